This is an optimization exercise on Yosys and OpenROAD, whose aim is small area and a short achievable clock period, not a production implementation.
Function was checked by simulation only, so behaviour that the tests miss may differ from the original.
The runs stand in the order in which they began. Some may have run side by side, so a run need not build on the results above it, and the first need not be the original design.
Not every run is shown, and edits may drop behaviour that the tests do not exercise.
Power is estimated from default activity; no workload was simulated.

--- design/flow/run.sh ---
#!/bin/bash
# synth_recipe.tcl (not shown) runs the flow's synth.tcl, then flattens the netlist and writes it again
# the make line also repeats each setting of config.mk as NAME=value (left out here)
make -C /OpenROAD-flow-scripts/flow DESIGN_CONFIG=/design/flow/config.mk WORK_HOME=/design/flow/orfs CLKGATE_MAP_FILE= SYNTH_SCRIPT=/design/flow/synth_recipe.tcl finish
--- design/flow/config.mk ---
export PLATFORM = sky130hd
export DESIGN_NAME = cpu6
export DESIGN_NICKNAME = cpu6
export VERILOG_FILES = /design/flow/design.v
export SDC_FILE = /design/flow/constraint.sdc
export NUM_CORES = 4
export LEC_CHECK = 0
export CAP_MARGIN = 20
export CORE_MARGIN = 2
export CORE_UTILIZATION = 40
export SETUP_SLACK_MARGIN = 0.3
export SLEW_MARGIN = 20
--- design/flow/constraint.sdc ---
create_clock -name core_clock -period 6.5 [get_ports {clock}]
set_input_delay 1.3000 -clock core_clock [delete_from_list [all_inputs] [get_ports {clock}]]
set_output_delay 1.3000 -clock core_clock [all_outputs]
set_load 0.01 [all_outputs]
--- design/flow/design.v ---
package cpu6_pkg;
    localparam int data_w          = 8;
    localparam int log_addr_w      = 16;
    localparam int phys_addr_w     = 19;
    localparam int page_offset_w   = 11;
    localparam int page_base_w     = 3;
    localparam int page_index_w    = log_addr_w - page_offset_w + page_base_w;
    localparam int page_entry_w    = phys_addr_w - page_offset_w;
    localparam int reg_count       = 16;
    localparam int reg_addr_w      = $clog2(reg_count);
    localparam int reg_space_limit = 256;   
    typedef enum logic [2:0] {
        dp_swap, dp_mar_hi, dp_mar_lo, dp_bus_read, dp_constant, dp_zero
    } dp_src_e;
    typedef enum logic [1:0] {
        src_ab, src_da, src_dz, src_za
    } alu_src_e;
    typedef enum logic [2:0] {
        alu_add, alu_subr, alu_subs, alu_or, alu_and, alu_notrs, alu_exor, alu_exnor
    } alu_func_e;
    typedef enum logic {dest_none, dest_ram_f} alu_dest_e;
    typedef enum logic [1:0] {carry_zero, carry_one, carry_flag} carry_sel_e;
    typedef enum logic [1:0] {
        load_none, load_result, load_mar_from_war, load_page_base
    } load_sel_e;
    typedef enum logic [2:0] {
        addr_none, addr_war_hi, addr_war_lo, addr_war_inc, addr_mar_inc, addr_swap
    } addr_op_e;
    typedef enum logic [1:0] {
        store_none, store_page_write, store_bus_write, store_bus_read
    } store_op_e;
    typedef struct packed {
        logic carry;
        logic overflow;
        logic sign;
        logic zero;
    } alu_flags_t;
    typedef struct packed {
        dp_src_e               dp_src;
        alu_src_e              alu_src;
        alu_func_e             alu_func;
        alu_dest_e             alu_dest;
        carry_sel_e            carry_sel;
        load_sel_e             load_sel;
        addr_op_e              addr_op;
        store_op_e             store_op;
        logic [data_w-1:0]     constant;
        logic [reg_addr_w-1:0] reg_a;
        logic [reg_addr_w-1:0] reg_b;
    } microword_t;
    localparam microword_t uop_none = '0;
endpackage
`timescale 1ns/10ps
import cpu6_pkg::*;
module cpu6_alu (
    input  logic                            clock,
    input  logic                            reset,
    input  logic [cpu6_pkg::reg_addr_w-1:0] reg_a,
    input  logic [cpu6_pkg::reg_addr_w-1:0] reg_b,
    input  cpu6_pkg::alu_src_e              src,
    input  cpu6_pkg::alu_func_e             func,
    input  cpu6_pkg::alu_dest_e             dest,
    input  logic                            carry_in,
    input  logic [cpu6_pkg::data_w-1:0]     d,
    output logic [cpu6_pkg::data_w-1:0]     f,
    output cpu6_pkg::alu_flags_t            flags
);
    logic [data_w-1:0] regs [reg_count];
    logic [data_w-1:0] r_op;
    logic [data_w-1:0] s_op;
    logic [data_w-1:0] add_x;
    logic [data_w-1:0] add_y;
    logic [data_w:0]   sum;
    always_comb begin
        r_op = regs[reg_a];   
        s_op = regs[reg_b];
        case (src)
            src_da: begin
                r_op = d;
                s_op = regs[reg_a];
            end
            src_dz: begin
                r_op = d;
                s_op = '0;
            end
            src_za: begin
                r_op = '0;
                s_op = regs[reg_a];
            end
            default: ;
        endcase
    end
    always_comb begin
        add_x = r_op;
        add_y = s_op;
        case (func)
            alu_subr: begin
                add_x = s_op;
                add_y = ~r_op;
            end
            alu_subs: add_y = ~s_op;
            default: ;
        endcase
    end
    assign sum = {1'b0, add_x} + {1'b0, add_y} + {{data_w{1'b0}}, carry_in};
    always_comb begin
        case (func)
            alu_or:    f = r_op | s_op;
            alu_and:   f = r_op & s_op;
            alu_notrs: f = ~r_op & s_op;
            alu_exor:  f = r_op ^ s_op;
            alu_exnor: f = ~(r_op ^ s_op);
            default:   f = sum[data_w-1:0];
        endcase
    end
    always_comb begin
        flags.carry    = 1'b0;   
        flags.overflow = 1'b0;
        if ((func == alu_add) || (func == alu_subr) || (func == alu_subs)) begin
            flags.carry    = sum[data_w];
            flags.overflow = (add_x[data_w-1] == add_y[data_w-1]) &&
                             (sum[data_w-1] != add_x[data_w-1]);
        end
        flags.sign = f[data_w-1];
        flags.zero = (f == '0);
    end
    always_ff @(posedge clock) begin
        if (!reset && dest == dest_ram_f) begin   
            regs[reg_b] <= f;
        end
    end
endmodule
`timescale 1ns/10ps
import cpu6_pkg::*;
module cpu6_datapath (
    input  logic                            clock,
    input  logic                            reset,
    input  cpu6_pkg::microword_t            uop,
    input  logic [cpu6_pkg::log_addr_w-1:0] mar,
    input  logic [cpu6_pkg::data_w-1:0]     read_byte,
    output logic [cpu6_pkg::data_w-1:0]     dp_bus,
    output logic [cpu6_pkg::data_w-1:0]     result
);
    logic [data_w-1:0] swap_reg;
    logic [data_w-1:0] alu_f;
    cpu6_pkg::alu_flags_t alu_flags;
    cpu6_pkg::alu_flags_t flag_reg;
    logic              alu_carry_in;
    always_comb begin
        case (uop.dp_src)
            dp_swap:     dp_bus = swap_reg;
            dp_mar_hi:   dp_bus = {~mar[15:12], mar[11:8]};   
            dp_mar_lo:   dp_bus = mar[7:0];
            dp_bus_read: dp_bus = read_byte;
            dp_constant: dp_bus = uop.constant;
            default:     dp_bus = '0;
        endcase
    end
    always_comb begin
        case (uop.carry_sel)
            carry_one:  alu_carry_in = 1'b1;
            carry_flag: alu_carry_in = flag_reg.carry;
            default:    alu_carry_in = 1'b0;
        endcase
    end
    cpu6_alu u_alu (
        .clock    (clock),
        .reset    (reset),
        .reg_a    (uop.reg_a),
        .reg_b    (uop.reg_b),
        .src      (uop.alu_src),
        .func     (uop.alu_func),
        .dest     (uop.alu_dest),
        .carry_in (alu_carry_in),
        .d        (dp_bus),
        .f        (alu_f),
        .flags    (alu_flags)
    );
    always_ff @(posedge clock or posedge reset) begin
        if (reset) begin
            result   <= '0;
            swap_reg <= '0;
            flag_reg <= '0;
        end else begin
            if (uop.load_sel == load_result) begin
                result <= alu_f;
            end
            if (uop.addr_op == addr_swap) begin
                swap_reg <= {dp_bus[3:0], dp_bus[7:4]};   
            end
            if (uop.alu_dest == dest_ram_f && ((uop.alu_func == alu_add) || (uop.alu_func == alu_subr) ||
                                               (uop.alu_func == alu_subs))) begin
                flag_reg <= alu_flags;
            end
        end
    end
endmodule
`timescale 1ns/10ps
import cpu6_pkg::*;
module cpu6_mmu (
    input  logic                             clock,
    input  logic                             reset,
    input  cpu6_pkg::microword_t             uop,
    input  logic [cpu6_pkg::data_w-1:0]      result,
    output logic [cpu6_pkg::log_addr_w-1:0]  mar,
    output logic [cpu6_pkg::phys_addr_w-1:0] phys_addr
);
    logic [log_addr_w-1:0]   war;
    logic [page_base_w-1:0]  page_base;
    logic [page_entry_w-1:0] page_table [2**page_index_w];
    logic [page_index_w-1:0] page_index;
    logic                    war_from_mar;
    logic [data_w-1:0]       war_hi_src;
    logic [data_w-1:0]       war_lo_src;
    assign war_from_mar = (uop.load_sel == load_mar_from_war);
    assign war_hi_src   = war_from_mar ? mar[15:8] : result;
    assign war_lo_src   = war_from_mar ? mar[7:0] : result;
    assign page_index = {mar[log_addr_w-1:page_offset_w], page_base};
    assign phys_addr  = {page_table[page_index], mar[page_offset_w-1:0]};
    always_ff @(posedge clock or posedge reset) begin
        if (reset) begin
            mar       <= '0;
            war       <= '0;
            page_base <= '0;
        end else begin
            case (uop.load_sel)
                load_mar_from_war: mar <= war;
                load_page_base:    page_base <= result[page_base_w-1:0];
                default: ;
            endcase
            case (uop.addr_op)
                addr_war_hi:  war[15:8] <= war_hi_src;
                addr_war_lo:  war[7:0] <= war_lo_src;
                addr_war_inc: war <= war + 1'b1;
                addr_mar_inc: mar <= mar + 1'b1;   
                default: ;
            endcase
        end
    end
    always_ff @(posedge clock) begin
        if (uop.store_op == store_page_write) begin
            page_table[page_index] <= result;
        end
    end
endmodule
`timescale 1ns/10ps
import cpu6_pkg::*;
module cpu6_bus_port (
    input  logic                             clock,
    input  logic                             reset,
    input  cpu6_pkg::store_op_e              store_op,
    input  logic [cpu6_pkg::data_w-1:0]      dp_bus,
    input  logic [cpu6_pkg::phys_addr_w-1:0] phys_addr,
    input  logic [cpu6_pkg::data_w-1:0]      data_in,
    output logic [cpu6_pkg::data_w-1:0]      read_byte,
    output logic                             write_en,
    output logic [cpu6_pkg::phys_addr_w-1:0] address,
    output logic [cpu6_pkg::data_w-1:0]      data_out
);
    logic              write_pending;
    logic              reg_space;
    logic [data_w-1:0] read_src;
    assign reg_space = (phys_addr < phys_addr_w'(reg_space_limit));
    assign read_src  = reg_space ? data_out : data_in;
    assign address   = phys_addr;
    always_ff @(posedge clock or posedge reset) begin
        if (reset) begin
            data_out      <= '0;
            write_pending <= 1'b0;
            write_en      <= 1'b0;
            read_byte     <= '0;
        end else begin
            write_pending <= (store_op == store_bus_write);
            write_en      <= write_pending;   
            if (store_op == store_bus_write) begin
                data_out <= dp_bus;
            end
            if (store_op == store_bus_read) begin
                read_byte <= read_src;
            end
        end
    end
endmodule
`timescale 1ns/10ps
import cpu6_pkg::*;
module cpu6 (
    input  logic                             clock,
    input  logic                             reset,
    input  logic [33:0]                      uop,    
    input  logic [cpu6_pkg::data_w-1:0]      data_in,
    output logic                             write_en,
    output logic [cpu6_pkg::phys_addr_w-1:0] address,
    output logic [cpu6_pkg::data_w-1:0]      data_out
);
    cpu6_pkg::microword_t           pipe_uop;
    cpu6_pkg::microword_t           uop_word;
    logic [data_w-1:0]      dp_bus;
    logic [data_w-1:0]      result;
    logic [data_w-1:0]      read_byte;
    logic [log_addr_w-1:0]  mar;
    logic [phys_addr_w-1:0] phys_addr;
    assign uop_word = cpu6_pkg::microword_t'(uop);
    always_ff @(posedge clock or posedge reset) begin
        if (reset) begin
            pipe_uop <= uop_none;
        end else begin
            pipe_uop <= uop_word;
        end
    end
    cpu6_datapath u_datapath (
        .clock     (clock),
        .reset     (reset),
        .uop       (pipe_uop),
        .mar       (mar),
        .read_byte (read_byte),
        .dp_bus    (dp_bus),
        .result    (result)
    );
    cpu6_mmu u_mmu (
        .clock     (clock),
        .reset     (reset),
        .uop       (pipe_uop),
        .result    (result),
        .mar       (mar),
        .phys_addr (phys_addr)
    );
    cpu6_bus_port u_bus_port (
        .clock     (clock),
        .reset     (reset),
        .store_op  (pipe_uop.store_op),
        .dp_bus    (dp_bus),
        .phys_addr (phys_addr),
        .data_in   (data_in),
        .read_byte (read_byte),
        .write_en  (write_en),
        .address   (address),
        .data_out  (data_out)
    );
endmodule
==> results of run 1 <==
[cells by family (layout without fill, tap and decap cells)]
group / after synthesis / count (layout)
buf+inv: 325 / 736
other cells: 0 / 2
simple gates: 642 / 644
compound gates: 567 / 567
fa+ha+maj: 24 / 24
flops: 2280 / 2280
mux: 685 / 685
xor+xnor: 14 / 14
[through the flow]
step | total power [W] | util (%)
after floorplan | 0.02406 | -
after global placement | 0.02755 | 42.58
after detailed placement | 0.02769 | 42.60
after CTS | 0.04039 | 45.88
after global routing | 0.04149 | 45.93
final | 0.04021 | 45.93
[area by class of cell]
type                            instances  area, um2
Antenna cell                            2      5.005
Clock buffer                          276       5831
Clock inverter                        139       1269
Fill cell                           18769     121700
Inverter                               22      85.08
Multi-Input combinational cell       1934      21500
Sequential cell                      2280      67990
Tap cell                             2992       3744
Timing Repair Buffer                  299       2958
[where the power goes]
group	total [W]	switching [W]	internal [W]
combinational	0.00960	0.00583	0.00377
clock	0.0126	0.00557	0.00705
sequential	0.0180	0.000495	0.0175
total	0.0402	0.0119	0.0283
[per-layer routing]
layer	share of wire, %	global-route usage, %
met4	3.2	6.669
met3	8.0	3.896
met1	41	29.15
met2	48	32.57
met5	0.0054	0
[what timing repair did]
action,4_1_cts,5_1_grt
pin swaps,1,1
hold buffers,0,0
gates cloned,2,1
gates resized for setup,12,5
setup buffers,13,0
setup endpoints to repair,13,5
hold endpoints to repair,0,0
[how the worst max path moves through the flow]
| stage | start | end | slack, ns |
|---|---|---|---|
| floorplan | reset | u_datapath.u_alu.regs[0][0] | 1.38 |
| finish | u_mmu.page_base[0] | address[17] | 0.33 |
| global placement | u_mmu.page_base[0] | u_bus_port.read_byte[5] | -0.04 |
| CTS | u_mmu.page_base[0] | address[17] | 0.18 |
| global route | u_mmu.page_base[0] | address[17] | 0.27 |
| detailed placement | u_mmu.page_base[0] | u_bus_port.read_byte[5] | 0.24 |
[synthesized netlist by cell type, types with 20 or more instances]
master,count,area share [%]
edfxtp_1,2176,72
a22o_1,23,0.22
buf_4,25,0.21
nor2_1,343,1.4
a22oi_1,225,1.9
nor2b_1,22,0.15
nand2_1,134,0.55
buf_6,21,0.26
ha_1,22,0.30
nand3_1,26,0.14
o21ai_0,52,0.29
dfrtp_1,104,2.9
nand2b_1,20,0.14
o41ai_1,20,0.19
mux2_2,23,0.29
buf_1,38,0.16
mux2i_1,82,0.90
mux4_2,580,14
clkbuf_1,156,0.65
a21oi_1,161,0.89
buf_2,63,0.35
==> flow_summary.toml, run 1 <==
[placement]
post-place-ws_ns = 0.2448
place_area_um2 = 95900
dp_hpwl_um = 147700
gp_congestion = 0.8344
portBuffers = 71
post-place-cells = 7510

[sta]
hold_viol_final = 0
finalSetupViolCount = 0
fin_setup_tns_ns = 0
period_needed_ns = 6.170
holdWs_ns = 0.3475
relSlewSlack_pct = 10.29
drv_slew = 0
clock_skew_ns = 0.06681
final.setup.worst_slack_ns = 0.3301
rsz0062_at_grt = "yes"
worst_slew_pin_slew_ns = 1.346
final.period_utilization_pct = 94.92
fmax_mhz = 162.1

[setup_path]
cp.depth = 10
endpoint_kind = "output pin"
worstPathRequired_ns = 5.20
cp_slowest_stage_delay_ns = 0.84
crit_fanout = 17
critPathKind = "flop to output pin"
cp_cell_sequence = "buf_12 > buf_12 > buf_12 > buf_4 > mux4_2 > a22oi_1 > a21oi_1 > o41ai_1 > nand4_1 > clkdlybuf4s50_1"
r2r_start = "u_mmu.page_base[0]"
arrival_ns = 4.87
rrSetupSlack_ns = 1.16
reg2regPathDepth = 14
cp_common_cell = "buf_12"
timing.rr.end = "u_bus_port.read_byte[5]"
cpMaxStageDelayCell = "o41ai_1"
crit_path_start_kind = "flop"
critPathTopFamily = "buffers and inverters"
crit_buf_inv = 5

[finish]
area_delta_synth_final_pct = 13.89
regMostFlops = "u_mmu.page_table"
final_nets = 4826
layout_common_cells = "2176 x edfxtp_1, 580 x mux4_2, 341 x nor2_1, 225 x a22oi_1, 225 x clkbuf_16"
layout-drive-gt1-share_pct = 24.22
layout_commonest_cell = "edfxtp_1"
top_regs = "u_mmu.page_table x2048, u_datapath.u_alu.regs x128, pipe_uop x34"
final_cell_area_um2 = 103400
final_cells = 7944
largest_reg_flops = 2048

[synth]
mappedNetlistArea_um2 = 90780
synth_compound_area_share_pct = 4.241
synth_cell_types = 68
synthCells = 4537
syn_nets = 4605
synth_seq_area_share_pct = 74.85
synth_edf_count = 2176
muxShareOfSynthArea_pct = 15.58
synth-simple-area-share_pct = 3.141
synth_warnings = 5
synthFlopType = "edfxtp_1"
synthAdderAreaFrac_pct = 0.3473
synthXorXnorAreaFrac_pct = 0.1351
ys_seq_elements = 2280
synth_comb_area_leader = "multiplexers"
syn_area_per_cell_um2 = 20.01
async_reset_ff_share_pct = 4.561

[cts]
clk_latency_ns = 0.86
cts.htree.levels = 4
cts_tree = "done"
clk_pin_slew_ns = 0.06
cts_made_buffers = 221
clockBufferDepth = 3
root_buffer = "clkbuf_16"
cts_sinks = 2280

[status]
status = "finished clean"

[hold_path]
min_path_type = "flop to flop"
hold_depth = 0
hold_path_end = "u_bus_port.write_en"
holdCritStartpoint = "u_bus_port.write_pending"

[floorplan]
boundaryPins = 72
num_rows = 174
core_area_um2 = 225100
die_y_um = 480.4
die_area_um2 = 230800
initial_core_util_pct = 40.33
dieWidth_um = 480.4

[global_route]
grt_use_total_pct = 20.67
grt_max_degree = 241
overflow = 0
grt_pass1_vias = 46920
antenna_found_initial = 5
grt_pass1_wl_um = 345500

[detailed_routing]
dr.pass1.iters = 6
ant_nets = 0
wl_per_cell_um = 30.25
vias = 47099
wl_um = 240300
drtIter0Drc = 6060
drc = 0
viasPerCell = 5.929

[flow_run]
maxCapViolations = 0

[power]
power_density_nw_per_um2 = 389.0
peakVddDrop_uv = 332.0
p_leak_nw = 32.27
==> inputs of run 2 (changes only) <==
==> design/flow/design.v (replaced) <==
package cpu6_pkg;
    localparam int data_w          = 8;
    localparam int log_addr_w      = 16;
    localparam int phys_addr_w     = 19;
    localparam int page_offset_w   = 11;
    localparam int page_base_w     = 3;
    localparam int page_index_w    = log_addr_w - page_offset_w + page_base_w;
    localparam int page_entry_w    = phys_addr_w - page_offset_w;
    localparam int reg_count       = 16;
    localparam int reg_addr_w      = $clog2(reg_count);
    localparam int reg_space_limit = 256;   
    typedef enum logic [2:0] {
        dp_swap, dp_mar_hi, dp_mar_lo, dp_bus_read, dp_constant, dp_zero
    } dp_src_e;
    typedef enum logic [1:0] {
        src_ab, src_da, src_dz, src_za
    } alu_src_e;
    typedef enum logic [2:0] {
        alu_add, alu_subr, alu_subs, alu_or, alu_and, alu_notrs, alu_exor, alu_exnor
    } alu_func_e;
    typedef enum logic {dest_none, dest_ram_f} alu_dest_e;
    typedef enum logic [1:0] {carry_zero, carry_one, carry_flag} carry_sel_e;
    typedef enum logic [1:0] {
        load_none, load_result, load_mar_from_war, load_page_base
    } load_sel_e;
    typedef enum logic [2:0] {
        addr_none, addr_war_hi, addr_war_lo, addr_war_inc, addr_mar_inc, addr_swap
    } addr_op_e;
    typedef enum logic [1:0] {
        store_none, store_page_write, store_bus_write, store_bus_read
    } store_op_e;
    typedef struct packed {
        logic carry;
        logic overflow;
        logic sign;
        logic zero;
    } alu_flags_t;
    typedef struct packed {
        dp_src_e               dp_src;
        alu_src_e              alu_src;
        alu_func_e             alu_func;
        alu_dest_e             alu_dest;
        carry_sel_e            carry_sel;
        load_sel_e             load_sel;
        addr_op_e              addr_op;
        store_op_e             store_op;
        logic [data_w-1:0]     constant;
        logic [reg_addr_w-1:0] reg_a;
        logic [reg_addr_w-1:0] reg_b;
    } microword_t;
    localparam microword_t uop_none = '0;
endpackage
`timescale 1ns/10ps
module cpu6 (
    input  logic        clock,
    input  logic        reset,
    input  logic [33:0] uop,
    input  logic [7:0]  data_in,
    output logic        write_en,
    output logic [18:0] address,
    output logic [7:0]  data_out
);
    wire [2:0] u_dp_src   = uop[33:31];
    wire [1:0] u_alu_src  = uop[30:29];
    wire [2:0] u_func     = uop[28:26];
    wire       u_dest     = uop[25];
    wire [1:0] u_carry    = uop[24:23];
    wire [1:0] u_load     = uop[22:21];
    wire [2:0] u_addr     = uop[20:18];
    wire [1:0] u_store    = uop[17:16];
    wire [7:0] u_const    = uop[15:8];
    wire [3:0] u_ra       = uop[7:4];
    wire [3:0] u_rb       = uop[3:0];
    logic        e_d_swap, e_d_mhi, e_d_mlo, e_d_rd;   
    logic [7:0]  e_const;                               
    logic        e_r_d;                                 
    logic        e_inv_r;                               
    logic        e_arith;                               
    logic [2:0]  e_func;
    logic [15:0] e_we;                                  
    logic        e_carry_upd;
    logic        e_cin_one, e_cin_flag;
    logic        e_ld_result, e_ld_mar, e_ld_pb;
    logic        e_war_hi, e_war_lo, e_war_inc, e_mar_inc, e_swap;
    logic        e_pt_write, e_bus_write, e_bus_read;
    logic [7:0]  e_r;
    logic [7:0]  e_s;
    logic [7:0]  regs [16];
    logic [7:0]  result;
    logic [7:0]  swap_reg;
    logic        carry;
    logic [15:0] mar;
    logic [15:0] war;
    logic [2:0]  page_base;
    logic [7:0]  page_table [256];
    logic [7:0]  entry;           
    logic [7:0]  read_byte;
    logic        write_pending;
    logic [7:0] dp_bus;
    assign dp_bus = ({8{e_d_swap}} & swap_reg)
                  | ({8{e_d_mhi}}  & {~mar[15:12], mar[11:8]})
                  | ({8{e_d_mlo}}  & mar[7:0])
                  | ({8{e_d_rd}}   & read_byte)
                  | e_const;
    logic [7:0] rx;
    logic [8:0] sum;
    logic [7:0] logic_f;
    logic [7:0] alu_f;
    logic       cin;
    assign rx  = e_r_d ? (dp_bus ^ {8{e_inv_r}}) : e_r;
    assign cin = e_cin_one | (e_cin_flag & carry);
    assign sum = {1'b0, rx} + {1'b0, e_s} + {8'd0, cin};
    always_comb begin
        case (e_func)
            3'd3:    logic_f = rx | e_s;
            3'd4:    logic_f = rx & e_s;
            3'd5:    logic_f = ~rx & e_s;
            3'd6:    logic_f = rx ^ e_s;
            default: logic_f = ~(rx ^ e_s);
        endcase
    end
    assign alu_f = e_arith ? sum[7:0] : logic_f;
    logic [7:0] rd_a, rd_b, op_a, op_b;
    logic [7:0] r_next, s_next;
    logic       fwd_a, fwd_b;
    assign rd_a  = regs[u_ra];
    assign rd_b  = regs[u_rb];
    assign fwd_a = e_we[u_ra];
    assign fwd_b = e_we[u_rb];
    assign op_a  = fwd_a ? alu_f : rd_a;
    assign op_b  = fwd_b ? alu_f : rd_b;
    always_comb begin
        case (u_alu_src)
            2'd0:    begin r_next = op_a;  s_next = op_b; end
            2'd1:    begin r_next = op_a;  s_next = op_a; end   
            2'd2:    begin r_next = op_a;  s_next = 8'd0; end   
            default: begin r_next = 8'd0;  s_next = op_a; end
        endcase
    end
    always_ff @(posedge clock) begin
        e_r <= r_next ^ {8{u_func == 3'd1}};
        e_s <= s_next ^ {8{u_func == 3'd2}};
    end
    always_ff @(posedge clock or posedge reset) begin
        if (reset) begin
            e_d_swap    <= 1'b1;
            e_d_mhi     <= 1'b0;
            e_d_mlo     <= 1'b0;
            e_d_rd      <= 1'b0;
            e_const     <= 8'd0;
            e_r_d       <= 1'b0;
            e_inv_r     <= 1'b0;
            e_arith     <= 1'b1;
            e_func      <= 3'd0;
            e_we        <= 16'd0;
            e_carry_upd <= 1'b0;
            e_cin_one   <= 1'b0;
            e_cin_flag  <= 1'b0;
            e_ld_result <= 1'b0;
            e_ld_mar    <= 1'b0;
            e_ld_pb     <= 1'b0;
            e_war_hi    <= 1'b0;
            e_war_lo    <= 1'b0;
            e_war_inc   <= 1'b0;
            e_mar_inc   <= 1'b0;
            e_swap      <= 1'b0;
            e_pt_write  <= 1'b0;
            e_bus_write <= 1'b0;
            e_bus_read  <= 1'b0;
        end else begin
            e_d_swap    <= (u_dp_src == 3'd0);
            e_d_mhi     <= (u_dp_src == 3'd1);
            e_d_mlo     <= (u_dp_src == 3'd2);
            e_d_rd      <= (u_dp_src == 3'd3);
            e_const     <= (u_dp_src == 3'd4) ? u_const : 8'd0;
            e_r_d       <= (u_alu_src == 2'd1) || (u_alu_src == 2'd2);
            e_inv_r     <= (u_func == 3'd1);
            e_arith     <= (u_func <= 3'd2);
            e_func      <= u_func;
            for (int i = 0; i < 16; i++) e_we[i] <= u_dest && (u_rb == 4'(i));
            e_carry_upd <= u_dest && (u_func <= 3'd2);
            e_cin_one   <= (u_carry == 2'd1);
            e_cin_flag  <= (u_carry == 2'd2);
            e_ld_result <= (u_load == 2'd1);
            e_ld_mar    <= (u_load == 2'd2);
            e_ld_pb     <= (u_load == 2'd3);
            e_war_hi    <= (u_addr == 3'd1);
            e_war_lo    <= (u_addr == 3'd2);
            e_war_inc   <= (u_addr == 3'd3);
            e_mar_inc   <= (u_addr == 3'd4);
            e_swap      <= (u_addr == 3'd5);
            e_pt_write  <= (u_store == 2'd1);
            e_bus_write <= (u_store == 2'd2);
            e_bus_read  <= (u_store == 2'd3);
        end
    end
    always_ff @(posedge clock) begin
        for (int i = 0; i < 16; i++) begin
            if (e_we[i]) regs[i] <= alu_f;
        end
    end
    always_ff @(posedge clock or posedge reset) begin
        if (reset) begin
            result   <= 8'd0;
            swap_reg <= 8'd0;
            carry    <= 1'b0;
        end else begin
            if (e_ld_result) result <= alu_f;
            if (e_swap) swap_reg <= {dp_bus[3:0], dp_bus[7:4]};
            if (e_carry_upd) carry <= sum[8];
        end
    end
    logic [15:0] mar_next;
    logic [2:0]  pb_next;
    always_comb begin
        if (e_mar_inc)     mar_next = mar + 16'd1;
        else if (e_ld_mar) mar_next = war;
        else               mar_next = mar;
    end
    assign pb_next = e_ld_pb ? result[2:0] : page_base;
    always_ff @(posedge clock or posedge reset) begin
        if (reset) begin
            mar       <= 16'd0;
            war       <= 16'd0;
            page_base <= 3'd0;
        end else begin
            mar       <= mar_next;
            page_base <= pb_next;
            if (e_war_hi)  war[15:8] <= e_ld_mar ? mar[15:8] : result;
            if (e_war_lo)  war[7:0]  <= e_ld_mar ? mar[7:0]  : result;
            if (e_war_inc) war       <= war + 16'd1;
        end
    end
    wire [7:0] index      = {mar[15:11], page_base};
    wire [7:0] index_next = {mar_next[15:11], pb_next};
    always_ff @(posedge clock) begin
        if (e_pt_write) page_table[index] <= result;
    end
    always_ff @(posedge clock) begin
        if (e_pt_write && (index_next == index)) entry <= result;
        else                                     entry <= page_table[index_next];
    end
    assign address = {entry, mar[10:0]};
    wire reg_space = (entry == 8'd0) && (mar[10:8] == 3'd0);
    always_ff @(posedge clock or posedge reset) begin
        if (reset) begin
            data_out      <= 8'd0;
            write_pending <= 1'b0;
            write_en      <= 1'b0;
            read_byte     <= 8'd0;
        end else begin
            write_pending <= e_bus_write;
            write_en      <= write_pending;
            if (e_bus_write) data_out <= dp_bus;
            if (e_bus_read)  read_byte <= reg_space ? data_out : data_in;
        end
    end
endmodule
==> run 2 against run 1 <==
  * Setup slack got worse by 0.17 ns
  * Critical path depth is 1 lower
  * Sequential cell count rose by 38
  * Via count rose by 9.6%
  * Highest routed layer unchanged
  * Fmax down 2.6%
  * Worst hold slack improved by 0.0050 ns
  * Count of clock-buffer cells in the layout grew 4
  * First-iteration DRC count is 15% higher
  * Die area rose by 2.8%
==> flow_summary.toml, run 2 <==
[sta]
relSlewSlack_pct = 19.94
finalSetupViolCount = 0
clock_skew_ns = 0.04454
worst_slew_pin_slew_ns = 1.196
fin_setup_tns_ns = 0
drv_slew = 0
period_needed_ns = 6.335
hold_viol_final = 0
holdWs_ns = 0.3525
fmax_mhz = 157.9
rsz0062_at_grt = "yes"
final.period_utilization_pct = 97.46

[floorplan]
num_rows = 177
boundaryPins = 72
core_area_um2 = 232300
initial_core_util_pct = 40.16
dieWidth_um = 487.0
die_area_um2 = 237100
die_y_um = 487.0

[finish]
layout_common_cells = "2176 x edfxtp_1, 502 x mux4_2, 431 x nor2_1, 226 x clkbuf_16, 177 x nand2_1"
final_nets = 5277
largest_reg_flops = 2048
n_fill_cell = 19623
area_delta_synth_final_pct = 12.92
layout-drive-gt1-share_pct = 20.71
layout_commonest_cell = "edfxtp_1"
final_cells = 8456
top_regs = "page_table x2048, regs x128"
regMostFlops = "page_table"

[synth]
synth_top_area_share_pct = 70.03
synth_warnings = 2
syn_area_per_cell_um2 = 18.55
muxShareOfSynthArea_pct = 14.41
synth-simple-area-share_pct = 4.704
async_reset_ff_share_pct = 5.091
synth_edf_count = 2176
synthFlopType = "edfxtp_1"
synth_seq_area_share_pct = 73.71
mappedNetlistArea_um2 = 93310
synthAdderAreaFrac_pct = 0.3111
synth_common_cells = "2176 x edfxtp_1, 502 x mux4_2, 441 x nor2_1, 178 x nand2_1, 169 x mux2i_1"
ys_seq_elements = 2318
syn_nets = 5096
synth_comb_area_leader = "multiplexers"
synth_compound_area_share_pct = 4.653
yosysMostFrequentCell = "edfxtp_1"
synthCells = 5030
synth_top_cell_by_area = "edfxtp_1"
synth_area_leaders = "edfxtp_1 70%, mux4_2 12%, dfrtp_1 3.1%, mux2i_1 1.8%, nor2_1 1.8%"
synthXorXnorAreaFrac_pct = 0.3285
synth_cell_types = 87

[detailed_routing]
drc = 0
viasPerCell = 6.103
wl_per_cell_um = 31.79
ant_nets = 0
drtIter0Drc = 6980
dr.pass1.iters = 6
wl_um = 268800
vias = 51609

[setup_path]
endpoint_kind = "output pin"
cpMaxStageDelayCell = "dfxtp_4"
worstPathRequired_ns = 5.20
critPathTopFamily = "buffers and inverters"
critPathKind = "flop to output pin"
crit_buf_inv = 3
cp_cell_sequence = "nand2_1 > buf_4 > o22ai_1 > nor3_1 > or4_1 > a2111oi_0 > buf_4 > o311a_1 > clkdlybuf4s50_1"
cp_slowest_stage_delay_ns = 0.71
crit_path_start_kind = "flop"
cp_common_cell = "buf_4"
arrival_ns = 5.04
crit_fanout = 21

[cts]
clk_latency_ns = 0.87
holdBufCountCts = 0
clockBufferDepth = 3
root_buffer = "clkbuf_16"
cts_tree = "done"
cts_made_buffers = 226
cts.htree.levels = 4
cts_sinks = 2318
clk_pin_slew_ns = 0.06

[global_route]
grt_use_total_pct = 22.34
met2_usage_pct = 34.53
grt_max_degree = 217
antenna_found_initial = 10
use_met1_pct = 31.60
grt_pass1_vias = 50375
met3_usage_pct = 4.308
grt_most_used_layer = "met2"
grt_pass1_wl_um = 381000
overflow = 0

[power]
power_density_nw_per_um2 = 425.9
p_leak_nw = 33.16
peakVddDrop_uv = 323.1

[placement]
gp_congestion = 0.8847
portBuffers = 71
dp_hpwl_um = 168500
post-place-cells = 8020

[hold_path]
min_path_type = "flop to flop"

[flow_run]
maxCapViolations = 0

[status]
status = "finished clean"
==> run 2: metrics by stage <==
stage                     utilization [%]  power [W]  area [um2]  setup WS, ns
after detailed placement            42.17    0.03217       97970        0.2430
final                               45.35    0.04487      105400        0.1650
after CTS                           45.32    0.04490      105300        0.1384
after global placement              42.16    0.03202       97950        0.2641
after global routing                45.35    0.04613      105300        0.2821
after floorplan                         -    0.02709       93310         2.074
==> run 2: where the power goes <==
group          switching, W  internal (W)  leakage, nW
Sequential         0.000824        0.0185         21.2
Clock               0.00578       0.00700         3.50
Combinational       0.00819       0.00460         8.50
==> run 2: layer usage <==
layer | share of wire, % | wire [um]
met5 | 0.015 | 40
met4 | 3.8 | 10220
met3 | 8.8 | 23540
met2 | 47 | 125000
met1 | 41 | 110000
==> run 2: timing repair <==
action                                  CTS  global route
endpoints found under the setup margin    8             5
setup buffers                             5             1
pin swaps                                 2             0
resized for setup                        14             4
hold endpoints to repair                  0             0
==> run 2: cell families (layout without fill, tap and decap cells) <==
logic type / Yosys count / after routing
AOI/OAI and AO/OA: 623 / 623
xor gates and xnor gates: 35 / 35
adders and majority gates: 22 / 22
buffers and inverters: 355 / 732
DFF: 2318 / 2318
muxes: 711 / 711
other: 0 / 6
and+or+nand+nor: 966 / 966
==> run 2: layout make-up <==
cell class              count  area, um2  area share [%]
repair buffers            254       2394           2.272
well taps                3043       3807           3.614
flip-flops and latches   2318      68830           65.33
multi-input cells        2357      22930           21.77
clock buffers             280       5913           5.612
inverters                  54      206.4          0.1959
diodes                      6      15.01         0.01425
clock inverters           144       1261           1.197
==> run 2: worst paths after layout <==
kind / start / end / slack, ns / cells past startpoint
max: flop / address[13] / 0.16 / 9
min: write_pending / write_en / 0.35 / 0
max reg2reg: flop / read_byte[3] / 1.27 / 13
min reg2reg: write_pending / write_en / 0.35 / 0
max in group asynchronous: reset / war[5] / 4.20 / 3
min in group asynchronous: reset / e_we[6] / 0.99 / 2
==> inputs of run 3 (changes only) <==
--- a/design/flow/design.v
+++ b/design/flow/design.v
@@ -232,12 +232,37 @@
         end
     end
-    wire [7:0] index      = {mar[15:11], page_base};
-    wire [7:0] index_next = {mar_next[15:11], pb_next};
-    always_ff @(posedge clock) begin
-        if (e_pt_write) page_table[index] <= result;
-    end
-    always_ff @(posedge clock) begin
-        if (e_pt_write && (index_next == index)) entry <= result;
-        else                                     entry <= page_table[index_next];
+    logic [31:0] mh_oh, mh_next_oh;
+    logic [7:0]  pb_oh, pb_next_oh;
+    always_comb begin
+        for (int i = 0; i < 32; i++) begin
+            mh_oh[i]      = (mar[15:11] == 5'(i));
+            mh_next_oh[i] = (mar_next[15:11] == 5'(i));
+        end
+        for (int j = 0; j < 8; j++) begin
+            pb_oh[j]      = (page_base == 3'(j));
+            pb_next_oh[j] = (pb_next == 3'(j));
+        end
+    end
+    always_ff @(posedge clock) begin
+        for (int i = 0; i < 32; i++) begin
+            for (int j = 0; j < 8; j++) begin
+                if (e_pt_write && mh_oh[i] && pb_oh[j]) page_table[i*8+j] <= result;
+            end
+        end
+    end
+    logic [7:0] row [32];
+    logic [7:0] lookup;
+    always_comb begin
+        for (int i = 0; i < 32; i++) begin
+            row[i] = 8'd0;
+            for (int j = 0; j < 8; j++) row[i] = row[i] | ({8{pb_next_oh[j]}} & page_table[i*8+j]);
+        end
+        lookup = 8'd0;
+        for (int i = 0; i < 32; i++) lookup = lookup | ({8{mh_next_oh[i]}} & row[i]);
+    end
+    wire same_index = (mar_next[15:11] == mar[15:11]) && (pb_next == page_base);
+    always_ff @(posedge clock) begin
+        if (e_pt_write && same_index) entry <= result;
+        else                          entry <= lookup;
     end
     assign address = {entry, mar[10:0]};
==> run 3 against run 2 <==
  * Still clean
  * Worst hold slack got worse by 0.0024 ns
  * Combinational power about the same
  * Synthesized cell count increased by 15%
  * Cell count increased by 7.3%
  * Setup slack improved by 0.98 ns
  * Synthesized area decreased by 2.9%
  * Via count increased by 14%
  * Wire length increased by 15%
  * Largest cell class unchanged
==> flow_summary.toml, run 3 <==
[finish]
layout_common_cells = "2176 x edfxtp_1, 503 x a22oi_1, 432 x nor2_1, 391 x nand2_1, 225 x clkbuf_16"
top_regs = "page_table x2048, regs x128"
layout_commonest_cell = "edfxtp_1"
layout-drive-gt1-share_pct = 10.96
finish.utilization_pct = 45.72
area_delta_synth_final_pct = 13.55
final_cells = 9071
final_nets = 5937
n_fill_cell = 19290
regMostFlops = "page_table"
largest_reg_flops = 2048

[sta]
final.period_utilization_pct = 82.39
drv_slew = 0
hold_viol_final = 0
clock_skew_ns = 0.07912
worst_slew_pin_slew_ns = 1.298
period_needed_ns = 5.356
fmax_mhz = 186.7
rsz0062_at_grt = "no"
relSlewSlack_pct = 12.95
fin_setup_tns_ns = 0
finalSetupViolCount = 0

[detailed_routing]
ant_nets = 0
drtIter0Drc = 10664
vias = 58653
wl_um = 308800
drc = 0
wl_per_cell_um = 34.04
viasPerCell = 6.466
dr.pass1.iters = 10

[floorplan]
dieWidth_um = 480.0
core_area_um2 = 225100
num_rows = 174
die_y_um = 480.0
die_area_um2 = 230400
boundaryPins = 72
initial_core_util_pct = 40.26

[hold_path]
min_path_type = "flop to flop"
hold_path_end = "write_en"
holdCritStartpoint = "write_pending"
hold_depth = 0

[synth]
synth_edf_count = 2176
syn_area_per_cell_um2 = 15.61
synth_top_area_share_pct = 72.10
synth_cell_types = 96
synthCells = 5807
synth_common_cells = "2176 x edfxtp_1, 503 x a22oi_1, 444 x nor2_1, 392 x nand2_1, 173 x a21oi_1"
synth_seq_area_share_pct = 75.89
yosysMostFrequentCell = "edfxtp_1"
synth_warnings = 4
async_reset_ff_share_pct = 5.091
synth_area_leaders = "edfxtp_1 72%, a22oi_1 4.2%, dfrtp_1 3.2%, nor2_1 1.8%, nand2_1 1.6%"
mappedNetlistArea_um2 = 90630
ys_seq_elements = 2318
synthFlopType = "edfxtp_1"
syn_nets = 5873
synth_top_cell_by_area = "edfxtp_1"

[setup_path]
cp_cell_sequence = "mux2i_4 > buf_4 > nor3_2 > buf_12 > buf_4 > a222oi_1 > o21ai_0 > a211oi_1 > o22ai_1 > o31a_1 > a2111oi_0 > a31oi_1"
endpoint_kind = "flop"
crit_fanout = 32
r2r_start = "e_ld_pb"
worstPathRequired_ns = 7.25
timing.rr.end = "entry[4]"
arrival_ns = 6.11
cp_slowest_stage_delay_ns = 0.74
critPathKind = "flop to flop"
crit_path_start_kind = "flop"
rrSetupSlack_ns = 1.14
reg2regPathDepth = 12
cp_common_cell = "buf_4"
cpMaxStageDelayCell = "dfrtp_1"

[power]
peakVddDrop_uv = 352.0
p_comb_share_pct = 27.9
power_density_nw_per_um2 = 440.1
pwr-share-clk_pct = 30.0
p_sw_w = 0.01622
swShare_pct = 35.81
pwr-share-seq_pct = 42.1
p_leak_nw = 32.60
p_int_w = 0.02907

[global_route]
antenna_found_initial = 19
grt_pass1_wl_um = 428900
grt_max_degree = 160
grt_use_total_pct = 26.06
overflow = 0
grt_pass1_vias = 54735

[cts]
postCtsSetupBuffers = 0
clk_pin_slew_ns = 0.07
cts.htree.levels = 4
cts_tree = "done"
cts_made_buffers = 223
clk_latency_ns = 0.91
clockBufferDepth = 3
cts_sinks = 2318
root_buffer = "clkbuf_16"
holdBufCountCts = 0
cts_resized = 0

[placement]
dp_hpwl_um = 187800
gp_congestion = 0.9780
post-place-cells = 8636
portBuffers = 71

[flow_run]
maxCapViolations = 0

[status]
status = "finished clean"
## run 3: cell types whose count changed after synthesis, sizes merged, moves of 32 or more
cell    previous run  this run
o21ai             72       144
a22oi             72       503
nand2            178       392
a22o              21       126
a221oi            38       139
buf              151       257
a31oi             24        56
o211ai            11        49
mux4             502        17
mux2i            169        64
a222oi             7       142
## run 3: how the worst max path moves through the flow
stage,depth (start not counted),to,slack (ns),from
final,12,entry[4],1.14,e_ld_pb
after global routing,12,entry[4],1.08,e_ld_pb
after CTS,12,entry[4],1.39,e_ld_pb
after detailed placement,12,entry[4],1.40,e_ld_pb
after global placement,11,entry[2],1.11,mar[11]
after floorplan,11,entry[4],0.64,result[0]
## run 3: cell type report
cell class / instances / area [um2] / share of cell area, %
Sequential cell: 2318 / 68810 / 66.86
Antenna cell: 9 / 22.52 / 0.02188
Inverter: 46 / 182.7 / 0.1775
Tap cell: 2992 / 3744 / 3.638
Clock buffer: 266 / 5854 / 5.688
Clock inverter: 158 / 1841 / 1.788
Multi-Input combinational cell: 3029 / 20060 / 19.49
Timing Repair Buffer: 253 / 2402 / 2.334
## run 3: metal layers
layer  vias up  track usage (%)  wire [um]
li1      23616                -          -
met1     29935            35.60     117700
met2      4290            37.91     133400
met3       796            8.293      41540
met4        16            11.95      16020
met5         -           0.1864        136
## run 3: stage by stage
| step | hold WS (ns) | instance area [um2] | power [W] | setup slack (ns) |
|---|---|---|---|---|
| after floorplan | 0.3312 | 90630 | 0.02534 | 0.6374 |
| after CTS | 0.3551 | 102900 | 0.04477 | 1.393 |
| after detailed placement | 0.3411 | 95160 | 0.03140 | 1.401 |
| after global routing | 0.3672 | 102900 | 0.04613 | 1.077 |
| final | 0.3501 | 102900 | 0.04529 | 1.144 |
| after global placement | 0.3335 | 95140 | 0.03128 | 1.112 |
## run 3: worst max-delay path: cells and delay by family (launching register included)
| kind | cells | cell delay [ns] |
|---|---|---|
| muxes | 1 | 0.64 |
| and+or+nand+nor | 1 | 0.16 |
| buffers and inverters | 3 | 1.03 |
| AOI/OAI and AO/OA | 7 | 2.59 |
| DFF | 1 | 0.74 |
## run 3: power groups by stage
| stage | clock network, W | logic, W | registers [W] |
|---|---|---|---|
| 6_report | 0.0136 | 0.0126 | 0.0191 |
| 5_1_grt | 0.0142 | 0.0128 | 0.0191 |
| 4_1_cts | 0.0136 | 0.0121 | 0.0191 |
| 3_5_place_dp | 0 | 0.0120 | 0.0194 |
| 3_3_place_gp | 0 | 0.0119 | 0.0194 |
| 2_1_floorplan | 0 | 0.00545 | 0.0199 |
## run 3: logic make-up (layout without fill, tap and decap cells)
kind of cell,Yosys count,count (layout),share of synthesized area (%)
mux,109,109,1.509
flops,2318,2318,75.89
compound gates,1594,1594,13.25
xor+xnor,54,54,0.5218
fa+ha+maj,22,22,0.3203
simple gates,1250,1250,6.292
other cells,0,9,0
buf+inv,460,723,2.218
==> inputs of run 4 (changes only) <==
--- a/design/flow/config.mk
+++ b/design/flow/config.mk
@@ -9,4 +9,4 @@
 export CORE_MARGIN = 2
 export CORE_UTILIZATION = 40
-export SETUP_SLACK_MARGIN = 0.3
+export SETUP_SLACK_MARGIN = 3.6
 export SLEW_MARGIN = 20
==> run 4 against run 3 <==
  * Register-to-register slack improved by 1.5 ns
  * Setup slack improved by 1.5 ns
  * Still clean
  * First-iteration DRC count increased by 15%
  * Wire length increased by 9.9%
  * Non-clock buffer count increased by 308
  * Global-route usage increased by 2.3 points
==> flow_summary.toml, run 4 <==
[global_route]
met3_usage_pct = 10.40
overflow = 0
grt_pass1_vias = 57208
met2_usage_pct = 40.60
grt_pass1_wl_um = 460900
grt_most_used_layer = "met2"
grt_max_degree = 199
use_met1_pct = 37.51
antenna_found_initial = 22
grt_use_total_pct = 28.38

[status]
status = "finished clean"

[power]
p_total_w = 0.04895
p_comb_share_pct = 34.7
swShare_pct = 37.29
p_sw_w = 0.01826
pwr-share-clk_pct = 26.4
p_leak_nw = 35.26
pwr-share-seq_pct = 38.9
power_density_nw_per_um2 = 447.2
peakVddDrop_uv = 356.5
p_int_w = 0.03070

[sta]
finalSetupViolCount = 0
rsz0062_at_grt = "yes"
fmax_mhz = 260.3
clock_skew_ns = 0.1072
relSlewSlack_pct = 9.048
final.period_utilization_pct = 59.09
hold_viol_final = 0
period_needed_ns = 3.841
drv_slew = 0
worst_slew_pin_slew_ns = 1.364
fin_setup_tns_ns = 0

[detailed_routing]
drc = 0
ant_nets = 0
vias = 62215
dr.pass1.iters = 10
viasPerCell = 6.636
wl_per_cell_um = 36.20
drtIter0Drc = 12278
wl_um = 339400

[setup_path]
crit_path_start_kind = "flop"
crit_fanout = 15
critPathTopFamily = "compound AO/OA/AOI/OAI gates"
reg2regPathDepth = 14
cp_slowest_stage_delay_ns = 0.47
critPathKind = "flop to flop"
cpMaxStageDelayCell = "a222oi_1"
rrSetupSlack_ns = 2.66
cp_cell_sequence = "a222oi_1 > and2_4 > xnor2_2 > mux2i_2 > inv_1 > fa_2 > fa_2 > a21o_1 > a21o_1 > a21o_1 > a21o_1 > a21o_1 > a211oi_4 > buf_4"
cp_common_cell = "a21o_1"
crit_buf_inv = 2
r2r_start = "e_d_mhi"
arrival_ns = 4.55
endpoint_kind = "flop"
worstPathRequired_ns = 7.21
timing.rr.end = "regs[7][6]"

[finish]
final_nets = 6245
n_fill_cell = 18673
area_delta_synth_final_pct = 20.77
regMostFlops = "page_table"
register_area_um2 = 68870
multi_input_area_um2 = 22520
layout_commonest_cell = "edfxtp_1"
layout_common_cells = "2176 x edfxtp_1, 496 x a22oi_1, 377 x nand2_1, 273 x buf_4, 229 x clkbuf_16"
top_regs = "page_table x2048, regs x128"
finish.utilization_pct = 48.63
largest_reg_flops = 2048
layout-drive-gt1-share_pct = 22.78

[synth]
synthCells = 5807
synthFlopType = "edfxtp_1"
syn_area_per_cell_um2 = 15.61
mappedNetlistArea_um2 = 90630
synth_common_cells = "2176 x edfxtp_1, 503 x a22oi_1, 444 x nor2_1, 392 x nand2_1, 173 x a21oi_1"
synth_warnings = 4
synth_top_area_share_pct = 72.10
yosysMostFrequentCell = "edfxtp_1"
synth_edf_count = 2176
synth_seq_area_share_pct = 75.89
ys_seq_elements = 2318
synth_top_cell_by_area = "edfxtp_1"
synth_cell_types = 96
async_reset_ff_share_pct = 5.091
syn_nets = 5873
synth_area_leaders = "edfxtp_1 72%, a22oi_1 4.2%, dfrtp_1 3.2%, nor2_1 1.8%, nand2_1 1.6%"

[floorplan]
initial_core_util_pct = 40.26
die_y_um = 480.0
die_area_um2 = 230400
dieWidth_um = 480.0
core_area_um2 = 225100
boundaryPins = 72
num_rows = 174

[placement]
gp_congestion = 0.9642
portBuffers = 71
dp_hpwl_um = 184900

[cts]
cts_sinks = 2318
root_buffer = "clkbuf_16"
clk_pin_slew_ns = 0.06
holdBufCountCts = 0
cts_tree = "done"
clockBufferDepth = 3
cts.htree.levels = 4
cts_made_buffers = 219
clk_latency_ns = 0.91

[hold_path]
min_path_type = "flop to flop"
hold_path_end = "write_en"
holdCritStartpoint = "write_pending"
hold_depth = 0

[flow_run]
maxCapViolations = 0
==> run 4: layout make-up <==
class	count	area share, %
diodes	10	0.02286
clock buffers	275	5.291
clock inverters	140	1.293
inverters	46	0.2572
multi-input cells	3031	20.58
flip-flops and latches	2318	62.92
well taps	2992	3.420
repair buffers	561	6.211
repair inverters	2	0.01143
==> run 4: power by group through the flow <==
stage          Combinational [W]  Sequential, W  Clock (W)
5_1_grt                   0.0169         0.0190     0.0135
2_1_floorplan            0.00577         0.0197          0
4_1_cts                   0.0154         0.0190     0.0129
6_report                  0.0170         0.0190     0.0129
3_5_place_dp              0.0121         0.0194          0
3_3_place_gp              0.0119         0.0194          0
==> run 4: layer usage <==
| layer | vias to the layer above | wire (um) |
|---|---|---|
| li1 | 24314 | - |
| met1 | 31383 | 121300 |
| met2 | 5351 | 143800 |
| met3 | 1145 | 52470 |
| met4 | 22 | 21460 |
| met5 | - | 397 |
==> run 4: worst max path at each step <==
stage,start,end,cells past startpoint
finish,e_d_mhi,regs[7][6],14
CTS,mar[8],e_r[6],15
global placement,mar[11],entry[1],10
global route,e_d_mhi,e_s[6],16
detailed placement,mar[4],entry[1],9
floorplan,result[0],entry[4],11
==> run 4: through the flow <==
step | cell area [um2] | std cells | hold slack (ns) | setup WS (ns)
after floorplan | 91370 | 5807 | 0.3312 | 2.099
after global placement | 95270 | 8624 | 0.3327 | 1.372
after detailed placement | 95300 | 8625 | 0.3444 | 1.494
after CTS | 108100 | 9311 | 0.3576 | 2.629
after global routing | 109400 | 9366 | 0.3611 | 2.501
final | 109500 | 9375 | 0.3540 | 2.659
==> run 4: cell families after synthesis <==
family,after synthesis,synth area share (%)
DFF,2318,75.89
and+or+nand+nor,1250,6.292
muxes,109,1.509
adders and majority gates,22,0.3203
buffers and inverters,460,2.218
xor gates and xnor gates,54,0.5218
AOI/OAI and AO/OA,1594,13.25
==> run 4: repair_timing <==
item	4_1_cts	5_1_grt
setup buffers	238	45
endpoints found under the setup margin	1844	1123
hold endpoints to repair	0	0
cloned	33	8
gates resized for setup	743	193
pin swaps	141	109
==> run 4: worst reg2reg max path: cells and delay by family (launching register included) <==
| kind | cells | cell delay (ns) |
|---|---|---|
| buf+inv | 2 | 0.37 |
| compound gates | 7 | 1.69 |
| fa+ha+maj | 2 | 0.74 |
| mux | 1 | 0.18 |
| xor+xnor | 1 | 0.06 |
| simple gates | 1 | 0.25 |
| flops | 1 | 0.42 |
==> inputs of run 5 (changes only) <==
--- a/design/flow/design.v
+++ b/design/flow/design.v
@@ -74,9 +74,8 @@
     logic        e_d_swap, e_d_mhi, e_d_mlo, e_d_rd;   
     logic [7:0]  e_const;                               
-    logic        e_r_d;                                 
-    logic        e_inv_r;                               
     logic        e_arith;                               
     logic [2:0]  e_func;
-    logic [15:0] e_we;                                  
+    logic        e_dest;                                
+    logic [3:0]  e_rb;
     logic        e_carry_upd;
     logic        e_cin_one, e_cin_flag;
@@ -96,4 +95,5 @@
     logic [7:0]  entry;           
     logic [7:0]  read_byte;
+    wire         reg_space = (entry == 8'd0) && (mar[10:8] == 3'd0);
     logic        write_pending;
     logic [7:0] dp_bus;
@@ -108,7 +108,23 @@
     logic [7:0] alu_f;
     logic       cin;
-    assign rx  = e_r_d ? (dp_bus ^ {8{e_inv_r}}) : e_r;
+    assign rx  = e_r;
     assign cin = e_cin_one | (e_cin_flag & carry);
-    assign sum = {1'b0, rx} + {1'b0, e_s} + {8'd0, cin};
+    logic [7:0] pg_g, pg_p, pk_g, pk_p;
+    logic [8:0] carries;
+    always_comb begin
+        pg_g = rx & e_s;
+        pg_p = rx ^ e_s;
+        pk_g = pg_g;
+        pk_p = pg_p;
+        for (int d = 1; d < 8; d = d * 2) begin
+            for (int i = 7; i >= d; i--) begin
+                pk_g[i] = pk_g[i] | (pk_p[i] & pk_g[i-d]);
+                pk_p[i] = pk_p[i] & pk_p[i-d];
+            end
+        end
+        carries[0] = cin;
+        for (int i = 0; i < 8; i++) carries[i+1] = pk_g[i] | (pk_p[i] & cin);
+    end
+    assign sum = {carries[8], pg_p ^ carries[7:0]};
     always_comb begin
         case (e_func)
@@ -121,4 +137,19 @@
     end
     assign alu_f = e_arith ? sum[7:0] : logic_f;
+    logic [7:0] swap_next, read_next, d_next;
+    logic [15:0] mar_next;
+    wire        u_r_d = (u_alu_src == 2'd1) || (u_alu_src == 2'd2);
+    assign swap_next = e_swap ? {dp_bus[3:0], dp_bus[7:4]} : swap_reg;
+    assign read_next = e_bus_read ? (reg_space ? data_out : data_in) : read_byte;
+    always_comb begin
+        case (u_dp_src)
+            3'd0:    d_next = swap_next;
+            3'd1:    d_next = {~mar_next[15:12], mar_next[11:8]};
+            3'd2:    d_next = mar_next[7:0];
+            3'd3:    d_next = read_next;
+            3'd4:    d_next = u_const;
+            default: d_next = 8'd0;
+        endcase
+    end
     logic [7:0] rd_a, rd_b, op_a, op_b;
     logic [7:0] r_next, s_next;
@@ -126,6 +157,6 @@
     assign rd_a  = regs[u_ra];
     assign rd_b  = regs[u_rb];
-    assign fwd_a = e_we[u_ra];
-    assign fwd_b = e_we[u_rb];
+    assign fwd_a = e_dest && (e_rb == u_ra);
+    assign fwd_b = e_dest && (e_rb == u_rb);
     assign op_a  = fwd_a ? alu_f : rd_a;
     assign op_b  = fwd_b ? alu_f : rd_b;
@@ -139,5 +170,6 @@
     end
     always_ff @(posedge clock) begin
-        e_r <= r_next ^ {8{u_func == 3'd1}};
+        e_rb <= u_rb;
+        e_r  <= (u_r_d ? d_next : r_next) ^ {8{u_func == 3'd1}};
         e_s <= s_next ^ {8{u_func == 3'd2}};
     end
@@ -149,9 +181,7 @@
             e_d_rd      <= 1'b0;
             e_const     <= 8'd0;
-            e_r_d       <= 1'b0;
-            e_inv_r     <= 1'b0;
             e_arith     <= 1'b1;
             e_func      <= 3'd0;
-            e_we        <= 16'd0;
+            e_dest      <= 1'b0;
             e_carry_upd <= 1'b0;
             e_cin_one   <= 1'b0;
@@ -174,9 +204,7 @@
             e_d_rd      <= (u_dp_src == 3'd3);
             e_const     <= (u_dp_src == 3'd4) ? u_const : 8'd0;
-            e_r_d       <= (u_alu_src == 2'd1) || (u_alu_src == 2'd2);
-            e_inv_r     <= (u_func == 3'd1);
             e_arith     <= (u_func <= 3'd2);
             e_func      <= u_func;
-            for (int i = 0; i < 16; i++) e_we[i] <= u_dest && (u_rb == 4'(i));
+            e_dest      <= u_dest;
             e_carry_upd <= u_dest && (u_func <= 3'd2);
             e_cin_one   <= (u_carry == 2'd1);
@@ -197,5 +225,5 @@
     always_ff @(posedge clock) begin
         for (int i = 0; i < 16; i++) begin
-            if (e_we[i]) regs[i] <= alu_f;
+            if (e_dest && (e_rb == 4'(i))) regs[i] <= alu_f;
         end
     end
@@ -207,9 +235,8 @@
         end else begin
             if (e_ld_result) result <= alu_f;
-            if (e_swap) swap_reg <= {dp_bus[3:0], dp_bus[7:4]};
+            swap_reg <= swap_next;
             if (e_carry_upd) carry <= sum[8];
         end
     end
-    logic [15:0] mar_next;
     logic [2:0]  pb_next;
     always_comb begin
@@ -232,14 +259,22 @@
         end
     end
-    logic [31:0] mh_oh, mh_next_oh;
-    logic [7:0]  pb_oh, pb_next_oh;
+    logic [31:0] mh_oh, war_oh, mh_next_oh;
+    logic [7:0]  pb_oh, res_oh, pb_next_oh;
+    logic        mar_lo_full;
+    assign mar_lo_full = &mar[10:0];
     always_comb begin
         for (int i = 0; i < 32; i++) begin
-            mh_oh[i]      = (mar[15:11] == 5'(i));
-            mh_next_oh[i] = (mar_next[15:11] == 5'(i));
+            mh_oh[i]  = (mar[15:11] == 5'(i));
+            war_oh[i] = (war[15:11] == 5'(i));
+        end
+        for (int i = 0; i < 32; i++) begin
+            if (e_mar_inc)     mh_next_oh[i] = mar_lo_full ? mh_oh[(i + 31) % 32] : mh_oh[i];
+            else if (e_ld_mar) mh_next_oh[i] = war_oh[i];
+            else               mh_next_oh[i] = mh_oh[i];
         end
         for (int j = 0; j < 8; j++) begin
             pb_oh[j]      = (page_base == 3'(j));
-            pb_next_oh[j] = (pb_next == 3'(j));
+            res_oh[j]     = (result[2:0] == 3'(j));
+            pb_next_oh[j] = e_ld_pb ? res_oh[j] : pb_oh[j];
         end
     end
@@ -261,5 +296,6 @@
         for (int i = 0; i < 32; i++) lookup = lookup | ({8{mh_next_oh[i]}} & row[i]);
     end
-    wire same_index = (mar_next[15:11] == mar[15:11]) && (pb_next == page_base);
+    wire same_page  = e_mar_inc ? !mar_lo_full : (!e_ld_mar || (war[15:11] == mar[15:11]));
+    wire same_index = same_page && (!e_ld_pb || (result[2:0] == page_base));
     always_ff @(posedge clock) begin
         if (e_pt_write && same_index) entry <= result;
@@ -267,5 +303,4 @@
     end
     assign address = {entry, mar[10:0]};
-    wire reg_space = (entry == 8'd0) && (mar[10:8] == 3'd0);
     always_ff @(posedge clock or posedge reset) begin
         if (reset) begin
@@ -278,5 +313,5 @@
             write_en      <= write_pending;
             if (e_bus_write) data_out <= dp_bus;
-            if (e_bus_read)  read_byte <= reg_space ? data_out : data_in;
+            read_byte <= read_next;
         end
     end
--- a/design/flow/config.mk
+++ b/design/flow/config.mk
@@ -9,4 +9,4 @@
 export CORE_MARGIN = 2
 export CORE_UTILIZATION = 40
-export SETUP_SLACK_MARGIN = 3.6
+export SETUP_SLACK_MARGIN = 3.7
 export SLEW_MARGIN = 20
==> run 5 against run 4 <==
  * Still clean
  * Cell count decreased by 3.9%
  * Critical path depth decreased by 3
  * Non-clock buffer count decreased by 195
  * Design area decreased by 1.6%
  * First-iteration DRC count decreased by 17%
  * Setup slack improved by 0.52 ns
  * Clock skew increased by 0.012 ns
  * Combinational power decreased by 36%
  * Die area decreased by 1.0%
  * Critical path type unchanged
  * Critical endpoint is now entry[1]
  * Highest routed layer unchanged
==> flow_summary.toml, run 5 <==
[finish]
area_delta_synth_final_pct = 20.14
top_regs = "page_table x2048, regs x128"
layout_commonest_cell = "edfxtp_1"
multi_input_area_um2 = 23600
register_area_um2 = 68540
final_nets = 5908
layout-drive-gt1-share_pct = 23.03
n_fill_cell = 18477
largest_reg_flops = 2048
layout_common_cells = "2176 x edfxtp_1, 748 x a22oi_1, 240 x nand2_1, 228 x clkbuf_16, 170 x nor2_4"
regMostFlops = "page_table"
final_cell_area_um2 = 107700

[detailed_routing]
wl_um = 305800
wl_per_cell_um = 33.95
vias = 57970
viasPerCell = 6.435
wl_met3_um = 38340
wl_met2_um = 134300
drc = 0
ant_nets = 0
drtIter0Drc = 10147
dr.pass1.iters = 12
routed.top_layer = "met5"
wl_met1_um = 120700

[placement]
post-place-ws_ns = 1.681
gp_congestion = 0.9424
place_area_um2 = 93930
portBuffers = 71
dp_hpwl_um = 172800

[floorplan]
boundaryPins = 72
dieWidth_um = 477.5
num_rows = 173
die_area_um2 = 228000
core_area_um2 = 222500
initial_core_util_pct = 40.30
die_y_um = 477.5

[sta]
rsz0062_at_grt = "yes"
drv_slew = 0
period_needed_ns = 3.320
relSlewSlack_pct = 18.30
final.period_utilization_pct = 51.08
hold_viol_final = 0
fin_setup_tns_ns = 0
fmax_mhz = 301.2
worst_slew_pin_slew_ns = 1.225
finalSetupViolCount = 0
final.setup.worst_slack_ns = 3.180
holdWs_ns = 0.3546
clock_skew_ns = 0.1192

[synth]
synthCells = 5631
synth_top_area_share_pct = 72.86
synthAdderAreaFrac_pct = 0.4269
mappedNetlistArea_um2 = 89680
syn_nets = 5705
synth_area_leaders = "edfxtp_1 73%, a22oi_1 6.4%, dfrtp_1 2.8%, nor2_1 1.7%, a222oi_1 1.2%"
synth_top_cell_by_area = "edfxtp_1"
synth-simple-area-share_pct = 6.109
synth_warnings = 4
yosysMostFrequentCell = "edfxtp_1"
synth_common_cells = "2176 x edfxtp_1, 767 x a22oi_1, 403 x nor2_1, 261 x nand2_1, 189 x clkbuf_1"
muxShareOfSynthArea_pct = 0.8120
synth_cell_types = 83
synth_comb_area_leader = "compound AO/OA/AOI/OAI gates"
ys_seq_elements = 2305
synthXorXnorAreaFrac_pct = 0.3906
synthFlopType = "edfxtp_1"
async_reset_ff_share_pct = 4.382
synth_seq_area_share_pct = 76.31
synth_compound_area_share_pct = 13.79
syn_area_per_cell_um2 = 15.93
synth_edf_count = 2176

[setup_path]
crit_fanout = 7
worstPathRequired_ns = 7.26
cp_common_cell = "buf_4"
cp_cell_sequence = "buf_4 > and4b_2 > or2_4 > buf_4 > clkbuf_16 > a22o_1 > a221oi_2 > a31oi_4 > nor4_4 > nand4_1 > o22a_1"
cpMaxStageDelayCell = "dfrtp_4"
crit_path_start_kind = "flop"
endpoint_kind = "flop"
cp_slowest_stage_delay_ns = 0.52
critPathKind = "flop to flop"
arrival_ns = 4.08

[cts]
cts_made_buffers = 220
cts.htree.levels = 4
root_buffer = "clkbuf_16"
cts_sinks = 2305
clk_latency_ns = 0.91
clockBufferDepth = 3
clk_pin_slew_ns = 0.06
cts_tree = "done"

[global_route]
antenna_found_initial = 11
grt_max_degree = 205
grt_pass1_wl_um = 424800
grt_use_total_pct = 25.92
overflow = 0
grt_pass1_vias = 54263

[power]
p_leak_nw = 32.29
peakVddDrop_uv = 332.8
p_total_w = 0.04213
power_density_nw_per_um2 = 391.1

[hold_path]
min_path_type = "flop to flop"

[status]
status = "finished clean"

[flow_run]
maxCapViolations = 0
run 5: changes by cell type after synthesis, moves of 36 or more:
| cell | change |
|---|---|
| a21oi_1 | -41 |
| a221oi_1 | -80 |
| a22o_1 | -85 |
| a22oi_1 | +264 |
| a41oi_1 | +105 |
| and4_1 | +84 |
| nand2_1 | -131 |
| nand3_1 | -71 |
| nor2_1 | -41 |
| o211ai_1 | -44 |
| o21ai_0 | -46 |
| o22ai_1 | +36 |
run 5: worst paths after layout:
path	start	to	slack (ns)	cells after the start
max in group asynchronous	reset	result[4]	4.50	3
min in group asynchronous	reset	mar[2]	0.68	2
min reg2reg	write_pending	write_en	0.35	0
min	write_pending	write_en	0.35	0
max reg2reg	e_ld_pb	entry[1]	3.18	11
max	e_ld_pb	entry[1]	3.18	11
run 5: through the flow:
stage | instances | utilization, %
2_1_floorplan | 5631 | -
3_3_place_gp | 8393 | 42.18
3_5_place_dp | 8395 | 42.21
4_1_cts | 8943 | 47.64
5_1_grt | 9004 | 48.42
6_report | 9008 | 48.42
run 5: what timing repair did:
item / in CTS / in global routing
resized for setup: 867 / 262
endpoints found under the hold margin: 0 / 0
pin swaps: 89 / 74
setup buffers: 107 / 48
gates cloned: 31 / 6
hold buffers: 0 / 0
setup endpoints to repair: 1956 / 1621
run 5: final cells by class:
| class | instances | share of cell area, % |
|---|---|---|
| clock buffers | 270 | 5.332 |
| multi-input cells | 2891 | 21.90 |
| well taps | 2975 | 3.455 |
| repair buffers | 366 | 4.219 |
| flip-flops and latches | 2305 | 63.61 |
| diodes | 11 | 0.02555 |
| inverters | 50 | 0.1963 |
| clock inverters | 140 | 1.261 |
run 5: report_power, final:
group | internal (W) | total (W) | switching, W
registers | 0.0180 | 0.0185 | 0.000585
clock network | 0.00696 | 0.0127 | 0.00572
logic | 0.00334 | 0.0109 | 0.00757
run 5: critical path, delay by kind of cell, from the launching register on:
kind                   cells  cell delay [ns]
AO/OA/AOI/OAI              4             0.94
AND/OR/NAND/NOR            4             1.26
flip-flops                 1             0.52
buffers and inverters      3             0.54
run 5: logic make-up (layout without fill, tap and decap cells):
kind of cell,after synthesis,after routing
adder cells (fa/ha/maj),30,30
AO/OA/AOI/OAI,1647,1648
flip-flops,2305,2305
XOR/XNOR,40,40
other,0,11
AND/OR/NAND/NOR,1095,1107
buffers and inverters,448,826
multiplexers,66,66
run 5: metal layers:
| layer | up-vias | track usage, % |
|---|---|---|
| met2 | 3981 | 38.25 |
| met1 | 29772 | 36.73 |
| li1 | 23631 | - |
| met5 | - | 0 |
| met3 | 584 | 6.992 |
| met4 | 2 | 9.489 |
==> inputs of run 6 (changes only) <==
--- a/design/flow/config.mk
+++ b/design/flow/config.mk
@@ -8,5 +8,7 @@
 export CAP_MARGIN = 20
 export CORE_MARGIN = 2
-export CORE_UTILIZATION = 40
+export CORE_UTILIZATION = 55
+export CTS_BUF_LIST = sky130_fd_sc_hd__clkbuf_8
+export CTS_CLUSTER_SIZE = 20
 export SETUP_SLACK_MARGIN = 3.7
 export SLEW_MARGIN = 20
==> run 6 against run 5 <==
  * Worst hold slack got worse by 0.0051 ns
  * Critical endpoint is now entry[5]
  * Power decreased by 2.3%
  * Register-to-register slack got worse by 0.20 ns
  * Clock power decreased by 9%
  * Sequential cell count unchanged
  * Critical path depth decreased by 1
  * Largest power group unchanged
  * Synthesized cell count unchanged
  * Synthesized area unchanged
  * Combinational power about the same
  * Cell count decreased by 5.8%
  * Highest routed layer unchanged
==> flow_summary.toml, run 6 <==
[synth]
yosysMostFrequentCell = "edfxtp_1"
synthCells = 5631
synth_cell_types = 83
synth_warnings = 4
synth_common_cells = "2176 x edfxtp_1, 767 x a22oi_1, 403 x nor2_1, 261 x nand2_1, 189 x clkbuf_1"
synthFlopType = "edfxtp_1"
syn_nets = 5705
synth_top_area_share_pct = 72.86
synth_top_cell_by_area = "edfxtp_1"
synth_seq_area_share_pct = 76.31
ys_seq_elements = 2305
mappedNetlistArea_um2 = 89680
syn_area_per_cell_um2 = 15.93
synth_edf_count = 2176
synth_area_leaders = "edfxtp_1 73%, a22oi_1 6.4%, dfrtp_1 2.8%, nor2_1 1.7%, a222oi_1 1.2%"
async_reset_ff_share_pct = 4.382

[finish]
area_delta_synth_final_pct = 18.61
largest_reg_flops = 2048
regMostFlops = "page_table"
final_nets = 6099
layout_common_cells = "2176 x edfxtp_1, 754 x a22oi_1, 393 x clkbuf_8, 238 x nand2_1, 178 x buf_4"
top_regs = "page_table x2048, regs x128"
layout_commonest_cell = "edfxtp_1"
layout-drive-gt1-share_pct = 24.36
n_fill_cell = 11423

[global_route]
grt_pass1_vias = 54936
overflow = 0
antenna_found_initial = 10
grt_use_total_pct = 36.54
grt_pass1_wl_um = 429900
grt_max_degree = 195

[cts]
clk_latency_ns = 1.08
holdBufCountCts = 0
clockBufferDepth = 4
cts_sinks = 2305
root_buffer = "clkbuf_8"
cts_made_buffers = 377
cts_tree = "done"
cts.htree.levels = 5
clk_pin_slew_ns = 0.07

[floorplan]
initial_core_util_pct = 55.22
die_y_um = 407.8
dieWidth_um = 407.8
core_area_um2 = 162400
num_rows = 148
boundaryPins = 72
die_area_um2 = 166300

[power]
p_int_w = 0.02719
swShare_pct = 33.98
p_comb_share_pct = 26.7
pwr-share-clk_pct = 28.0
pwr-share-seq_pct = 45.2
p_sw_w = 0.01399
peakVddDrop_uv = 379.0
p_leak_nw = 32.87
power_density_nw_per_um2 = 387.1

[sta]
fin_setup_tns_ns = 0
finalSetupViolCount = 0
period_needed_ns = 3.515
rsz0062_at_grt = "yes"
hold_viol_final = 0
final.period_utilization_pct = 54.08
holdWs_ns = 0.3495
drv_slew = 0
fmax_mhz = 284.5
clock_skew_ns = 0.08846
worst_slew_pin_slew_ns = 1.176
relSlewSlack_pct = 21.57

[detailed_routing]
wl_um = 312400
ant_nets = 0
wl_per_cell_um = 36.82
drtIter0Drc = 9714
drc = 0
viasPerCell = 6.939
dr.pass1.iters = 8
vias = 58860

[setup_path]
critPathKind = "flop to flop"
crit_path_start = "page_base[2]"
arrival_ns = 4.53
cpMaxStageDelayCell = "nor4_4"
cp_cell_sequence = "buf_4 > nor4_4 > or2_4 > buf_4 > bufbuf_16 > a22oi_1 > a31oi_1 > nor4_2 > nand4_1 > o22a_1"
cp_slowest_stage_delay_ns = 0.66
crit_path_start_kind = "flop"
crit_fanout = 26
worstPathRequired_ns = 7.51
endpoint_kind = "flop"
r2r_start = "page_base[2]"
cp_common_cell = "buf_4"

[status]
status = "finished clean"

[placement]
portBuffers = 71
dp_hpwl_um = 172800
gp_congestion = 0.9238

[hold_path]
min_path_type = "flop to flop"
holdCritStartpoint = "write_pending"

[flow_run]
maxCapViolations = 0
[run 6: cell counts after synthesis]
Identical to the previous run, type by type.
[run 6: final timing paths]
kind	endpoint	slack, ns	cells after the start
worst max-delay path	entry[5]	2.98	10
worst min-delay path	write_en	0.35	0
worst max register to register	entry[5]	2.98	10
worst min register to register	write_en	0.35	0
max in group asynchronous	page_base[2]	4.91	3
min in group asynchronous	e_bus_write	0.54	2
[run 6: area by class of cell]
cell class / count / area (um2) / share of cell area (%)
clock inverters: 262 / 1259 / 1.183
multi-input cells: 2890 / 23330 / 21.93
repair buffers: 401 / 4903 / 4.609
flip-flops and latches: 2305 / 68530 / 64.42
well taps: 2175 / 2721 / 2.558
clock buffers: 393 / 5409 / 5.085
diodes: 7 / 17.52 / 0.01647
inverters: 50 / 203.9 / 0.1917
[run 6: per-stage QoR]
stage	worst slack, ns	instances	utilization, %	total power, W	cell area [um2]
after floorplan	2.372	5631	-	0.02313	90170
after global placement	1.316	7600	57.17	0.02710	92840
after detailed placement	1.637	7607	57.27	0.02723	93010
after CTS	3.108	8416	64.25	0.04030	104300
after global routing	2.970	8481	65.50	0.04209	106400
final	2.985	8483	65.50	0.04117	106400
[run 6: cell families (layout without fill, tap and decap cells)]
group | count (synthesis) | count (layout) | synth area share, %
DFF | 2305 | 2305 | 76.31
and+or+nand+nor | 1095 | 1106 | 6.109
adders and majority gates | 30 | 30 | 0.4269
xor gates and xnor gates | 40 | 40 | 0.3906
other | 0 | 7 | 0
AOI/OAI and AO/OA | 1647 | 1648 | 13.79
buffers and inverters | 448 | 1106 | 2.169
muxes | 66 | 66 | 0.8120
[run 6: repair_timing]
action                     4_1_cts  5_1_grt
hold endpoints to repair         0        0
cloned                          29        9
gates resized for setup        859      281
setup endpoints to repair     2059     1542
setup buffers                  125       51
pin swaps                       73      117
[run 6: worst max-delay path, delay by kind of cell (launching register included)]
kind	cells	cell delay, ns
AO/OA/AOI/OAI	3	0.92
buffers and inverters	3	0.70
flip-flops	1	0.55
AND/OR/NAND/NOR	4	1.33
[run 6: power by group through the flow]
| stage | clock network [W] | registers (W) | logic, W |
|---|---|---|---|
| global route | 0.0122 | 0.0186 | 0.0112 |
| detailed placement | 0 | 0.0191 | 0.00816 |
| finish | 0.0115 | 0.0186 | 0.0110 |
| floorplan | 0 | 0.0192 | 0.00394 |
| global placement | 0 | 0.0191 | 0.00802 |
| CTS | 0.0116 | 0.0186 | 0.0101 |
[run 6: per-layer routing]
metal / global-route usage, % / wire (um) / share of wire, % / vias to the layer above
met1: 52.29 / 120000 / 38 / 29949
met5: 0 / 44 / 0.014 / -
met2: 54.18 / 138400 / 44 / 4107
met4: 16.28 / 16740 / 5.4 / 6
li1: - / - / - / 24050
met3: 8.137 / 37170 / 12 / 748
==> inputs of run 7 (changes only) <==
--- a/design/flow/design.v
+++ b/design/flow/design.v
@@ -142,14 +142,16 @@
     assign swap_next = e_swap ? {dp_bus[3:0], dp_bus[7:4]} : swap_reg;
     assign read_next = e_bus_read ? (reg_space ? data_out : data_in) : read_byte;
+    logic [7:0] d_base;
     always_comb begin
         case (u_dp_src)
-            3'd0:    d_next = swap_next;
-            3'd1:    d_next = {~mar_next[15:12], mar_next[11:8]};
-            3'd2:    d_next = mar_next[7:0];
-            3'd3:    d_next = read_next;
-            3'd4:    d_next = u_const;
-            default: d_next = 8'd0;
+            3'd0:    d_base = swap_next;
+            3'd1:    d_base = {~mar_next[15:12], mar_next[11:8]};
+            3'd2:    d_base = mar_next[7:0];
+            3'd3:    d_base = read_byte;
+            3'd4:    d_base = u_const;
+            default: d_base = 8'd0;
         endcase
     end
+    assign d_next = ((u_dp_src == 3'd3) && e_bus_read) ? (reg_space ? data_out : data_in) : d_base;
     logic [7:0] rd_a, rd_b, op_a, op_b;
     logic [7:0] r_next, s_next;
@@ -234,5 +236,5 @@
             carry    <= 1'b0;
         end else begin
-            if (e_ld_result) result <= alu_f;
+            result   <= result_next;
             swap_reg <= swap_next;
             if (e_carry_upd) carry <= sum[8];
@@ -259,22 +261,43 @@
         end
     end
-    logic [31:0] mh_oh, war_oh, mh_next_oh;
-    logic [7:0]  pb_oh, res_oh, pb_next_oh;
-    logic        mar_lo_full;
-    assign mar_lo_full = &mar[10:0];
+    logic [31:0] mh_oh, mh_next_oh, war_next_oh, mh_next_oh_d;
+    logic [7:0]  pb_oh, pb_next_oh, res_next_oh, pb_next_oh_d;
+    logic        mar_lo_full, mar_next_lo_full;
+    logic [4:0]  war_next_hi;
+    logic [7:0]  result_next;
+    assign mar_lo_full      = &mar[10:0];
+    assign mar_next_lo_full = &mar_next[10:0];
+    assign result_next      = e_ld_result ? alu_f : result;
+    always_comb begin
+        if (e_war_hi)       war_next_hi = e_ld_mar ? mar[15:11] : result[7:3];
+        else if (e_war_inc) war_next_hi = war[15:11] + 5'(&war[10:0]);
+        else                war_next_hi = war[15:11];
+    end
+    wire u_mar_inc = (u_addr == 3'd4);
+    wire u_ld_mar  = (u_load == 2'd2);
+    wire u_ld_pb   = (u_load == 2'd3);
     always_comb begin
         for (int i = 0; i < 32; i++) begin
-            mh_oh[i]  = (mar[15:11] == 5'(i));
-            war_oh[i] = (war[15:11] == 5'(i));
+            mh_oh[i]       = (mar[15:11] == 5'(i));
+            war_next_oh[i] = (war_next_hi == 5'(i));
         end
         for (int i = 0; i < 32; i++) begin
-            if (e_mar_inc)     mh_next_oh[i] = mar_lo_full ? mh_oh[(i + 31) % 32] : mh_oh[i];
-            else if (e_ld_mar) mh_next_oh[i] = war_oh[i];
-            else               mh_next_oh[i] = mh_oh[i];
+            if (u_mar_inc)     mh_next_oh_d[i] = mar_next_lo_full ? mh_next_oh[(i + 31) % 32] : mh_next_oh[i];
+            else if (u_ld_mar) mh_next_oh_d[i] = war_next_oh[i];
+            else               mh_next_oh_d[i] = mh_next_oh[i];
         end
         for (int j = 0; j < 8; j++) begin
-            pb_oh[j]      = (page_base == 3'(j));
-            res_oh[j]     = (result[2:0] == 3'(j));
-            pb_next_oh[j] = e_ld_pb ? res_oh[j] : pb_oh[j];
+            pb_oh[j]        = (page_base == 3'(j));
+            res_next_oh[j]  = (result_next[2:0] == 3'(j));
+            pb_next_oh_d[j] = u_ld_pb ? res_next_oh[j] : pb_next_oh[j];
+        end
+    end
+    always_ff @(posedge clock or posedge reset) begin
+        if (reset) begin
+            mh_next_oh <= 32'd1;
+            pb_next_oh <= 8'd1;
+        end else begin
+            mh_next_oh <= mh_next_oh_d;
+            pb_next_oh <= pb_next_oh_d;
         end
     end
@@ -286,13 +309,13 @@
         end
     end
-    logic [7:0] row [32];
+    logic [7:0] col [8];
     logic [7:0] lookup;
     always_comb begin
-        for (int i = 0; i < 32; i++) begin
-            row[i] = 8'd0;
-            for (int j = 0; j < 8; j++) row[i] = row[i] | ({8{pb_next_oh[j]}} & page_table[i*8+j]);
+        for (int j = 0; j < 8; j++) begin
+            col[j] = 8'd0;
+            for (int i = 0; i < 32; i++) col[j] = col[j] | ({8{mh_next_oh[i]}} & page_table[i*8+j]);
         end
         lookup = 8'd0;
-        for (int i = 0; i < 32; i++) lookup = lookup | ({8{mh_next_oh[i]}} & row[i]);
+        for (int j = 0; j < 8; j++) lookup = lookup | ({8{pb_next_oh[j]}} & col[j]);
     end
     wire same_page  = e_mar_inc ? !mar_lo_full : (!e_ld_mar || (war[15:11] == mar[15:11]));
--- a/design/flow/config.mk
+++ b/design/flow/config.mk
@@ -8,7 +8,7 @@
 export CAP_MARGIN = 20
 export CORE_MARGIN = 2
-export CORE_UTILIZATION = 55
-export CTS_BUF_LIST = sky130_fd_sc_hd__clkbuf_8
-export CTS_CLUSTER_SIZE = 20
+export CORE_UTILIZATION = 50
+export CTS_CLUSTER_SIZE = 30
 export SETUP_SLACK_MARGIN = 3.7
 export SLEW_MARGIN = 20
+export TNS_END_PERCENT = 0
==> run 7 against run 6 <==
  * Still clean on timing, DRC and antenna
  * Worst hold slack lost 0.0014 ns
  * Clock skew shrank 0.039 ns
  * Count of clock-buffer cells in the layout is 115 lower
  * Largest cell class unchanged
  * Largest power group unchanged
==> flow_summary.toml, run 7 <==
[finish]
final_cells = 8427
n_fill_cell = 13535
area_delta_synth_final_pct = 17.01
layout_common_cells = "2176 x edfxtp_1, 771 x a22oi_1, 256 x buf_4, 231 x clkbuf_16, 190 x nor2_1"
regMostFlops = "page_table"
final_cell_area_um2 = 105800
final_nets = 5926
layout-drive-gt1-share_pct = 18.97
top_regs = "page_table x2048, regs x128, mh_next_oh x32"
largest_reg_flops = 2048
layout_commonest_cell = "edfxtp_1"

[sta]
period_needed_ns = 3.331
clock_skew_ns = 0.04916
finalSetupViolCount = 0
hold_viol_final = 0
relSlewSlack_pct = 18.95
holdWs_ns = 0.3482
fin_setup_tns_ns = 0
fmax_mhz = 300.2
rsz0062_at_grt = "yes"
final.period_utilization_pct = 51.24
drv_slew = 0
worst_slew_pin_slew_ns = 1.216

[floorplan]
num_rows = 156
dieWidth_um = 429.3
core_area_um2 = 180200
initial_core_util_pct = 50.20
boundaryPins = 72
die_area_um2 = 184300
die_y_um = 429.3

[synth]
synth_area_leaders = "edfxtp_1 72%, a22oi_1 6.4%, dfrtp_1 3.8%, nor2_1 1.6%, a22o_1 1.5%"
synth_common_cells = "2176 x edfxtp_1, 774 x a22oi_1, 388 x nor2_1, 247 x clkbuf_1, 181 x nand3_1"
async_reset_ff_share_pct = 6.013
mappedNetlistArea_um2 = 90430
synth_edf_count = 2176
yosysMostFrequentCell = "edfxtp_1"
synth_top_area_share_pct = 72.25
syn_area_per_cell_um2 = 16.16
ys_seq_elements = 2345
synthFlopType = "edfxtp_1"
synth_top_cell_by_area = "edfxtp_1"
synth_seq_area_share_pct = 76.78
synthCells = 5597
synth_cell_types = 96
synth_warnings = 4
syn_nets = 5673

[flow_run]
maxCapViolations = 0

[setup_path]
cpMaxStageDelayCell = "nor2_2"
arrival_ns = 3.83
critPathKind = "flop to flop"
cp_cell_sequence = "nand2_1 > nor3_1 > nand2_2 > nor2_2"
worstPathRequired_ns = 7.00
crit_path_start_kind = "flop"
crit_fanout = 9
crit_buf_inv = 0
cp_slowest_stage_delay_ns = 0.80
critPathTopFamily = "simple AND/OR/NAND/NOR gates"
endpoint_kind = "flop"

[cts]
clockBufferDepth = 3
clk_pin_slew_ns = 0.07
cts_made_buffers = 225
root_buffer = "clkbuf_16"
cts_sinks = 2345
cts_tree = "done"
clk_latency_ns = 0.88
cts.htree.levels = 4

[detailed_routing]
ant_nets = 0
viasPerCell = 7.002
dr.pass1.iters = 8
drc = 0
wl_per_cell_um = 39.35
wl_um = 331600
drtIter0Drc = 10098
vias = 59007

[global_route]
grt_use_total_pct = 34.62
grt_max_degree = 208
grt_pass1_wl_um = 443500
overflow = 0
grt_pass1_vias = 54939
antenna_found_initial = 10

[power]
p_leak_nw = 33.98
power_density_nw_per_um2 = 368.3
p_total_w = 0.03898
peakVddDrop_uv = 326.7

[placement]
post-place-cells = 7863
place_area_um2 = 94590
dp_hpwl_um = 193200
portBuffers = 71
gp_congestion = 0.9582

[status]
status = "finished clean"

[hold_path]
min_path_type = "flop to flop"
run 7: cell count changes after synthesis, sizes merged, moves of 46 or more:
cell	previous run	this run
nand3	47	183
nand4	28	157
nand2	261	134
a22o	41	157
a41oi	107	1
a222oi	109	8
a221oi	59	155
and4	95	5
buf	208	135
o41ai	1	66
clkbuf	190	247
a31oi	67	19
nor4	51	5
run 7: metal layers:
| metal | global-route usage, % | vias to the layer above | routed length (um) |
|---|---|---|---|
| met5 | 0 | - | 22 |
| met4 | 13.44 | 4 | 15520 |
| met3 | 8.755 | 714 | 45170 |
| met2 | 52.74 | 4587 | 149600 |
| met1 | 48.13 | 30267 | 121400 |
| li1 | - | 23435 | - |
run 7: worst paths after layout:
check / from / endpoint / slack (ns) / cells after the start
hold / removal: write_pending / write_en / 0.35 / 0
setup / recovery: mar[15] / page_table[128][3] / 3.17 / 4
min in group asynchronous: reset / e_swap / 1.03 / 3
max in group asynchronous: reset / result[1] / 4.79 / 3
setup reg to reg: mar[15] / page_table[128][3] / 3.17 / 4
hold reg to reg: write_pending / write_en / 0.35 / 0
run 7: through the flow:
step / setup slack, ns / utilization (%)
final: 3.169 / 58.73
after global routing: 3.240 / 58.73
after CTS: 3.271 / 57.92
after detailed placement: 1.820 / 52.51
after global placement: 1.810 / 52.42
after floorplan: 3.283 / -
run 7: cell type report:
| class | instances | area [um2] | share of cell area (%) |
|---|---|---|---|
| multi-input cells | 2811 | 21170 | 20.01 |
| well taps | 2370 | 2965 | 2.802 |
| diodes | 6 | 15.01 | 0.01419 |
| inverters | 59 | 232.7 | 0.2199 |
| clock buffers | 278 | 5909 | 5.585 |
| flip-flops and latches | 2345 | 69630 | 65.80 |
| clock inverters | 150 | 1760 | 1.664 |
| repair buffers | 408 | 4131 | 3.904 |
run 7: repair_timing:
action | in CTS | in global routing
setup buffers | 55 | 67
endpoints found under the setup margin | 2070 | 2094
hold buffers | 0 | 0
cloned | 0 | 5
pin swaps | 26 | 26
resized for setup | 380 | 132
run 7: power breakdown:
part,leakage (nW),switching (W),internal [W]
logic,8.90,0.00476,0.00162
registers,21.4,0.000800,0.0183
clock network,3.70,0.00591,0.00763
total,34.0,0.0115,0.0275
run 7: cell families (layout without fill, tap and decap cells):
group                    after synthesis  after routing  synth area share, %
adder cells (fa/ha/maj)               32             32               0.4510
AND/OR/NAND/NOR                     1090           1090                5.938
other                                  0              6                    0
XOR/XNOR                              40             40               0.3874
buffers and inverters                441            895                1.978
AO/OA/AOI/OAI                       1541           1541                13.05
flip-flops                          2345           2345                76.78
multiplexers                         108            108                1.417
==> inputs of run 8 (changes only) <==
--- a/design/flow/design.v
+++ b/design/flow/design.v
@@ -302,8 +302,18 @@
         end
     end
+    logic [31:0] w_row;
+    logic [7:0]  w_col;
+    wire         u_pt_write = (u_store == 2'd1);
+    always_ff @(posedge clock or posedge reset) begin
+        if (reset) w_row <= 32'd0;
+        else       w_row <= {32{u_pt_write}} & mh_next_oh;
+    end
+    always_ff @(posedge clock) begin
+        w_col <= pb_next_oh;
+    end
     always_ff @(posedge clock) begin
         for (int i = 0; i < 32; i++) begin
             for (int j = 0; j < 8; j++) begin
-                if (e_pt_write && mh_oh[i] && pb_oh[j]) page_table[i*8+j] <= result;
+                if (w_row[i] && w_col[j]) page_table[i*8+j] <= result;
             end
         end
==> run 8 against run 7 <==
  * First-iteration DRC count grew 8.5%
  * Sequential share of layout area grew 0.64 points
  * Register-to-register slack gained 0.14 ns
  * Critical path depth grew 3
  * Global-route usage grew 2.2 points
  * Critical path type unchanged
  * Design area grew 0.40%
  * Largest cell class unchanged
  * Non-clock buffer count shrank 42
  * Cell count grew 1.6%
  * Via count grew 2.0%
  * Power grew 1.4%
  * Die area grew 1.6%
  * Worst hold slack gained 0.0078 ns
==> flow_summary.toml, run 8 <==
[synth]
synth_top_area_share_pct = 71.13
syn_area_per_cell_um2 = 16.40
synth_seq_area_share_pct = 76.63
synth_warnings = 4
syn_nets = 5677
synthFlopType = "edfxtp_1"
synth_area_leaders = "edfxtp_1 71%, a22oi_1 6.4%, dfrtp_1 4.6%, and2_1 2.1%, a22o_1 1.4%"
mappedNetlistArea_um2 = 91870
synthCells = 5601
async_reset_ff_share_pct = 7.254
ys_seq_elements = 2385
yosysMostFrequentCell = "edfxtp_1"
synth_common_cells = "2176 x edfxtp_1, 785 x a22oi_1, 312 x and2_1, 242 x clkbuf_1, 169 x dfrtp_1"
synth_edf_count = 2176
synth_top_cell_by_area = "edfxtp_1"
synth_cell_types = 98

[sta]
fmax_mhz = 313.2
relSlewSlack_pct = 5.074
finalSetupViolCount = 0
holdWs_ns = 0.3559
clock_skew_ns = 0.06289
worst_slew_pin_slew_ns = 1.424
period_needed_ns = 3.193
drv_slew = 0
final.period_utilization_pct = 49.12
fin_setup_tns_ns = 0
hold_viol_final = 0
final.setup.worst_slack_ns = 3.307
rsz0062_at_grt = "yes"

[power]
pwr-share-seq_pct = 49.6
p_leak_nw = 34.88
p_int_w = 0.02795
power_density_nw_per_um2 = 372.0
pwr-share-clk_pct = 34.4
p_comb_share_pct = 16.0
swShare_pct = 29.29
p_total_w = 0.03952
peakVddDrop_uv = 250.9
p_sw_w = 0.01158

[floorplan]
die_area_um2 = 187200
boundaryPins = 72
core_area_um2 = 182900
dieWidth_um = 432.6
initial_core_util_pct = 50.23
num_rows = 157
die_y_um = 432.6

[setup_path]
worstPathRequired_ns = 7.27
endpoint_kind = "flop"
critPathKind = "flop to flop"
cp_slowest_stage_delay_ns = 0.94
arrival_ns = 3.96
reg2regPathDepth = 7
cpMaxStageDelayCell = "o41ai_4"
crit_path_start_kind = "flop"
cp_common_cell = "nand4_1"
critPathTopFamily = "compound AO/OA/AOI/OAI gates"
crit_buf_inv = 1
cp.depth = 7
crit_fanout = 14
cp_cell_sequence = "buf_4 > a22oi_1 > nand4_1 > o41ai_4 > nand4_1 > nor2_1 > a21oi_1"

[finish]
layout-drive-gt1-share_pct = 14.45
regMostFlops = "page_table"
largest_reg_flops = 2048
area_delta_synth_final_pct = 15.65
layout_commonest_cell = "edfxtp_1"
top_regs = "page_table x2048, regs x128"
layout_common_cells = "2176 x edfxtp_1, 784 x a22oi_1, 312 x and2_1, 234 x clkbuf_16, 210 x buf_4"
final_nets = 5905
finish.utilization_pct = 58.09

[global_route]
grt_use_total_pct = 36.82
use_met1_pct = 49.59
grt_most_used_layer = "met2"
overflow = 0
grt_pass1_vias = 55419
antenna_found_initial = 41
grt_pass1_wl_um = 469700
met3_usage_pct = 9.289
met2_usage_pct = 54.99
grt_max_degree = 195

[cts]
clockBufferDepth = 3
root_buffer = "clkbuf_16"
cts.htree.levels = 4
clk_latency_ns = 0.89
cts_made_buffers = 230
cts_sinks = 2385
clk_pin_slew_ns = 0.06
cts_tree = "done"
holdBufCountCts = 0

[hold_path]
min_path_type = "flop to flop"
hold_depth = 0

[detailed_routing]
vias = 60167
dr.pass1.iters = 8
wl_um = 347900
wl_per_cell_um = 40.65
drc = 0
ant_nets = 0
viasPerCell = 7.029
drtIter0Drc = 10952

[placement]
dp_hpwl_um = 195400
gp_congestion = 0.9525
portBuffers = 71
post-place-ws_ns = 1.775

[flow_run]
maxCapViolations = 0

[status]
status = "finished clean"
==> run 8: layout make-up <==
type	instances	area (um2)
antenna	69	172.7
clock buffer	311	6255
clock inverter	119	1366
fill	13831	76640
inverter	66	252.7
multi-input combinational	2780	20520
sequential	2385	70590
tap	2464	3083
timing repair buffer	366	3999
==> run 8: per-layer routing <==
layer  routed length (um)  up-vias
met1               125700    30943
met3                44180      914
li1                     -    23402
met4                20850       24
met2               157000     4884
met5                  166        -
==> run 8: worst paths after layout <==
kind | slack (ns) | end | start
min | 0.36 | write_en | write_pending
max in group asynchronous | 4.79 | mh_next_oh[16] | reset
max | 3.31 | entry[6] | mh_next_oh[17]
min in group asynchronous | 0.70 | data_out[2] | reset
min reg2reg | 0.36 | write_en | write_pending
max reg2reg | 3.31 | entry[6] | mh_next_oh[17]
==> run 8: cells by family after synthesis <==
logic type | after synthesis | synth area share, %
XOR/XNOR | 41 | 0.3909
flip-flops | 2385 | 76.63
multiplexers | 99 | 1.337
buffers and inverters | 436 | 1.930
adder cells (fa/ha/maj) | 32 | 0.4440
AO/OA/AOI/OAI | 1516 | 12.65
AND/OR/NAND/NOR | 1092 | 6.618
==> run 8: per-stage QoR <==
step           std cells  area, um2
2_1_floorplan       5601      91880
3_3_place_gp        7918      95660
3_5_place_dp        7919      95690
4_1_cts             8489     106000
5_1_grt             8501     106100
6_report            8560     106200
==> run 8: worst register-to-register path, delay by kind of cell (launching register included) <==
kind            cells  cell delay [ns]
compound gates      3             1.26
buf+inv             1             0.32
flops               1             0.62
simple gates        3             0.89
==> run 8: what timing repair did <==
item | in CTS | in global routing
setup buffers | 130 | 1
gates cloned | 10 | 0
setup endpoints to repair | 238 | 375
pin swaps | 24 | 1
gates resized for setup | 224 | 14
==> run 8: power groups by stage <==
stage	Sequential [W]	Combinational [W]	Clock, W
5_1_grt	0.0196	0.00645	0.0142
3_5_place_dp	0.0201	0.00513	0
2_1_floorplan	0.0199	0.00229	0
6_report	0.0196	0.00632	0.0136
3_3_place_gp	0.0201	0.00505	0
4_1_cts	0.0195	0.00607	0.0136
==> inputs of run 9 (changes only) <==
--- a/design/flow/design.v
+++ b/design/flow/design.v
@@ -267,10 +267,17 @@
     logic [7:0]  result_next;
     assign mar_lo_full      = &mar[10:0];
-    assign mar_next_lo_full = &mar_next[10:0];
+    always_comb begin
+        if (e_mar_inc)     mar_next_lo_full = (mar[10:0] == 11'h7fe);
+        else if (e_ld_mar) mar_next_lo_full = &war[10:0];
+        else               mar_next_lo_full = mar_lo_full;
+    end
     assign result_next      = e_ld_result ? alu_f : result;
+    logic [31:0] war_oh, war_src_oh;
     always_comb begin
-        if (e_war_hi)       war_next_hi = e_ld_mar ? mar[15:11] : result[7:3];
-        else if (e_war_inc) war_next_hi = war[15:11] + 5'(&war[10:0]);
-        else                war_next_hi = war[15:11];
+        war_next_hi = e_ld_mar ? mar[15:11] : result[7:3];
+        for (int i = 0; i < 32; i++) begin
+            war_oh[i]     = (war[15:11] == 5'(i));
+            war_src_oh[i] = (war_next_hi == 5'(i));
+        end
     end
     wire u_mar_inc = (u_addr == 3'd4);
@@ -280,5 +287,9 @@
         for (int i = 0; i < 32; i++) begin
             mh_oh[i]       = (mar[15:11] == 5'(i));
-            war_next_oh[i] = (war_next_hi == 5'(i));
+        end
+        for (int i = 0; i < 32; i++) begin
+            if (e_war_hi)       war_next_oh[i] = war_src_oh[i];
+            else if (e_war_inc) war_next_oh[i] = (&war[10:0]) ? war_oh[(i + 31) % 32] : war_oh[i];
+            else                war_next_oh[i] = war_oh[i];
         end
         for (int i = 0; i < 32; i++) begin
--- a/design/flow/config.mk
+++ b/design/flow/config.mk
@@ -8,7 +8,8 @@
 export CAP_MARGIN = 20
 export CORE_MARGIN = 2
-export CORE_UTILIZATION = 50
-export CTS_CLUSTER_SIZE = 30
+export CORE_UTILIZATION = 55
+export CTS_CLUSTER_DIAMETER = 100
+export CTS_CLUSTER_SIZE = 24
 export SETUP_SLACK_MARGIN = 3.7
 export SLEW_MARGIN = 20
-export TNS_END_PERCENT = 0
+export TNS_END_PERCENT = 10
==> run 9 against run 8 <==
  * Register-to-register slack better by 0.12 ns
  * Utilization is 3.8 points higher
  * Combinational power is 14% higher
  * Via count is 1.3% lower
  * Critical path depth is 1 higher
  * Global-route usage is 3.7 points higher
  * Cell count is 4.9% lower
  * Design area is 3.7% lower
  * Non-clock buffer count is 23 higher
  * Critical endpoint is now entry[2]
  * Largest cell class unchanged
==> flow_summary.toml, run 9 <==
[status]
status = "finished clean"

[detailed_routing]
drc = 0
wl_um = 347400
wl_per_cell_um = 42.70
ant_nets = 0
viasPerCell = 7.300
dr.pass1.iters = 6
vias = 59401
drtIter0Drc = 10673

[hold_path]
hold_depth = 0
min_path_type = "flop to flop"
holdCritStartpoint = "write_pending"
hold_path_end = "write_en"

[setup_path]
cpMaxStageDelayCell = "dfrtp_4"
cp_slowest_stage_delay_ns = 0.63
crit_path_start_kind = "flop"
worstPathRequired_ns = 7.17
reg2regPathDepth = 8
crit_fanout = 19
cp_cell_sequence = "buf_4 > a22o_1 > a221oi_1 > nand3_1 > o41ai_4 > nand4_1 > nor2_1 > a21oi_2"
timing.rr.end = "entry[2]"
r2r_start = "mh_next_oh[8]"
rrSetupSlack_ns = 3.43
arrival_ns = 3.75
endpoint_kind = "flop"
critPathKind = "flop to flop"

[global_route]
grt_pass1_wl_um = 467200
grt_max_degree = 218
antenna_found_initial = 36
grt_pass1_vias = 54597
grt_use_total_pct = 40.53
overflow = 0

[power]
power_density_nw_per_um2 = 341.0
peakVddDrop_uv = 319.5
p_leak_nw = 32.63

[synth]
yosysMostFrequentCell = "edfxtp_1"
synth_common_cells = "2176 x edfxtp_1, 796 x a22oi_1, 317 x and2_1, 250 x clkbuf_1, 175 x nor2_1"
syn_area_per_cell_um2 = 16.16
synth_edf_count = 2176
syn_nets = 5755
synth_cell_types = 83
synthCells = 5680
synth_area_leaders = "edfxtp_1 71%, a22oi_1 6.5%, dfrtp_1 4.6%, and2_1 2.2%, a221oi_1 1.4%"
mappedNetlistArea_um2 = 91780
synth_top_area_share_pct = 71.20
synth_warnings = 4
synth-simple-area-share_pct = 6.769
synthAdderAreaFrac_pct = 0.4308
synth_comb_area_leader = "compound AO/OA/AOI/OAI gates"
muxShareOfSynthArea_pct = 0.7062
synth_seq_area_share_pct = 76.70
ys_seq_elements = 2385
synth_compound_area_share_pct = 13.11
synthFlopType = "edfxtp_1"
async_reset_ff_share_pct = 7.254
synth_top_cell_by_area = "edfxtp_1"
synthXorXnorAreaFrac_pct = 0.3722

[sta]
hold_viol_final = 0
drv_slew = 0
finalSetupViolCount = 0
fmax_mhz = 325.3
fin_setup_tns_ns = 0
period_needed_ns = 3.074
final.setup.worst_slack_ns = 3.426
relSlewSlack_pct = 16.76
clock_skew_ns = 0.07210
rsz0062_at_grt = "yes"
worst_slew_pin_slew_ns = 1.249
final.period_utilization_pct = 47.29

[floorplan]
die_y_um = 412.5
num_rows = 149
die_area_um2 = 170200
initial_core_util_pct = 55.50
dieWidth_um = 412.5
boundaryPins = 72
core_area_um2 = 165400

[cts]
cts.htree.levels = 3
cts_tree = "done"
root_buffer = "clkbuf_16"
clk_pin_slew_ns = 0.10
cts_made_buffers = 111
clockBufferDepth = 3
clk_latency_ns = 0.83
cts_sinks = 2385

[finish]
layout_commonest_cell = "edfxtp_1"
area_delta_synth_final_pct = 11.50
largest_reg_flops = 2048
top_regs = "page_table x2048, regs x128"
final_nets = 5880
layout-drive-gt1-share_pct = 12.07
layout_common_cells = "2176 x edfxtp_1, 787 x a22oi_1, 315 x and2_1, 203 x buf_4, 164 x nor2_1"
regMostFlops = "page_table"

[placement]
dp_hpwl_um = 200600
portBuffers = 71
post-place-ws_ns = 1.947
gp_congestion = 0.9583

[flow_run]
maxCapViolations = 0
==> run 9: power breakdown <==
| group | internal (W) | switching, W |
|---|---|---|
| combinational | 0.00202 | 0.00521 |
| clock | 0.00332 | 0.00488 |
| sequential | 0.0185 | 0.000994 |
| total | 0.0238 | 0.0111 |
==> run 9: kinds of logic after synthesis <==
group / Yosys count
flops: 2385
xor+xnor: 39
buf+inv: 447
mux: 62
simple gates: 1132
compound gates: 1584
fa+ha+maj: 31
==> run 9: metal layers <==
metal / wire (um) / part of all wire, % / GRT usage, % / up-vias
li1: - / - / - / 23361
met5: 115 / 0.033 / 0 / -
met3: 43540 / 13 / 10.33 / 803
met4: 19370 / 5.6 / 19.24 / 16
met1: 125500 / 36 / 54.47 / 30652
met2: 158900 / 46 / 62.27 / 4569
==> run 9: what timing repair did <==
action                     CTS  global route
hold buffers                 0             0
setup buffers              174             2
setup endpoints to repair  121           209
pin swaps                   69             0
gates cloned                 9             0
gates resized for setup    303             7
==> run 9: area by class of cell <==
| cell class | instances | area (um2) |
|---|---|---|
| Multi-Input combinational cell | 2848 | 20920 |
| Tap cell | 2189 | 2739 |
| Sequential cell | 2385 | 70580 |
| Clock inverter | 11 | 157.7 |
| Fill cell | 12149 | 63020 |
| Antenna cell | 47 | 117.6 |
| Timing Repair Buffer | 389 | 4424 |
| Inverter | 70 | 274.0 |
| Clock buffer | 198 | 3126 |
==> run 9: through the flow <==
step	util (%)	area (um2)	cells	power, W	hold WS, ns
2_1_floorplan	-	91930	5680	0.02234	0.3312
4_1_cts	61.77	102200	8088	0.03456	0.3649
6_report	61.89	102300	8137	0.03490	0.3597
3_5_place_dp	57.62	95280	7696	0.02564	0.3442
3_3_place_gp	57.61	95260	7696	0.02555	0.3358
5_1_grt	61.82	102200	8091	0.03552	0.3685
==> run 9: how the worst max path moves through the flow <==
stage,from,endpoint,slack [ns],cells past startpoint
floorplan,reset,result[0],2.80,1
global placement,uop[6],e_r[4],1.59,11
detailed placement,uop[6],e_r[4],1.95,11
CTS,data_out[3],data_out[3],3.43,1
global route,data_out[2],data_out[2],3.40,1
finish,mh_next_oh[8],entry[2],3.43,8
==> run 9: critical path: cells and delay by family (launching register included) <==
kind            cells  cell delay [ns]
simple gates        3             0.82
flops               1             0.63
buf+inv             1             0.31
compound gates      4             1.13
==> inputs of run 10 (changes only) <==
--- a/design/flow/design.v
+++ b/design/flow/design.v
@@ -313,18 +313,22 @@
         end
     end
-    logic [31:0] w_row;
-    logic [7:0]  w_col;
+    logic [31:0] w_row_n;
+    logic [7:0]  w_col_n;
     wire         u_pt_write = (u_store == 2'd1);
     always_ff @(posedge clock or posedge reset) begin
-        if (reset) w_row <= 32'd0;
-        else       w_row <= {32{u_pt_write}} & mh_next_oh;
+        if (reset) w_row_n <= '1;
+        else       w_row_n <= ~({32{u_pt_write}} & mh_next_oh);
     end
     always_ff @(posedge clock) begin
-        w_col <= pb_next_oh;
+        w_col_n <= ~pb_next_oh;
+    end
+    logic [7:0] pt_data;
+    always_ff @(posedge clock) begin
+        if (u_pt_write) pt_data <= result_next;
     end
     always_ff @(posedge clock) begin
         for (int i = 0; i < 32; i++) begin
             for (int j = 0; j < 8; j++) begin
-                if (w_row[i] && w_col[j]) page_table[i*8+j] <= result;
+                if (!(w_row_n[i] || w_col_n[j])) page_table[i*8+j] <= pt_data;
             end
         end
==> run 10 against run 9 <==
  * Largest power group unchanged
  * Critical endpoint is now entry[4]
  * Highest routed layer unchanged
  * Still clean on timing, DRC and antenna
  * Count of clock-buffer cells in the layout is 1 higher
  * Synthesized cell count rose by 0.72%
  * First-iteration DRC count grew 2.3%
  * Fmax decreased by 6.9%
==> flow_summary.toml, run 10 <==
[status]
status = "finished clean"

[synth]
synth_top_area_share_pct = 71.55
synth_area_leaders = "edfxtp_1 72%, a22oi_1 6.2%, dfrtp_1 3.7%, nor2_1 1.7%, a221oi_1 1.5%"
synthCells = 5721
ys_seq_elements = 2393
synthFlopType = "edfxtp_1"
syn_area_per_cell_um2 = 16.02
synth_seq_area_share_pct = 77.11
yosysMostFrequentCell = "edfxtp_1"
synth_common_cells = "2184 x edfxtp_1, 763 x a22oi_1, 414 x nor2_1, 237 x clkbuf_1, 170 x nand3_1"
synth_top_cell_by_area = "edfxtp_1"
async_reset_ff_share_pct = 7.229
synth_cell_types = 105
mappedNetlistArea_um2 = 91660
synth_edf_count = 2184
syn_nets = 5796
synth_warnings = 4

[global_route]
grt_use_total_pct = 40.54
overflow = 0
grt_max_degree = 208
grt_pass1_vias = 55385
grt_pass1_wl_um = 468300
antenna_found_initial = 16

[finish]
layout_common_cells = "2184 x edfxtp_1, 747 x a22oi_1, 365 x nor2_1, 314 x buf_4, 157 x nand3_1"
register_area_um2 = 70830
layout-drive-gt1-share_pct = 15.58
largest_reg_flops = 2048
n_fill_cell = 12244
top_regs = "page_table x2048, regs x128"
regMostFlops = "page_table"
layout_commonest_cell = "edfxtp_1"
final_nets = 6016
multi_input_area_um2 = 20300
area_delta_synth_final_pct = 12.45
final_cells = 8235

[placement]
post-place-cells = 7799
portBuffers = 71
dp_hpwl_um = 199100
gp_congestion = 0.9323

[sta]
fin_setup_tns_ns = 0
fmax_mhz = 302.9
drv_slew = 0
relSlewSlack_pct = 16.37
hold_viol_final = 0
period_needed_ns = 3.301
finalSetupViolCount = 0
final.period_utilization_pct = 50.79
rsz0062_at_grt = "yes"
clock_skew_ns = 0.05022
worst_slew_pin_slew_ns = 1.254

[floorplan]
initial_core_util_pct = 55.49
boundaryPins = 72
core_area_um2 = 165200
die_area_um2 = 169900
die_y_um = 412.2
num_rows = 149
dieWidth_um = 412.2

[hold_path]
min_path_type = "flop to flop"

[cts]
cts.htree.levels = 3
cts_tree = "done"
clockBufferDepth = 3
cts_made_buffers = 111
root_buffer = "clkbuf_16"
holdBufCountCts = 0
cts_sinks = 2393
clk_latency_ns = 0.83
clk_pin_slew_ns = 0.10

[power]
peakVddDrop_uv = 323.7
p_leak_nw = 32.70
power_density_nw_per_um2 = 320.5
p_total_w = 0.03304

[setup_path]
crit_fanout = 8
endpoint_kind = "flop"
arrival_ns = 3.95
critPathKind = "flop to flop"
crit_path_start_kind = "flop"
worstPathRequired_ns = 7.15

[detailed_routing]
wl_per_cell_um = 42.13
wl_um = 346900
drtIter0Drc = 10921
vias = 59968
viasPerCell = 7.282
dr.pass1.iters = 6
drc = 0
ant_nets = 0

[flow_run]
maxCapViolations = 0
[run 10: cell types whose count changed after synthesis, sizes merged, moves of 13 or more]
cell    change
a21oi      +40
a221oi     +13
a22oi      -32
and2      -292
buf        +49
dfrtp      -32
dfstp      +32
nand2      +30
nor2      +240
o21ai      +45
o221ai     -13
o31ai      -18
[run 10: cell families (layout without fill, tap and decap cells)]
family / count (synthesis) / after routing / share of synthesized area [%]
buffers and inverters: 485 / 802 / 2.215
xor gates and xnor gates: 42 / 42 / 0.4095
AOI/OAI and AO/OA: 1610 / 1610 / 13.17
and+or+nand+nor: 1086 / 1086 / 5.773
other: 0 / 7 / 0
DFF: 2393 / 2393 / 77.11
muxes: 74 / 75 / 0.8968
adders and majority gates: 31 / 31 / 0.4314
[run 10: worst paths after layout]
path	to	slack (ns)	from	cells after the start
setup / recovery	entry[4]	3.20	mh_next_oh[23]	10
hold / removal	write_en	0.36	write_pending	0
setup reg to reg	entry[4]	3.20	mh_next_oh[23]	10
hold reg to reg	write_en	0.36	write_pending	0
max in group asynchronous	mh_next_oh[18]	4.56	reset	4
min in group asynchronous	mar[1]	0.92	reset	3
[run 10: critical path, cell delays in order (launching register included)]
cell and delay (ns):
dfrtp_4 0.54, buf_12 0.17, buf_16 0.16, buf_4 0.14, buf_6 0.12, a22oi_2 0.14, nand4_1 0.17, o41ai_4 0.66
nand4_1 0.53, nor2_4 0.39, a21oi_1 0.10
[run 10: area by class of cell]
| class | count | area share, % |
|---|---|---|
| multi-input combinational | 2844 | 19.70 |
| antenna | 7 | 0.01700 |
| clock inverter | 12 | 0.1942 |
| clock buffer | 199 | 3.036 |
| tap | 2189 | 2.657 |
| inverter | 71 | 0.2659 |
| timing repair buffer | 519 | 5.407 |
| timing repair inverter | 1 | 0.004856 |
| sequential | 2393 | 68.72 |
[run 10: through the flow]
step	setup WS (ns)	hold WS, ns	utilization (%)	area (um2)
6_report	3.199	0.3591	62.40	103100
5_1_grt	3.337	0.3887	62.39	103100
4_1_cts	3.437	0.3608	62.16	102700
3_5_place_dp	1.732	0.3389	57.87	95580
3_3_place_gp	1.703	0.3327	57.73	95360
2_1_floorplan	2.454	0.3312	-	91660
[run 10: what timing repair did]
action                     in CTS  in global routing
setup buffers                 190                 14
gates resized for setup       312                 31
setup endpoints to repair     178                143
gates cloned                   10                  1
pin swaps                      90                 19
[run 10: per-layer routing]
layer | global-route usage (%) | up-vias | wire, um
met5 | 0 | - | 102
met3 | 9.296 | 833 | 43710
li1 | - | 23523 | -
met1 | 55.08 | 31068 | 124000
met4 | 21.68 | 14 | 23090
met2 | 61.36 | 4530 | 156000
[run 10: report_power, final]
part           internal, W  switching (W)  total (W)
combinational      0.00202        0.00458    0.00661
clock              0.00334        0.00489    0.00823
sequential          0.0175       0.000679     0.0182
total               0.0229         0.0102     0.0330
==> inputs of run 11 (changes only) <==
--- a/design/flow/config.mk
+++ b/design/flow/config.mk
@@ -11,5 +11,5 @@
 export CTS_CLUSTER_DIAMETER = 100
 export CTS_CLUSTER_SIZE = 24
-export SETUP_SLACK_MARGIN = 3.7
+export SETUP_SLACK_MARGIN = 3.45
 export SLEW_MARGIN = 20
 export TNS_END_PERCENT = 10
==> run 11 against run 10 <==
  * Still clean
  * First-iteration DRC count down 4.2%
  * Combinational power fell by 5.0%
  * Clock power barely moved
  * Count of clock-buffer cells in the layout did not move
  * Setup slack better by 0.026 ns
  * Wire length shrank 1.2%
  * Critical path depth is 2 lower
  * Clock skew down 0.0075 ns
  * Global-route usage down 0.67 points
  * Synthesized area stayed put
  * Non-clock buffer count is 44 lower
  * Synthesized cell count is the same
  * Largest power group unchanged
  * Highest routed layer unchanged
==> flow_summary.toml, run 11 <==
[status]
status = "finished clean"

[setup_path]
endpoint_kind = "flop"
worstPathRequired_ns = 7.15
crit_path_start_kind = "flop"
critPathKind = "flop to flop"
arrival_ns = 3.92
r2r_start = "mh_next_oh[8]"
reg2regPathDepth = 8
crit_fanout = 12
crit_path_start = "mh_next_oh[8]"

[synth]
mappedNetlistArea_um2 = 91660
synth_common_cells = "2184 x edfxtp_1, 763 x a22oi_1, 414 x nor2_1, 237 x clkbuf_1, 170 x nand3_1"
yosysMostFrequentCell = "edfxtp_1"
synth_cell_types = 105
ys_seq_elements = 2393
synth_area_leaders = "edfxtp_1 72%, a22oi_1 6.2%, dfrtp_1 3.7%, nor2_1 1.7%, a221oi_1 1.5%"
synthXorXnorAreaFrac_pct = 0.4095
synth_top_area_share_pct = 71.55
syn_area_per_cell_um2 = 16.02
synth_comb_area_leader = "compound AO/OA/AOI/OAI gates"
synth-simple-area-share_pct = 5.773
syn_nets = 5796
synth_compound_area_share_pct = 13.17
synth_warnings = 4
synth_edf_count = 2184
synthAdderAreaFrac_pct = 0.4314
muxShareOfSynthArea_pct = 0.8968
async_reset_ff_share_pct = 7.229
synthFlopType = "edfxtp_1"
synthCells = 5721
synth_seq_area_share_pct = 77.11
synth_top_cell_by_area = "edfxtp_1"

[cts]
cts.htree.levels = 3
clk_pin_slew_ns = 0.10
cts_sinks = 2393
root_buffer = "clkbuf_16"
cts_made_buffers = 111
clockBufferDepth = 3
clk_latency_ns = 0.82
holdBufCountCts = 0
cts_tree = "done"

[global_route]
grt_pass1_vias = 54698
grt_pass1_wl_um = 461300
antenna_found_initial = 11
grt_use_total_pct = 39.86
overflow = 0
grt_max_degree = 208

[sta]
relSlewSlack_pct = 15.64
final.period_utilization_pct = 50.38
hold_viol_final = 0
period_needed_ns = 3.275
fmax_mhz = 305.4
worst_slew_pin_slew_ns = 1.265
drv_slew = 0
finalSetupViolCount = 0
final.setup.worst_slack_ns = 3.225
clock_skew_ns = 0.04274
fin_setup_tns_ns = 0
rsz0062_at_grt = "yes"

[detailed_routing]
dr.pass1.iters = 9
wl_um = 342600
viasPerCell = 7.241
ant_nets = 0
drtIter0Drc = 10459
vias = 59303
drc = 0
wl_per_cell_um = 41.83

[finish]
regMostFlops = "page_table"
final_nets = 5972
largest_reg_flops = 2048
layout_commonest_cell = "edfxtp_1"
top_regs = "page_table x2048, regs x128"
layout-drive-gt1-share_pct = 13.93
finish.utilization_pct = 61.73
n_fill_cell = 12386
layout_common_cells = "2184 x edfxtp_1, 758 x a22oi_1, 371 x nor2_1, 308 x buf_4, 165 x nand3_1"
area_delta_synth_final_pct = 11.24

[floorplan]
die_y_um = 412.2
core_area_um2 = 165200
boundaryPins = 72
initial_core_util_pct = 55.49
num_rows = 149
die_area_um2 = 169900
dieWidth_um = 412.2

[placement]
post-place-ws_ns = 1.732
gp_congestion = 0.9323
portBuffers = 71
dp_hpwl_um = 199100

[power]
power_density_nw_per_um2 = 321.2
p_leak_nw = 32.21
p_total_w = 0.03275
peakVddDrop_uv = 326.2

[hold_path]
min_path_type = "flop to flop"
holdCritStartpoint = "write_pending"
hold_depth = 0

[flow_run]
maxCapViolations = 0
-- run 11: cell types whose count changed in the layout (fill, tap and decap cells not counted), moves of 7 or more --
cell             delta
nand3_2             -8
nand3_1             +8
a22oi_1            +11
clkdlybuf4s50_1     +9
buf_12             -14
buf_6              -18
a221oi_2           -15
a221oi_1           +17
bufbuf_16           -7
a22oi_2            -11
dlygate4sd2_1       -9
-- run 11: critical path, cell delays in order (launching register included) --
cell     delay [ns]
dfrtp_4        0.61
buf_4          0.23
buf_4          0.21
a22oi_1        0.25
nand4_1        0.32
o41ai_4        0.54
nand4_1        0.48
nor2_4         0.37
a21oi_2        0.09
-- run 11: final timing paths --
check / to / slack [ns]
min reg2reg: write_en / 0.36
min: write_en / 0.36
max in group asynchronous: mh_next_oh[18] / 4.59
min in group asynchronous: mar[1] / 0.94
max reg2reg: entry[0] / 3.23
max: entry[0] / 3.23
-- run 11: timing repair --
| action | CTS | global route |
|---|---|---|
| gates cloned | 2 | 4 |
| pin swaps | 44 | 13 |
| resized for setup | 163 | 51 |
| setup buffers | 132 | 30 |
| endpoints found under the setup margin | 98 | 124 |
-- run 11: area by class of cell --
cell class | instances | area, um2 | share of cell area, %
Sequential cell | 2393 | 70820 | 69.46
Multi-Input combinational cell | 2844 | 19980 | 19.59
Timing Repair Buffer | 475 | 4798 | 4.706
Clock buffer | 199 | 3129 | 3.069
Tap cell | 2189 | 2739 | 2.686
Inverter | 71 | 274.0 | 0.2687
Clock inverter | 12 | 200.2 | 0.1963
Antenna cell | 6 | 15.01 | 0.01473
Timing Repair inverter | 1 | 5.005 | 0.004909
-- run 11: where the power goes --
group	total (W)	internal [W]	switching [W]
Combinational	0.00628	0.00187	0.00442
Clock	0.00822	0.00334	0.00488
Sequential	0.0182	0.0175	0.000726
Total	0.0327	0.0227	0.0100
-- run 11: per-layer routing --
metal  wire (um)  GRT usage, %
met5          24             0
met4       22140         20.32
met3       42780         8.392
met2      154700         60.68
met1      122900         54.80
-- run 11: metrics by stage --
step	instances	area (um2)	hold WS, ns
after detailed placement	7799	95580	0.3389
after global routing	8184	101900	0.3887
after floorplan	5721	91660	0.3312
after CTS	8144	101300	0.3608
after global placement	7788	95360	0.3327
final	8190	102000	0.3578
-- run 11: kinds of logic (layout without fill, tap and decap cells) --
group | count (synthesis) | count (layout)
DFF | 2393 | 2393
AOI/OAI and AO/OA | 1610 | 1610
and+or+nand+nor | 1086 | 1086
buffers and inverters | 485 | 758
muxes | 74 | 75
xor gates and xnor gates | 42 | 42
adders and majority gates | 31 | 31
other | 0 | 6
==> inputs of run 12 (changes only) <==
--- a/design/flow/design.v
+++ b/design/flow/design.v
@@ -323,12 +323,14 @@
         w_col_n <= ~pb_next_oh;
     end
-    logic [7:0] pt_data;
+    logic [7:0] pt_data [4];
     always_ff @(posedge clock) begin
-        if (u_pt_write) pt_data <= result_next;
+        for (int k = 0; k < 4; k++) begin
+            if (u_pt_write && (|mh_next_oh[k*8 +: 8])) pt_data[k] <= result_next;
+        end
     end
     always_ff @(posedge clock) begin
         for (int i = 0; i < 32; i++) begin
             for (int j = 0; j < 8; j++) begin
-                if (!(w_row_n[i] || w_col_n[j])) page_table[i*8+j] <= pt_data;
+                if (!(w_row_n[i] || w_col_n[j])) page_table[i*8+j] <= pt_data[i/8];
             end
         end
--- a/design/flow/config.mk
+++ b/design/flow/config.mk
@@ -11,5 +11,5 @@
 export CTS_CLUSTER_DIAMETER = 100
 export CTS_CLUSTER_SIZE = 24
-export SETUP_SLACK_MARGIN = 3.45
+export SETUP_SLACK_MARGIN = 3.7
 export SLEW_MARGIN = 20
 export TNS_END_PERCENT = 10
==> run 12 against run 11 <==
  * Largest power group unchanged
  * Via count rose by 7.9%
  * Global-route usage rose by 6.4 points
  * Wire length rose by 17%
  * Clock power barely moved
  * Count of clock-buffer cells in the layout fell by 8
  * Power rose by 4.4%
  * Combinational power rose by 17%
  * Sequential power rose by 2%
  * Highest routed layer unchanged
  * Critical path type unchanged
  * First-iteration DRC count rose by 29%
==> flow_summary.toml, run 12 <==
[status]
status = "finished clean"

[floorplan]
num_rows = 150
initial_core_util_pct = 55.28
die_area_um2 = 171000
dieWidth_um = 413.5
boundaryPins = 72
die_y_um = 413.5
core_area_um2 = 166800

[global_route]
grt_pass1_vias = 58297
grt_use_total_pct = 46.27
antenna_found_initial = 30
overflow = 0
grt_max_degree = 102
grt_pass1_wl_um = 526200

[sta]
finalSetupViolCount = 0
relSlewSlack_pct = 12.23
fmax_mhz = 282.7
rsz0062_at_grt = "yes"
clock_skew_ns = 0.07920
drv_slew = 0
worst_slew_pin_slew_ns = 1.312
fin_setup_tns_ns = 0
hold_viol_final = 0
period_needed_ns = 3.538
final.period_utilization_pct = 54.43

[cts]
clk_pin_slew_ns = 0.11
clockBufferDepth = 3
cts_sinks = 2417
cts.htree.levels = 3
cts_tree = "done"
clk_latency_ns = 0.87
cts_made_buffers = 111
root_buffer = "clkbuf_16"

[synth]
synth_top_cell_by_area = "edfxtp_1"
mappedNetlistArea_um2 = 92230
syn_nets = 5810
muxShareOfSynthArea_pct = 0.8126
synth_area_leaders = "edfxtp_1 72%, a22oi_1 6.3%, dfrtp_1 3.7%, nor2_1 1.6%, a221oi_1 1.5%"
synth-simple-area-share_pct = 5.545
syn_area_per_cell_um2 = 16.08
synth_comb_area_leader = "compound AO/OA/AOI/OAI gates"
synthXorXnorAreaFrac_pct = 0.5508
yosysMostFrequentCell = "edfxtp_1"
synth_seq_area_share_pct = 77.42
ys_seq_elements = 2417
async_reset_ff_share_pct = 7.158
synthFlopType = "edfxtp_1"
synth_edf_count = 2208
synthCells = 5735
synth_top_area_share_pct = 71.89
synth_cell_types = 88
synth_compound_area_share_pct = 13.11
synth_warnings = 5
synthAdderAreaFrac_pct = 0.4287
synth_common_cells = "2208 x edfxtp_1, 777 x a22oi_1, 397 x nor2_1, 275 x clkbuf_1, 169 x nand3_1"

[flow_run]
maxCapViolations = 0

[setup_path]
crit_path_start_kind = "flop"
arrival_ns = 4.20
r2r_start = "mh_next_oh[26]"
crit_fanout = 16
endpoint_kind = "flop"
crit_path_start = "mh_next_oh[26]"
critPathKind = "flop to flop"
worstPathRequired_ns = 7.16

[finish]
layout-drive-gt1-share_pct = 15.61
area_delta_synth_final_pct = 12.63
layout_commonest_cell = "edfxtp_1"
top_regs = "page_table x2048, regs x128"
final_cells = 8260
largest_reg_flops = 2048
regMostFlops = "page_table"
final_nets = 6027
layout_common_cells = "2208 x edfxtp_1, 769 x a22oi_1, 342 x nor2_1, 322 x buf_4, 157 x nand2_1"

[hold_path]
holdCritStartpoint = "write_pending"
min_path_type = "flop to flop"

[detailed_routing]
wl_um = 399400
viasPerCell = 7.749
vias = 64010
drc = 0
wl_per_cell_um = 48.36
dr.pass1.iters = 7
ant_nets = 0
drtIter0Drc = 13510

[placement]
dp_hpwl_um = 224600
gp_congestion = 0.9608
portBuffers = 71
post-place-cells = 7844

[power]
power_density_nw_per_um2 = 329.1
p_leak_nw = 32.95
peakVddDrop_uv = 267.4
## run 12: changes by cell type in the layout (fill, tap and decap cells not counted), sizes merged, moves of 14 or more
cell,delta
o21ai,-19
edfxtp,+24
buf,+43
nor2,-17
nor3,+17
diode,+14
## run 12: final cells by class
cell class / instances / area, um2
Antenna cell: 20 / 50.05
Clock buffer: 191 / 3142
Clock inverter: 6 / 76.32
Fill cell: 12159 / 62970
Inverter: 70 / 279.0
Multi-Input combinational cell: 2824 / 20420
Sequential cell: 2417 / 71560
Tap cell: 2204 / 2758
Timing Repair Buffer: 527 / 5580
Timing Repair inverter: 1 / 5.005
## run 12: path summary, 6_finish.rpt
check / to / depth (start not counted) / slack (ns)
max: entry[6] / 7 / 2.96
min: write_en / 0 / 0.36
max reg2reg: entry[6] / 7 / 2.96
min in group asynchronous: e_cin_one / 2 / 0.84
max in group asynchronous: mar[3] / 3 / 4.48
min reg2reg: write_en / 0 / 0.36
## run 12: layer usage
layer,part of all wire (%),vias up,track usage (%)
met2,42,6414,65.70
met5,0.017,-,0
li1,-,23596,-
met4,7.7,12,28.56
met1,34,32584,61.29
met3,16,1404,16.20
## run 12: cell families (layout without fill, tap and decap cells)
group	count (synthesis)	after routing
flops	2417	2417
compound gates	1605	1607
simple gates	1063	1063
buf+inv	496	795
mux	65	65
xor+xnor	58	58
fa+ha+maj	31	31
other cells	0	20
## run 12: power by group
| group | internal, W | total [W] | switching (W) |
|---|---|---|---|
| sequential | 0.0178 | 0.0186 | 0.000793 |
| clock | 0.00333 | 0.00824 | 0.00492 |
| combinational | 0.00204 | 0.00732 | 0.00528 |
| total | 0.0232 | 0.0342 | 0.0110 |
## run 12: repair_timing
item | in CTS | in global routing
gates resized for setup | 290 | 57
endpoints found under the setup margin | 147 | 117
hold endpoints to repair | 0 | 0
hold buffers | 0 | 0
gates cloned | 11 | 5
pin swaps | 72 | 36
setup buffers | 154 | 23
## run 12: critical path, stage by stage, from the launching register on
cell and delay, ns:
dfrtp_4 0.55, buf_4 0.28, a22oi_1 0.34, nand4_1 0.27, o41ai_4 0.69, nand4_1 0.64
nor3_2 0.41, a21oi_1 0.09
## run 12: per-stage QoR
stage	hold WS [ns]	utilization, %	setup slack [ns]	total power (W)	cell area [um2]
floorplan	0.3312	-	3.019	0.02121	92230
global placement	0.3367	57.71	1.931	0.02455	96290
detailed placement	0.3389	57.83	1.933	0.02460	96480
CTS	0.3604	61.84	3.348	0.03349	103200
global route	0.3646	62.23	3.118	0.03453	103800
finish	0.3577	62.26	2.962	0.03419	103900
==> inputs of run 13 (changes only) <==
--- a/design/flow/design.v
+++ b/design/flow/design.v
@@ -336,13 +336,13 @@
         end
     end
-    logic [7:0] col [8];
+    logic [7:0] row [32];
     logic [7:0] lookup;
     always_comb begin
-        for (int j = 0; j < 8; j++) begin
-            col[j] = 8'd0;
-            for (int i = 0; i < 32; i++) col[j] = col[j] | ({8{mh_next_oh[i]}} & page_table[i*8+j]);
+        for (int i = 0; i < 32; i++) begin
+            row[i] = 8'd0;
+            for (int j = 0; j < 8; j++) row[i] = row[i] | ({8{pb_next_oh[j]}} & page_table[i*8+j]);
         end
         lookup = 8'd0;
-        for (int j = 0; j < 8; j++) lookup = lookup | ({8{pb_next_oh[j]}} & col[j]);
+        for (int i = 0; i < 32; i++) lookup = lookup | ({8{mh_next_oh[i]}} & row[i]);
     end
     wire same_page  = e_mar_inc ? !mar_lo_full : (!e_ld_mar || (war[15:11] == mar[15:11]));
==> run 13 against run 12 <==
  * Count of clock-buffer cells in the layout is 4 higher
  * Sequential cell count stayed put
  * Combinational power is 46% higher
  * Cell count is 1.4% lower
  * Die area is 1.0% higher
  * Design area is 1.8% lower
  * Worst hold slack better by 0.012 ns
  * First-iteration DRC count is 39% lower
  * Still clean on timing, DRC and antenna
  * Fmax is 4.2% higher
  * Critical path type unchanged
==> flow_summary.toml, run 13 <==
[synth]
syn_area_per_cell_um2 = 15.91
synth_common_cells = "2208 x edfxtp_1, 1165 x a22oi_1, 368 x nor2_1, 323 x clkbuf_1, 296 x nand4_1"
mappedNetlistArea_um2 = 93160
synthCells = 5855
syn_nets = 5930
synthFlopType = "edfxtp_1"
yosysMostFrequentCell = "edfxtp_1"
synth_cell_types = 101
ys_seq_elements = 2417
synth_top_cell_by_area = "edfxtp_1"
synth_warnings = 5
async_reset_ff_share_pct = 7.158
synth_edf_count = 2208
synth_top_area_share_pct = 71.17
synth_area_leaders = "edfxtp_1 71%, a22oi_1 9.4%, dfrtp_1 3.7%, nand4_1 2.0%, nor2_1 1.5%"
synth_seq_area_share_pct = 76.64

[finish]
layout_common_cells = "2208 x edfxtp_1, 1067 x a22oi_1, 364 x nor2_1, 296 x nand4_1, 150 x buf_4"
layout_commonest_cell = "edfxtp_1"
multi_input_area_um2 = 20390
largest_reg_flops = 2048
final_cells = 8148
top_regs = "page_table x2048, regs x128"
n_fill_cell = 12581
register_area_um2 = 71460
final_nets = 5909
regMostFlops = "page_table"
layout-drive-gt1-share_pct = 11.44
area_delta_synth_final_pct = 9.524

[sta]
relSlewSlack_pct = 23.56
final.period_utilization_pct = 52.24
period_needed_ns = 3.395
worst_slew_pin_slew_ns = 1.142
drv_slew = 0
fin_setup_tns_ns = 0
hold_viol_final = 0
rsz0062_at_grt = "yes"
finalSetupViolCount = 0
final.setup.worst_slack_ns = 3.105
clock_skew_ns = 0.07087
fmax_mhz = 294.5

[cts]
clk_latency_ns = 0.81
cts.htree.levels = 3
root_buffer = "clkbuf_16"
holdBufCountCts = 0
clk_pin_slew_ns = 0.10
cts_tree = "done"
clockBufferDepth = 3
cts_sinks = 2417
cts_made_buffers = 112

[detailed_routing]
wl_um = 299900
vias = 57118
drtIter0Drc = 8214
ant_nets = 0
dr.pass1.iters = 6
wl_per_cell_um = 36.81
viasPerCell = 7.010
drc = 0

[setup_path]
arrival_ns = 4.10
endpoint_kind = "flop"
cpMaxStageDelayCell = "or4_4"
critPathKind = "flop to flop"
cp_cell_sequence = "buf_12 > buf_12 > a22oi_1 > nand4_1 > a22oi_2 > nand4_1 > or4_4 > mux2_2"
crit_fanout = 52
cp_slowest_stage_delay_ns = 0.72
crit_path_start_kind = "flop"
worstPathRequired_ns = 7.21
rrSetupSlack_ns = 3.10

[global_route]
antenna_found_initial = 7
grt_pass1_wl_um = 413500
overflow = 0
grt_use_total_pct = 33.90
grt_max_degree = 114
grt_pass1_vias = 52961

[floorplan]
num_rows = 151
dieWidth_um = 415.6
die_area_um2 = 172700
boundaryPins = 72
die_y_um = 415.6
core_area_um2 = 168900
initial_core_util_pct = 55.16

[hold_path]
min_path_type = "flop to flop"

[placement]
portBuffers = 71
post-place-cells = 7820
dp_hpwl_um = 172100
post-place-ws_ns = 1.798
gp_congestion = 0.9524

[flow_run]
maxCapViolations = 0

[power]
p_leak_nw = 31.40
peakVddDrop_uv = 320.6
power_density_nw_per_um2 = 367.4

[status]
status = "finished clean"
==> run 13: layout make-up <==
cell class | count | share of cell area, %
multi-input combinational | 2920 | 19.98
clock buffer | 195 | 3.073
inverter | 64 | 0.2440
timing repair buffer | 319 | 3.741
antenna | 3 | 0.007358
clock inverter | 12 | 0.1950
sequential | 2417 | 70.04
tap | 2218 | 2.720
==> run 13: metrics by stage <==
stage               total power (W)  hold slack, ns  area (um2)  util (%)
floorplan                   0.02313          0.3312       93160         -
global placement            0.02784          0.3563       95970     56.82
detailed placement          0.02789          0.3510       95980     56.82
CTS                         0.03704          0.3796      101400     60.03
global route                0.03829          0.3919      102000     60.40
finish                      0.03749          0.3698      102000     60.41
==> run 13: cell families after synthesis <==
| logic type | Yosys count | share of synthesized area [%] |
|---|---|---|
| multiplexers | 95 | 1.144 |
| AND/OR/NAND/NOR | 1073 | 5.915 |
| AO/OA/AOI/OAI | 1675 | 13.17 |
| buffers and inverters | 518 | 2.268 |
| XOR/XNOR | 46 | 0.4325 |
| flip-flops | 2417 | 76.64 |
| adder cells (fa/ha/maj) | 31 | 0.4244 |
==> run 13: per-layer routing <==
metal | track usage, % | share of wire, % | vias to the layer above
li1 | - | - | 23655
met1 | 47.73 | 39 | 29550
met2 | 51.42 | 45 | 3325
met3 | 7.487 | 10 | 584
met4 | 14.56 | 5.3 | 4
met5 | 0 | 0.0087 | -
==> run 13: worst paths after layout <==
check,startpoint,endpoint,depth (start not counted)
setup / recovery,pb_next_oh[3],entry[3],8
min in group asynchronous,reset,e_swap,3
max in group asynchronous,reset,pb_next_oh[6],3
hold / removal,write_pending,write_en,0
setup reg to reg,pb_next_oh[3],entry[3],8
hold reg to reg,write_pending,write_en,0
==> run 13: repair_timing <==
item                                    4_1_cts  5_1_grt
resized for setup                           215       75
setup buffers                                74       25
pin swaps                                    92       46
endpoints found under the setup margin      102      142
gates cloned                                 13        6
==> run 13: power breakdown <==
| group | switching (W) | leakage (nW) | total, W | internal (W) |
|---|---|---|---|---|
| combinational | 0.00761 | 7.61 | 0.0107 | 0.00305 |
| clock | 0.00483 | 1.58 | 0.00822 | 0.00339 |
| sequential | 0.000719 | 22.2 | 0.0186 | 0.0179 |
==> run 13: worst max-delay path: cells and delay by family (launching register included) <==
kind	cells	cell delay, ns
and+or+nand+nor	3	1.36
AOI/OAI and AO/OA	2	0.58
buffers and inverters	2	0.41
DFF	1	0.61
muxes	1	0.28
==> inputs of run 14 (changes only) <==
==> design/flow/flow/run.sh (new file) <==
#!/bin/bash
# The standard layout (standard.sh: the standard flow's synthesis and ORFS flow), with
# two changes to how the layout is made:
#  - ports are buffered with buf_4 instead of the flow's default choice
#    (a clkdlybuf4s50 delay cell), so the port buffers are fast;
#  - clock tree synthesis clusters up to 24 sinks within 100 um per leaf buffer
#    (as config.mk asks) and inserts no dummy balancing loads.
# make's full output goes to standard_flow.log here; each ORFS step also
# keeps its own log under orfs/logs/.
set -euo pipefail
bash standard.sh \
  "BUFFER_PORTS_ARGS=-buffer_cell sky130_fd_sc_hd__buf_4" \
  "CTS_ARGS=-sink_clustering_enable -repair_clock_nets -sink_clustering_size 24 -sink_clustering_max_diameter 100 -dont_use_dummy_load" \
  finish > standard_flow.log 2>&1
==> design/flow/standard.sh (new file) <==
#!/bin/bash
# synth_recipe.tcl (not shown) runs the flow's synth.tcl, then flattens the netlist and writes it again
# the make line also repeats each setting of config.mk as NAME=value (left out here)
make -C /OpenROAD-flow-scripts/flow DESIGN_CONFIG=/design/flow/config.mk WORK_HOME=/design/flow/orfs CLKGATE_MAP_FILE= SYNTH_SCRIPT=/design/flow/synth_recipe.tcl "${@:-finish}"
--- a/design/flow/config.mk
+++ b/design/flow/config.mk
@@ -11,5 +11,5 @@
 export CTS_CLUSTER_DIAMETER = 100
 export CTS_CLUSTER_SIZE = 24
-export SETUP_SLACK_MARGIN = 3.7
+export SETUP_SLACK_MARGIN = 3.45
 export SLEW_MARGIN = 20
 export TNS_END_PERCENT = 10
removed: design/flow/run.sh
==> run 14 against run 13 <==
  * First-iteration DRC count up 13%
  * Clock power down 7.2%
  * Design area down 1.6%
  * Via count down 0.37%
  * Clock skew down 0.0033 ns
  * Synthesized area unchanged
  * Critical endpoint is now entry[4]
  * Largest cell class unchanged
  * Highest routed layer unchanged
==> flow_summary.toml, run 14 <==
[finish]
final_nets = 5861
final_cells = 8006
final_cell_area_um2 = 100400
layout_common_cells = "2208 x edfxtp_1, 1106 x a22oi_1, 364 x nor2_1, 296 x nand4_1, 191 x buf_4"
layout-drive-gt1-share_pct = 10.25
layout_commonest_cell = "edfxtp_1"
area_delta_synth_final_pct = 7.820
finish.utilization_pct = 59.47
top_regs = "page_table x2048, regs x128"
regMostFlops = "page_table"
n_fill_cell = 12652
largest_reg_flops = 2048

[sta]
relSlewSlack_pct = 15.69
rsz0062_at_grt = "yes"
finalSetupViolCount = 0
worst_slew_pin_slew_ns = 1.265
clock_skew_ns = 0.06761
fmax_mhz = 303.4
drv_slew = 0
hold_viol_final = 0
final.period_utilization_pct = 50.70
fin_setup_tns_ns = 0
period_needed_ns = 3.295

[synth]
synth_top_area_share_pct = 71.17
synthFlopType = "edfxtp_1"
synth_edf_count = 2208
synthCells = 5855
synthXorXnorAreaFrac_pct = 0.4325
yosysMostFrequentCell = "edfxtp_1"
synth_area_leaders = "edfxtp_1 71%, a22oi_1 9.4%, dfrtp_1 3.7%, nand4_1 2.0%, nor2_1 1.5%"
synth_seq_area_share_pct = 76.64
syn_nets = 5930
synth_compound_area_share_pct = 13.17
mappedNetlistArea_um2 = 93160
synthAdderAreaFrac_pct = 0.4244
synth-simple-area-share_pct = 5.915
synth_cell_types = 101
async_reset_ff_share_pct = 7.158
synth_warnings = 5
ys_seq_elements = 2417
synth_comb_area_leader = "compound AO/OA/AOI/OAI gates"
syn_area_per_cell_um2 = 15.91
muxShareOfSynthArea_pct = 1.144
synth_common_cells = "2208 x edfxtp_1, 1165 x a22oi_1, 368 x nor2_1, 323 x clkbuf_1, 296 x nand4_1"
synth_top_cell_by_area = "edfxtp_1"

[flow_run]
maxCapViolations = 0

[setup_path]
crit_fanout = 38
critPathKind = "flop to flop"
arrival_ns = 3.97
endpoint_kind = "flop"
crit_path_start_kind = "flop"
worstPathRequired_ns = 7.18
reg2regPathDepth = 8

[cts]
root_buffer = "clkbuf_16"
cts.htree.levels = 3
clk_latency_ns = 0.79
clockBufferDepth = 3
cts_sinks = 2417
clk_pin_slew_ns = 0.10
cts_made_buffers = 111
cts_tree = "done"
holdBufCountCts = 0

[detailed_routing]
wl_um = 296800
drc = 0
ant_nets = 0
viasPerCell = 7.108
vias = 56906
drtIter0Drc = 9295
wl_per_cell_um = 37.07
dr.pass1.iters = 8

[hold_path]
hold_depth = 0
min_path_type = "flop to flop"

[global_route]
overflow = 0
grt_pass1_wl_um = 402600
grt_max_degree = 140
grt_use_total_pct = 32.66
antenna_found_initial = 15
grt_pass1_vias = 52357

[placement]
dp_hpwl_um = 171500
place_area_um2 = 95790
gp_congestion = 0.9708
portBuffers = 71
post-place-cells = 7815

[floorplan]
die_y_um = 415.6
die_area_um2 = 172700
initial_core_util_pct = 55.16
boundaryPins = 72
dieWidth_um = 415.6
core_area_um2 = 168900
num_rows = 151

[power]
p_leak_nw = 30.93
p_total_w = 0.03663
peakVddDrop_uv = 263.9
power_density_nw_per_um2 = 364.7

[status]
status = "finished clean"
[run 14: power breakdown]
group          total, W  leakage, nW  switching, W  internal [W]
sequential       0.0187         22.2      0.000837        0.0179
clock           0.00763         1.37       0.00459       0.00304
combinational    0.0103         7.35       0.00744       0.00284
total            0.0366         30.9        0.0129        0.0238
[run 14: layout make-up]
type	instances	area (um2)	share of cell area [%]
sequential	2417	71440	71.13
multi-input combinational	2920	20030	19.94
timing repair buffer	272	3162	3.148
clock buffer	111	2778	2.765
tap	2218	2775	2.763
inverter	64	245.2	0.2442
antenna	4	10.01	0.009965
[run 14: stage by stage]
stage	hold WS, ns	setup slack [ns]
floorplan	0.3312	3.019
global placement	0.3517	2.583
detailed placement	0.3381	2.625
CTS	0.3573	3.239
global route	0.3867	3.272
finish	0.3569	3.205
[run 14: kinds of logic (layout without fill, tap and decap cells)]
logic type,Yosys count,in the layout
xor gates and xnor gates,46,46
AOI/OAI and AO/OA,1675,1675
buffers and inverters,518,447
other,0,4
and+or+nand+nor,1073,1073
muxes,95,95
DFF,2417,2417
adders and majority gates,31,31
[run 14: worst paths after layout]
path,startpoint,slack (ns),to
min reg2reg,write_pending,0.36,write_en
max in group asynchronous,reset,4.52,pb_next_oh[6]
max,pb_next_oh[6],3.20,entry[4]
max reg2reg,pb_next_oh[6],3.20,entry[4]
min,write_pending,0.36,write_en
min in group asynchronous,reset,0.55,e_const[3]
[run 14: timing repair]
item | in CTS | in global routing
pin swaps | 12 | 46
gates cloned | 3 | 18
gates resized for setup | 47 | 81
setup buffers | 24 | 31
endpoints found under the setup margin | 13 | 57
hold endpoints to repair | 0 | 0
[run 14: critical path: stages, from the launching register on]
cell,delay [ns]
dfrtp_4,0.59
buf_8,0.22
buf_12,0.23
a22oi_1,0.25
nand4_1,0.30
a22oi_1,0.56
nand4_1,0.17
or4_1,0.55
mux2_2,0.28
[run 14: per-layer routing]
metal | up-vias | GRT usage [%] | wire length, um
li1 | 23460 | - | -
met1 | 29422 | 46.64 | 115100
met2 | 3538 | 49.82 | 135500
met3 | 484 | 7.383 | 34210
met4 | 2 | 11.54 | 11980
met5 | - | 0 | 13
==> inputs of run 15 (changes only) <==
--- a/design/flow/design.v
+++ b/design/flow/design.v
@@ -313,36 +313,30 @@
         end
     end
-    logic [31:0] w_row_n;
-    logic [7:0]  w_col_n;
+    logic [31:0] w_row;
+    logic [7:0]  w_col;
     wire         u_pt_write = (u_store == 2'd1);
     always_ff @(posedge clock or posedge reset) begin
-        if (reset) w_row_n <= '1;
-        else       w_row_n <= ~({32{u_pt_write}} & mh_next_oh);
+        if (reset) w_row <= 32'd0;
+        else       w_row <= {32{u_pt_write}} & mh_next_oh;
     end
     always_ff @(posedge clock) begin
-        w_col_n <= ~pb_next_oh;
-    end
-    logic [7:0] pt_data [4];
-    always_ff @(posedge clock) begin
-        for (int k = 0; k < 4; k++) begin
-            if (u_pt_write && (|mh_next_oh[k*8 +: 8])) pt_data[k] <= result_next;
-        end
+        w_col <= pb_next_oh;
     end
     always_ff @(posedge clock) begin
         for (int i = 0; i < 32; i++) begin
             for (int j = 0; j < 8; j++) begin
-                if (!(w_row_n[i] || w_col_n[j])) page_table[i*8+j] <= pt_data[i/8];
+                if (w_row[i] && w_col[j]) page_table[i*8+j] <= result;
             end
         end
     end
-    logic [7:0] row [32];
+    logic [7:0] col [8];
     logic [7:0] lookup;
     always_comb begin
-        for (int i = 0; i < 32; i++) begin
-            row[i] = 8'd0;
-            for (int j = 0; j < 8; j++) row[i] = row[i] | ({8{pb_next_oh[j]}} & page_table[i*8+j]);
+        for (int j = 0; j < 8; j++) begin
+            col[j] = 8'd0;
+            for (int i = 0; i < 32; i++) col[j] = col[j] | ({8{mh_next_oh[i]}} & page_table[i*8+j]);
         end
         lookup = 8'd0;
-        for (int i = 0; i < 32; i++) lookup = lookup | ({8{mh_next_oh[i]}} & row[i]);
+        for (int j = 0; j < 8; j++) lookup = lookup | ({8{pb_next_oh[j]}} & col[j]);
     end
     wire same_page  = e_mar_inc ? !mar_lo_full : (!e_ld_mar || (war[15:11] == mar[15:11]));
==> design/flow/run.sh (new file) <==
#!/bin/bash
# synth_recipe.tcl (not shown) runs the flow's synth.tcl, then flattens the netlist and writes it again
# the make line also repeats each setting of config.mk as NAME=value (left out here)
make -C /OpenROAD-flow-scripts/flow DESIGN_CONFIG=/design/flow/config.mk WORK_HOME=/design/flow/orfs CLKGATE_MAP_FILE= SYNTH_SCRIPT=/design/flow/synth_recipe.tcl finish
removed: design/flow/flow/run.sh
removed: design/flow/standard.sh
==> run 15 against run 14 <==
  * Still clean on timing, DRC and antenna
  * Synthesized area fell by 1.5%
  * Sequential cell count fell by 32
  * Worst hold slack improved by 0.0031 ns
  * Combinational power fell by 38%
  * Design area fell by 0.17%
  * Register-to-register slack barely moved
  * Global-route usage rose by 5.9 points
  * Die area fell by 1.5%
  * Critical path type unchanged
  * Largest cell class unchanged
  * Largest power group unchanged
==> flow_summary.toml, run 15 <==
[status]
status = "finished clean"

[global_route]
overflow = 0
grt_pass1_vias = 53793
antenna_found_initial = 22
grt_use_total_pct = 38.57
grt_pass1_wl_um = 448800
grt_max_degree = 226

[detailed_routing]
drtIter0Drc = 10547
viasPerCell = 7.272
ant_nets = 0
wl_per_cell_um = 41.54
dr.pass1.iters = 9
wl_um = 331400
drc = 0
vias = 58013

[sta]
period_needed_ns = 3.285
clock_skew_ns = 0.03730
finalSetupViolCount = 0
drv_slew = 0
hold_viol_final = 0
relSlewSlack_pct = 17.01
worst_slew_pin_slew_ns = 1.245
final.period_utilization_pct = 50.54
rsz0062_at_grt = "yes"
fin_setup_tns_ns = 0
final.setup.worst_slack_ns = 3.215
fmax_mhz = 304.4

[cts]
clk_latency_ns = 0.80
clk_pin_slew_ns = 0.10
cts_made_buffers = 110
root_buffer = "clkbuf_16"
cts_tree = "done"
cts_sinks = 2385
cts.htree.levels = 3
holdBufCountCts = 0
clockBufferDepth = 3

[synth]
synth_top_area_share_pct = 71.20
synthCells = 5680
synthFlopType = "edfxtp_1"
synth_cell_types = 83
syn_nets = 5755
synthAdderAreaFrac_pct = 0.4308
synth_seq_area_share_pct = 76.70
synth_comb_area_leader = "compound AO/OA/AOI/OAI gates"
synth_warnings = 4
synthXorXnorAreaFrac_pct = 0.3722
yosysMostFrequentCell = "edfxtp_1"
synth_edf_count = 2176
synth-simple-area-share_pct = 6.769
async_reset_ff_share_pct = 7.254
synth_top_cell_by_area = "edfxtp_1"
muxShareOfSynthArea_pct = 0.7062
syn_area_per_cell_um2 = 16.16
synth_area_leaders = "edfxtp_1 71%, a22oi_1 6.5%, dfrtp_1 4.6%, and2_1 2.2%, a221oi_1 1.4%"
synth_common_cells = "2176 x edfxtp_1, 796 x a22oi_1, 317 x and2_1, 250 x clkbuf_1, 175 x nor2_1"
mappedNetlistArea_um2 = 91780
synth_compound_area_share_pct = 13.11
ys_seq_elements = 2385

[placement]
gp_congestion = 0.9121
post-place-ws_ns = 1.573
dp_hpwl_um = 194800
portBuffers = 71

[power]
pwr-share-seq_pct = 57.8
p_leak_nw = 31.66
p_int_w = 0.02343
power_density_nw_per_um2 = 340.2
swShare_pct = 31.31
peakVddDrop_uv = 320.4
p_comb_share_pct = 18.6
p_sw_w = 0.01068
pwr-share-clk_pct = 23.6

[setup_path]
arrival_ns = 3.92
endpoint_kind = "flop"
crit_fanout = 23
worstPathRequired_ns = 7.14
crit_path_end = "entry[7]"
reg2regPathDepth = 8
cp_slowest_stage_delay_ns = 0.80
critPathKind = "flop to flop"
r2r_start = "mh_next_oh[10]"
rrSetupSlack_ns = 3.21
timing.rr.end = "entry[7]"
crit_path_start = "mh_next_oh[10]"
cp_cell_sequence = "buf_12 > a22o_1 > a221oi_1 > nand3_1 > o41ai_4 > nand4_1 > nor2_1 > a21oi_1"
cpMaxStageDelayCell = "o41ai_4"
crit_path_start_kind = "flop"

[finish]
layout_common_cells = "2176 x edfxtp_1, 795 x a22oi_1, 316 x and2_1, 170 x nor2_1, 163 x nand3_1"
final_nets = 5764
n_fill_cell = 12285
top_regs = "page_table x2048, regs x128"
layout-drive-gt1-share_pct = 9.308
area_delta_synth_final_pct = 9.252
regMostFlops = "page_table"
layout_commonest_cell = "edfxtp_1"
largest_reg_flops = 2048
register_area_um2 = 70570
multi_input_area_um2 = 20510

[floorplan]
dieWidth_um = 412.5
boundaryPins = 72
num_rows = 149
core_area_um2 = 165400
die_area_um2 = 170200
initial_core_util_pct = 55.50
die_y_um = 412.5

[hold_path]
min_path_type = "flop to flop"

[flow_run]
maxCapViolations = 0
-- run 15: what timing repair did --
action / CTS / global route
endpoints found under the hold margin: 0 / 0
pin swaps: 16 / 7
setup buffers: 62 / 17
resized for setup: 121 / 23
setup endpoints to repair: 75 / 122
cloned: 2 / 0
-- run 15: metal layers --
metal | GRT usage, % | share of wire, % | up-vias
li1 | - | - | 23069
met1 | 53.54 | 37 | 29973
met2 | 59.11 | 46 | 4278
met3 | 8.029 | 12 | 679
met4 | 17.66 | 5.3 | 14
met5 | 0 | 0.027 | -
-- run 15: cell families after synthesis --
family,count (synthesis)
AO/OA/AOI/OAI,1584
XOR/XNOR,39
adder cells (fa/ha/maj),31
buffers and inverters,447
flip-flops,2385
multiplexers,62
AND/OR/NAND/NOR,1132
-- run 15: layout make-up --
class / instances / area share [%]
diodes: 41 / 0.1023
clock buffers: 156 / 2.917
clock inverters: 15 / 0.2496
inverters: 70 / 0.2733
multi-input cells: 2849 / 20.45
flip-flops and latches: 2385 / 70.38
well taps: 2189 / 2.731
repair buffers: 273 / 2.890
-- run 15: power by group through the flow --
stage	combinational (W)	clock, W	sequential [W]
6_report	0.00634	0.00807	0.0197
5_1_grt	0.00655	0.00851	0.0197
4_1_cts	0.00609	0.00804	0.0196
3_5_place_dp	0.00540	0	0.0202
3_3_place_gp	0.00532	0	0.0202
2_1_floorplan	0.00260	0	0.0197
-- run 15: worst min path at each step --
stage,from,endpoint,slack (ns),cells after the start
global placement,write_pending,write_en,0.33,0
global route,write_pending,write_en,0.36,0
CTS,write_pending,write_en,0.36,0
floorplan,write_pending,write_en,0.33,0
finish,write_pending,write_en,0.36,0
detailed placement,write_pending,write_en,0.34,0
-- run 15: worst max-delay path, delay by kind of cell, from the launching register on --
kind	cells	cell delay [ns]
AOI/OAI and AO/OA	4	1.33
buffers and inverters	1	0.20
and+or+nand+nor	3	0.99
DFF	1	0.59
-- run 15: metrics by stage --
| stage | instances | util [%] | power (W) | hold WS [ns] | instance area [um2] |
|---|---|---|---|---|---|
| after CTS | 7918 | 60.39 | 0.03378 | 0.3612 | 99860 |
| after global routing | 7939 | 60.58 | 0.03478 | 0.3630 | 100200 |
| after global placement | 7682 | 57.52 | 0.02548 | 0.3330 | 95120 |
| after floorplan | 5680 | - | 0.02232 | 0.3312 | 91880 |
| final | 7978 | 60.64 | 0.03411 | 0.3600 | 100300 |
| after detailed placement | 7683 | 57.57 | 0.02558 | 0.3373 | 95200 |
==> inputs of run 16 (changes only) <==
==> design/flow/flow/run.sh (new file) <==
#!/bin/bash
# The standard layout (standard.sh: the standard flow's synthesis and ORFS flow), with
# two changes to how the layout is made:
#  - ports are buffered with buf_4 instead of the flow's default choice
#    (a clkdlybuf4s50 delay cell), so the port buffers are fast;
#  - clock tree synthesis clusters up to 24 sinks within 100 um per leaf buffer
#    (as config.mk asks) and inserts no dummy balancing loads.
# make's full output goes to standard_flow.log here; each ORFS step also
# keeps its own log under orfs/logs/.
set -euo pipefail
bash standard.sh \
  "BUFFER_PORTS_ARGS=-buffer_cell sky130_fd_sc_hd__buf_4" \
  "CTS_ARGS=-sink_clustering_enable -repair_clock_nets -sink_clustering_size 24 -sink_clustering_max_diameter 100 -dont_use_dummy_load" \
  finish > standard_flow.log 2>&1
==> design/flow/standard.sh (new file) <==
#!/bin/bash
# synth_recipe.tcl (not shown) runs the flow's synth.tcl, then flattens the netlist and writes it again
# the make line also repeats each setting of config.mk as NAME=value (left out here)
make -C /OpenROAD-flow-scripts/flow DESIGN_CONFIG=/design/flow/config.mk WORK_HOME=/design/flow/orfs CLKGATE_MAP_FILE= SYNTH_SCRIPT=/design/flow/synth_recipe.tcl "${@:-finish}"
removed: design/flow/run.sh
==> run 16 against run 15 <==
  * Still clean on timing, DRC and antenna
  * Fmax grew 0.64%
  * Setup slack improved by 0.021 ns
  * Design area down 1.4%
  * Sequential share of layout area increased by 0.99 points
  * Sequential cell count unchanged
  * Largest power group unchanged
==> flow_summary.toml, run 16 <==
[status]
status = "finished clean"

[finish]
regMostFlops = "page_table"
final_nets = 5722
largest_reg_flops = 2048
layout-drive-gt1-share_pct = 9.176
n_fill_cell = 12348
register_area_um2 = 70550
multi_input_area_um2 = 20380
top_regs = "page_table x2048, regs x128"
area_delta_synth_final_pct = 7.712
layout_common_cells = "2176 x edfxtp_1, 795 x a22oi_1, 316 x and2_1, 196 x buf_4, 173 x nor2_1"
layout_commonest_cell = "edfxtp_1"

[power]
pwr-share-clk_pct = 22.7
p_int_w = 0.02305
pwr-share-seq_pct = 58.9
p_sw_w = 0.01041
power_density_nw_per_um2 = 338.4
p_leak_nw = 31.20
peakVddDrop_uv = 312.9
swShare_pct = 31.11
p_comb_share_pct = 18.4

[cts]
cts.htree.levels = 3
cts_tree = "done"
root_buffer = "clkbuf_16"
clk_pin_slew_ns = 0.10
clockBufferDepth = 3
holdBufCountCts = 0
cts_made_buffers = 110
clk_latency_ns = 0.81
cts_sinks = 2385

[setup_path]
r2r_start = "mh_next_oh[5]"
arrival_ns = 3.90
rrSetupSlack_ns = 3.24
crit_path_start_kind = "flop"
timing.rr.end = "entry[5]"
crit_fanout = 29
critPathKind = "flop to flop"
cpMaxStageDelayCell = "dfrtp_4"
cp_cell_sequence = "buf_4 > buf_4 > a22oi_1 > nand4_1 > o41ai_1 > nand4_1 > nor2_1 > a21oi_1"
worstPathRequired_ns = 7.14
reg2regPathDepth = 8
endpoint_kind = "flop"
cp_slowest_stage_delay_ns = 0.67

[placement]
gp_congestion = 0.9195
dp_hpwl_um = 196700
portBuffers = 71

[floorplan]
core_area_um2 = 165400
boundaryPins = 72
die_area_um2 = 170200
num_rows = 149
initial_core_util_pct = 55.50
dieWidth_um = 412.5
die_y_um = 412.5

[synth]
synth_area_leaders = "edfxtp_1 71%, a22oi_1 6.5%, dfrtp_1 4.6%, and2_1 2.2%, a221oi_1 1.4%"
yosysMostFrequentCell = "edfxtp_1"
synth_top_cell_by_area = "edfxtp_1"
synth_top_area_share_pct = 71.20
ys_seq_elements = 2385
syn_area_per_cell_um2 = 16.16
synth_cell_types = 83
mappedNetlistArea_um2 = 91780
synth_common_cells = "2176 x edfxtp_1, 796 x a22oi_1, 317 x and2_1, 250 x clkbuf_1, 175 x nor2_1"
async_reset_ff_share_pct = 7.254
synthFlopType = "edfxtp_1"
synth_edf_count = 2176
syn_nets = 5755
synth_warnings = 4
synthCells = 5680
synth_seq_area_share_pct = 76.70

[detailed_routing]
dr.pass1.iters = 7
vias = 57895
drc = 0
viasPerCell = 7.369
wl_um = 328100
ant_nets = 0
drtIter0Drc = 10067
wl_per_cell_um = 41.76

[hold_path]
hold_path_end = "write_en"
min_path_type = "flop to flop"
hold_depth = 0
holdCritStartpoint = "write_pending"

[global_route]
grt_pass1_wl_um = 445300
overflow = 0
antenna_found_initial = 22
grt_use_total_pct = 38.25
grt_pass1_vias = 53433
grt_max_degree = 197

[sta]
relSlewSlack_pct = 10.08
fmax_mhz = 306.4
drv_slew = 0
rsz0062_at_grt = "yes"
finalSetupViolCount = 0
holdWs_ns = 0.3567
hold_viol_final = 0
final.period_utilization_pct = 50.22
worst_slew_pin_slew_ns = 1.349
period_needed_ns = 3.264
fin_setup_tns_ns = 0
clock_skew_ns = 0.1052

[flow_run]
maxCapViolations = 0
run 16: repair_timing:
| item | in CTS | in global routing |
|---|---|---|
| pin swaps | 11 | 0 |
| setup endpoints to repair | 114 | 77 |
| setup buffers | 38 | 0 |
| gates cloned | 0 | 0 |
| resized for setup | 66 | 14 |
run 16: worst max-delay path by stage:
stage,slack [ns],cells past startpoint,endpoint,start
finish,3.24,8,entry[5],mh_next_oh[5]
global route,3.27,8,entry[5],mh_next_oh[5]
global placement,2.07,8,e_r[2],uop[5]
detailed placement,2.35,8,e_r[2],uop[6]
CTS,3.35,7,mh_next_oh[23],mar[8]
floorplan,2.80,1,result[0],reset
run 16: kinds of logic (layout without fill, tap and decap cells):
logic type                 Yosys count  in the layout  synth area share [%]
DFF                               2385           2385                 76.70
AOI/OAI and AO/OA                 1584           1584                 13.11
and+or+nand+nor                   1132           1132                 6.769
buffers and inverters              447            412                 1.911
muxes                               62             62                0.7062
xor gates and xnor gates            39             39                0.3722
adders and majority gates           31             31                0.4308
other                                0             23                     0
run 16: per-stage QoR:
stage	cells	setup slack (ns)	instance area [um2]	power, W	util, %
global placement	7683	2.074	94930	0.02549	57.41
detailed placement	7686	2.346	95020	0.02560	57.46
global route	7834	3.272	98800	0.03412	59.75
CTS	7834	3.353	98760	0.03321	59.72
finish	7857	3.236	98860	0.03345	59.78
floorplan	5680	2.804	91880	0.02232	-
run 16: area by class of cell:
class / count / share of cell area, %
flip-flops and latches: 2385 / 71.37
multi-input cells: 2848 / 20.62
clock buffers: 110 / 2.784
well taps: 2189 / 2.771
repair buffers: 232 / 2.125
inverters: 70 / 0.2746
diodes: 23 / 0.05822
run 16: metal layers:
metal	up-vias	track usage, %	part of all wire (%)
met5	-	0	0.037
met4	14	16.32	5.0
met3	642	7.186	11
met2	4120	59.99	47
met1	30199	52.87	37
li1	22920	-	-
run 16: critical path: cells and delay by family (launching register included):
family	cells	cell delay, ns
AOI/OAI and AO/OA	3	1.11
buffers and inverters	2	0.60
DFF	1	0.67
and+or+nand+nor	3	0.63
run 16: power by group through the flow:
| stage | Combinational, W | Clock, W | Sequential, W |
|---|---|---|---|
| floorplan | 0.00260 | 0 | 0.0197 |
| global route | 0.00634 | 0.00804 | 0.0197 |
| global placement | 0.00539 | 0 | 0.0201 |
| CTS | 0.00598 | 0.00758 | 0.0196 |
| finish | 0.00614 | 0.00759 | 0.0197 |
| detailed placement | 0.00549 | 0 | 0.0201 |

re-timing with driven ports:
The flow's constraints put no driver on any port. The routed layouts listed below were extracted and timed again, unchanged, in two steps. Step 1, drivers: a clkbuf_16 drives clock and a buf_2 each remaining input, both assumed. Step 2 adds t to the input delays and takes it off the output delays; t is the mean of the earliest and latest rising clock arrival at the registers after step 1. Input paths then give back, and output paths get back, about the clock's delay inside the block. Slacks: ideal ports / drivers / drivers and shift; pairs: ideal ports / drivers.
| run | shift t [ns] | setup WS [ns] | hold slack, ns | worst setup path at the end | worst register clock-pin slew, ns |
|---|---|---|---|---|---|
| run 1 | 0.937 | 0.330 / 0.236 / 1.156 | 0.347 / 0.347 / 0.347 | register to register | 0.07 / 0.07 |
| run 2 | 0.956 | 0.165 / 0.071 / 1.027 | 0.352 / 0.352 / 0.352 | register to output | 0.07 / 0.07 |
| run 3 | 0.963 | 1.144 / 1.144 / 1.144 | 0.350 / 0.350 / 0.350 | register to register | 0.07 / 0.07 |
| run 4 | 0.951 | 2.659 / 2.659 / 2.162 | 0.354 / 0.354 / 0.354 | input to register | 0.07 / 0.07 |
| run 5 | 0.955 | 3.180 / 3.180 / 2.752 | 0.355 / 0.355 / 0.355 | input to register | 0.07 / 0.07 |
| run 6 | 1.109 | 2.985 / 2.985 / 2.678 | 0.350 / 0.350 / 0.350 | input to register | 0.07 / 0.07 |
| run 7 | 0.964 | 3.169 / 3.169 / 2.517 | 0.348 / 0.348 / 0.348 | input to register | 0.07 / 0.07 |
| run 8 | 0.964 | 3.307 / 3.307 / 2.493 | 0.356 / 0.356 / 0.356 | input to register | 0.07 / 0.07 |
| run 9 | 0.885 | 3.426 / 3.381 / 2.629 | 0.360 / 0.360 / 0.360 | input to register | 0.11 / 0.11 |
| run 10 | 0.890 | 3.199 / 3.199 / 2.642 | 0.359 / 0.359 / 0.359 | input to register | 0.10 / 0.10 |
| run 11 | 0.891 | 3.225 / 3.225 / 2.519 | 0.358 / 0.358 / 0.358 | input to register | 0.11 / 0.11 |
| run 12 | 0.917 | 2.962 / 2.962 / 2.678 | 0.358 / 0.358 / 0.358 | input to register | 0.11 / 0.11 |
| run 13 | 0.864 | 3.105 / 3.105 / 2.474 | 0.370 / 0.370 / 0.370 | input to register | 0.11 / 0.11 |
| run 14 | 0.852 | 3.205 / 3.205 / 2.633 | 0.357 / 0.357 / 0.357 | input to register | 0.10 / 0.10 |
| run 15 | 0.865 | 3.215 / 3.215 / 2.562 | 0.360 / 0.360 / 0.360 | input to register | 0.11 / 0.11 |
| run 16 | 0.835 | 3.236 / 3.236 / 2.656 | 0.357 / 0.357 / 0.357 | input to register | 0.10 / 0.10 |
After both steps setup and hold are still met in every run listed. For run 8, which loses most, drivers alone change the setup slack by 0.000 ns; drivers and shift together by -0.814 ns.
